Context: an optimization exercise on an open-source flow, tuned for small area. The choices shown serve that exercise and are no tape-out recipe. Function was checked by simulation only, so behaviour that the tests miss may differ from the original. Order is by start time. A run may have started before the one above it ended, and the first run may already hold edits. Not every run is shown, and edits may drop behaviour that the tests do not exercise. Power and IR drop assume default switching activity.

[design/flow/config.mk]
export PLATFORM = sky130hd
export DESIGN_NAME = host_link_top
export DESIGN_NICKNAME = host_link_top
export VERILOG_FILES = /design/flow/design.v
export SDC_FILE = /design/flow/constraint.sdc
export NUM_CORES = 4
export LEC_CHECK = 0
export CAP_MARGIN = 20
export CORE_MARGIN = 2
export CORE_UTILIZATION = 40
export SLEW_MARGIN = 20
[design/flow/constraint.sdc]
create_clock -name core_clock -period 6.0 [get_ports {BUS_CLK}]
set_input_delay 1.2000 -clock core_clock [delete_from_list [all_inputs] [get_ports {BUS_CLK}]]
set_output_delay 1.2000 -clock core_clock [all_outputs]
set_load 0.01 [all_outputs]
[design/flow/design.v]
`timescale 1ns/1ps
`default_nettype none
module host_link_top (
  input  wire logic        BUS_CLK,
  input  wire logic        rst_n,
  input  wire logic        wr_wren,
  input  wire logic [31:0] wr_data,
  output logic             wr_full,
  input  wire logic        rd_rden,
  output logic      [31:0] rd_data,
  output logic             rd_empty,
  output logic             rd_eof,
  output logic             app_running,
  output logic             app_error
);
  localparam logic [1:0] cls_nop   = 2'd0;
  localparam logic [1:0] cls_start = 2'd1;
  localparam logic [1:0] cls_bad   = 2'd2;
  localparam logic [1:0] cls_cfg   = 2'd3;
  logic [4:0]  c_cnt;       
  logic [1:0]  wph;         
  logic [1:0]  wcls;        
  logic [5:0]  cw;          
  logic [5:0]  cr;          
  logic [1:0]  word_cnt;    
  logic        cmd_valid;
  logic [31:0] p_mem [6];
  logic [31:0] e_mem [6];
  logic [5:0]  cfg_mem;
  logic        accept;
  logic        pop;
  logic        take;
  logic [1:0]  hcls;
  logic [31:0] p_in;
  logic [31:0] cp;          
  logic [31:0] ce;          
  logic        c_is_cfg;
  logic        c_start;
  logic        c_bad;
  assign accept  = wr_wren && (c_cnt != 5'd16);
  assign pop     = (c_cnt != 5'd0) && !cmd_valid;
  assign wr_full = (c_cnt >= 5'd14);
  always_comb begin
    if (wr_data[15:8] == 8'h00)                               hcls = cls_nop;
    else if (wr_data[15:0] == 16'h0108)                       hcls = cls_cfg;
    else if (wr_data[15:0] == 16'h0908)                       hcls = cls_start;
    else                                                      hcls = cls_bad;
  end
  assign p_in = {(wcls == cls_cfg) ? wr_data[31:30] : wcls, wr_data[29:0]};
  always_comb begin
    cp       = '0;
    ce       = '0;
    c_is_cfg = 1'b0;
    for (int i = 0; i < 6; i++) begin
      cp       = cp | ({32{cr[i]}} & p_mem[i]);
      ce       = ce | ({32{cr[i]}} & e_mem[i]);
      c_is_cfg = c_is_cfg | (cr[i] & cfg_mem[i]);
    end
  end
  assign c_start = !c_is_cfg && (cp[31:30] == cls_start);
  assign c_bad   = !c_is_cfg && (cp[31:30] == cls_bad);
  always_ff @(posedge BUS_CLK or negedge rst_n) begin
    if (!rst_n) begin
      c_cnt     <= '0;
      wph       <= '0;
      cw        <= 6'b000001;
      cr        <= 6'b000001;
      word_cnt  <= '0;
      cmd_valid <= 1'b0;
    end else begin
      if (accept && !pop)      c_cnt <= c_cnt + 5'd1;
      else if (!accept && pop) c_cnt <= c_cnt - 5'd1;
      if (accept) begin
        wph <= (wph == 2'd2) ? 2'd0 : wph + 2'd1;
        if (wph == 2'd2) cw <= {cw[4:0], cw[5]};
      end
      if (take) begin
        cmd_valid <= 1'b0;
        cr        <= {cr[4:0], cr[5]};
      end
      if (pop) begin
        if (word_cnt == 2'd2) begin
          word_cnt  <= 2'd0;
          cmd_valid <= 1'b1;
        end else begin
          word_cnt <= word_cnt + 2'd1;
        end
      end
    end
  end
  always_ff @(posedge BUS_CLK) begin
    if (accept && wph == 2'd0) wcls <= hcls;
    for (int i = 0; i < 6; i++) begin
      if (accept && wph == 2'd1 && cw[i]) begin
        p_mem[i]   <= p_in;
        cfg_mem[i] <= (wcls == cls_cfg);
      end
      if (accept && wph == 2'd2 && cw[i]) e_mem[i] <= wr_data;
    end
  end
  logic        running;
  logic        waiting;     
  logic        cfgv;        
  logic [15:0] stride;
  logic [31:0] expbits;
  logic [15:0] expc;
  logic [15:0] rem;         
  logic [15:0] pace;
  logic        first;       
  logic        done_seen;
  logic        frame_wren;
  logic        f_high;
  assign take        = cmd_valid && (!running || !c_is_cfg);
  assign frame_wren  = running && !waiting && !f_high;
  assign app_running = running;
  always_ff @(posedge BUS_CLK or negedge rst_n) begin
    if (!rst_n) begin
      running   <= 1'b0;
      waiting   <= 1'b0;
      cfgv      <= 1'b0;
      stride    <= '0;
      expbits   <= '0;
      done_seen <= 1'b0;
      app_error <= 1'b0;
    end else begin
      if (take) begin
        if (c_is_cfg) begin   
          stride  <= cp[31:16];
          expbits <= ce;
          cfgv    <= 1'b1;
        end
        if (c_bad) app_error <= 1'b1;
        if (c_start) begin
          if (running)                   app_error <= 1'b1;
          else if (cp[15:0] == 16'd0)    done_seen <= 1'b1;
          else                           running   <= 1'b1;
        end
      end
      if (frame_wren) begin
        if (rem == 16'd1) begin
          running   <= 1'b0;
          done_seen <= 1'b1;
        end else if (cfgv && expc[15:1] != 15'd0) begin
          waiting <= 1'b1;
        end
      end
      if (waiting && pace == 16'd2) waiting <= 1'b0;
    end
  end
  always_ff @(posedge BUS_CLK) begin
    if (take && c_is_cfg) expc <= cp[15:0];
    if (take && c_start && !running) begin
      rem   <= cp[15:0];
      first <= 1'b1;
    end
    if (frame_wren) begin
      rem   <= rem - 16'd1;
      first <= 1'b0;
      pace  <= expc;
    end else if (waiting) begin
      pace <= pace - 16'd1;
    end
  end
  logic [2:0]  f_cnt;
  logic [5:0]  fw;
  logic [5:0]  fr;
  logic        half;        
  logic [15:0] ridx;        
  logic [15:0] fs_mem [6];
  logic [31:0] fe_mem [6];
  logic [5:0]  ff_mem;
  logic [15:0] hs;
  logic [31:0] he;
  logic        hf;
  logic [15:0] hidx;
  logic        rtake;
  logic        frame_rden;
  assign f_high     = f_cnt[2] && f_cnt[1];   
  assign rd_empty   = (f_cnt == 3'd0);
  assign rtake      = rd_rden && !rd_empty;
  assign frame_rden = rtake && half;
  assign rd_eof     = !running && done_seen && rd_empty;   
  always_comb begin
    hs = '0;
    he = '0;
    hf = 1'b0;
    for (int i = 0; i < 6; i++) begin
      hs = hs | ({16{fr[i]}} & fs_mem[i]);
      he = he | ({32{fr[i]}} & fe_mem[i]);
      hf = hf | (fr[i] & ff_mem[i]);
    end
  end
  assign hidx    = hf ? 16'd0 : ridx;
  assign rd_data = half ? {hidx, hs} : he;
  always_ff @(posedge BUS_CLK or negedge rst_n) begin
    if (!rst_n) begin
      f_cnt <= '0;
      fw    <= 6'b000001;
      fr    <= 6'b000001;
      half  <= 1'b0;
    end else begin
      if (frame_wren && !frame_rden)      f_cnt <= f_cnt + 3'd1;
      else if (!frame_wren && frame_rden) f_cnt <= f_cnt - 3'd1;
      if (frame_wren) fw <= {fw[4:0], fw[5]};
      if (frame_rden) fr <= {fr[4:0], fr[5]};
      if (rtake) half <= !half;
    end
  end
  always_ff @(posedge BUS_CLK) begin
    for (int i = 0; i < 6; i++) begin
      if (frame_wren && fw[i]) begin
        fs_mem[i] <= stride;
        fe_mem[i] <= expbits;
        ff_mem[i] <= first;
      end
    end
    if (frame_rden) ridx <= hidx + 16'd1;
  end
endmodule
`default_nettype wire
[design/flow/run.sh]
#!/bin/bash
# synth_recipe.tcl (not shown) runs the flow's synth.tcl, then flattens the netlist and writes it again
# the make line also repeats each setting of config.mk as NAME=value (left out here)
make -C /OpenROAD-flow-scripts/flow DESIGN_CONFIG=/design/flow/config.mk WORK_HOME=/design/flow/orfs CLKGATE_MAP_FILE= SYNTH_SCRIPT=/design/flow/synth_recipe.tcl finish
==> impl_results.html, run 1 <==
<table>
<tr><th>Metric</th><th>Value</th></tr>
<tr><th colspan="2">Routing</th></tr>
<tr><td>Routed wirelength normalized by instance count</td><td>24.6 um</td></tr>
<tr><td>Detailed Route Iter0 Violations</td><td>1696</td></tr>
<tr><td>Met2 routed wirelength</td><td>36400 um</td></tr>
<tr><td>Count of TritonRoute iterations in the first routing pass</td><td>7</td></tr>
<tr><td>DRC Markers</td><td>0</td></tr>
<tr><td>Routed vias</td><td>17100</td></tr>
<tr><td>M1 wire length</td><td>32000 um</td></tr>
<tr><td>Metal3 WL</td><td>5240 um</td></tr>
<tr><td>Number of nets with antenna violations after detailed routing</td><td>0</td></tr>
<tr><td>Highest metal layer with signal wires</td><td>met5</td></tr>
<tr><td>Total Wirelength</td><td>75000 um</td></tr>
<tr><td>Via density per instance</td><td>5.63</td></tr>
<tr><th colspan="2">Global route</th></tr>
<tr><td>Grt total ovfl</td><td>0</td></tr>
<tr><td>Initial antenna violation count</td><td>3</td></tr>
<tr><td>Largest net degree at the start of global routing</td><td>67</td></tr>
<tr><td>Wire length of the first global-routing pass</td><td>112000 um</td></tr>
<tr><td>Number of global-route vias before repair</td><td>17400</td></tr>
<tr><td>Overall global routing resource usage</td><td>18.4%</td></tr>
<tr><th colspan="2">Power</th></tr>
<tr><td>Internal power consumption</td><td>9600 uW</td></tr>
<tr><td>Combinational group share of total power</td><td>2.7%</td></tr>
<tr><td>Reported leakage power</td><td>0.0112 uW</td></tr>
<tr><td>Part of the power in registers</td><td>53.8%</td></tr>
<tr><td>Switching Power</td><td>2350 uW</td></tr>
<tr><td>Maximum ir drop on the vdd rail</td><td>217 uV</td></tr>
<tr><td>Total Power</td><td>11900 uW</td></tr>
<tr><td>Power density of the placed cells</td><td>332 mW/mm2</td></tr>
<tr><td>Switching share of total power</td><td>19.6%</td></tr>
<tr><td>Clk pwr share</td><td>43.6%</td></tr>
<tr><th colspan="2">Yosys</th></tr>
<tr><td>EDFF count, synth</td><td>750</td></tr>
<tr><td>Top_reg_cell synth</td><td>edfxtp_1</td></tr>
<tr><td>Synthesis warning total</td><td>5</td></tr>
<tr><td>Register area share after synthesis</td><td>79.2%</td></tr>
<tr><td>Number of nets in the synthesized netlist</td><td>1890</td></tr>
<tr><td>Post-synth ARST share</td><td>10.8%</td></tr>
<tr><td>Mean post-synth cell area</td><td>17.0 um2</td></tr>
<tr><td>Post-synthesis instance area</td><td>0.0313 mm2</td></tr>
<tr><td>Synthesized flop and latch total</td><td>842</td></tr>
<tr><td>Count of cell types in the netlist</td><td>60</td></tr>
<tr><td>Mapped Cells</td><td>1842</td></tr>
<tr><th colspan="2">Timing</th></tr>
<tr><td>RSZ-0062 raised after global routing</td><td>false</td></tr>
<tr><td>Least-Margin Pin Slew</td><td>1.09 ns</td></tr>
<tr><td>Setup WS post-layout</td><td>1.38 ns</td></tr>
<tr><td>Post-route fraction of the period consumed by the critical path</td><td>77.1%</td></tr>
<tr><td>Maximum operating frequency</td><td>216 MHz</td></tr>
<tr><td>Max-Slew Margin vs Limit</td><td>27.1%</td></tr>
<tr><td>Setup skew after layout</td><td>0.0237 ns</td></tr>
<tr><td>Worst Hold Slack</td><td>0.462 ns</td></tr>
<tr><td>Number of pins with negative max-slew slack in the final report</td><td>0</td></tr>
<tr><td>Final Setup Violations</td><td>0</td></tr>
<tr><td>Final number of hold-violating endpoints</td><td>0</td></tr>
<tr><td>Clock period minus final worst setup slack</td><td>4.62 ns</td></tr>
<tr><td>Final sum of negative setup slack</td><td>0 ns</td></tr>
<tr><th colspan="2">Clocking</th></tr>
<tr><td>Maximum clock path buffer count</td><td>3</td></tr>
<tr><td>Deepest level of the CTS H-tree</td><td>3</td></tr>
<tr><td># resized after CTS</td><td>0</td></tr>
<tr><td>Buffer cell driving the clock tree root</td><td>clkbuf_16</td></tr>
<tr><td>Clk sinks</td><td>842</td></tr>
<tr><td>Clock insertion delay at the later pin of the skew report</td><td>0.62 ns</td></tr>
<tr><td>TritonCTS buffer count</td><td>82</td></tr>
<tr><td>Number of buffers added for setup after CTS</td><td>0</td></tr>
<tr><td>Hold buffer count at cts</td><td>0</td></tr>
<tr><td>CTS tree</td><td>done</td></tr>
<tr><td>Clock transition at the register clock pins on the worst setup and hold paths after CTS</td><td>0.06 ns</td></tr>
<tr><th colspan="2">Die</th></tr>
<tr><td>Die outline area</td><td>0.0806 mm2</td></tr>
<tr><td>Vert. Die Dim</td><td>284 um</td></tr>
<tr><td>Core box area</td><td>0.0775 mm2</td></tr>
<tr><td>Number of standard-cell rows in the floorplan</td><td>102</td></tr>
<tr><td>Starting Density</td><td>40.5%</td></tr>
<tr><td>Count of boundary I/O pins</td><td>73</td></tr>
<tr><td>Die Width</td><td>284 um</td></tr>
<tr><th colspan="2">Job</th></tr>
<tr><td>Max_cap viols</td><td>0</td></tr>
<tr><th colspan="2">Worst setup path</th></tr>
<tr><td>Largest stage delay, worst path</td><td>0.64 ns</td></tr>
<tr><td>Count of buffering cells on the critical path with inverters included</td><td>2</td></tr>
<tr><td>Data arrival at the endpoint of the critical path</td><td>3.42 ns</td></tr>
<tr><td>Setup Crit Path Kind</td><td>reg -&gt; out</td></tr>
<tr><td>Slowest cell on crit path</td><td>dfrtp_2</td></tr>
<tr><td>Worst path top cell family by delay</td><td>buffers and inverters</td></tr>
<tr><td>Worst setup EP type</td><td>output pin</td></tr>
<tr><td>Launching element type of the critical path</td><td>flop</td></tr>
<tr><td>Endpoint required time on the critical path</td><td>4.80 ns</td></tr>
<tr><td>Largest fanout on the critical path</td><td>25</td></tr>
<tr><td>Worst-path cell chain</td><td>a22oi_1, nand3_1, inv_2, and2_1, mux2_2, clkdlybuf4s50_1</td></tr>
<tr><th colspan="2">Finish</th></tr>
<tr><td>Final core area utilization</td><td>46.5%</td></tr>
<tr><td>Antenna diodes</td><td>0</td></tr>
<tr><td>Fillers</td><td>6491</td></tr>
<tr><td>Area delta synth-&gt;final</td><td>15.0%</td></tr>
<tr><td>Top library cells by usage in the layout, fill and taps aside</td><td>edfxtp_1, a22oi_1, nor2_1</td></tr>
<tr><td># nets final</td><td>1985</td></tr>
<tr><td>Layout cell share with drive strength beyond 1</td><td>11.6%</td></tr>
<tr><td>Most common cell after layout, fill and taps aside</td><td>edfxtp_1</td></tr>
<tr><th colspan="2">Placed design</th></tr>
<tr><td>Dpl ws</td><td>1.94 ns</td></tr>
<tr><td>Post-DP HPWL</td><td>43200 um</td></tr>
<tr><td>Routability Congestion</td><td>0.770</td></tr>
<tr><td>Count of buffers from port buffering</td><td>72</td></tr>
<tr><th colspan="2">Status</th></tr>
<tr><td>Outcome</td><td>no timing/DRC/antenna violations</td></tr>
<tr><th colspan="2">Hold path</th></tr>
<tr><td>Class of the worst hold path</td><td>reg -&gt; reg</td></tr>
</table>
metrics by stage:
stage | std cells | area, um2
after detailed placement | 2893 | 33300
after CTS | 3045 | 36000
after global routing | 3045 | 36000
after floorplan | 1842 | 31300
after global placement | 2893 | 33300
final | 3045 | 36000
routing by layer:
layer,vias to the layer above,global-route usage (%)
met5,-,0
met4,4,5.12
met3,97,3.54
met2,565,30.2
met1,8805,25.2
li1,7671,-
final cells by class:
| cell class | count | area [um2] | area share, % |
|---|---|---|---|
| timing repair buffer | 121 | 1090 | 3.01 |
| multi-input combinational | 865 | 5980 | 16.6 |
| tap | 1040 | 1300 | 3.61 |
| inverter | 25 | 93.8 | 0.260 |
| clock inverter | 40 | 407 | 1.13 |
| clock buffer | 112 | 2340 | 6.49 |
| sequential | 842 | 24800 | 68.9 |
final timing paths:
check	from	endpoint	slack [ns]	depth (start not counted)
max	fr[1]$_DFFE_PN0P_	rd_data[17]	1.38	6
min	done_seen$_DFF_PN0_	done_seen$_DFF_PN0_	0.46	1
max reg2reg	running$_DFF_PN0_	fe_mem[0][23]$_DFFE_PP_	2.37	6
min reg2reg	done_seen$_DFF_PN0_	done_seen$_DFF_PN0_	0.46	1
max in group asynchronous	rst_n	fr[5]$_DFFE_PN0P_	4.09	2
min in group asynchronous	rst_n	cmd_valid$_DFF_PN0_	0.72	1
worst register-to-register path: stages, from the launching register on:
cell      delay (ns)
dfrtp_1         0.69
a21boi_1        0.26
nand2b_1        0.53
inv_2           0.23
buf_4           0.49
and2_2          0.62
buf_4           0.45
cells by family after synthesis:
family | after synthesis | synth area share (%)
adders and majority gates | 12 | 0.527
muxes | 22 | 0.790
buffers and inverters | 135 | 1.80
DFF | 842 | 79.2
xor gates and xnor gates | 44 | 1.23
and+or+nand+nor | 311 | 5.18
AOI/OAI and AO/OA | 476 | 11.3
sequential cells by signal, summed over array words and instances, names as in the netlist, 16 cells and up:
signal and flops:
e_mem 192, fe_mem 192, p_mem 192, pace 16
ridx 16, rem 16, expbits 32, stride 16
expc 16, fs_mem 96
power by group through the flow:
stage               Sequential (uW)  Clock (uW)  Combinational (uW)
floorplan                      6530           0                 189
global placement               6540           0                 307
detailed placement             6550           0                 323
CTS                            6420        5280                 324
global route                   6420        5510                 358
finish                         6420        5210                 317
cells in the mapped netlist (32+ instances only):
master / number / area share, %
a221oi_1: 59 / 1.6
a21oi_1: 43 / 0.69
edfxtp_1: 750 / 72
a222oi_1: 32 / 1.0
a22o_1: 46 / 1.3
nor2_1: 93 / 1.1
a22oi_1: 167 / 4.0
clkbuf_1: 88 / 1.1
nand2_1: 63 / 0.75
dfrtp_1: 87 / 6.9
a31oi_1: 65 / 1.3
nand3_1: 38 / 0.61
==> run 2: changes to the inputs <==
--- a/design/flow/config.mk
+++ b/design/flow/config.mk
@@ -8,4 +8,5 @@
 export CAP_MARGIN = 20
 export CORE_MARGIN = 2
-export CORE_UTILIZATION = 40
+export CORE_UTILIZATION = 65
+export CTS_BUF_LIST = sky130_fd_sc_hd__clkbuf_4 sky130_fd_sc_hd__clkbuf_8
 export SLEW_MARGIN = 20
==> impl_results.html, run 2 <==
<table>
<tr><th>Metric</th><th>Value</th></tr>
<tr><th colspan="2">Status</th></tr>
<tr><td>Outcome</td><td>no timing/DRC/antenna violations</td></tr>
<tr><th colspan="2">Die</th></tr>
<tr><td>Number of standard-cell rows in the floorplan</td><td>80</td></tr>
<tr><td>Count of boundary I/O pins</td><td>73</td></tr>
<tr><td>Die Width</td><td>224 um</td></tr>
<tr><td>Die outline area</td><td>0.0500 mm2</td></tr>
<tr><td>Core box area</td><td>0.0476 mm2</td></tr>
<tr><td>Vert. Die Dim</td><td>224 um</td></tr>
<tr><td>Starting Density</td><td>65.8%</td></tr>
<tr><th colspan="2">Worst setup path</th></tr>
<tr><td>Data arrival at the endpoint of the critical path</td><td>3.57 ns</td></tr>
<tr><td>Worst reg-to-reg path cell count</td><td>5</td></tr>
<tr><td>Largest fanout on the critical path</td><td>25</td></tr>
<tr><td>Setup Crit Path Kind</td><td>reg -&gt; out</td></tr>
<tr><td>Worst setup EP type</td><td>output pin</td></tr>
<tr><td>Endpoint required time on the critical path</td><td>4.80 ns</td></tr>
<tr><td>Launching element type of the critical path</td><td>flop</td></tr>
<tr><th colspan="2">Finish</th></tr>
<tr><td>Top library cells by usage in the layout, fill and taps aside</td><td>edfxtp_1, a22oi_1, clkbuf_8</td></tr>
<tr><td>Top Registers</td><td>e_mem: 192 flops, fe_mem: 192 flops, p_mem: 192 flops</td></tr>
<tr><td># nets final</td><td>2024</td></tr>
<tr><td>Total non-filler cell area in the finished layout</td><td>0.0355 mm2</td></tr>
<tr><td>Most common cell after layout, fill and taps aside</td><td>edfxtp_1</td></tr>
<tr><td>Area delta synth-&gt;final</td><td>13.3%</td></tr>
<tr><td>Final core area utilization</td><td>74.6%</td></tr>
<tr><td>Layout cell share with drive strength beyond 1</td><td>16.0%</td></tr>
<tr><td>Fillers</td><td>2900</td></tr>
<tr><th colspan="2">Clocking</th></tr>
<tr><td>Buffer cell driving the clock tree root</td><td>clkbuf_8</td></tr>
<tr><td># resized after CTS</td><td>0</td></tr>
<tr><td>TritonCTS buffer count</td><td>134</td></tr>
<tr><td>Hold buffer count at cts</td><td>0</td></tr>
<tr><td>Clk sinks</td><td>842</td></tr>
<tr><td>Clock transition at the register clock pins on the worst setup and hold paths after CTS</td><td>0.06 ns</td></tr>
<tr><td>Maximum clock path buffer count</td><td>3</td></tr>
<tr><td>CTS tree</td><td>done</td></tr>
<tr><td>Number of buffers added for setup after CTS</td><td>0</td></tr>
<tr><td>Clock insertion delay at the later pin of the skew report</td><td>0.78 ns</td></tr>
<tr><td>Deepest level of the CTS H-tree</td><td>4</td></tr>
<tr><th colspan="2">Yosys</th></tr>
<tr><td>Mapped Cells</td><td>1842</td></tr>
<tr><td>Most common cell in the synthesized netlist</td><td>edfxtp_1</td></tr>
<tr><td>Number of nets in the synthesized netlist</td><td>1890</td></tr>
<tr><td>Synthesized flop and latch total</td><td>842</td></tr>
<tr><td>Register area share after synthesis</td><td>79.2%</td></tr>
<tr><td>Top_reg_cell synth</td><td>edfxtp_1</td></tr>
<tr><td>Post-synth ARST share</td><td>10.8%</td></tr>
<tr><td>EDFF count, synth</td><td>750</td></tr>
<tr><td>Share of Yosys cell area claimed by the top area cell type</td><td>71.8%</td></tr>
<tr><td>Post-synthesis instance area</td><td>0.0313 mm2</td></tr>
<tr><td>Largest area contributor in the netlist</td><td>edfxtp_1</td></tr>
<tr><td>Top cell types by occurrence after synthesis</td><td>edfxtp_1, a22oi_1, nor2_1</td></tr>
<tr><td>Ranking of synthesized cells by area</td><td>edfxtp_1, dfrtp_1, a22oi_1, a221oi_1, a31oi_1</td></tr>
<tr><td>Count of cell types in the netlist</td><td>60</td></tr>
<tr><td>Mean post-synth cell area</td><td>17.0 um2</td></tr>
<tr><td>Synthesis warning total</td><td>5</td></tr>
<tr><th colspan="2">Global route</th></tr>
<tr><td>Wire length of the first global-routing pass</td><td>108000 um</td></tr>
<tr><td>Largest net degree at the start of global routing</td><td>96</td></tr>
<tr><td>Grt total ovfl</td><td>0</td></tr>
<tr><td>Overall global routing resource usage</td><td>29.5%</td></tr>
<tr><td>Number of global-route vias before repair</td><td>17500</td></tr>
<tr><td>Initial antenna violation count</td><td>2</td></tr>
<tr><th colspan="2">Hold path</th></tr>
<tr><td>Class of the worst hold path</td><td>in -&gt; async</td></tr>
<tr><th colspan="2">Power</th></tr>
<tr><td>Clk pwr share</td><td>42.8%</td></tr>
<tr><td>Total Power</td><td>11800 uW</td></tr>
<tr><td>Part of the power in registers</td><td>54.5%</td></tr>
<tr><td>Switching share of total power</td><td>20.4%</td></tr>
<tr><td>Internal power consumption</td><td>9400 uW</td></tr>
<tr><td>Combinational group share of total power</td><td>2.7%</td></tr>
<tr><td>Power density of the placed cells</td><td>332 mW/mm2</td></tr>
<tr><td>Switching Power</td><td>2410 uW</td></tr>
<tr><td>Maximum ir drop on the vdd rail</td><td>293 uV</td></tr>
<tr><td>Reported leakage power</td><td>0.0113 uW</td></tr>
<tr><th colspan="2">Timing</th></tr>
<tr><td>Final sum of negative setup slack</td><td>0 ns</td></tr>
<tr><td>RSZ-0062 raised after global routing</td><td>false</td></tr>
<tr><td>Final Setup Violations</td><td>0</td></tr>
<tr><td>Number of pins with negative max-slew slack in the final report</td><td>0</td></tr>
<tr><td>Post-route fraction of the period consumed by the critical path</td><td>79.5%</td></tr>
<tr><td>Final number of hold-violating endpoints</td><td>0</td></tr>
<tr><td>Maximum operating frequency</td><td>210 MHz</td></tr>
<tr><td>Setup skew after layout</td><td>0.0214 ns</td></tr>
<tr><td>Clock period minus final worst setup slack</td><td>4.77 ns</td></tr>
<tr><td>Max-Slew Margin vs Limit</td><td>27.9%</td></tr>
<tr><td>Least-Margin Pin Slew</td><td>1.08 ns</td></tr>
<tr><td>Setup WS post-layout</td><td>1.23 ns</td></tr>
<tr><th colspan="2">Routing</th></tr>
<tr><td>Detailed Route Iter0 Violations</td><td>2105</td></tr>
<tr><td>DRC Markers</td><td>0</td></tr>
<tr><td>Routed wirelength normalized by instance count</td><td>26.5 um</td></tr>
<tr><td>Total Wirelength</td><td>71600 um</td></tr>
<tr><td>Routed vias</td><td>17700</td></tr>
<tr><td>Number of nets with antenna violations after detailed routing</td><td>0</td></tr>
<tr><td>Via density per instance</td><td>6.53</td></tr>
<tr><td>Count of TritonRoute iterations in the first routing pass</td><td>6</td></tr>
<tr><th colspan="2">Placed design</th></tr>
<tr><td>Cell Area, Placed</td><td>0.0327 mm2</td></tr>
<tr><td>Dpl ws</td><td>1.88 ns</td></tr>
<tr><td>Count of buffers from port buffering</td><td>72</td></tr>
<tr><td>Post-DP HPWL</td><td>40300 um</td></tr>
<tr><td>Routability Congestion</td><td>0.804</td></tr>
<tr><th colspan="2">Job</th></tr>
<tr><td>Max_cap viols</td><td>0</td></tr>
</table>
==> run 2: cell count changes in the layout (fill, tap and decap cells not counted), sizes merged <==
cell      delta
clkbuf     +103
buf         -13
clkinv       -9
bufinv       -4
inv          +4
clkinvlp     +3
diode        +1
==> run 2: cells by family (layout without fill, tap and decap cells) <==
group / count (synthesis) / count (layout) / synth area share (%)
adders and majority gates: 12 / 12 / 0.527
AOI/OAI and AO/OA: 476 / 476 / 11.3
DFF: 842 / 842 / 79.2
other: 0 / 1 / 0
buffers and inverters: 135 / 382 / 1.80
xor gates and xnor gates: 44 / 44 / 1.23
and+or+nand+nor: 311 / 311 / 5.18
muxes: 22 / 22 / 0.790
==> run 2: area by class of cell <==
| type | count | area, um2 | share of cell area (%) |
|---|---|---|---|
| repair buffers | 108 | 1010 | 2.85 |
| clock inverters | 34 | 287 | 0.806 |
| clock buffers | 215 | 2550 | 7.17 |
| well taps | 615 | 769 | 2.17 |
| diodes | 1 | 2.50 | 0.00704 |
| flip-flops and latches | 842 | 24800 | 69.9 |
| multi-input cells | 865 | 5980 | 16.8 |
| inverters | 25 | 93.8 | 0.264 |
==> run 2: power groups by stage <==
stage / Clock, uW / Sequential, uW / Combinational (uW)
floorplan: 0 / 6530 / 189
global placement: 0 / 6550 / 311
detailed placement: 0 / 6550 / 320
CTS: 5120 / 6430 / 321
global route: 5380 / 6430 / 357
finish: 5060 / 6430 / 317
==> run 2: through the flow <==
| step | instances | hold WS, ns |
|---|---|---|
| floorplan | 1842 | 0.429 |
| global placement | 2455 | 0.447 |
| detailed placement | 2455 | 0.459 |
| CTS | 2704 | 0.373 |
| global route | 2705 | 0.414 |
| finish | 2705 | 0.409 |
==> run 2: routing by layer <==
layer | global-route usage, % | vias to the layer above | part of all wire [%]
met5 | 0 | - | 0
met4 | 8.75 | 0 | 1.5
li1 | - | 7765 | -
met2 | 44.8 | 864 | 47
met3 | 6.95 | 89 | 9.1
met1 | 43.6 | 8954 | 42
==> run 2: worst paths after layout <==
check | from | slack (ns) | end
min in group core_clock | fw[5]$_DFFE_PN0P_ | 0.47 | fw[5]$_DFFE_PN0P_
worst max-delay path | fr[1]$_DFFE_PN0P_ | 1.23 | rd_data[18]
max in group asynchronous | rst_n | 4.22 | cw[1]$_DFFE_PN0P_
worst min-delay path | rst_n | 0.41 | fr[1]$_DFFE_PN0P_
worst max register to register | running$_DFF_PN0_ | 2.16 | fs_mem[1][2]$_DFFE_PP_
worst min register to register | fw[5]$_DFFE_PN0P_ | 0.47 | fw[5]$_DFFE_PN0P_
==> run 2: critical path, cell delays in order (launching register included) <==
cell and delay [ns]:
dfrtp_2 0.60, a22oi_1 0.25, nand3_1 0.57, inv_2 0.49
nand2_1 0.15, a21oi_1 0.18, clkdlybuf4s50_1 0.55
==> run 3: changes to the inputs <==
--- a/design/flow/design.v
+++ b/design/flow/design.v
@@ -21,5 +21,5 @@
   logic [1:0]  wph;         
   logic [1:0]  wcls;        
-  logic [5:0]  cw;          
+  logic [2:0]  cw;          
   logic [5:0]  cr;          
   logic [1:0]  word_cnt;    
@@ -64,5 +64,5 @@
       c_cnt     <= '0;
       wph       <= '0;
-      cw        <= 6'b000001;
+      cw        <= '0;
       cr        <= 6'b000001;
       word_cnt  <= '0;
@@ -73,5 +73,5 @@
       if (accept) begin
         wph <= (wph == 2'd2) ? 2'd0 : wph + 2'd1;
-        if (wph == 2'd2) cw <= {cw[4:0], cw[5]};
+        if (wph == 2'd2) cw <= (cw == 3'd5) ? 3'd0 : cw + 3'd1;
       end
       if (take) begin
@@ -92,9 +92,9 @@
     if (accept && wph == 2'd0) wcls <= hcls;
     for (int i = 0; i < 6; i++) begin
-      if (accept && wph == 2'd1 && cw[i]) begin
+      if (accept && wph == 2'd1 && cw == 3'(i)) begin
         p_mem[i]   <= p_in;
         cfg_mem[i] <= (wcls == cls_cfg);
       end
-      if (accept && wph == 2'd2 && cw[i]) e_mem[i] <= wr_data;
+      if (accept && wph == 2'd2 && cw == 3'(i)) e_mem[i] <= wr_data;
     end
   end
@@ -163,5 +163,5 @@
   end
   logic [2:0]  f_cnt;
-  logic [5:0]  fw;
+  logic [2:0]  fw;
   logic [5:0]  fr;
   logic        half;        
@@ -196,5 +196,5 @@
     if (!rst_n) begin
       f_cnt <= '0;
-      fw    <= 6'b000001;
+      fw    <= '0;
       fr    <= 6'b000001;
       half  <= 1'b0;
@@ -202,5 +202,5 @@
       if (frame_wren && !frame_rden)      f_cnt <= f_cnt + 3'd1;
       else if (!frame_wren && frame_rden) f_cnt <= f_cnt - 3'd1;
-      if (frame_wren) fw <= {fw[4:0], fw[5]};
+      if (frame_wren) fw <= (fw == 3'd5) ? 3'd0 : fw + 3'd1;
       if (frame_rden) fr <= {fr[4:0], fr[5]};
       if (rtake) half <= !half;
@@ -209,5 +209,5 @@
   always_ff @(posedge BUS_CLK) begin
     for (int i = 0; i < 6; i++) begin
-      if (frame_wren && fw[i]) begin
+      if (frame_wren && fw == 3'(i)) begin
         fs_mem[i] <= stride;
         fe_mem[i] <= expbits;
--- a/design/flow/config.mk
+++ b/design/flow/config.mk
@@ -8,5 +8,6 @@
 export CAP_MARGIN = 20
 export CORE_MARGIN = 2
-export CORE_UTILIZATION = 65
-export CTS_BUF_LIST = sky130_fd_sc_hd__clkbuf_4 sky130_fd_sc_hd__clkbuf_8
+export CORE_UTILIZATION = 60
+export CTS_CLUSTER_DIAMETER = 60
+export CTS_CLUSTER_SIZE = 25
 export SLEW_MARGIN = 20
==> impl_results.html, run 3 <==
<table>
<tr><th>Metric</th><th>Value</th></tr>
<tr><th colspan="2">Placed design</th></tr>
<tr><td>Routability Congestion</td><td>0.829</td></tr>
<tr><td>Number of placed instances with taps included</td><td>2524</td></tr>
<tr><td>Count of buffers from port buffering</td><td>72</td></tr>
<tr><td>Post-DP HPWL</td><td>40400 um</td></tr>
<tr><th colspan="2">Worst setup path</th></tr>
<tr><td>Data arrival at the endpoint of the critical path</td><td>3.45 ns</td></tr>
<tr><td>Slowest cell on crit path</td><td>dfrtp_2</td></tr>
<tr><td>Setup Crit Path Kind</td><td>reg -&gt; out</td></tr>
<tr><td>Worst reg-to-reg path cell count</td><td>10</td></tr>
<tr><td>Endpoint required time on the critical path</td><td>4.80 ns</td></tr>
<tr><td>Largest fanout on the critical path</td><td>31</td></tr>
<tr><td>Largest stage delay, worst path</td><td>0.86 ns</td></tr>
<tr><td>Worst-path cell chain</td><td>a22oi_1, nand3_1, inv_2, and2_1, mux2_2, clkdlybuf4s50_1</td></tr>
<tr><td>Launching element type of the critical path</td><td>flop</td></tr>
<tr><td>Worst setup EP type</td><td>output pin</td></tr>
<tr><td>Worst path top cell family by delay</td><td>flip-flops</td></tr>
<tr><td>Count of buffering cells on the critical path with inverters included</td><td>2</td></tr>
<tr><td>Number of cells on the critical path</td><td>6</td></tr>
<tr><th colspan="2">Timing</th></tr>
<tr><td>Clock period minus final worst setup slack</td><td>4.65 ns</td></tr>
<tr><td>Final Setup Violations</td><td>0</td></tr>
<tr><td>Post-route fraction of the period consumed by the critical path</td><td>77.6%</td></tr>
<tr><td>Final number of hold-violating endpoints</td><td>0</td></tr>
<tr><td>Number of pins with negative max-slew slack in the final report</td><td>0</td></tr>
<tr><td>Max-Slew Margin vs Limit</td><td>27.9%</td></tr>
<tr><td>Setup skew after layout</td><td>0.0429 ns</td></tr>
<tr><td>Maximum operating frequency</td><td>215 MHz</td></tr>
<tr><td>RSZ-0062 raised after global routing</td><td>false</td></tr>
<tr><td>Least-Margin Pin Slew</td><td>1.08 ns</td></tr>
<tr><th colspan="2">Die</th></tr>
<tr><td>Core box area</td><td>0.0513 mm2</td></tr>
<tr><td>Count of boundary I/O pins</td><td>73</td></tr>
<tr><td>Starting Density</td><td>60.7%</td></tr>
<tr><td>Die Width</td><td>232 um</td></tr>
<tr><td>Number of standard-cell rows in the floorplan</td><td>83</td></tr>
<tr><td>Die outline area</td><td>0.0538 mm2</td></tr>
<tr><td>Vert. Die Dim</td><td>232 um</td></tr>
<tr><th colspan="2">Routing</th></tr>
<tr><td>Via density per instance</td><td>6.47</td></tr>
<tr><td>Count of TritonRoute iterations in the first routing pass</td><td>6</td></tr>
<tr><td>Routed vias</td><td>16900</td></tr>
<tr><td>DRC Markers</td><td>0</td></tr>
<tr><td>Detailed Route Iter0 Violations</td><td>1941</td></tr>
<tr><td>Total Wirelength</td><td>70900 um</td></tr>
<tr><td>Routed wirelength normalized by instance count</td><td>27.1 um</td></tr>
<tr><td>Number of nets with antenna violations after detailed routing</td><td>0</td></tr>
<tr><th colspan="2">Yosys</th></tr>
<tr><td>Register area share after synthesis</td><td>79.2%</td></tr>
<tr><td>Ranking of synthesized cells by area</td><td>edfxtp_1, dfrtp_1, a22oi_1, a221oi_1, a31oi_1</td></tr>
<tr><td>Top_reg_cell synth</td><td>edfxtp_1</td></tr>
<tr><td>Synthesis warning total</td><td>5</td></tr>
<tr><td>Mapped Cells</td><td>1840</td></tr>
<tr><td>EDFF count, synth</td><td>750</td></tr>
<tr><td>Count of cell types in the netlist</td><td>65</td></tr>
<tr><td>Largest area contributor in the netlist</td><td>edfxtp_1</td></tr>
<tr><td>Post-synth ARST share</td><td>10.2%</td></tr>
<tr><td>Synthesized flop and latch total</td><td>836</td></tr>
<tr><td>Most common cell in the synthesized netlist</td><td>edfxtp_1</td></tr>
<tr><td>Mean post-synth cell area</td><td>16.9 um2</td></tr>
<tr><td>Share of Yosys cell area claimed by the top area cell type</td><td>72.3%</td></tr>
<tr><td>Post-synthesis instance area</td><td>0.0311 mm2</td></tr>
<tr><td>Top cell types by occurrence after synthesis</td><td>edfxtp_1, a22oi_1, nor2_1</td></tr>
<tr><td>Number of nets in the synthesized netlist</td><td>1890</td></tr>
<tr><th colspan="2">Global route</th></tr>
<tr><td>Wire length of the first global-routing pass</td><td>106000 um</td></tr>
<tr><td>Initial antenna violation count</td><td>0</td></tr>
<tr><td>Largest net degree at the start of global routing</td><td>96</td></tr>
<tr><td>Number of global-route vias before repair</td><td>16500</td></tr>
<tr><td>Grt total ovfl</td><td>0</td></tr>
<tr><td>Overall global routing resource usage</td><td>26.8%</td></tr>
<tr><th colspan="2">Hold path</th></tr>
<tr><td>Number of cells traversed by the worst hold path</td><td>1</td></tr>
<tr><td>Class of the worst hold path</td><td>reg -&gt; reg</td></tr>
<tr><th colspan="2">Clocking</th></tr>
<tr><td>Maximum clock path buffer count</td><td>3</td></tr>
<tr><td>Clock transition at the register clock pins on the worst setup and hold paths after CTS</td><td>0.09 ns</td></tr>
<tr><td>Clk sinks</td><td>836</td></tr>
<tr><td>Hold buffer count at cts</td><td>0</td></tr>
<tr><td>Clock insertion delay at the later pin of the skew report</td><td>0.63 ns</td></tr>
<tr><td>TritonCTS buffer count</td><td>49</td></tr>
<tr><td>Number of buffers added for setup after CTS</td><td>0</td></tr>
<tr><td>CTS tree</td><td>done</td></tr>
<tr><td># resized after CTS</td><td>0</td></tr>
<tr><td>Buffer cell driving the clock tree root</td><td>clkbuf_16</td></tr>
<tr><td>Deepest level of the CTS H-tree</td><td>2</td></tr>
<tr><th colspan="2">Power</th></tr>
<tr><td>Reported leakage power</td><td>0.0105 uW</td></tr>
<tr><td>Power density of the placed cells</td><td>317 mW/mm2</td></tr>
<tr><td>Maximum ir drop on the vdd rail</td><td>296 uV</td></tr>
<tr><td>Total Power</td><td>10900 uW</td></tr>
<tr><th colspan="2">Finish</th></tr>
<tr><td>Non-filler cells in the finished layout</td><td>2617</td></tr>
<tr><td>Antenna diodes</td><td>0</td></tr>
<tr><td>Area delta synth-&gt;final</td><td>10.7%</td></tr>
<tr><td>Top Registers</td><td>e_mem: 192 flops, fe_mem: 192 flops, p_mem: 192 flops</td></tr>
<tr><td>Top library cells by usage in the layout, fill and taps aside</td><td>edfxtp_1, a22oi_1, nor2_1</td></tr>
<tr><td># nets final</td><td>1946</td></tr>
<tr><td>Most common cell after layout, fill and taps aside</td><td>edfxtp_1</td></tr>
<tr><td>Layout cell share with drive strength beyond 1</td><td>9.65%</td></tr>
<tr><th colspan="2">Job</th></tr>
<tr><td>Max_cap viols</td><td>0</td></tr>
<tr><th colspan="2">Status</th></tr>
<tr><td>Outcome</td><td>no timing/DRC/antenna violations</td></tr>
</table>
run 3: path summary, 6_finish.rpt:
path | start | endpoint | slack, ns
worst max-delay path | fr[3]$_DFFE_PN0P_ | rd_data[17] | 1.35
worst min-delay path | cfgv$_DFFE_PN0P_ | cfgv$_DFFE_PN0P_ | 0.48
worst max register to register | fr[5]$_DFFE_PN0P_ | ridx[10]$_DFFE_PP_ | 2.42
worst min register to register | cfgv$_DFFE_PN0P_ | cfgv$_DFFE_PN0P_ | 0.48
max in group asynchronous | rst_n | expbits[11]$_DFFE_PN0P_ | 4.15
min in group asynchronous | rst_n | half$_DFFE_PN0P_ | 0.60
run 3: final cells by class:
type,count,area [um2]
clock buffer,59,1310
fill,3502,16800
inverter,27,101
multi-input combinational,868,6050
clock inverter,33,402
timing repair buffer,114,1080
sequential,836,24700
tap,680,851
run 3: kinds of logic after synthesis:
family          synth area share, %
buf+inv                        1.79
compound gates                 11.3
fa+ha+maj                     0.611
xor+xnor                       1.32
simple gates                   5.24
flops                          79.2
mux                           0.578
run 3: report_power, final:
part / leakage (uW) / switching [uW] / total, uW / internal (uW)
registers: 0.00733 / 94.6 / 6610 / 6520
clock network: 0.000826 / 1970 / 3790 / 1820
logic: 0.00235 / 346 / 518 / 172
total: 0.0105 / 2410 / 10900 / 8500
run 3: through the flow:
| step | hold WS (ns) | setup TNS, ns | util, % | instance area [um2] | setup WS, ns |
|---|---|---|---|---|---|
| after global routing | 0.513 | 0 | 67.2 | 34500 | 1.17 |
| final | 0.480 | 0 | 67.2 | 34500 | 1.35 |
| after CTS | 0.477 | 0 | 67.2 | 34500 | 1.31 |
| after floorplan | 0.429 | -106.91 | - | 31200 | -0.593 |
| after global placement | 0.447 | 0 | 63.8 | 32700 | 2.03 |
| after detailed placement | 0.457 | 0 | 63.8 | 32700 | 1.99 |
run 3: per-layer routing:
layer,vias to the layer above,wire (um),GRT usage [%]
met5,-,0,0
li1,7556,-,-
met3,68,5150,4.67
met1,8724,31100,40.7
met4,0,984,5.51
met2,581,33600,41.5
==> run 4: changes to the inputs <==
==> design/flow/flow/run.sh (new file) <==
#!/bin/bash
# Standard ORFS layout, with a leaner clock tree (no dummy loads, larger sink
# clusters) and the smallest buffer for the port buffers.
set -euo pipefail
CTS="-sink_clustering_enable -repair_clock_nets -dont_use_dummy_load -buf_list sky130_fd_sc_hd__clkbuf_8 -sink_clustering_size ${CTS_SIZE:-20} -sink_clustering_max_diameter ${CTS_DIAM:-45}"
bash standard.sh \
  "CTS_ARGS=$CTS" \
  "BUFFER_PORTS_ARGS=-buffer_cell sky130_fd_sc_hd__buf_1" \
  finish > make_finish.log 2>&1
==> design/flow/standard.sh (new file) <==
#!/bin/bash
# synth_recipe.tcl (not shown) runs the flow's synth.tcl, then flattens the netlist and writes it again
# the make line also repeats each setting of config.mk as NAME=value (left out here)
make -C /OpenROAD-flow-scripts/flow DESIGN_CONFIG=/design/flow/config.mk WORK_HOME=/design/flow/orfs CLKGATE_MAP_FILE= SYNTH_SCRIPT=/design/flow/synth_recipe.tcl "${@:-finish}"
--- a/design/flow/config.mk
+++ b/design/flow/config.mk
@@ -9,5 +9,3 @@
 export CORE_MARGIN = 2
 export CORE_UTILIZATION = 60
-export CTS_CLUSTER_DIAMETER = 60
-export CTS_CLUSTER_SIZE = 25
 export SLEW_MARGIN = 20
removed: design/flow/run.sh
==> impl_results.html, run 4 <==
<table>
<tr><th>Metric</th><th>Value</th></tr>
<tr><th colspan="2">Clocking</th></tr>
<tr><td>Number of buffers added for setup after CTS</td><td>0</td></tr>
<tr><td>Clk sinks</td><td>836</td></tr>
<tr><td>Clock transition at the register clock pins on the worst setup and hold paths after CTS</td><td>0.08 ns</td></tr>
<tr><td>Clock insertion delay at the later pin of the skew report</td><td>0.70 ns</td></tr>
<tr><td>Buffer cell driving the clock tree root</td><td>clkbuf_8</td></tr>
<tr><td>Hold buffer count at cts</td><td>0</td></tr>
<tr><td>Deepest level of the CTS H-tree</td><td>3</td></tr>
<tr><td>CTS tree</td><td>done</td></tr>
<tr><td># resized after CTS</td><td>0</td></tr>
<tr><td>Maximum clock path buffer count</td><td>3</td></tr>
<tr><td>TritonCTS buffer count</td><td>88</td></tr>
<tr><th colspan="2">Job</th></tr>
<tr><td>Max_cap viols</td><td>0</td></tr>
<tr><th colspan="2">Finish</th></tr>
<tr><td>Top library cells by usage in the layout, fill and taps aside</td><td>edfxtp_1, a22oi_1, nor2_1</td></tr>
<tr><td>Most common cell after layout, fill and taps aside</td><td>edfxtp_1</td></tr>
<tr><td>Layout cell share with drive strength beyond 1</td><td>9.79%</td></tr>
<tr><td>Area delta synth-&gt;final</td><td>7.53%</td></tr>
<tr><td>Fillers</td><td>3616</td></tr>
<tr><td>Top Registers</td><td>e_mem: 192 flops, fe_mem: 192 flops, p_mem: 192 flops</td></tr>
<tr><td>Total non-filler cell area in the finished layout</td><td>0.0335 mm2</td></tr>
<tr><td># nets final</td><td>1983</td></tr>
<tr><td>Non-filler cells in the finished layout</td><td>2614</td></tr>
<tr><th colspan="2">Yosys</th></tr>
<tr><td>Count of cell types in the netlist</td><td>65</td></tr>
<tr><td>Number of nets in the synthesized netlist</td><td>1890</td></tr>
<tr><td>Mapped Cells</td><td>1840</td></tr>
<tr><td>Post-synthesis instance area</td><td>0.0311 mm2</td></tr>
<tr><td>Synthesis warning total</td><td>5</td></tr>
<tr><td>Mean post-synth cell area</td><td>16.9 um2</td></tr>
<tr><td>Most common cell in the synthesized netlist</td><td>edfxtp_1</td></tr>
<tr><td>Ranking of synthesized cells by area</td><td>edfxtp_1, dfrtp_1, a22oi_1, a221oi_1, a31oi_1</td></tr>
<tr><td>Register area share after synthesis</td><td>79.2%</td></tr>
<tr><td>EDFF count, synth</td><td>750</td></tr>
<tr><td>Synthesized flop and latch total</td><td>836</td></tr>
<tr><td>Largest area contributor in the netlist</td><td>edfxtp_1</td></tr>
<tr><td>Post-synth ARST share</td><td>10.2%</td></tr>
<tr><td>Top_reg_cell synth</td><td>edfxtp_1</td></tr>
<tr><td>Top cell types by occurrence after synthesis</td><td>edfxtp_1, a22oi_1, nor2_1</td></tr>
<tr><td>Share of Yosys cell area claimed by the top area cell type</td><td>72.3%</td></tr>
<tr><th colspan="2">Routing</th></tr>
<tr><td>Count of TritonRoute iterations in the first routing pass</td><td>7</td></tr>
<tr><td>Number of nets with antenna violations after detailed routing</td><td>0</td></tr>
<tr><td>Total Wirelength</td><td>71600 um</td></tr>
<tr><td>Via density per instance</td><td>6.51</td></tr>
<tr><td>Routed wirelength normalized by instance count</td><td>27.4 um</td></tr>
<tr><td>DRC Markers</td><td>0</td></tr>
<tr><td>Routed vias</td><td>17000</td></tr>
<tr><td>Detailed Route Iter0 Violations</td><td>1797</td></tr>
<tr><th colspan="2">Die</th></tr>
<tr><td>Vert. Die Dim</td><td>232 um</td></tr>
<tr><td>Number of standard-cell rows in the floorplan</td><td>83</td></tr>
<tr><td>Count of boundary I/O pins</td><td>73</td></tr>
<tr><td>Die Width</td><td>232 um</td></tr>
<tr><td>Core box area</td><td>0.0513 mm2</td></tr>
<tr><td>Die outline area</td><td>0.0538 mm2</td></tr>
<tr><td>Starting Density</td><td>60.7%</td></tr>
<tr><th colspan="2">Timing</th></tr>
<tr><td>Post-route fraction of the period consumed by the critical path</td><td>66.8%</td></tr>
<tr><td>Setup WS post-layout</td><td>1.99 ns</td></tr>
<tr><td>Maximum operating frequency</td><td>249 MHz</td></tr>
<tr><td>Max-Slew Margin vs Limit</td><td>36.3%</td></tr>
<tr><td>RSZ-0062 raised after global routing</td><td>false</td></tr>
<tr><td>Final Setup Violations</td><td>0</td></tr>
<tr><td>Least-Margin Pin Slew</td><td>0.955 ns</td></tr>
<tr><td>Clock period minus final worst setup slack</td><td>4.01 ns</td></tr>
<tr><td>Number of pins with negative max-slew slack in the final report</td><td>0</td></tr>
<tr><td>Final number of hold-violating endpoints</td><td>0</td></tr>
<tr><td>Setup skew after layout</td><td>0.0801 ns</td></tr>
<tr><th colspan="2">Worst setup path</th></tr>
<tr><td>Endpoint of the most critical register-to-register path</td><td>ridx[10]$_DFFE_PP_</td></tr>
<tr><td>Largest stage delay, worst path</td><td>0.55 ns</td></tr>
<tr><td>Worst setup EP type</td><td>output pin</td></tr>
<tr><td>R2r setup slk</td><td>2.60 ns</td></tr>
<tr><td>Setup Crit Path Kind</td><td>reg -&gt; out</td></tr>
<tr><td>Largest fanout on the critical path</td><td>50</td></tr>
<tr><td>Slowest cell on crit path</td><td>buf_4</td></tr>
<tr><td>Critical register-to-register path startpoint</td><td>fr[3]$_DFFE_PN0P_</td></tr>
<tr><td>Data arrival at the endpoint of the critical path</td><td>2.81 ns</td></tr>
<tr><td>Worst-path cell chain</td><td>buf_4, a22oi_1, and4_1, a31oi_1, buf_1</td></tr>
<tr><td>Launching element type of the critical path</td><td>flop</td></tr>
<tr><td>Count of buffering cells on the critical path with inverters included</td><td>2</td></tr>
<tr><td>Endpoint required time on the critical path</td><td>4.80 ns</td></tr>
<tr><td>Worst reg-to-reg path cell count</td><td>10</td></tr>
<tr><td>Crit. Startpoint</td><td>fr[0]$_DFFE_PN1P_</td></tr>
<tr><td>Worst path top cell family by delay</td><td>buffers and inverters</td></tr>
<tr><th colspan="2">Status</th></tr>
<tr><td>Outcome</td><td>no timing/DRC/antenna violations</td></tr>
<tr><th colspan="2">Power</th></tr>
<tr><td>Power density of the placed cells</td><td>304 mW/mm2</td></tr>
<tr><td>Total Power</td><td>10200 uW</td></tr>
<tr><td>Reported leakage power</td><td>0.0101 uW</td></tr>
<tr><td>Maximum ir drop on the vdd rail</td><td>246 uV</td></tr>
<tr><th colspan="2">Global route</th></tr>
<tr><td>Met2 capacity usage during global routing</td><td>41.6%</td></tr>
<tr><td>Grt total ovfl</td><td>0</td></tr>
<tr><td>Initial antenna violation count</td><td>4</td></tr>
<tr><td>Overall global routing resource usage</td><td>27.1%</td></tr>
<tr><td>Number of global-route vias before repair</td><td>17300</td></tr>
<tr><td>M3 GR Usage</td><td>5.64%</td></tr>
<tr><td>Largest net degree at the start of global routing</td><td>96</td></tr>
<tr><td>Routing usage on met1</td><td>39.6%</td></tr>
<tr><td>GRT Max-Usage Layer</td><td>met2</td></tr>
<tr><td>Wire length of the first global-routing pass</td><td>108000 um</td></tr>
<tr><th colspan="2">Placed design</th></tr>
<tr><td>Cell Area, Placed</td><td>0.0323 mm2</td></tr>
<tr><td>Routability Congestion</td><td>0.794</td></tr>
<tr><td>Number of placed instances with taps included</td><td>2523</td></tr>
<tr><td>Count of buffers from port buffering</td><td>72</td></tr>
<tr><td>Dpl ws</td><td>2.66 ns</td></tr>
<tr><td>Post-DP HPWL</td><td>39600 um</td></tr>
<tr><th colspan="2">Hold path</th></tr>
<tr><td>Class of the worst hold path</td><td>in -&gt; async</td></tr>
</table>
[run 4: kinds of logic after synthesis]
| group | after synthesis | synth area share, % |
|---|---|---|
| flops | 836 | 79.2 |
| compound gates | 472 | 11.3 |
| simple gates | 319 | 5.24 |
| buf+inv | 136 | 1.79 |
| xor+xnor | 47 | 1.32 |
| mux | 16 | 0.578 |
| fa+ha+maj | 14 | 0.611 |
[run 4: final cells by class]
class | count | area, um2 | share of cell area (%)
antenna | 3 | 7.51 | 0.0224
inverter | 27 | 101 | 0.303
timing repair buffer | 112 | 587 | 1.75
tap | 680 | 851 | 2.54
multi-input combinational | 868 | 6050 | 18.1
sequential | 836 | 24700 | 73.7
clock buffer | 88 | 1210 | 3.62
[run 4: worst max path at each step]
| stage | endpoint | slack [ns] | cells past startpoint |
|---|---|---|---|
| after CTS | rd_data[17] | 1.97 | 6 |
| final | rd_data[2] | 1.99 | 5 |
| after global placement | ridx[10]$_DFFE_PP_ | 2.68 | 10 |
| after floorplan | fe_mem[1][0]$_DFFE_PP_ | -0.59 | 4 |
| after detailed placement | ridx[10]$_DFFE_PP_ | 2.66 | 10 |
| after global routing | rd_data[17] | 1.87 | 6 |
[run 4: per-stage QoR]
step / hold WS [ns] / setup TNS (ns) / util, %
global route: 0.426 / 0 / 65.3
global placement: 0.448 / 0 / 62.9
detailed placement: 0.452 / 0 / 62.9
CTS: 0.415 / 0 / 65.3
floorplan: 0.429 / -106.91 / -
finish: 0.453 / 0 / 65.3
[run 4: report_power, final]
group	internal [uW]	switching (uW)
clock network	1300	1750
logic	151	353
registers	6520	101
[run 4: metal layers]
metal | vias to the layer above | routed length (um)
met2 | 593 | 33100
met4 | 0 | 1490
li1 | 7555 | -
met5 | - | 0
met1 | 8787 | 32000
met3 | 95 | 4970
==> run 5: changes to the inputs <==
==> design/flow/flow/run.sh (replaced) <==
#!/bin/bash
# Standard ORFS layout, with a leaner clock tree (no dummy loads, larger sink
# clusters) and the smallest buffer for the port buffers.
set -euo pipefail
CTS="-sink_clustering_enable -repair_clock_nets -dont_use_dummy_load -sink_clustering_buffer sky130_fd_sc_hd__clkbuf_8 -sink_clustering_size ${CTS_SIZE:-20} -sink_clustering_max_diameter ${CTS_DIAM:-45}"
bash standard.sh \
  "CTS_ARGS=$CTS" \
  "BUFFER_PORTS_ARGS=-buffer_cell sky130_fd_sc_hd__buf_1" \
  finish > make_finish.log 2>&1
==> impl_results.html, run 5 <==
<table>
<tr><th>Metric</th><th>Value</th></tr>
<tr><th colspan="2">Status</th></tr>
<tr><td>Outcome</td><td>no timing/DRC/antenna violations</td></tr>
<tr><th colspan="2">Die</th></tr>
<tr><td>Count of boundary I/O pins</td><td>73</td></tr>
<tr><td>Die outline area</td><td>0.0538 mm2</td></tr>
<tr><td>Core box area</td><td>0.0513 mm2</td></tr>
<tr><td>Vert. Die Dim</td><td>232 um</td></tr>
<tr><td>Starting Density</td><td>60.7%</td></tr>
<tr><td>Die Width</td><td>232 um</td></tr>
<tr><td>Number of standard-cell rows in the floorplan</td><td>83</td></tr>
<tr><th colspan="2">Worst setup path</th></tr>
<tr><td>Launching element type of the critical path</td><td>flop</td></tr>
<tr><td>Largest stage delay, worst path</td><td>0.54 ns</td></tr>
<tr><td>Largest fanout on the critical path</td><td>50</td></tr>
<tr><td>Data arrival at the endpoint of the critical path</td><td>2.70 ns</td></tr>
<tr><td>Endpoint of the most critical register-to-register path</td><td>ridx[10]$_DFFE_PP_</td></tr>
<tr><td>Setup Crit Path Kind</td><td>reg -&gt; out</td></tr>
<tr><td>Worst reg-to-reg path cell count</td><td>10</td></tr>
<tr><td>Slowest cell on crit path</td><td>buf_4</td></tr>
<tr><td>Endpoint required time on the critical path</td><td>4.80 ns</td></tr>
<tr><td>Worst setup EP type</td><td>output pin</td></tr>
<tr><td>Worst-path cell chain</td><td>buf_4, a22oi_1, and4_1, a31oi_1, buf_1</td></tr>
<tr><td>R2r setup slk</td><td>2.65 ns</td></tr>
<tr><td>Critical register-to-register path startpoint</td><td>fr[3]$_DFFE_PN0P_</td></tr>
<tr><th colspan="2">Clocking</th></tr>
<tr><td>Clk sinks</td><td>836</td></tr>
<tr><td>Number of buffers added for setup after CTS</td><td>0</td></tr>
<tr><td>Clock insertion delay at the later pin of the skew report</td><td>0.61 ns</td></tr>
<tr><td>CTS tree</td><td>done</td></tr>
<tr><td>Hold buffer count at cts</td><td>0</td></tr>
<tr><td>Maximum clock path buffer count</td><td>3</td></tr>
<tr><td>TritonCTS buffer count</td><td>88</td></tr>
<tr><td>Deepest level of the CTS H-tree</td><td>3</td></tr>
<tr><td>Clock transition at the register clock pins on the worst setup and hold paths after CTS</td><td>0.07 ns</td></tr>
<tr><td>Buffer cell driving the clock tree root</td><td>clkbuf_16</td></tr>
<tr><td># resized after CTS</td><td>0</td></tr>
<tr><th colspan="2">Yosys</th></tr>
<tr><td>Post-synth ARST share</td><td>10.2%</td></tr>
<tr><td>Synthesized flop and latch total</td><td>836</td></tr>
<tr><td>Register area share after synthesis</td><td>79.2%</td></tr>
<tr><td>Arithmetic-cell share of the synthesized area counting full adders, half adders and majority gates</td><td>0.611%</td></tr>
<tr><td>EDFF count, synth</td><td>750</td></tr>
<tr><td>Portion of netlist area occupied by mux cells</td><td>0.578%</td></tr>
<tr><td>Synthesized-area fraction occupied by and/or/nand/nor cells</td><td>5.24%</td></tr>
<tr><td>Top_reg_cell synth</td><td>edfxtp_1</td></tr>
<tr><td>Mapped Cells</td><td>1840</td></tr>
<tr><td>Most common cell in the synthesized netlist</td><td>edfxtp_1</td></tr>
<tr><td>Ranking of synthesized cells by area</td><td>edfxtp_1, dfrtp_1, a22oi_1, a221oi_1, a31oi_1</td></tr>
<tr><td>Fraction of the mapped netlist area in compound gates</td><td>11.3%</td></tr>
<tr><td>Synthesis warning total</td><td>5</td></tr>
<tr><td>Share of Yosys cell area claimed by the top area cell type</td><td>72.3%</td></tr>
<tr><td>Post-synthesis instance area</td><td>0.0311 mm2</td></tr>
<tr><td>Xor-xnor portion of the synthesized cell area</td><td>1.32%</td></tr>
<tr><td>Count of cell types in the netlist</td><td>65</td></tr>
<tr><td>Top cell types by occurrence after synthesis</td><td>edfxtp_1, a22oi_1, nor2_1</td></tr>
<tr><td>Number of nets in the synthesized netlist</td><td>1890</td></tr>
<tr><td>Mean post-synth cell area</td><td>16.9 um2</td></tr>
<tr><td>Largest area contributor in the netlist</td><td>edfxtp_1</td></tr>
<tr><td>Combinational family with the most area after synthesis</td><td>compound AO/OA/AOI/OAI gates</td></tr>
<tr><th colspan="2">Timing</th></tr>
<tr><td>Setup skew after layout</td><td>0.0665 ns</td></tr>
<tr><td>Final number of hold-violating endpoints</td><td>0</td></tr>
<tr><td>Max-Slew Margin vs Limit</td><td>34.6%</td></tr>
<tr><td>Number of pins with negative max-slew slack in the final report</td><td>0</td></tr>
<tr><td>Maximum operating frequency</td><td>257 MHz</td></tr>
<tr><td>Setup WS post-layout</td><td>2.10 ns</td></tr>
<tr><td>Post-route fraction of the period consumed by the critical path</td><td>64.9%</td></tr>
<tr><td>Worst Hold Slack</td><td>0.487 ns</td></tr>
<tr><td>Final Setup Violations</td><td>0</td></tr>
<tr><td>Least-Margin Pin Slew</td><td>0.981 ns</td></tr>
<tr><td>Clock period minus final worst setup slack</td><td>3.90 ns</td></tr>
<tr><td>Final sum of negative setup slack</td><td>0 ns</td></tr>
<tr><td>RSZ-0062 raised after global routing</td><td>false</td></tr>
<tr><th colspan="2">Routing</th></tr>
<tr><td>Total Wirelength</td><td>71800 um</td></tr>
<tr><td>Via density per instance</td><td>6.54</td></tr>
<tr><td>Routed vias</td><td>17100</td></tr>
<tr><td>Count of TritonRoute iterations in the first routing pass</td><td>6</td></tr>
<tr><td>Detailed Route Iter0 Violations</td><td>1738</td></tr>
<tr><td>Number of nets with antenna violations after detailed routing</td><td>0</td></tr>
<tr><td>DRC Markers</td><td>0</td></tr>
<tr><td>Routed wirelength normalized by instance count</td><td>27.5 um</td></tr>
<tr><th colspan="2">Finish</th></tr>
<tr><td>Top library cells by usage in the layout, fill and taps aside</td><td>edfxtp_1, a22oi_1, nor2_1</td></tr>
<tr><td>Layout cell share with drive strength beyond 1</td><td>9.79%</td></tr>
<tr><td>Most common cell after layout, fill and taps aside</td><td>edfxtp_1</td></tr>
<tr><td>Top Registers</td><td>e_mem: 192 flops, fe_mem: 192 flops, p_mem: 192 flops</td></tr>
<tr><td>Non-filler cells in the finished layout</td><td>2613</td></tr>
<tr><td>Fillers</td><td>3596</td></tr>
<tr><td>Total non-filler cell area in the finished layout</td><td>0.0336 mm2</td></tr>
<tr><td># nets final</td><td>1983</td></tr>
<tr><td>Area delta synth-&gt;final</td><td>7.84%</td></tr>
<tr><th colspan="2">Job</th></tr>
<tr><td>Max_cap viols</td><td>0</td></tr>
<tr><th colspan="2">Power</th></tr>
<tr><td>Reported leakage power</td><td>0.0102 uW</td></tr>
<tr><td>Clk pwr share</td><td>31.2%</td></tr>
<tr><td>Switching share of total power</td><td>21.6%</td></tr>
<tr><td>Part of the power in registers</td><td>63.9%</td></tr>
<tr><td>Combinational group share of total power</td><td>4.9%</td></tr>
<tr><td>Internal power consumption</td><td>8120 uW</td></tr>
<tr><td>Maximum ir drop on the vdd rail</td><td>232 uV</td></tr>
<tr><td>Switching Power</td><td>2240 uW</td></tr>
<tr><td>Power density of the placed cells</td><td>308 mW/mm2</td></tr>
<tr><th colspan="2">Global route</th></tr>
<tr><td>Number of global-route vias before repair</td><td>17300</td></tr>
<tr><td>Largest net degree at the start of global routing</td><td>96</td></tr>
<tr><td>Grt total ovfl</td><td>0</td></tr>
<tr><td>Initial antenna violation count</td><td>3</td></tr>
<tr><td>Overall global routing resource usage</td><td>27.1%</td></tr>
<tr><td>Wire length of the first global-routing pass</td><td>108000 um</td></tr>
<tr><th colspan="2">Placed design</th></tr>
<tr><td>Count of buffers from port buffering</td><td>72</td></tr>
<tr><td>Number of placed instances with taps included</td><td>2523</td></tr>
<tr><td>Post-DP HPWL</td><td>39600 um</td></tr>
<tr><td>Cell Area, Placed</td><td>0.0323 mm2</td></tr>
<tr><td>Routability Congestion</td><td>0.794</td></tr>
<tr><td>Dpl ws</td><td>2.66 ns</td></tr>
<tr><th colspan="2">Hold path</th></tr>
<tr><td>Number of cells traversed by the worst hold path</td><td>1</td></tr>
<tr><td>Class of the worst hold path</td><td>reg -&gt; reg</td></tr>
<tr><td>Worst hold start</td><td>cfgv$_DFFE_PN0P_</td></tr>
<tr><td>Destination of the worst hold path</td><td>cfgv$_DFFE_PN0P_</td></tr>
</table>
## run 5: cell counts after synthesis
No cell type changed its count.
## run 5: power groups by stage
stage                     Combinational [uW]  Clock [uW]  Sequential (uW)
after global routing                     555        3490             6640
after detailed placement                 511           0             6740
final                                    505        3230             6620
after global placement                   497           0             6740
after CTS                                515        3280             6620
after floorplan                          283           0             6720
## run 5: kinds of logic after synthesis
kind of cell	after synthesis
flops	836
fa+ha+maj	14
compound gates	472
simple gates	319
xor+xnor	47
mux	16
buf+inv	136
## run 5: through the flow
stage / total power (uW) / utilization [%]
floorplan: 7000 / -
global placement: 7230 / 62.9
detailed placement: 7260 / 62.9
CTS: 10400 / 65.5
global route: 10700 / 65.5
finish: 10400 / 65.5
## run 5: how the worst max path moves through the flow
stage / from / endpoint / slack [ns] / depth (start not counted)
after floorplan: running$_DFF_PN0_ / fe_mem[1][0]$_DFFE_PP_ / -0.59 / 4
after global routing: fr[3]$_DFFE_PN0P_ / rd_data[17] / 1.97 / 6
after detailed placement: fr[3]$_DFFE_PN0P_ / ridx[10]$_DFFE_PP_ / 2.66 / 10
final: fr[0]$_DFFE_PN1P_ / rd_data[2] / 2.10 / 5
after global placement: fr[3]$_DFFE_PN0P_ / ridx[10]$_DFFE_PP_ / 2.68 / 10
after CTS: fr[3]$_DFFE_PN0P_ / rd_data[17] / 2.08 / 6
## run 5: final cells by class
type	count	area, um2	share of cell area (%)
Antenna cell	2	5.00	0.0149
Clock buffer	88	1310	3.91
Inverter	27	101	0.302
Multi-Input combinational cell	868	6050	18.0
Sequential cell	836	24700	73.5
Tap cell	680	851	2.53
Timing Repair Buffer	112	587	1.75
## run 5: routing by layer
layer  up-vias  share of wire [%]  track usage [%]
met3       101                7.3             5.71
met2       608                 46             41.5
met5         -                  0                0
met4         0                2.2             8.47
li1       7543                  -                -
met1      8846                 44             39.8
## run 5: critical path, delay by kind of cell, from the launching register on
kind / cells / cell delay, ns
flip-flops: 1 / 0.53
AND/OR/NAND/NOR: 1 / 0.24
buffers and inverters: 2 / 0.74
AO/OA/AOI/OAI: 2 / 0.57
==> run 6: changes to the inputs <==
==> design/flow/flow/run.sh (replaced) <==
#!/bin/bash
# Standard ORFS layout, with a leaner clock tree (no dummy loads, larger sink
# clusters) and the smallest buffer for the port buffers.
set -euo pipefail
CTS="-sink_clustering_enable -repair_clock_nets -dont_use_dummy_load -sink_clustering_size ${CTS_SIZE:-35} -sink_clustering_max_diameter ${CTS_DIAM:-60}"
bash standard.sh \
  "CTS_ARGS=$CTS" \
  "BUFFER_PORTS_ARGS=-buffer_cell sky130_fd_sc_hd__buf_1" \
  finish > make_finish.log 2>&1
==> impl_results.html, run 6 <==
<table>
<tr><th>Metric</th><th>Value</th></tr>
<tr><th colspan="2">Finish</th></tr>
<tr><td>Most common cell after layout, fill and taps aside</td><td>edfxtp_1</td></tr>
<tr><td>Top Registers</td><td>e_mem: 192 flops, fe_mem: 192 flops, p_mem: 192 flops</td></tr>
<tr><td># nets final</td><td>1939</td></tr>
<tr><td>Total non-filler cell area in the finished layout</td><td>0.0334 mm2</td></tr>
<tr><td>Non-filler cells in the finished layout</td><td>2570</td></tr>
<tr><td>Layout cell share with drive strength beyond 1</td><td>7.68%</td></tr>
<tr><td>Top library cells by usage in the layout, fill and taps aside</td><td>edfxtp_1, a22oi_1, nor2_1</td></tr>
<tr><td>Area delta synth-&gt;final</td><td>7.17%</td></tr>
<tr><th colspan="2">Die</th></tr>
<tr><td>Core box area</td><td>0.0513 mm2</td></tr>
<tr><td>Die outline area</td><td>0.0538 mm2</td></tr>
<tr><td>Count of boundary I/O pins</td><td>73</td></tr>
<tr><td>Die Width</td><td>232 um</td></tr>
<tr><td>Number of standard-cell rows in the floorplan</td><td>83</td></tr>
<tr><td>Vert. Die Dim</td><td>232 um</td></tr>
<tr><td>Starting Density</td><td>60.7%</td></tr>
<tr><th colspan="2">Clocking</th></tr>
<tr><td>Hold buffer count at cts</td><td>0</td></tr>
<tr><td>Maximum clock path buffer count</td><td>3</td></tr>
<tr><td>Number of buffers added for setup after CTS</td><td>0</td></tr>
<tr><td>Buffer cell driving the clock tree root</td><td>clkbuf_16</td></tr>
<tr><td>CTS tree</td><td>done</td></tr>
<tr><td>TritonCTS buffer count</td><td>44</td></tr>
<tr><td>Clock transition at the register clock pins on the worst setup and hold paths after CTS</td><td>0.09 ns</td></tr>
<tr><td>Deepest level of the CTS H-tree</td><td>2</td></tr>
<tr><td># resized after CTS</td><td>0</td></tr>
<tr><td>Clock insertion delay at the later pin of the skew report</td><td>0.62 ns</td></tr>
<tr><td>Clk sinks</td><td>836</td></tr>
<tr><th colspan="2">Timing</th></tr>
<tr><td>RSZ-0062 raised after global routing</td><td>false</td></tr>
<tr><td>Maximum operating frequency</td><td>255 MHz</td></tr>
<tr><td>Max-Slew Margin vs Limit</td><td>34.7%</td></tr>
<tr><td>Post-route fraction of the period consumed by the critical path</td><td>65.3%</td></tr>
<tr><td>Least-Margin Pin Slew</td><td>0.980 ns</td></tr>
<tr><td>Clock period minus final worst setup slack</td><td>3.92 ns</td></tr>
<tr><td>Final sum of negative setup slack</td><td>0 ns</td></tr>
<tr><td>Setup skew after layout</td><td>0.0711 ns</td></tr>
<tr><td>Number of pins with negative max-slew slack in the final report</td><td>0</td></tr>
<tr><td>Final Setup Violations</td><td>0</td></tr>
<tr><td>Final number of hold-violating endpoints</td><td>0</td></tr>
<tr><th colspan="2">Routing</th></tr>
<tr><td>Routed wirelength normalized by instance count</td><td>27.6 um</td></tr>
<tr><td>Routed vias</td><td>16900</td></tr>
<tr><td>DRC Markers</td><td>0</td></tr>
<tr><td>Total Wirelength</td><td>70900 um</td></tr>
<tr><td>Met2 routed wirelength</td><td>32800 um</td></tr>
<tr><td>Metal3 WL</td><td>5010 um</td></tr>
<tr><td>Via density per instance</td><td>6.57</td></tr>
<tr><td>Count of TritonRoute iterations in the first routing pass</td><td>6</td></tr>
<tr><td>Detailed Route Iter0 Violations</td><td>1860</td></tr>
<tr><td>Number of nets with antenna violations after detailed routing</td><td>0</td></tr>
<tr><td>M1 wire length</td><td>31600 um</td></tr>
<tr><td>Highest metal layer with signal wires</td><td>met5</td></tr>
<tr><th colspan="2">Job</th></tr>
<tr><td>Max_cap viols</td><td>0</td></tr>
<tr><th colspan="2">Yosys</th></tr>
<tr><td>Synthesis warning total</td><td>5</td></tr>
<tr><td>Largest area contributor in the netlist</td><td>edfxtp_1</td></tr>
<tr><td>Share of Yosys cell area claimed by the top area cell type</td><td>72.3%</td></tr>
<tr><td>Count of cell types in the netlist</td><td>65</td></tr>
<tr><td>Most common cell in the synthesized netlist</td><td>edfxtp_1</td></tr>
<tr><td>Mean post-synth cell area</td><td>16.9 um2</td></tr>
<tr><td>EDFF count, synth</td><td>750</td></tr>
<tr><td>Ranking of synthesized cells by area</td><td>edfxtp_1, dfrtp_1, a22oi_1, a221oi_1, a31oi_1</td></tr>
<tr><td>Register area share after synthesis</td><td>79.2%</td></tr>
<tr><td>Mapped Cells</td><td>1840</td></tr>
<tr><td>Post-synthesis instance area</td><td>0.0311 mm2</td></tr>
<tr><td>Post-synth ARST share</td><td>10.2%</td></tr>
<tr><td>Number of nets in the synthesized netlist</td><td>1890</td></tr>
<tr><td>Synthesized flop and latch total</td><td>836</td></tr>
<tr><td>Top cell types by occurrence after synthesis</td><td>edfxtp_1, a22oi_1, nor2_1</td></tr>
<tr><td>Top_reg_cell synth</td><td>edfxtp_1</td></tr>
<tr><th colspan="2">Status</th></tr>
<tr><td>Outcome</td><td>no timing/DRC/antenna violations</td></tr>
<tr><th colspan="2">Global route</th></tr>
<tr><td>Wire length of the first global-routing pass</td><td>107000 um</td></tr>
<tr><td>Largest net degree at the start of global routing</td><td>96</td></tr>
<tr><td>Initial antenna violation count</td><td>4</td></tr>
<tr><td>Number of global-route vias before repair</td><td>16900</td></tr>
<tr><td>Grt total ovfl</td><td>0</td></tr>
<tr><td>Overall global routing resource usage</td><td>26.8%</td></tr>
<tr><th colspan="2">Worst setup path</th></tr>
<tr><td>Data arrival at the endpoint of the critical path</td><td>2.72 ns</td></tr>
<tr><td>Largest fanout on the critical path</td><td>50</td></tr>
<tr><td>Slowest cell on crit path</td><td>buf_4</td></tr>
<tr><td>R2r setup slk</td><td>2.68 ns</td></tr>
<tr><td>Launching element type of the critical path</td><td>flop</td></tr>
<tr><td>Worst setup EP type</td><td>output pin</td></tr>
<tr><td>Worst-path cell chain</td><td>buf_4, a22oi_1, and4_1, a31oi_1, buf_1</td></tr>
<tr><td>Endpoint required time on the critical path</td><td>4.80 ns</td></tr>
<tr><td>Setup Crit Path Kind</td><td>reg -&gt; out</td></tr>
<tr><td>Largest stage delay, worst path</td><td>0.55 ns</td></tr>
<tr><th colspan="2">Power</th></tr>
<tr><td>Reported leakage power</td><td>0.0100 uW</td></tr>
<tr><td>Maximum ir drop on the vdd rail</td><td>300 uV</td></tr>
<tr><td>Switching Power</td><td>2130 uW</td></tr>
<tr><td>Clk pwr share</td><td>29.5%</td></tr>
<tr><td>Power density of the placed cells</td><td>303 mW/mm2</td></tr>
<tr><td>Switching share of total power</td><td>21.0%</td></tr>
<tr><td>Part of the power in registers</td><td>65.5%</td></tr>
<tr><td>Internal power consumption</td><td>7980 uW</td></tr>
<tr><td>Combinational group share of total power</td><td>5.0%</td></tr>
<tr><th colspan="2">Placed design</th></tr>
<tr><td>Cell Area, Placed</td><td>0.0323 mm2</td></tr>
<tr><td>Count of buffers from port buffering</td><td>72</td></tr>
<tr><td>Routability Congestion</td><td>0.794</td></tr>
<tr><td>Number of placed instances with taps included</td><td>2523</td></tr>
<tr><td>Post-DP HPWL</td><td>39600 um</td></tr>
<tr><th colspan="2">Hold path</th></tr>
<tr><td>Class of the worst hold path</td><td>reg -&gt; reg</td></tr>
</table>
-- run 6: through the flow --
| stage | power (uW) | worst slack (ns) | hold slack, ns | utilization, % |
|---|---|---|---|---|
| after floorplan | 7000 | -0.593 | 0.429 | - |
| after CTS | 10200 | 2.06 | 0.486 | 65.1 |
| after global routing | 10400 | 1.96 | 0.508 | 65.1 |
| final | 10100 | 2.08 | 0.485 | 65.1 |
| after global placement | 7230 | 2.68 | 0.448 | 62.9 |
| after detailed placement | 7260 | 2.66 | 0.452 | 62.9 |
-- run 6: final timing paths --
kind,from,endpoint,cells after the start
hold reg to reg,cfgv$_DFFE_PN0P_,cfgv$_DFFE_PN0P_,1
hold / removal,cfgv$_DFFE_PN0P_,cfgv$_DFFE_PN0P_,1
setup / recovery,fr[0]$_DFFE_PN1P_,rd_data[2],5
max in group asynchronous,rst_n,cr[4]$_DFFE_PN0P_,2
min in group asynchronous,rst_n,fr[1]$_DFFE_PN0P_,1
setup reg to reg,fr[3]$_DFFE_PN0P_,ridx[10]$_DFFE_PP_,10
-- run 6: power by group through the flow --
stage / Clock [uW] / Sequential, uW / Combinational [uW]
floorplan: 0 / 6720 / 283
global route: 3220 / 6640 / 554
global placement: 0 / 6740 / 497
detailed placement: 0 / 6740 / 511
finish: 2980 / 6620 / 503
CTS: 3030 / 6610 / 514
-- run 6: cells by family after synthesis --
kind of cell | Yosys count | synth area share [%]
compound gates | 472 | 11.3
xor+xnor | 47 | 1.32
fa+ha+maj | 14 | 0.611
flops | 836 | 79.2
mux | 16 | 0.578
buf+inv | 136 | 1.79
simple gates | 319 | 5.24
-- run 6: area by class of cell --
type | instances | area [um2]
Inverter | 27 | 101
Tap cell | 680 | 851
Antenna cell | 3 | 7.51
Timing Repair Buffer | 112 | 587
Clock buffer | 44 | 1100
Sequential cell | 836 | 24700
Multi-Input combinational cell | 868 | 6050
Fill cell | 3609 | 17900
-- run 6: worst max-delay path: cells and delay by family, from the launching register on --
kind / cells / cell delay, ns
AND/OR/NAND/NOR: 1 / 0.24
buffers and inverters: 2 / 0.75
flip-flops: 1 / 0.54
AO/OA/AOI/OAI: 2 / 0.57
-- run 6: layer usage --
metal | vias to the layer above | track usage (%)
met5 | - | 0
met4 | 2 | 7.35
met3 | 87 | 5.00
met2 | 538 | 41.3
met1 | 8783 | 39.8
li1 | 7486 | -
==> run 7: changes to the inputs <==
--- a/design/flow/config.mk
+++ b/design/flow/config.mk
@@ -9,3 +9,4 @@
 export CORE_MARGIN = 2
 export CORE_UTILIZATION = 60
+export GPL_TIMING_DRIVEN = 0
 export SLEW_MARGIN = 20
==> impl_results.html, run 7 <==
<table>
<tr><th>Metric</th><th>Value</th></tr>
<tr><th colspan="2">Status</th></tr>
<tr><td>Outcome</td><td>no timing/DRC/antenna violations</td></tr>
<tr><th colspan="2">Clocking</th></tr>
<tr><td>Maximum clock path buffer count</td><td>3</td></tr>
<tr><td>Number of buffers added for setup after CTS</td><td>0</td></tr>
<tr><td>Clock insertion delay at the later pin of the skew report</td><td>0.64 ns</td></tr>
<tr><td># resized after CTS</td><td>0</td></tr>
<tr><td>TritonCTS buffer count</td><td>47</td></tr>
<tr><td>Clk sinks</td><td>836</td></tr>
<tr><td>Buffer cell driving the clock tree root</td><td>clkbuf_16</td></tr>
<tr><td>CTS tree</td><td>done</td></tr>
<tr><td>Hold buffer count at cts</td><td>0</td></tr>
<tr><td>Deepest level of the CTS H-tree</td><td>2</td></tr>
<tr><td>Clock transition at the register clock pins on the worst setup and hold paths after CTS</td><td>0.08 ns</td></tr>
<tr><th colspan="2">Finish</th></tr>
<tr><td>Area used by multi-input combinational logic</td><td>0.00605 mm2</td></tr>
<tr><td>Final core area utilization</td><td>67.0%</td></tr>
<tr><td>Top Registers</td><td>e_mem: 192 flops, fe_mem: 192 flops, p_mem: 192 flops</td></tr>
<tr><td>Antenna diodes</td><td>0</td></tr>
<tr><td>Area delta synth-&gt;final</td><td>10.4%</td></tr>
<tr><td>Top library cells by usage in the layout, fill and taps aside</td><td>edfxtp_1, a22oi_1, nor2_1</td></tr>
<tr><td>Layout cell share with drive strength beyond 1</td><td>9.77%</td></tr>
<tr><td>Fillers</td><td>3557</td></tr>
<tr><td>Area occupied by registers</td><td>0.0247 mm2</td></tr>
<tr><td># nets final</td><td>2099</td></tr>
<tr><td>Most common cell after layout, fill and taps aside</td><td>edfxtp_1</td></tr>
<tr><th colspan="2">Global route</th></tr>
<tr><td>Wire length of the first global-routing pass</td><td>113000 um</td></tr>
<tr><td>Initial antenna violation count</td><td>1</td></tr>
<tr><td>Number of global-route vias before repair</td><td>17500</td></tr>
<tr><td>Largest net degree at the start of global routing</td><td>33</td></tr>
<tr><td>Grt total ovfl</td><td>0</td></tr>
<tr><td>Overall global routing resource usage</td><td>29.1%</td></tr>
<tr><th colspan="2">Yosys</th></tr>
<tr><td>Synthesized-area fraction occupied by and/or/nand/nor cells</td><td>5.24%</td></tr>
<tr><td>EDFF count, synth</td><td>750</td></tr>
<tr><td>Top_reg_cell synth</td><td>edfxtp_1</td></tr>
<tr><td>Post-synthesis instance area</td><td>0.0311 mm2</td></tr>
<tr><td>Xor-xnor portion of the synthesized cell area</td><td>1.32%</td></tr>
<tr><td>Post-synth ARST share</td><td>10.2%</td></tr>
<tr><td>Synthesized flop and latch total</td><td>836</td></tr>
<tr><td>Fraction of the mapped netlist area in compound gates</td><td>11.3%</td></tr>
<tr><td>Combinational family with the most area after synthesis</td><td>compound AO/OA/AOI/OAI gates</td></tr>
<tr><td>Mapped Cells</td><td>1840</td></tr>
<tr><td>Arithmetic-cell share of the synthesized area counting full adders, half adders and majority gates</td><td>0.611%</td></tr>
<tr><td>Ranking of synthesized cells by area</td><td>edfxtp_1, dfrtp_1, a22oi_1, a221oi_1, a31oi_1</td></tr>
<tr><td>Portion of netlist area occupied by mux cells</td><td>0.578%</td></tr>
<tr><td>Top cell types by occurrence after synthesis</td><td>edfxtp_1, a22oi_1, nor2_1</td></tr>
<tr><td>Share of Yosys cell area claimed by the top area cell type</td><td>72.3%</td></tr>
<tr><td>Mean post-synth cell area</td><td>16.9 um2</td></tr>
<tr><td>Largest area contributor in the netlist</td><td>edfxtp_1</td></tr>
<tr><td>Number of nets in the synthesized netlist</td><td>1890</td></tr>
<tr><td>Synthesis warning total</td><td>5</td></tr>
<tr><td>Register area share after synthesis</td><td>79.2%</td></tr>
<tr><td>Most common cell in the synthesized netlist</td><td>edfxtp_1</td></tr>
<tr><td>Count of cell types in the netlist</td><td>65</td></tr>
<tr><th colspan="2">Placed design</th></tr>
<tr><td>Post-DP HPWL</td><td>52100 um</td></tr>
<tr><td>Dpl ws</td><td>1.92 ns</td></tr>
<tr><td>Count of buffers from port buffering</td><td>72</td></tr>
<tr><td>Routability Congestion</td><td>0.809</td></tr>
<tr><th colspan="2">Timing</th></tr>
<tr><td>Setup skew after layout</td><td>0.0429 ns</td></tr>
<tr><td>Max-Slew Margin vs Limit</td><td>36.6%</td></tr>
<tr><td>Least-Margin Pin Slew</td><td>0.951 ns</td></tr>
<tr><td>RSZ-0062 raised after global routing</td><td>false</td></tr>
<tr><td>Post-route fraction of the period consumed by the critical path</td><td>79.2%</td></tr>
<tr><td>Clock period minus final worst setup slack</td><td>4.75 ns</td></tr>
<tr><td>Maximum operating frequency</td><td>210 MHz</td></tr>
<tr><td>Final sum of negative setup slack</td><td>0 ns</td></tr>
<tr><td>Number of pins with negative max-slew slack in the final report</td><td>0</td></tr>
<tr><td>Setup WS post-layout</td><td>1.25 ns</td></tr>
<tr><td>Final Setup Violations</td><td>0</td></tr>
<tr><td>Worst Hold Slack</td><td>0.489 ns</td></tr>
<tr><td>Final number of hold-violating endpoints</td><td>0</td></tr>
<tr><th colspan="2">Worst setup path</th></tr>
<tr><td>Largest stage delay, worst path</td><td>0.78 ns</td></tr>
<tr><td>Worst setup EP type</td><td>output pin</td></tr>
<tr><td>Endpoint required time on the critical path</td><td>4.80 ns</td></tr>
<tr><td>Cell mode on critical path</td><td>clkbuf_1</td></tr>
<tr><td>Slowest cell on crit path</td><td>clkbuf_1</td></tr>
<tr><td>Worst-path cell chain</td><td>clkbuf_1, clkbuf_1, clkbuf_1, a221oi_1, o21ai_0, buf_1</td></tr>
<tr><td>Setup Crit Path Kind</td><td>reg -&gt; out</td></tr>
<tr><td>Launching element type of the critical path</td><td>flop</td></tr>
<tr><td>Data arrival at the endpoint of the critical path</td><td>3.55 ns</td></tr>
<tr><td>Largest fanout on the critical path</td><td>10</td></tr>
<tr><th colspan="2">Routing</th></tr>
<tr><td>Number of nets with antenna violations after detailed routing</td><td>0</td></tr>
<tr><td>Routed vias</td><td>17900</td></tr>
<tr><td>Total Wirelength</td><td>77000 um</td></tr>
<tr><td>Routed wirelength normalized by instance count</td><td>28.2 um</td></tr>
<tr><td>DRC Markers</td><td>0</td></tr>
<tr><td>Count of TritonRoute iterations in the first routing pass</td><td>8</td></tr>
<tr><td>Detailed Route Iter0 Violations</td><td>2067</td></tr>
<tr><td>Via density per instance</td><td>6.55</td></tr>
<tr><th colspan="2">Power</th></tr>
<tr><td>Reported leakage power</td><td>0.0106 uW</td></tr>
<tr><td>Maximum ir drop on the vdd rail</td><td>308 uV</td></tr>
<tr><td>Total Power</td><td>10300 uW</td></tr>
<tr><td>Power density of the placed cells</td><td>298 mW/mm2</td></tr>
<tr><th colspan="2">Die</th></tr>
<tr><td>Number of standard-cell rows in the floorplan</td><td>83</td></tr>
<tr><td>Vert. Die Dim</td><td>232 um</td></tr>
<tr><td>Core box area</td><td>0.0513 mm2</td></tr>
<tr><td>Die Width</td><td>232 um</td></tr>
<tr><td>Die outline area</td><td>0.0538 mm2</td></tr>
<tr><td>Count of boundary I/O pins</td><td>73</td></tr>
<tr><td>Starting Density</td><td>60.7%</td></tr>
<tr><th colspan="2">Hold path</th></tr>
<tr><td>Class of the worst hold path</td><td>reg -&gt; reg</td></tr>
<tr><th colspan="2">Job</th></tr>
<tr><td>Max_cap viols</td><td>0</td></tr>
</table>
run 7: cell count changes in the layout (fill, tap and decap cells not counted), moves of 8 or more:
cell      delta
buf_2       +60
buf_4       -18
clkbuf_1    +88
dfrtp_1     +11
buf_16       +8
dfrtp_2     -11
run 7: cell type report:
type | count | share of cell area (%)
flip-flops and latches | 836 | 71.8
multi-input cells | 868 | 17.6
clock buffers | 47 | 3.42
repair buffers | 160 | 3.10
well taps | 680 | 2.48
plain buffers | 109 | 1.33
inverters | 27 | 0.295
run 7: kinds of logic (layout without fill, tap and decap cells):
| kind of cell | count (synthesis) | in the layout |
|---|---|---|
| muxes | 16 | 16 |
| xor gates and xnor gates | 47 | 47 |
| DFF | 836 | 836 |
| AOI/OAI and AO/OA | 472 | 472 |
| buffers and inverters | 136 | 343 |
| adders and majority gates | 14 | 14 |
| and+or+nand+nor | 319 | 319 |
run 7: final timing paths:
path                                           start                      end  slack, ns  depth (start not counted)
worst max-delay path               fr[0]$_DFFE_PN1P_              rd_data[31]       1.25                          6
worst min-delay path            f_cnt[2]$_DFFE_PN0P_     f_cnt[2]$_DFFE_PN0P_       0.49                          1
worst max register to register     running$_DFF_PN0_  fe_mem[4][19]$_DFFE_PP_       1.79                         10
worst min register to register  f_cnt[2]$_DFFE_PN0P_     f_cnt[2]$_DFFE_PN0P_       0.49                          1
max in group asynchronous                      rst_n        cr[0]$_DFFE_PN1P_       4.63                          3
min in group asynchronous                      rst_n        running$_DFF_PN0_       0.57                          1
run 7: power by group:
| group | internal [uW] | switching, uW | leakage [uW] |
|---|---|---|---|
| Combinational | 183 | 349 | 0.00269 |
| Clock | 1390 | 1720 | 0.000579 |
| Sequential | 6520 | 94.0 | 0.00735 |
| Total | 8090 | 2160 | 0.0106 |
run 7: critical path, delay by kind of cell (launching register included):
family	cells	cell delay, ns
AO/OA/AOI/OAI	2	0.65
buffers and inverters	4	1.79
flip-flops	1	0.52
run 7: metal layers:
layer  global-route usage, %  share of wire (%)  wire [um]
met1                    42.1                 42      32100
met5                       0              0.014         11
met2                    46.7                 48      37100
met4                    8.33                2.4       1870
met3                    4.62                7.7       5940
run 7: per-stage QoR:
stage	cell area, um2	instances
final	34400	2727
after global routing	34400	2727
after global placement	32300	2592
after detailed placement	33200	2680
after floorplan	31200	1840
after CTS	34400	2727
==> run 8: changes to the inputs <==
==> design/flow/flow/run.sh (replaced) <==
#!/bin/bash
# Standard ORFS layout, with a leaner clock tree (no dummy loads, larger sink
# clusters) and the smallest buffer for the port buffers.
set -euo pipefail
CTS="-sink_clustering_enable -repair_clock_nets -dont_use_dummy_load -sink_clustering_size ${CTS_SIZE:-25} -sink_clustering_max_diameter ${CTS_DIAM:-60}"
bash standard.sh \
  "CTS_ARGS=$CTS" \
  "BUFFER_PORTS_ARGS=-buffer_cell sky130_fd_sc_hd__buf_1" \
  finish > make_finish.log 2>&1
--- a/design/flow/config.mk
+++ b/design/flow/config.mk
@@ -9,4 +9,3 @@
 export CORE_MARGIN = 2
 export CORE_UTILIZATION = 60
-export GPL_TIMING_DRIVEN = 0
 export SLEW_MARGIN = 20
==> impl_results.html, run 8 <==
<table>
<tr><th>Metric</th><th>Value</th></tr>
<tr><th colspan="2">Clocking</th></tr>
<tr><td>CTS tree</td><td>done</td></tr>
<tr><td>Clock insertion delay at the later pin of the skew report</td><td>0.62 ns</td></tr>
<tr><td>TritonCTS buffer count</td><td>47</td></tr>
<tr><td>Clock transition at the register clock pins on the worst setup and hold paths after CTS</td><td>0.09 ns</td></tr>
<tr><td>Clk sinks</td><td>836</td></tr>
<tr><td>Hold buffer count at cts</td><td>0</td></tr>
<tr><td># resized after CTS</td><td>0</td></tr>
<tr><td>Maximum clock path buffer count</td><td>3</td></tr>
<tr><td>Number of buffers added for setup after CTS</td><td>0</td></tr>
<tr><td>Buffer cell driving the clock tree root</td><td>clkbuf_16</td></tr>
<tr><td>Deepest level of the CTS H-tree</td><td>2</td></tr>
<tr><th colspan="2">Worst setup path</th></tr>
<tr><td>Largest stage delay, worst path</td><td>0.55 ns</td></tr>
<tr><td>Launching element type of the critical path</td><td>flop</td></tr>
<tr><td>Slowest cell on crit path</td><td>buf_4</td></tr>
<tr><td>Setup Crit Path Kind</td><td>reg -&gt; out</td></tr>
<tr><td>Endpoint required time on the critical path</td><td>4.80 ns</td></tr>
<tr><td>Count of buffering cells on the critical path with inverters included</td><td>2</td></tr>
<tr><td>Worst-path cell chain</td><td>buf_4, a22oi_1, and4_1, a31oi_1, buf_1</td></tr>
<tr><td>Worst path top cell family by delay</td><td>buffers and inverters</td></tr>
<tr><td>Largest fanout on the critical path</td><td>50</td></tr>
<tr><td>Worst setup EP type</td><td>output pin</td></tr>
<tr><td>Data arrival at the endpoint of the critical path</td><td>2.77 ns</td></tr>
<tr><th colspan="2">Finish</th></tr>
<tr><td>Top Registers</td><td>e_mem: 192 flops, fe_mem: 192 flops, p_mem: 192 flops</td></tr>
<tr><td>Top library cells by usage in the layout, fill and taps aside</td><td>edfxtp_1, a22oi_1, nor2_1</td></tr>
<tr><td>Fillers</td><td>3598</td></tr>
<tr><td>Most common cell after layout, fill and taps aside</td><td>edfxtp_1</td></tr>
<tr><td>Final core area utilization</td><td>65.2%</td></tr>
<tr><td>Area occupied by registers</td><td>0.0247 mm2</td></tr>
<tr><td>Area delta synth-&gt;final</td><td>7.42%</td></tr>
<tr><td>Non-filler cells in the finished layout</td><td>2573</td></tr>
<tr><td>Layout cell share with drive strength beyond 1</td><td>7.83%</td></tr>
<tr><td>Area used by multi-input combinational logic</td><td>0.00605 mm2</td></tr>
<tr><td># nets final</td><td>1942</td></tr>
<tr><th colspan="2">Timing</th></tr>
<tr><td>Least-Margin Pin Slew</td><td>0.954 ns</td></tr>
<tr><td>Post-route fraction of the period consumed by the critical path</td><td>66.1%</td></tr>
<tr><td>Final number of hold-violating endpoints</td><td>0</td></tr>
<tr><td>Clock period minus final worst setup slack</td><td>3.97 ns</td></tr>
<tr><td>Final Setup Violations</td><td>0</td></tr>
<tr><td>RSZ-0062 raised after global routing</td><td>false</td></tr>
<tr><td>Number of pins with negative max-slew slack in the final report</td><td>0</td></tr>
<tr><td>Max-Slew Margin vs Limit</td><td>36.4%</td></tr>
<tr><td>Maximum operating frequency</td><td>252 MHz</td></tr>
<tr><td>Setup skew after layout</td><td>0.0530 ns</td></tr>
<tr><td>Final sum of negative setup slack</td><td>0 ns</td></tr>
<tr><th colspan="2">Placed design</th></tr>
<tr><td>Post-DP HPWL</td><td>39600 um</td></tr>
<tr><td>Number of placed instances with taps included</td><td>2523</td></tr>
<tr><td>Count of buffers from port buffering</td><td>72</td></tr>
<tr><td>Routability Congestion</td><td>0.794</td></tr>
<tr><th colspan="2">Routing</th></tr>
<tr><td>Routed vias</td><td>17000</td></tr>
<tr><td>DRC Markers</td><td>0</td></tr>
<tr><td>Count of TritonRoute iterations in the first routing pass</td><td>6</td></tr>
<tr><td>Number of nets with antenna violations after detailed routing</td><td>0</td></tr>
<tr><td>Via density per instance</td><td>6.60</td></tr>
<tr><td>Detailed Route Iter0 Violations</td><td>1823</td></tr>
<tr><td>Total Wirelength</td><td>71000 um</td></tr>
<tr><td>Routed wirelength normalized by instance count</td><td>27.6 um</td></tr>
<tr><th colspan="2">Die</th></tr>
<tr><td>Vert. Die Dim</td><td>232 um</td></tr>
<tr><td>Number of standard-cell rows in the floorplan</td><td>83</td></tr>
<tr><td>Die Width</td><td>232 um</td></tr>
<tr><td>Die outline area</td><td>0.0538 mm2</td></tr>
<tr><td>Count of boundary I/O pins</td><td>73</td></tr>
<tr><td>Core box area</td><td>0.0513 mm2</td></tr>
<tr><td>Starting Density</td><td>60.7%</td></tr>
<tr><th colspan="2">Yosys</th></tr>
<tr><td>EDFF count, synth</td><td>750</td></tr>
<tr><td>Ranking of synthesized cells by area</td><td>edfxtp_1, dfrtp_1, a22oi_1, a221oi_1, a31oi_1</td></tr>
<tr><td>Synthesis warning total</td><td>5</td></tr>
<tr><td>Count of cell types in the netlist</td><td>65</td></tr>
<tr><td>Top_reg_cell synth</td><td>edfxtp_1</td></tr>
<tr><td>Synthesized flop and latch total</td><td>836</td></tr>
<tr><td>Top cell types by occurrence after synthesis</td><td>edfxtp_1, a22oi_1, nor2_1</td></tr>
<tr><td>Post-synthesis instance area</td><td>0.0311 mm2</td></tr>
<tr><td>Register area share after synthesis</td><td>79.2%</td></tr>
<tr><td>Largest area contributor in the netlist</td><td>edfxtp_1</td></tr>
<tr><td>Most common cell in the synthesized netlist</td><td>edfxtp_1</td></tr>
<tr><td>Mapped Cells</td><td>1840</td></tr>
<tr><td>Share of Yosys cell area claimed by the top area cell type</td><td>72.3%</td></tr>
<tr><td>Number of nets in the synthesized netlist</td><td>1890</td></tr>
<tr><td>Post-synth ARST share</td><td>10.2%</td></tr>
<tr><td>Mean post-synth cell area</td><td>16.9 um2</td></tr>
<tr><th colspan="2">Power</th></tr>
<tr><td>Power density of the placed cells</td><td>305 mW/mm2</td></tr>
<tr><td>Reported leakage power</td><td>0.0101 uW</td></tr>
<tr><td>Maximum ir drop on the vdd rail</td><td>305 uV</td></tr>
<tr><th colspan="2">Job</th></tr>
<tr><td>Max_cap viols</td><td>0</td></tr>
<tr><th colspan="2">Global route</th></tr>
<tr><td>Largest net degree at the start of global routing</td><td>96</td></tr>
<tr><td>Wire length of the first global-routing pass</td><td>107000 um</td></tr>
<tr><td>Initial antenna violation count</td><td>2</td></tr>
<tr><td>Grt total ovfl</td><td>0</td></tr>
<tr><td>Overall global routing resource usage</td><td>26.9%</td></tr>
<tr><td>Number of global-route vias before repair</td><td>16900</td></tr>
<tr><th colspan="2">Hold path</th></tr>
<tr><td>Class of the worst hold path</td><td>reg -&gt; reg</td></tr>
<tr><th colspan="2">Status</th></tr>
<tr><td>Outcome</td><td>no timing/DRC/antenna violations</td></tr>
</table>
run 8: cell counts after synthesis:
Identical to the previous run, type by type.
run 8: path summary, 6_finish.rpt:
kind	to	cells after the start	startpoint	slack (ns)
min in group asynchronous	fr[1]$_DFFE_PN0P_	1	rst_n	0.51
min	cfgv$_DFFE_PN0P_	1	cfgv$_DFFE_PN0P_	0.49
min reg2reg	cfgv$_DFFE_PN0P_	1	cfgv$_DFFE_PN0P_	0.49
max	rd_data[2]	5	fr[0]$_DFFE_PN1P_	2.03
max in group asynchronous	cr[4]$_DFFE_PN0P_	2	rst_n	4.33
max reg2reg	ridx[10]$_DFFE_PP_	10	fr[3]$_DFFE_PN0P_	2.68
run 8: cell type report:
cell class	instances	share of cell area [%]
flip-flops and latches	836	73.8
well taps	680	2.54
clock buffers	47	3.52
repair buffers	112	1.75
inverters	27	0.303
diodes	3	0.0224
multi-input cells	868	18.1
run 8: per-layer routing:
| metal | vias to the layer above | routed length (um) | GRT usage [%] |
|---|---|---|---|
| met3 | 108 | 5080 | 4.99 |
| met1 | 8804 | 31400 | 40.1 |
| li1 | 7490 | - | - |
| met5 | - | 0 | 0 |
| met4 | 0 | 1690 | 7.03 |
| met2 | 590 | 32900 | 41.4 |
run 8: logic make-up (layout without fill, tap and decap cells):
kind of cell               count (synthesis)  count (layout)  share of synthesized area [%]
AOI/OAI and AO/OA                        472             472                           11.3
xor gates and xnor gates                  47              47                           1.32
adders and majority gates                 14              14                          0.611
buffers and inverters                    136             186                           1.79
DFF                                      836             836                           79.2
muxes                                     16              16                          0.578
other                                      0               3                              0
and+or+nand+nor                          319             319                           5.24
run 8: per-stage QoR:
stage                     instance area, um2  total power, uW  setup slack, ns  hold WS (ns)
after CTS                              33500            10300             2.06         0.486
after global placement                 32300             7230             2.68         0.448
after floorplan                        31200             7000           -0.593         0.429
after global routing                   33500            10500             1.95         0.502
final                                  33500            10200             2.03         0.486
after detailed placement               32300             7260             2.66         0.452
run 8: report_power, final:
group / switching (uW) / internal [uW]
Sequential: 100 / 6520
Clock: 1700 / 1390
Combinational: 351 / 151
==> run 9: changes to the inputs <==
--- a/design/flow/design.v
+++ b/design/flow/design.v
@@ -145,5 +145,5 @@
         end
       end
-      if (waiting && pace == 16'd2) waiting <= 1'b0;
+      if (waiting && pace == expc) waiting <= 1'b0;
     end
   end
@@ -157,7 +157,7 @@
       rem   <= rem - 16'd1;
       first <= 1'b0;
-      pace  <= expc;
+      pace  <= 16'd2;
     end else if (waiting) begin
-      pace <= pace - 16'd1;
+      pace <= pace + 16'd1;
     end
   end
==> design/flow/flow/run.sh (replaced) <==
#!/bin/bash
# Standard ORFS layout, with a leaner clock tree (no dummy loads, larger sink
# clusters) and the smallest buffer for the port buffers.
set -euo pipefail
CTS="-sink_clustering_enable -repair_clock_nets -dont_use_dummy_load -sink_clustering_size ${CTS_SIZE:-35} -sink_clustering_max_diameter ${CTS_DIAM:-60}"
bash standard.sh \
  "CTS_ARGS=$CTS" \
  "BUFFER_PORTS_ARGS=-buffer_cell sky130_fd_sc_hd__buf_1" \
  finish > make_finish.log 2>&1
--- a/design/flow/config.mk
+++ b/design/flow/config.mk
@@ -8,4 +8,4 @@
 export CAP_MARGIN = 20
 export CORE_MARGIN = 2
-export CORE_UTILIZATION = 60
+export CORE_UTILIZATION = 70
 export SLEW_MARGIN = 20
==> impl_results.html, run 9 <==
<table>
<tr><th>Metric</th><th>Value</th></tr>
<tr><th colspan="2">Routing</th></tr>
<tr><td>Count of TritonRoute iterations in the first routing pass</td><td>8</td></tr>
<tr><td>Routed wirelength normalized by instance count</td><td>27.0 um</td></tr>
<tr><td>Detailed Route Iter0 Violations</td><td>1934</td></tr>
<tr><td>Total Wirelength</td><td>66900 um</td></tr>
<tr><td>Number of nets with antenna violations after detailed routing</td><td>0</td></tr>
<tr><td>DRC Markers</td><td>0</td></tr>
<tr><td>Routed vias</td><td>16900</td></tr>
<tr><td>Via density per instance</td><td>6.83</td></tr>
<tr><th colspan="2">Clocking</th></tr>
<tr><td>Maximum clock path buffer count</td><td>3</td></tr>
<tr><td>CTS tree</td><td>done</td></tr>
<tr><td>Clock transition at the register clock pins on the worst setup and hold paths after CTS</td><td>0.08 ns</td></tr>
<tr><td>TritonCTS buffer count</td><td>43</td></tr>
<tr><td>Buffer cell driving the clock tree root</td><td>clkbuf_16</td></tr>
<tr><td># resized after CTS</td><td>0</td></tr>
<tr><td>Deepest level of the CTS H-tree</td><td>2</td></tr>
<tr><td>Number of buffers added for setup after CTS</td><td>0</td></tr>
<tr><td>Clk sinks</td><td>836</td></tr>
<tr><td>Clock insertion delay at the later pin of the skew report</td><td>0.61 ns</td></tr>
<tr><td>Hold buffer count at cts</td><td>0</td></tr>
<tr><th colspan="2">Placed design</th></tr>
<tr><td>Routability Congestion</td><td>0.836</td></tr>
<tr><td>Count of buffers from port buffering</td><td>72</td></tr>
<tr><td>Dpl ws</td><td>2.27 ns</td></tr>
<tr><td>Number of placed instances with taps included</td><td>2436</td></tr>
<tr><td>Post-DP HPWL</td><td>37800 um</td></tr>
<tr><td>Cell Area, Placed</td><td>0.0320 mm2</td></tr>
<tr><th colspan="2">Die</th></tr>
<tr><td>Starting Density</td><td>70.5%</td></tr>
<tr><td>Core box area</td><td>0.0440 mm2</td></tr>
<tr><td>Die outline area</td><td>0.0460 mm2</td></tr>
<tr><td>Count of boundary I/O pins</td><td>73</td></tr>
<tr><td>Die Width</td><td>215 um</td></tr>
<tr><td>Vert. Die Dim</td><td>215 um</td></tr>
<tr><td>Number of standard-cell rows in the floorplan</td><td>77</td></tr>
<tr><th colspan="2">Yosys</th></tr>
<tr><td>Arithmetic-cell share of the synthesized area counting full adders, half adders and majority gates</td><td>0.572%</td></tr>
<tr><td>Fraction of the mapped netlist area in compound gates</td><td>11.0%</td></tr>
<tr><td>Number of nets in the synthesized netlist</td><td>1896</td></tr>
<tr><td>Register area share after synthesis</td><td>79.0%</td></tr>
<tr><td>Count of cell types in the netlist</td><td>58</td></tr>
<tr><td>Largest area contributor in the netlist</td><td>edfxtp_1</td></tr>
<tr><td>Combinational family with the most area after synthesis</td><td>compound AO/OA/AOI/OAI gates</td></tr>
<tr><td>Top cell types by occurrence after synthesis</td><td>edfxtp_1, a22oi_1, nor2_1</td></tr>
<tr><td>Share of Yosys cell area claimed by the top area cell type</td><td>71.0%</td></tr>
<tr><td>Portion of netlist area occupied by mux cells</td><td>0.645%</td></tr>
<tr><td>Ranking of synthesized cells by area</td><td>edfxtp_1, dfrtp_1, a22oi_1, a221oi_1, nor2_1</td></tr>
<tr><td>Most common cell in the synthesized netlist</td><td>edfxtp_1</td></tr>
<tr><td>Mean post-synth cell area</td><td>16.8 um2</td></tr>
<tr><td>Mapped Cells</td><td>1847</td></tr>
<tr><td>EDFF count, synth</td><td>734</td></tr>
<tr><td>Synthesis warning total</td><td>5</td></tr>
<tr><td>Post-synth ARST share</td><td>10.2%</td></tr>
<tr><td>Synthesized flop and latch total</td><td>836</td></tr>
<tr><td>Synthesized-area fraction occupied by and/or/nand/nor cells</td><td>5.28%</td></tr>
<tr><td>Top_reg_cell synth</td><td>edfxtp_1</td></tr>
<tr><td>Post-synthesis instance area</td><td>0.0310 mm2</td></tr>
<tr><td>Xor-xnor portion of the synthesized cell area</td><td>1.78%</td></tr>
<tr><th colspan="2">Status</th></tr>
<tr><td>Outcome</td><td>no timing/DRC/antenna violations</td></tr>
<tr><th colspan="2">Worst setup path</th></tr>
<tr><td>Setup Crit Path Kind</td><td>reg -&gt; out</td></tr>
<tr><td>Crit. Startpoint</td><td>fr[0]$_DFFE_PN1P_</td></tr>
<tr><td>Largest fanout on the critical path</td><td>25</td></tr>
<tr><td>Launching element type of the critical path</td><td>flop</td></tr>
<tr><td>Critical register-to-register path startpoint</td><td>running$_DFF_PN0_</td></tr>
<tr><td>Worst setup EP type</td><td>output pin</td></tr>
<tr><td>Data arrival at the endpoint of the critical path</td><td>2.97 ns</td></tr>
<tr><td>Endpoint required time on the critical path</td><td>4.80 ns</td></tr>
<tr><th colspan="2">Power</th></tr>
<tr><td>Combinational group share of total power</td><td>5.0%</td></tr>
<tr><td>Switching Power</td><td>2090 uW</td></tr>
<tr><td>Part of the power in registers</td><td>65.8%</td></tr>
<tr><td>Switching share of total power</td><td>20.8%</td></tr>
<tr><td>Power density of the placed cells</td><td>303 mW/mm2</td></tr>
<tr><td>Maximum ir drop on the vdd rail</td><td>327 uV</td></tr>
<tr><td>Reported leakage power</td><td>0.00994 uW</td></tr>
<tr><td>Clk pwr share</td><td>29.2%</td></tr>
<tr><td>Internal power consumption</td><td>7930 uW</td></tr>
<tr><th colspan="2">Global route</th></tr>
<tr><td>Overall global routing resource usage</td><td>29.5%</td></tr>
<tr><td>Grt total ovfl</td><td>0</td></tr>
<tr><td>Number of global-route vias before repair</td><td>16700</td></tr>
<tr><td>Wire length of the first global-routing pass</td><td>102000 um</td></tr>
<tr><td>Initial antenna violation count</td><td>2</td></tr>
<tr><td>Largest net degree at the start of global routing</td><td>97</td></tr>
<tr><th colspan="2">Finish</th></tr>
<tr><td>Most common cell after layout, fill and taps aside</td><td>edfxtp_1</td></tr>
<tr><td>Area delta synth-&gt;final</td><td>6.57%</td></tr>
<tr><td>Total non-filler cell area in the finished layout</td><td>0.0331 mm2</td></tr>
<tr><td>Layout cell share with drive strength beyond 1</td><td>7.53%</td></tr>
<tr><td>Antenna diodes</td><td>0</td></tr>
<tr><td>Top library cells by usage in the layout, fill and taps aside</td><td>edfxtp_1, a22oi_1, nor2_1</td></tr>
<tr><td>Top Registers</td><td>e_mem: 192 flops, fe_mem: 192 flops, p_mem: 192 flops</td></tr>
<tr><td>Non-filler cells in the finished layout</td><td>2479</td></tr>
<tr><td># nets final</td><td>1938</td></tr>
<tr><th colspan="2">Timing</th></tr>
<tr><td>Setup WS post-layout</td><td>1.83 ns</td></tr>
<tr><td>Post-route fraction of the period consumed by the critical path</td><td>69.5%</td></tr>
<tr><td>Final Setup Violations</td><td>0</td></tr>
<tr><td>Least-Margin Pin Slew</td><td>1.04 ns</td></tr>
<tr><td>Number of pins with negative max-slew slack in the final report</td><td>0</td></tr>
<tr><td>Final sum of negative setup slack</td><td>0 ns</td></tr>
<tr><td>Clock period minus final worst setup slack</td><td>4.17 ns</td></tr>
<tr><td>Maximum operating frequency</td><td>240 MHz</td></tr>
<tr><td>Final number of hold-violating endpoints</td><td>0</td></tr>
<tr><td>Setup skew after layout</td><td>0.0568 ns</td></tr>
<tr><td>RSZ-0062 raised after global routing</td><td>false</td></tr>
<tr><td>Max-Slew Margin vs Limit</td><td>31.0%</td></tr>
<tr><th colspan="2">Job</th></tr>
<tr><td>Max_cap viols</td><td>0</td></tr>
<tr><th colspan="2">Hold path</th></tr>
<tr><td>Worst hold start</td><td>cfgv$_DFFE_PN0P_</td></tr>
<tr><td>Class of the worst hold path</td><td>reg -&gt; reg</td></tr>
</table>
run 9: cell types whose count changed after synthesis, sizes merged, moves of 8 or more:
cell,before,now
nand4,4,12
dfxtp,1,17
clkbuf,88,73
edfxtp,750,734
o21ai,38,28
xor2,20,36
nor2,105,115
buf,21,37
run 9: worst paths after layout:
check / to / slack [ns] / depth (start not counted)
worst max register to register: fs_mem[3][11]$_DFFE_PP_ / 2.46 / 5
worst min-delay path: cfgv$_DFFE_PN0P_ / 0.49 / 1
min in group asynchronous: fr[2]$_DFFE_PN0P_ / 0.75 / 1
worst max-delay path: rd_data[17] / 1.83 / 6
worst min register to register: cfgv$_DFFE_PN0P_ / 0.49 / 1
max in group asynchronous: stride[1]$_DFFE_PN0P_ / 4.12 / 2
run 9: logic make-up (layout without fill, tap and decap cells):
group | Yosys count | count (layout)
buf+inv | 133 | 173
compound gates | 459 | 459
simple gates | 325 | 325
fa+ha+maj | 13 | 13
flops | 836 | 836
mux | 18 | 18
xor+xnor | 63 | 63
run 9: area by class of cell:
class                           instances  area, um2
Clock buffer                           43       1080
Inverter                               23       86.3
Sequential cell                       836      24500
Timing Repair Buffer                  107        549
Tap cell                              592        741
Fill cell                            2631      11000
Multi-Input combinational cell        878       6100
run 9: per-layer routing:
metal | wire, um | vias to the layer above | track usage [%]
met4 | 1310 | 2 | 7.41
met3 | 5100 | 81 | 4.43
met2 | 32100 | 649 | 47.0
met5 | 13 | - | 0
met1 | 28300 | 8736 | 44.2
li1 | - | 7461 | -
run 9: power by group through the flow:
| stage | Combinational, uW | Sequential (uW) | Clock [uW] |
|---|---|---|---|
| after CTS | 509 | 6590 | 2950 |
| after global routing | 559 | 6600 | 3130 |
| after global placement | 486 | 6700 | 0 |
| after detailed placement | 507 | 6720 | 0 |
| after floorplan | 289 | 6700 | 0 |
| final | 505 | 6590 | 2920 |
run 9: critical path, stage by stage, from the launching register on:
cell and delay [ns]:
dfstp_2 0.92, a22oi_1 0.18, nand3_1 0.43, inv_2 0.24, and2_1 0.23, mux2_2 0.26
buf_1 0.12
run 9: stage by stage:
| step | hold slack, ns | total power (uW) | utilization, % |
|---|---|---|---|
| 2_1_floorplan | 0.429 | 6990 | - |
| 3_3_place_gp | 0.460 | 7190 | 72.7 |
| 3_5_place_dp | 0.462 | 7220 | 72.7 |
| 4_1_cts | 0.488 | 10100 | 75.1 |
| 5_1_grt | 0.515 | 10300 | 75.1 |
| 6_report | 0.488 | 10000 | 75.1 |
==> run 10: changes to the inputs <==
==> design/flow/flow/run.sh (replaced) <==
#!/bin/bash
# Standard ORFS layout, with a leaner clock tree (no dummy loads, larger sink
# clusters) and the smallest buffer for the port buffers.
set -euo pipefail
CTS="-sink_clustering_enable -repair_clock_nets -dont_use_dummy_load -sink_clustering_size ${CTS_SIZE:-25} -sink_clustering_max_diameter ${CTS_DIAM:-60}"
bash standard.sh \
  "CTS_ARGS=$CTS" \
  "BUFFER_PORTS_ARGS=-buffer_cell sky130_fd_sc_hd__buf_1" \
  finish > make_finish.log 2>&1
--- a/design/flow/config.mk
+++ b/design/flow/config.mk
@@ -8,4 +8,4 @@
 export CAP_MARGIN = 20
 export CORE_MARGIN = 2
-export CORE_UTILIZATION = 70
+export CORE_UTILIZATION = 60
 export SLEW_MARGIN = 20
==> impl_results.html, run 10 <==
<table>
<tr><th>Metric</th><th>Value</th></tr>
<tr><th colspan="2">Status</th></tr>
<tr><td>Outcome</td><td>no timing/DRC/antenna violations</td></tr>
<tr><th colspan="2">Timing</th></tr>
<tr><td>Least-Margin Pin Slew</td><td>0.980 ns</td></tr>
<tr><td>Maximum operating frequency</td><td>227 MHz</td></tr>
<tr><td>Setup skew after layout</td><td>0.0427 ns</td></tr>
<tr><td>RSZ-0062 raised after global routing</td><td>false</td></tr>
<tr><td>Final Setup Violations</td><td>0</td></tr>
<tr><td>Clock period minus final worst setup slack</td><td>4.40 ns</td></tr>
<tr><td>Final number of hold-violating endpoints</td><td>0</td></tr>
<tr><td>Post-route fraction of the period consumed by the critical path</td><td>73.3%</td></tr>
<tr><td>Max-Slew Margin vs Limit</td><td>34.6%</td></tr>
<tr><td>Number of pins with negative max-slew slack in the final report</td><td>0</td></tr>
<tr><th colspan="2">Finish</th></tr>
<tr><td>Most common cell after layout, fill and taps aside</td><td>edfxtp_1</td></tr>
<tr><td>Layout cell share with drive strength beyond 1</td><td>8.11%</td></tr>
<tr><td>Top library cells by usage in the layout, fill and taps aside</td><td>edfxtp_1, a22oi_1, nor2_1</td></tr>
<tr><td>Top Registers</td><td>e_mem: 192 flops, fe_mem: 192 flops, p_mem: 192 flops</td></tr>
<tr><td>Area occupied by registers</td><td>0.0245 mm2</td></tr>
<tr><td>Non-filler cells in the finished layout</td><td>2581</td></tr>
<tr><td># nets final</td><td>1950</td></tr>
<tr><td>Area used by multi-input combinational logic</td><td>0.00610 mm2</td></tr>
<tr><td>Total non-filler cell area in the finished layout</td><td>0.0334 mm2</td></tr>
<tr><td>Area delta synth-&gt;final</td><td>7.54%</td></tr>
<tr><td>Fillers</td><td>3573</td></tr>
<tr><th colspan="2">Yosys</th></tr>
<tr><td>Synthesized-area fraction occupied by and/or/nand/nor cells</td><td>5.28%</td></tr>
<tr><td>Largest area contributor in the netlist</td><td>edfxtp_1</td></tr>
<tr><td>Top cell types by occurrence after synthesis</td><td>edfxtp_1, a22oi_1, nor2_1</td></tr>
<tr><td>Synthesis warning total</td><td>5</td></tr>
<tr><td>EDFF count, synth</td><td>734</td></tr>
<tr><td>Mean post-synth cell area</td><td>16.8 um2</td></tr>
<tr><td>Portion of netlist area occupied by mux cells</td><td>0.645%</td></tr>
<tr><td>Share of Yosys cell area claimed by the top area cell type</td><td>71.0%</td></tr>
<tr><td>Top_reg_cell synth</td><td>edfxtp_1</td></tr>
<tr><td>Number of nets in the synthesized netlist</td><td>1896</td></tr>
<tr><td>Most common cell in the synthesized netlist</td><td>edfxtp_1</td></tr>
<tr><td>Ranking of synthesized cells by area</td><td>edfxtp_1, dfrtp_1, a22oi_1, a221oi_1, nor2_1</td></tr>
<tr><td>Mapped Cells</td><td>1847</td></tr>
<tr><td>Combinational family with the most area after synthesis</td><td>compound AO/OA/AOI/OAI gates</td></tr>
<tr><td>Fraction of the mapped netlist area in compound gates</td><td>11.0%</td></tr>
<tr><td>Xor-xnor portion of the synthesized cell area</td><td>1.78%</td></tr>
<tr><td>Post-synthesis instance area</td><td>0.0310 mm2</td></tr>
<tr><td>Register area share after synthesis</td><td>79.0%</td></tr>
<tr><td>Count of cell types in the netlist</td><td>58</td></tr>
<tr><td>Synthesized flop and latch total</td><td>836</td></tr>
<tr><td>Post-synth ARST share</td><td>10.2%</td></tr>
<tr><td>Arithmetic-cell share of the synthesized area counting full adders, half adders and majority gates</td><td>0.572%</td></tr>
<tr><th colspan="2">Worst setup path</th></tr>
<tr><td>Data arrival at the endpoint of the critical path</td><td>3.20 ns</td></tr>
<tr><td>Largest fanout on the critical path</td><td>28</td></tr>
<tr><td>Worst setup EP type</td><td>output pin</td></tr>
<tr><td>Setup Crit Path Kind</td><td>reg -&gt; out</td></tr>
<tr><td>Largest stage delay, worst path</td><td>0.72 ns</td></tr>
<tr><td>Endpoint required time on the critical path</td><td>4.80 ns</td></tr>
<tr><td>Worst-path cell chain</td><td>buf_4, a22oi_1, nand3_1, inv_2, and2_1, mux2_2, buf_1</td></tr>
<tr><td>Slowest cell on crit path</td><td>dfrtp_2</td></tr>
<tr><td>Launching element type of the critical path</td><td>flop</td></tr>
<tr><td>Count of buffering cells on the critical path with inverters included</td><td>3</td></tr>
<tr><td>Worst path top cell family by delay</td><td>buffers and inverters</td></tr>
<tr><th colspan="2">Die</th></tr>
<tr><td>Count of boundary I/O pins</td><td>73</td></tr>
<tr><td>Die outline area</td><td>0.0536 mm2</td></tr>
<tr><td>Core box area</td><td>0.0512 mm2</td></tr>
<tr><td>Starting Density</td><td>60.6%</td></tr>
<tr><td>Vert. Die Dim</td><td>231 um</td></tr>
<tr><td>Die Width</td><td>231 um</td></tr>
<tr><td>Number of standard-cell rows in the floorplan</td><td>83</td></tr>
<tr><th colspan="2">Global route</th></tr>
<tr><td>Largest net degree at the start of global routing</td><td>67</td></tr>
<tr><td>Number of global-route vias before repair</td><td>16700</td></tr>
<tr><td>Wire length of the first global-routing pass</td><td>105000 um</td></tr>
<tr><td>Overall global routing resource usage</td><td>26.7%</td></tr>
<tr><td>Initial antenna violation count</td><td>2</td></tr>
<tr><td>Grt total ovfl</td><td>0</td></tr>
<tr><th colspan="2">Power</th></tr>
<tr><td>Total Power</td><td>10200 uW</td></tr>
<tr><td>Power density of the placed cells</td><td>306 mW/mm2</td></tr>
<tr><td>Reported leakage power</td><td>0.0100 uW</td></tr>
<tr><td>Maximum ir drop on the vdd rail</td><td>299 uV</td></tr>
<tr><th colspan="2">Routing</th></tr>
<tr><td>Detailed Route Iter0 Violations</td><td>1948</td></tr>
<tr><td>Number of nets with antenna violations after detailed routing</td><td>0</td></tr>
<tr><td>Routed vias</td><td>16800</td></tr>
<tr><td>Routed wirelength normalized by instance count</td><td>27.1 um</td></tr>
<tr><td>DRC Markers</td><td>0</td></tr>
<tr><td>Count of TritonRoute iterations in the first routing pass</td><td>6</td></tr>
<tr><td>Total Wirelength</td><td>70000 um</td></tr>
<tr><td>Via density per instance</td><td>6.51</td></tr>
<tr><th colspan="2">Placed design</th></tr>
<tr><td>Post-DP HPWL</td><td>39600 um</td></tr>
<tr><td>Routability Congestion</td><td>0.824</td></tr>
<tr><td>Cell Area, Placed</td><td>0.0322 mm2</td></tr>
<tr><td>Number of placed instances with taps included</td><td>2531</td></tr>
<tr><td>Count of buffers from port buffering</td><td>72</td></tr>
<tr><th colspan="2">Clocking</th></tr>
<tr><td>Hold buffer count at cts</td><td>0</td></tr>
<tr><td>Clock insertion delay at the later pin of the skew report</td><td>0.62 ns</td></tr>
<tr><td>Number of buffers added for setup after CTS</td><td>0</td></tr>
<tr><td>Deepest level of the CTS H-tree</td><td>2</td></tr>
<tr><td>Clock transition at the register clock pins on the worst setup and hold paths after CTS</td><td>0.09 ns</td></tr>
<tr><td>TritonCTS buffer count</td><td>48</td></tr>
<tr><td>Maximum clock path buffer count</td><td>3</td></tr>
<tr><td>CTS tree</td><td>done</td></tr>
<tr><td>Clk sinks</td><td>836</td></tr>
<tr><td>Buffer cell driving the clock tree root</td><td>clkbuf_16</td></tr>
<tr><td># resized after CTS</td><td>0</td></tr>
<tr><th colspan="2">Hold path</th></tr>
<tr><td>Class of the worst hold path</td><td>reg -&gt; reg</td></tr>
<tr><th colspan="2">Job</th></tr>
<tr><td>Max_cap viols</td><td>0</td></tr>
</table>
==> run 10: layer usage <==
| metal | GRT usage [%] | vias to the layer above | routed length [um] |
|---|---|---|---|
| met5 | 0 | - | 0 |
| met4 | 6.88 | 0 | 1410 |
| met3 | 4.80 | 73 | 4580 |
| met2 | 42.3 | 499 | 33500 |
| met1 | 38.9 | 8732 | 30600 |
| li1 | - | 7510 | - |
==> run 10: cell families after synthesis <==
family                     count (synthesis)
and+or+nand+nor                          325
xor gates and xnor gates                  63
adders and majority gates                 13
DFF                                      836
AOI/OAI and AO/OA                        459
buffers and inverters                    133
muxes                                     18
==> run 10: cell type report <==
type                       instances  area share (%)
antenna                            2          0.0150
timing repair buffer             114            1.83
sequential                       836            73.5
clock buffer                      48            3.60
multi-input combinational        878            18.3
tap                              680            2.55
inverter                          23           0.259
==> run 10: final timing paths <==
check                                     endpoint  depth (start not counted)                  start  slack [ns]
max reg2reg                     ridx[14]$_DFFE_PP_                         12      fr[5]$_DFFE_PN0P_        2.55
min                          app_error$_DFFE_PN0P_                          1  app_error$_DFFE_PN0P_        0.48
max in group asynchronous        cr[3]$_DFFE_PN0P_                          2                  rst_n        4.07
min reg2reg                  app_error$_DFFE_PN0P_                          1  app_error$_DFFE_PN0P_        0.48
min in group asynchronous  expbits[16]$_DFFE_PN0P_                          1                  rst_n        0.68
max                                    rd_data[17]                          7      fr[5]$_DFFE_PN0P_        1.60
==> run 10: power breakdown <==
part / switching [uW] / total [uW] / internal (uW) / leakage, uW
Clock: 1710 / 3130 / 1420 / 0.000592
Combinational: 342 / 491 / 149 / 0.00218
Sequential: 84.0 / 6580 / 6500 / 0.00727
Total: 2130 / 10200 / 8070 / 0.0100
==> run 10: per-stage QoR <==
stage,hold slack [ns],TNS (ns),util (%),worst slack [ns]
floorplan,0.429,-24.63,-,-0.251
global placement,0.455,0,62.8,2.22
detailed placement,0.454,0,62.8,2.22
global route,0.503,0,65.2,1.43
finish,0.479,0,65.2,1.60
CTS,0.477,0,65.2,1.57
==> run 10: worst reg2reg max path, stage by stage (launching register included) <==
cell	delay [ns]
dfrtp_2	0.62
buf_4	0.36
a22oi_1	0.23
nand3_1	0.40
inv_2	0.37
nand2_1	0.16
inv_1	0.09
ha_1	0.23
nand2_1	0.11
nor2_1	0.23
nand4_1	0.15
xnor2_1	0.16
nor2_1	0.06
==> run 11: changes to the inputs <==
--- a/design/flow/design.v
+++ b/design/flow/design.v
@@ -25,14 +25,20 @@
   logic [1:0]  word_cnt;    
   logic        cmd_valid;
-  logic [31:0] p_mem [6];
-  logic [31:0] e_mem [6];
-  logic [5:0]  cfg_mem;
+  logic [2:0]  wcur;        
+  logic        wsep;        
+  logic [2:0]  rcur;        
+  logic        rsep;        
+  logic [2:0]  rslot;       
+  logic [17:0] q_mem [6];   
+  logic [15:0] ps_mem [3];  
+  logic [31:0] pe_mem [3];  
   logic        accept;
   logic        pop;
   logic        take;
   logic [1:0]  hcls;
-  logic [31:0] p_in;
-  logic [31:0] cp;          
-  logic [31:0] ce;          
+  logic [17:0] cq;
+  logic [15:0] cparam;      
+  logic [15:0] cstride;
+  logic [31:0] ce;
   logic        c_is_cfg;
   logic        c_start;
@@ -47,17 +53,19 @@
     else                                                      hcls = cls_bad;
   end
-  assign p_in = {(wcls == cls_cfg) ? wr_data[31:30] : wcls, wr_data[29:0]};
+  assign rslot = rsep ? {rcur[1:0], rcur[2]} : rcur;
   always_comb begin
-    cp       = '0;
-    ce       = '0;
-    c_is_cfg = 1'b0;
-    for (int i = 0; i < 6; i++) begin
-      cp       = cp | ({32{cr[i]}} & p_mem[i]);
-      ce       = ce | ({32{cr[i]}} & e_mem[i]);
-      c_is_cfg = c_is_cfg | (cr[i] & cfg_mem[i]);
-    end
-  end
-  assign c_start = !c_is_cfg && (cp[31:30] == cls_start);
-  assign c_bad   = !c_is_cfg && (cp[31:30] == cls_bad);
+    cq      = '0;
+    cstride = '0;
+    ce      = '0;
+    for (int i = 0; i < 6; i++) cq = cq | ({18{cr[i]}} & q_mem[i]);
+    for (int i = 0; i < 3; i++) begin
+      cstride = cstride | ({16{rslot[i]}} & ps_mem[i]);
+      ce      = ce      | ({32{rslot[i]}} & pe_mem[i]);
+    end
+  end
+  assign cparam   = cq[15:0];
+  assign c_is_cfg = (cq[17:16] == cls_cfg);
+  assign c_start  = (cq[17:16] == cls_start);
+  assign c_bad    = (cq[17:16] == cls_bad);
   always_ff @(posedge BUS_CLK or negedge rst_n) begin
     if (!rst_n) begin
@@ -68,4 +76,8 @@
       word_cnt  <= '0;
       cmd_valid <= 1'b0;
+      wcur      <= 3'b001;
+      wsep      <= 1'b0;
+      rcur      <= 3'b001;
+      rsep      <= 1'b0;
     end else begin
       if (accept && !pop)      c_cnt <= c_cnt + 5'd1;
@@ -74,8 +86,18 @@
         wph <= (wph == 2'd2) ? 2'd0 : wph + 2'd1;
         if (wph == 2'd2) cw <= (cw == 3'd5) ? 3'd0 : cw + 3'd1;
+        if (wph == 2'd0 && hcls == cls_cfg && wsep) begin
+          wcur <= {wcur[1:0], wcur[2]};
+          wsep <= 1'b0;
+        end
+        if (wph == 2'd0 && hcls == cls_start) wsep <= 1'b1;
       end
       if (take) begin
         cmd_valid <= 1'b0;
         cr        <= {cr[4:0], cr[5]};
+        if (c_is_cfg) begin
+          rcur <= rslot;
+          rsep <= 1'b0;
+        end
+        if (c_start) rsep <= 1'b1;
       end
       if (pop) begin
@@ -92,9 +114,9 @@
     if (accept && wph == 2'd0) wcls <= hcls;
     for (int i = 0; i < 6; i++) begin
-      if (accept && wph == 2'd1 && cw == 3'(i)) begin
-        p_mem[i]   <= p_in;
-        cfg_mem[i] <= (wcls == cls_cfg);
-      end
-      if (accept && wph == 2'd2 && cw == 3'(i)) e_mem[i] <= wr_data;
+      if (accept && wph == 2'd1 && cw == 3'(i)) q_mem[i] <= {wcls, wr_data[15:0]};
+    end
+    for (int i = 0; i < 3; i++) begin
+      if (accept && wph == 2'd1 && wcls == cls_cfg && wcur[i]) ps_mem[i] <= wr_data[31:16];
+      if (accept && wph == 2'd2 && wcls == cls_cfg && wcur[i]) pe_mem[i] <= wr_data;
     end
   end
@@ -126,5 +148,5 @@
       if (take) begin
         if (c_is_cfg) begin   
-          stride  <= cp[31:16];
+          stride  <= cstride;
           expbits <= ce;
           cfgv    <= 1'b1;
@@ -133,5 +155,5 @@
         if (c_start) begin
           if (running)                   app_error <= 1'b1;
-          else if (cp[15:0] == 16'd0)    done_seen <= 1'b1;
+          else if (cparam == 16'd0)    done_seen <= 1'b1;
           else                           running   <= 1'b1;
         end
@@ -149,7 +171,7 @@
   end
   always_ff @(posedge BUS_CLK) begin
-    if (take && c_is_cfg) expc <= cp[15:0];
+    if (take && c_is_cfg) expc <= cparam;
     if (take && c_start && !running) begin
-      rem   <= cp[15:0];
+      rem   <= cparam;
       first <= 1'b1;
     end
==> impl_results.html, run 11 <==
<table>
<tr><th>Metric</th><th>Value</th></tr>
<tr><th colspan="2">Status</th></tr>
<tr><td>Outcome</td><td>no timing/DRC/antenna violations</td></tr>
<tr><th colspan="2">Clocking</th></tr>
<tr><td>Clock transition at the register clock pins on the worst setup and hold paths after CTS</td><td>0.07 ns</td></tr>
<tr><td>Maximum clock path buffer count</td><td>3</td></tr>
<tr><td>Buffer cell driving the clock tree root</td><td>clkbuf_16</td></tr>
<tr><td>Deepest level of the CTS H-tree</td><td>2</td></tr>
<tr><td>CTS tree</td><td>done</td></tr>
<tr><td>Number of buffers added for setup after CTS</td><td>0</td></tr>
<tr><td>Clk sinks</td><td>706</td></tr>
<tr><td># resized after CTS</td><td>0</td></tr>
<tr><td>Clock insertion delay at the later pin of the skew report</td><td>0.61 ns</td></tr>
<tr><td>TritonCTS buffer count</td><td>42</td></tr>
<tr><td>Hold buffer count at cts</td><td>0</td></tr>
<tr><th colspan="2">Yosys</th></tr>
<tr><td>Mapped Cells</td><td>1616</td></tr>
<tr><td>Share of Yosys cell area claimed by the top area cell type</td><td>67.8%</td></tr>
<tr><td>Most common cell in the synthesized netlist</td><td>edfxtp_1</td></tr>
<tr><td>Synthesis warning total</td><td>6</td></tr>
<tr><td>Ranking of synthesized cells by area</td><td>edfxtp_1, dfrtp_1, a22oi_1, a222oi_1, a21oi_1</td></tr>
<tr><td>EDFF count, synth</td><td>596</td></tr>
<tr><td>Mean post-synth cell area</td><td>16.3 um2</td></tr>
<tr><td>Number of nets in the synthesized netlist</td><td>1665</td></tr>
<tr><td>Post-synthesis instance area</td><td>0.0264 mm2</td></tr>
<tr><td>Register area share after synthesis</td><td>77.9%</td></tr>
<tr><td>Synthesized flop and latch total</td><td>706</td></tr>
<tr><td>Top cell types by occurrence after synthesis</td><td>edfxtp_1, a22oi_1, nor2_1</td></tr>
<tr><td>Largest area contributor in the netlist</td><td>edfxtp_1</td></tr>
<tr><td>Top_reg_cell synth</td><td>edfxtp_1</td></tr>
<tr><td>Post-synth ARST share</td><td>13.2%</td></tr>
<tr><td>Count of cell types in the netlist</td><td>54</td></tr>
<tr><th colspan="2">Global route</th></tr>
<tr><td>Wire length of the first global-routing pass</td><td>84600 um</td></tr>
<tr><td>Overall global routing resource usage</td><td>25.1%</td></tr>
<tr><td>Largest net degree at the start of global routing</td><td>65</td></tr>
<tr><td>Grt total ovfl</td><td>0</td></tr>
<tr><td>Number of global-route vias before repair</td><td>13600</td></tr>
<tr><td>Initial antenna violation count</td><td>0</td></tr>
<tr><th colspan="2">Routing</th></tr>
<tr><td>Via density per instance</td><td>6.37</td></tr>
<tr><td>Routed wirelength normalized by instance count</td><td>25.1 um</td></tr>
<tr><td>Count of TritonRoute iterations in the first routing pass</td><td>8</td></tr>
<tr><td>Total Wirelength</td><td>56500 um</td></tr>
<tr><td>Routed vias</td><td>14300</td></tr>
<tr><td>Number of nets with antenna violations after detailed routing</td><td>0</td></tr>
<tr><td>Detailed Route Iter0 Violations</td><td>1767</td></tr>
<tr><td>DRC Markers</td><td>0</td></tr>
<tr><th colspan="2">Finish</th></tr>
<tr><td># nets final</td><td>1717</td></tr>
<tr><td>Area occupied by registers</td><td>0.0206 mm2</td></tr>
<tr><td>Area used by multi-input combinational logic</td><td>0.00546 mm2</td></tr>
<tr><td>Flip-flop count of the largest register, all copies and words added</td><td>192</td></tr>
<tr><td>Non-filler cells in the finished layout</td><td>2251</td></tr>
<tr><td>Top Registers</td><td>fe_mem: 192 flops, q_mem: 108 flops</td></tr>
<tr><td>Area delta synth-&gt;final</td><td>7.55%</td></tr>
<tr><td>Fillers</td><td>3049</td></tr>
<tr><td>Most common cell after layout, fill and taps aside</td><td>edfxtp_1</td></tr>
<tr><td>Antenna diodes</td><td>0</td></tr>
<tr><td>Top library cells by usage in the layout, fill and taps aside</td><td>edfxtp_1, a22oi_1, nor2_1</td></tr>
<tr><td>Layout cell share with drive strength beyond 1</td><td>8.16%</td></tr>
<tr><td>Register with the most flip-flops</td><td>fe_mem</td></tr>
<tr><th colspan="2">Die</th></tr>
<tr><td>Die Width</td><td>214 um</td></tr>
<tr><td>Number of standard-cell rows in the floorplan</td><td>76</td></tr>
<tr><td>Starting Density</td><td>61.0%</td></tr>
<tr><td>Die outline area</td><td>0.0457 mm2</td></tr>
<tr><td>Count of boundary I/O pins</td><td>73</td></tr>
<tr><td>Core box area</td><td>0.0433 mm2</td></tr>
<tr><td>Vert. Die Dim</td><td>214 um</td></tr>
<tr><th colspan="2">Placed design</th></tr>
<tr><td>Dpl ws</td><td>2.43 ns</td></tr>
<tr><td>Number of placed instances with taps included</td><td>2209</td></tr>
<tr><td>Post-DP HPWL</td><td>33200 um</td></tr>
<tr><td>Routability Congestion</td><td>0.848</td></tr>
<tr><td>Count of buffers from port buffering</td><td>72</td></tr>
<tr><th colspan="2">Timing</th></tr>
<tr><td>Post-route fraction of the period consumed by the critical path</td><td>69.7%</td></tr>
<tr><td>Least-Margin Pin Slew</td><td>1.06 ns</td></tr>
<tr><td>Final sum of negative setup slack</td><td>0 ns</td></tr>
<tr><td>Setup skew after layout</td><td>0.0604 ns</td></tr>
<tr><td>Maximum operating frequency</td><td>239 MHz</td></tr>
<tr><td>RSZ-0062 raised after global routing</td><td>false</td></tr>
<tr><td>Final Setup Violations</td><td>0</td></tr>
<tr><td>Setup WS post-layout</td><td>1.82 ns</td></tr>
<tr><td>Number of pins with negative max-slew slack in the final report</td><td>0</td></tr>
<tr><td>Max-Slew Margin vs Limit</td><td>29.6%</td></tr>
<tr><td>Final number of hold-violating endpoints</td><td>0</td></tr>
<tr><td>Clock period minus final worst setup slack</td><td>4.18 ns</td></tr>
<tr><td>Worst Hold Slack</td><td>0.477 ns</td></tr>
<tr><th colspan="2">Worst setup path</th></tr>
<tr><td>Launching element type of the critical path</td><td>flop</td></tr>
<tr><td>Largest stage delay, worst path</td><td>0.77 ns</td></tr>
<tr><td>Worst-path cell chain</td><td>a22oi_1, nand3_1, inv_1, and2_1, mux2_2, buf_1</td></tr>
<tr><td>Setup Crit Path Kind</td><td>reg -&gt; out</td></tr>
<tr><td>Largest fanout on the critical path</td><td>27</td></tr>
<tr><td>Worst setup EP type</td><td>output pin</td></tr>
<tr><td>Endpoint required time on the critical path</td><td>4.80 ns</td></tr>
<tr><td>Data arrival at the endpoint of the critical path</td><td>2.98 ns</td></tr>
<tr><td>Slowest cell on crit path</td><td>dfrtp_2</td></tr>
<tr><th colspan="2">Hold path</th></tr>
<tr><td>Class of the worst hold path</td><td>reg -&gt; reg</td></tr>
<tr><th colspan="2">Power</th></tr>
<tr><td>Power density of the placed cells</td><td>299 mW/mm2</td></tr>
<tr><td>Reported leakage power</td><td>0.00866 uW</td></tr>
<tr><td>Maximum ir drop on the vdd rail</td><td>243 uV</td></tr>
<tr><th colspan="2">Job</th></tr>
<tr><td>Max_cap viols</td><td>0</td></tr>
</table>
run 11: stage by stage:
stage	area [um2]	util (%)	total power [uW]
after floorplan	26400	-	5780
after CTS	28400	65.6	8540
after detailed placement	27300	63.2	5910
after global routing	28400	65.6	8730
final	28400	65.6	8480
after global placement	27300	63.2	5890
run 11: critical path, delay by kind of cell (launching register included):
kind,cells,cell delay (ns)
AO/OA/AOI/OAI,1,0.16
buffers and inverters,2,0.52
flip-flops,1,0.77
multiplexers,1,0.26
AND/OR/NAND/NOR,2,0.72
run 11: cell families after synthesis:
logic type / share of synthesized area, %
simple gates: 6.35
compound gates: 10.2
buf+inv: 1.69
mux: 1.14
flops: 77.9
xor+xnor: 1.99
fa+ha+maj: 0.673
run 11: final timing paths:
path                                            start                       to  slack, ns  cells past startpoint
worst min register to register  app_error$_DFFE_PN0N_    app_error$_DFFE_PN0N_       0.48                      1
worst max-delay path                fr[1]$_DFFE_PN0P_              rd_data[17]       1.82                      6
min in group asynchronous                       rst_n        fr[2]$_DFFE_PN0P_       0.74                      1
worst max register to register      fr[1]$_DFFE_PN0P_       ridx[12]$_DFFE_PP_       2.58                     10
worst min-delay path            app_error$_DFFE_PN0N_    app_error$_DFFE_PN0N_       0.48                      1
max in group asynchronous                       rst_n  expbits[19]$_DFFE_PN0P_       4.17                      2
run 11: cell type report:
class                           count  area share [%]
Sequential cell                   706            72.5
Multi-Input combinational cell    796            19.2
Clock buffer                       42            3.70
Tap cell                          585            2.58
Timing Repair Buffer              102            1.76
Inverter                           20           0.264
run 11: power breakdown:
| group | switching [uW] | internal, uW | total (uW) |
|---|---|---|---|
| Clock | 1440 | 1240 | 2680 |
| Sequential | 76.4 | 5380 | 5450 |
| Combinational | 205 | 136 | 342 |
run 11: per-layer routing:
metal	part of all wire, %	up-vias	wire [um]	global-route usage [%]
li1	-	6527	-	-
met2	45	485	25500	37.0
met5	0	-	0	0
met4	1.6	0	916	5.99
met3	7.0	57	3980	3.54
met1	46	7275	26100	40.2
==> run 12: changes to the inputs <==
==> design/flow/flow/run.sh (replaced) <==
#!/bin/bash
# Standard ORFS layout, with a leaner clock tree (no dummy loads, larger sink
# clusters) and the smallest buffer for the port buffers.
set -euo pipefail
CTS="-sink_clustering_enable -repair_clock_nets -dont_use_dummy_load -sink_clustering_size ${CTS_SIZE:-30} -sink_clustering_max_diameter ${CTS_DIAM:-50}"
bash standard.sh \
  "CTS_ARGS=$CTS" \
  "BUFFER_PORTS_ARGS=-buffer_cell sky130_fd_sc_hd__buf_1" \
  finish > make_finish.log 2>&1
--- a/design/flow/config.mk
+++ b/design/flow/config.mk
@@ -8,4 +8,4 @@
 export CAP_MARGIN = 20
 export CORE_MARGIN = 2
-export CORE_UTILIZATION = 60
+export CORE_UTILIZATION = 75
 export SLEW_MARGIN = 20
==> impl_results.html, run 12 <==
<table>
<tr><th>Metric</th><th>Value</th></tr>
<tr><th colspan="2">Finish</th></tr>
<tr><td>Register with the most flip-flops</td><td>fe_mem</td></tr>
<tr><td>Top Registers</td><td>fe_mem: 192 flops, q_mem: 108 flops</td></tr>
<tr><td>Top library cells by usage in the layout, fill and taps aside</td><td>edfxtp_1, a22oi_1, nor2_1</td></tr>
<tr><td>Total non-filler cell area in the finished layout</td><td>0.0283 mm2</td></tr>
<tr><td>Area delta synth-&gt;final</td><td>7.13%</td></tr>
<tr><td>Area used by multi-input combinational logic</td><td>0.00546 mm2</td></tr>
<tr><td># nets final</td><td>1715</td></tr>
<tr><td>Area occupied by registers</td><td>0.0206 mm2</td></tr>
<tr><td>Layout cell share with drive strength beyond 1</td><td>8.05%</td></tr>
<tr><td>Fillers</td><td>1785</td></tr>
<tr><td>Flip-flop count of the largest register, all copies and words added</td><td>192</td></tr>
<tr><td>Most common cell after layout, fill and taps aside</td><td>edfxtp_1</td></tr>
<tr><td>Non-filler cells in the finished layout</td><td>2120</td></tr>
<tr><th colspan="2">Yosys</th></tr>
<tr><td>Register area share after synthesis</td><td>77.9%</td></tr>
<tr><td>Post-synthesis instance area</td><td>0.0264 mm2</td></tr>
<tr><td>Post-synth ARST share</td><td>13.2%</td></tr>
<tr><td>Top_reg_cell synth</td><td>edfxtp_1</td></tr>
<tr><td>Synthesis warning total</td><td>6</td></tr>
<tr><td>Share of Yosys cell area claimed by the top area cell type</td><td>67.8%</td></tr>
<tr><td>Synthesized flop and latch total</td><td>706</td></tr>
<tr><td>EDFF count, synth</td><td>596</td></tr>
<tr><td>Largest area contributor in the netlist</td><td>edfxtp_1</td></tr>
<tr><td>Mapped Cells</td><td>1616</td></tr>
<tr><td>Number of nets in the synthesized netlist</td><td>1665</td></tr>
<tr><td>Count of cell types in the netlist</td><td>54</td></tr>
<tr><td>Most common cell in the synthesized netlist</td><td>edfxtp_1</td></tr>
<tr><td>Top cell types by occurrence after synthesis</td><td>edfxtp_1, a22oi_1, nor2_1</td></tr>
<tr><td>Mean post-synth cell area</td><td>16.3 um2</td></tr>
<tr><td>Ranking of synthesized cells by area</td><td>edfxtp_1, dfrtp_1, a22oi_1, a222oi_1, a21oi_1</td></tr>
<tr><th colspan="2">Routing</th></tr>
<tr><td>Count of TritonRoute iterations in the first routing pass</td><td>12</td></tr>
<tr><td>Routed vias</td><td>14900</td></tr>
<tr><td>Total Wirelength</td><td>55900 um</td></tr>
<tr><td>Number of nets with antenna violations after detailed routing</td><td>0</td></tr>
<tr><td>Via density per instance</td><td>7.02</td></tr>
<tr><td>DRC Markers</td><td>0</td></tr>
<tr><td>Detailed Route Iter0 Violations</td><td>2055</td></tr>
<tr><td>Routed wirelength normalized by instance count</td><td>26.4 um</td></tr>
<tr><th colspan="2">Die</th></tr>
<tr><td>Die outline area</td><td>0.0367 mm2</td></tr>
<tr><td>Count of boundary I/O pins</td><td>73</td></tr>
<tr><td>Vert. Die Dim</td><td>192 um</td></tr>
<tr><td>Core box area</td><td>0.0346 mm2</td></tr>
<tr><td>Number of standard-cell rows in the floorplan</td><td>68</td></tr>
<tr><td>Die Width</td><td>192 um</td></tr>
<tr><td>Starting Density</td><td>76.3%</td></tr>
<tr><th colspan="2">Timing</th></tr>
<tr><td>Least-Margin Pin Slew</td><td>1.16 ns</td></tr>
<tr><td>Clock period minus final worst setup slack</td><td>4.52 ns</td></tr>
<tr><td>Setup skew after layout</td><td>0.0504 ns</td></tr>
<tr><td>RSZ-0062 raised after global routing</td><td>false</td></tr>
<tr><td>Number of pins with negative max-slew slack in the final report</td><td>0</td></tr>
<tr><td>Maximum operating frequency</td><td>221 MHz</td></tr>
<tr><td>Post-route fraction of the period consumed by the critical path</td><td>75.4%</td></tr>
<tr><td>Final Setup Violations</td><td>0</td></tr>
<tr><td>Final number of hold-violating endpoints</td><td>0</td></tr>
<tr><td>Max-Slew Margin vs Limit</td><td>22.5%</td></tr>
<tr><td>Setup WS post-layout</td><td>1.48 ns</td></tr>
<tr><th colspan="2">Status</th></tr>
<tr><td>Outcome</td><td>no timing/DRC/antenna violations</td></tr>
<tr><th colspan="2">Clocking</th></tr>
<tr><td>Maximum clock path buffer count</td><td>3</td></tr>
<tr><td>Buffer cell driving the clock tree root</td><td>clkbuf_16</td></tr>
<tr><td>Clk sinks</td><td>706</td></tr>
<tr><td>Clock transition at the register clock pins on the worst setup and hold paths after CTS</td><td>0.06 ns</td></tr>
<tr><td>TritonCTS buffer count</td><td>45</td></tr>
<tr><td>Hold buffer count at cts</td><td>0</td></tr>
<tr><td>Deepest level of the CTS H-tree</td><td>2</td></tr>
<tr><td>Number of buffers added for setup after CTS</td><td>0</td></tr>
<tr><td>Clock insertion delay at the later pin of the skew report</td><td>0.61 ns</td></tr>
<tr><td>CTS tree</td><td>done</td></tr>
<tr><td># resized after CTS</td><td>0</td></tr>
<tr><th colspan="2">Worst setup path</th></tr>
<tr><td>Worst setup EP type</td><td>output pin</td></tr>
<tr><td>Slowest cell on crit path</td><td>dfstp_2</td></tr>
<tr><td>Worst path top cell family by delay</td><td>flip-flops</td></tr>
<tr><td>Largest stage delay, worst path</td><td>1.02 ns</td></tr>
<tr><td>Number of cells on the critical path</td><td>6</td></tr>
<tr><td>Worst reg-to-reg path cell count</td><td>10</td></tr>
<tr><td>Largest fanout on the critical path</td><td>33</td></tr>
<tr><td>Setup Crit Path Kind</td><td>reg -&gt; out</td></tr>
<tr><td>Count of buffering cells on the critical path with inverters included</td><td>2</td></tr>
<tr><td>Launching element type of the critical path</td><td>flop</td></tr>
<tr><td>Data arrival at the endpoint of the critical path</td><td>3.32 ns</td></tr>
<tr><td>Worst-path cell chain</td><td>a22oi_1, nand3_1, inv_1, and2_1, mux2_2, buf_1</td></tr>
<tr><td>Endpoint required time on the critical path</td><td>4.80 ns</td></tr>
<tr><th colspan="2">Power</th></tr>
<tr><td>Internal power consumption</td><td>6840 uW</td></tr>
<tr><td>Reported leakage power</td><td>0.00867 uW</td></tr>
<tr><td>Maximum ir drop on the vdd rail</td><td>343 uV</td></tr>
<tr><td>Part of the power in registers</td><td>63.9%</td></tr>
<tr><td>Combinational group share of total power</td><td>4.0%</td></tr>
<tr><td>Switching share of total power</td><td>19.9%</td></tr>
<tr><td>Power density of the placed cells</td><td>302 mW/mm2</td></tr>
<tr><td>Clk pwr share</td><td>32.2%</td></tr>
<tr><td>Switching Power</td><td>1700 uW</td></tr>
<tr><th colspan="2">Placed design</th></tr>
<tr><td>Cell Area, Placed</td><td>0.0272 mm2</td></tr>
<tr><td>Post-DP HPWL</td><td>32400 um</td></tr>
<tr><td>Routability Congestion</td><td>0.816</td></tr>
<tr><td>Dpl ws</td><td>2.11 ns</td></tr>
<tr><td>Number of placed instances with taps included</td><td>2074</td></tr>
<tr><td>Count of buffers from port buffering</td><td>72</td></tr>
<tr><th colspan="2">Global route</th></tr>
<tr><td>Wire length of the first global-routing pass</td><td>84000 um</td></tr>
<tr><td>Initial antenna violation count</td><td>0</td></tr>
<tr><td>Largest net degree at the start of global routing</td><td>87</td></tr>
<tr><td>Grt total ovfl</td><td>0</td></tr>
<tr><td>Number of global-route vias before repair</td><td>14600</td></tr>
<tr><td>Overall global routing resource usage</td><td>31.1%</td></tr>
<tr><th colspan="2">Job</th></tr>
<tr><td>Max_cap viols</td><td>0</td></tr>
<tr><th colspan="2">Hold path</th></tr>
<tr><td>Class of the worst hold path</td><td>reg -&gt; reg</td></tr>
<tr><td>Number of cells traversed by the worst hold path</td><td>1</td></tr>
</table>
==> run 12: cell families (layout without fill, tap and decap cells) <==
| family | Yosys count | count (layout) | share of synthesized area [%] |
|---|---|---|---|
| DFF | 706 | 706 | 77.9 |
| AOI/OAI and AO/OA | 370 | 370 | 10.2 |
| and+or+nand+nor | 326 | 326 | 6.35 |
| buffers and inverters | 114 | 162 | 1.69 |
| xor gates and xnor gates | 60 | 60 | 1.99 |
| muxes | 27 | 27 | 1.14 |
| adders and majority gates | 13 | 13 | 0.673 |
| other | 0 | 1 | 0 |
==> run 12: stage by stage <==
| stage | power (uW) | setup TNS, ns | hold WS (ns) | util, % |
|---|---|---|---|---|
| 2_1_floorplan | 5780 | -86.74 | 0.429 | - |
| 3_3_place_gp | 5880 | 0 | 0.455 | 78.4 |
| 3_5_place_dp | 5900 | 0 | 0.475 | 78.4 |
| 4_1_cts | 8580 | 0 | 0.491 | 81.7 |
| 5_1_grt | 8770 | 0 | 0.503 | 81.7 |
| 6_report | 8540 | 0 | 0.491 | 81.7 |
==> run 12: worst reg2reg max path: stages (launching register included) <==
cell and delay (ns):
dfstp_2 1.02, a22oi_1 0.22, nand3_1 0.43, inv_1 0.39
and2_1 0.30, ha_1 0.21, and2_1 0.21, nand4_1 0.17
nor2_1 0.07, xnor2_1 0.13, nor2_1 0.05
==> run 12: routing by layer <==
layer	up-vias	track usage, %	wire [um]
met5	-	0	0
met4	0	8.82	1220
met3	84	4.99	5900
met2	826	48.8	26700
met1	7447	46.6	22000
li1	6521	-	-
==> run 12: power by group through the flow <==
stage | clock network (uW) | registers (uW) | logic, uW
after floorplan | 0 | 5530 | 245
after global placement | 0 | 5550 | 329
after detailed placement | 0 | 5560 | 344
after CTS | 2780 | 5450 | 346
after global routing | 2920 | 5470 | 389
final | 2750 | 5450 | 341
==> run 12: final cells by class <==
type / instances / share of cell area (%)
clock buffers: 45 / 3.98
flip-flops and latches: 706 / 72.7
multi-input cells: 796 / 19.3
well taps: 455 / 2.01
inverters: 20 / 0.265
diodes: 1 / 0.00885
repair buffers: 97 / 1.68
==> run 12: path summary, 6_finish.rpt <==
kind                                           endpoint  slack, ns         startpoint
worst max-delay path                        rd_data[17]       1.48  fr[0]$_DFFE_PN1P_
worst min-delay path                   cfgv$_DFFE_PN0P_       0.49   cfgv$_DFFE_PN0P_
worst max register to register       ridx[10]$_DFFE_PP_       2.55  fr[0]$_DFFE_PN1P_
worst min register to register         cfgv$_DFFE_PN0P_       0.49   cfgv$_DFFE_PN0P_
max in group asynchronous       expbits[24]$_DFFE_PN0P_       4.14              rst_n
min in group asynchronous       expbits[10]$_DFFE_PN0P_       0.58              rst_n
==> run 13: changes to the inputs <==
==> design/flow/flow/run.sh (replaced) <==
#!/bin/bash
# Standard ORFS layout, with a leaner clock tree (no dummy loads, larger sink
# clusters) and the smallest buffer for the port buffers.
set -euo pipefail
CTS="-sink_clustering_enable -repair_clock_nets -dont_use_dummy_load -sink_clustering_size ${CTS_SIZE:-35} -sink_clustering_max_diameter ${CTS_DIAM:-60}"
bash standard.sh \
  "CTS_ARGS=$CTS" \
  "BUFFER_PORTS_ARGS=-buffer_cell sky130_fd_sc_hd__buf_1" \
  finish > make_finish.log 2>&1
--- a/design/flow/config.mk
+++ b/design/flow/config.mk
@@ -8,4 +8,4 @@
 export CAP_MARGIN = 20
 export CORE_MARGIN = 2
-export CORE_UTILIZATION = 75
+export CORE_UTILIZATION = 70
 export SLEW_MARGIN = 20
==> impl_results.html, run 13 <==
<table>
<tr><th>Metric</th><th>Value</th></tr>
<tr><th colspan="2">Finish</th></tr>
<tr><td>Register with the most flip-flops</td><td>fe_mem</td></tr>
<tr><td># nets final</td><td>1710</td></tr>
<tr><td>Fillers</td><td>2241</td></tr>
<tr><td>Area occupied by registers</td><td>0.0206 mm2</td></tr>
<tr><td>Most common cell after layout, fill and taps aside</td><td>edfxtp_1</td></tr>
<tr><td>Total non-filler cell area in the finished layout</td><td>0.0282 mm2</td></tr>
<tr><td>Flip-flop count of the largest register, all copies and words added</td><td>192</td></tr>
<tr><td>Antenna diodes</td><td>0</td></tr>
<tr><td>Area delta synth-&gt;final</td><td>6.87%</td></tr>
<tr><td>Top Registers</td><td>fe_mem: 192 flops, q_mem: 108 flops</td></tr>
<tr><td>Top library cells by usage in the layout, fill and taps aside</td><td>edfxtp_1, a22oi_1, nor2_1</td></tr>
<tr><td>Final core area utilization</td><td>75.4%</td></tr>
<tr><td>Non-filler cells in the finished layout</td><td>2170</td></tr>
<tr><td>Area used by multi-input combinational logic</td><td>0.00546 mm2</td></tr>
<tr><td>Layout cell share with drive strength beyond 1</td><td>7.78%</td></tr>
<tr><th colspan="2">Worst setup path</th></tr>
<tr><td>Worst setup EP type</td><td>output pin</td></tr>
<tr><td>Worst reg-to-reg path cell count</td><td>10</td></tr>
<tr><td>R2r setup slk</td><td>2.66 ns</td></tr>
<tr><td>Critical register-to-register path startpoint</td><td>fr[5]$_DFFE_PN0P_</td></tr>
<tr><td>Endpoint of the most critical register-to-register path</td><td>ridx[14]$_DFFE_PP_</td></tr>
<tr><td>Endpoint required time on the critical path</td><td>4.80 ns</td></tr>
<tr><td>Largest fanout on the critical path</td><td>18</td></tr>
<tr><td>Setup Crit Path Kind</td><td>reg -&gt; out</td></tr>
<tr><td>Launching element type of the critical path</td><td>flop</td></tr>
<tr><td>Data arrival at the endpoint of the critical path</td><td>2.99 ns</td></tr>
<tr><th colspan="2">Global route</th></tr>
<tr><td>Overall global routing resource usage</td><td>29.2%</td></tr>
<tr><td>Grt total ovfl</td><td>0</td></tr>
<tr><td>Number of global-route vias before repair</td><td>14300</td></tr>
<tr><td>Initial antenna violation count</td><td>0</td></tr>
<tr><td>Wire length of the first global-routing pass</td><td>84500 um</td></tr>
<tr><td>Largest net degree at the start of global routing</td><td>67</td></tr>
<tr><th colspan="2">Yosys</th></tr>
<tr><td>Ranking of synthesized cells by area</td><td>edfxtp_1, dfrtp_1, a22oi_1, a222oi_1, a21oi_1</td></tr>
<tr><td>Mean post-synth cell area</td><td>16.3 um2</td></tr>
<tr><td>Count of cell types in the netlist</td><td>54</td></tr>
<tr><td>Top cell types by occurrence after synthesis</td><td>edfxtp_1, a22oi_1, nor2_1</td></tr>
<tr><td>Synthesized flop and latch total</td><td>706</td></tr>
<tr><td>Top_reg_cell synth</td><td>edfxtp_1</td></tr>
<tr><td>Register area share after synthesis</td><td>77.9%</td></tr>
<tr><td>Share of Yosys cell area claimed by the top area cell type</td><td>67.8%</td></tr>
<tr><td>Post-synth ARST share</td><td>13.2%</td></tr>
<tr><td>Synthesis warning total</td><td>6</td></tr>
<tr><td>Post-synthesis instance area</td><td>0.0264 mm2</td></tr>
<tr><td>Most common cell in the synthesized netlist</td><td>edfxtp_1</td></tr>
<tr><td>EDFF count, synth</td><td>596</td></tr>
<tr><td>Number of nets in the synthesized netlist</td><td>1665</td></tr>
<tr><td>Mapped Cells</td><td>1616</td></tr>
<tr><td>Largest area contributor in the netlist</td><td>edfxtp_1</td></tr>
<tr><th colspan="2">Clocking</th></tr>
<tr><td>TritonCTS buffer count</td><td>40</td></tr>
<tr><td>Buffer cell driving the clock tree root</td><td>clkbuf_16</td></tr>
<tr><td>Deepest level of the CTS H-tree</td><td>2</td></tr>
<tr><td>CTS tree</td><td>done</td></tr>
<tr><td>Maximum clock path buffer count</td><td>3</td></tr>
<tr><td># resized after CTS</td><td>0</td></tr>
<tr><td>Clock insertion delay at the later pin of the skew report</td><td>0.59 ns</td></tr>
<tr><td>Clk sinks</td><td>706</td></tr>
<tr><td>Hold buffer count at cts</td><td>0</td></tr>
<tr><td>Number of buffers added for setup after CTS</td><td>0</td></tr>
<tr><td>Clock transition at the register clock pins on the worst setup and hold paths after CTS</td><td>0.07 ns</td></tr>
<tr><th colspan="2">Hold path</th></tr>
<tr><td>Worst hold start</td><td>app_error$_DFFE_PN0N_</td></tr>
<tr><td>Class of the worst hold path</td><td>reg -&gt; reg</td></tr>
<tr><td>Number of cells traversed by the worst hold path</td><td>1</td></tr>
<tr><td>Destination of the worst hold path</td><td>app_error$_DFFE_PN0N_</td></tr>
<tr><th colspan="2">Power</th></tr>
<tr><td>Power density of the placed cells</td><td>297 mW/mm2</td></tr>
<tr><td>Maximum ir drop on the vdd rail</td><td>280 uV</td></tr>
<tr><td>Reported leakage power</td><td>0.00861 uW</td></tr>
<tr><th colspan="2">Routing</th></tr>
<tr><td>Routed wirelength normalized by instance count</td><td>25.5 um</td></tr>
<tr><td>Routed vias</td><td>14500</td></tr>
<tr><td>Via density per instance</td><td>6.68</td></tr>
<tr><td>Number of nets with antenna violations after detailed routing</td><td>0</td></tr>
<tr><td>Count of TritonRoute iterations in the first routing pass</td><td>9</td></tr>
<tr><td>DRC Markers</td><td>0</td></tr>
<tr><td>Detailed Route Iter0 Violations</td><td>2140</td></tr>
<tr><td>Total Wirelength</td><td>55300 um</td></tr>
<tr><th colspan="2">Timing</th></tr>
<tr><td>RSZ-0062 raised after global routing</td><td>false</td></tr>
<tr><td>Setup WS post-layout</td><td>1.81 ns</td></tr>
<tr><td>Final number of hold-violating endpoints</td><td>0</td></tr>
<tr><td>Maximum operating frequency</td><td>239 MHz</td></tr>
<tr><td>Clock period minus final worst setup slack</td><td>4.19 ns</td></tr>
<tr><td>Number of pins with negative max-slew slack in the final report</td><td>0</td></tr>
<tr><td>Setup skew after layout</td><td>0.0455 ns</td></tr>
<tr><td>Least-Margin Pin Slew</td><td>1.11 ns</td></tr>
<tr><td>Post-route fraction of the period consumed by the critical path</td><td>69.8%</td></tr>
<tr><td>Max-Slew Margin vs Limit</td><td>25.7%</td></tr>
<tr><td>Final Setup Violations</td><td>0</td></tr>
<tr><th colspan="2">Job</th></tr>
<tr><td>Max_cap viols</td><td>0</td></tr>
<tr><th colspan="2">Placed design</th></tr>
<tr><td>Dpl ws</td><td>2.31 ns</td></tr>
<tr><td>Count of buffers from port buffering</td><td>72</td></tr>
<tr><td>Routability Congestion</td><td>0.826</td></tr>
<tr><td>Number of placed instances with taps included</td><td>2130</td></tr>
<tr><td>Cell Area, Placed</td><td>0.0272 mm2</td></tr>
<tr><td>Post-DP HPWL</td><td>32900 um</td></tr>
<tr><th colspan="2">Die</th></tr>
<tr><td>Die Width</td><td>198 um</td></tr>
<tr><td>Vert. Die Dim</td><td>198 um</td></tr>
<tr><td>Starting Density</td><td>70.6%</td></tr>
<tr><td>Die outline area</td><td>0.0393 mm2</td></tr>
<tr><td>Count of boundary I/O pins</td><td>73</td></tr>
<tr><td>Number of standard-cell rows in the floorplan</td><td>71</td></tr>
<tr><td>Core box area</td><td>0.0374 mm2</td></tr>
<tr><th colspan="2">Status</th></tr>
<tr><td>Outcome</td><td>no timing/DRC/antenna violations</td></tr>
</table>
-- run 13: cell types whose count changed in the layout (fill, tap and decap cells not counted), sizes merged --
cell,previous run,this run
clkbuf,46,41
diode,1,0
-- run 13: how the worst max path moves through the flow --
stage | from | to | slack [ns]
2_1_floorplan | running$_DFF_PN0_ | fe_mem[1][0]$_DFFE_PP_ | -0.59
3_3_place_gp | wr_wren | pe_mem[1][9]$_DFFE_PP_ | 2.41
3_5_place_dp | wr_wren | pe_mem[0][14]$_DFFE_PP_ | 2.31
4_1_cts | fr[0]$_DFFE_PN1P_ | rd_data[17] | 1.79
5_1_grt | fr[0]$_DFFE_PN1P_ | rd_data[17] | 1.67
6_report | fr[0]$_DFFE_PN1P_ | rd_data[17] | 1.81
-- run 13: final cells by class --
type                            instances  share of cell area (%)
Clock buffer                           40                    3.55
Timing Repair Buffer                   97                    1.64
Inverter                               20                   0.266
Sequential cell                       706                    72.9
Tap cell                              511                    2.27
Multi-Input combinational cell        796                    19.4
-- run 13: power breakdown --
| part | leakage [uW] | total, uW | switching, uW | internal (uW) |
|---|---|---|---|---|
| sequential | 0.00612 | 5460 | 78.2 | 5380 |
| combinational | 0.00199 | 343 | 206 | 136 |
| clock | 0.000493 | 2570 | 1390 | 1190 |
-- run 13: per-stage QoR --
step,total power (uW),TNS [ns],hold WS [ns]
finish,8370,0,0.467
global route,8630,0,0.487
CTS,8410,0,0.467
detailed placement,5910,0,0.446
global placement,5890,0,0.444
floorplan,5780,-86.74,0.429
-- run 13: critical path, cell delays in order (launching register included) --
cell and delay (ns):
dfstp_2 0.81, a22oi_1 0.17, nand3_1 0.40, inv_1 0.37
and2_1 0.29, mux2_2 0.26, buf_1 0.13
-- run 13: logic make-up (layout without fill, tap and decap cells) --
family	after synthesis	count (layout)	share of synthesized area (%)
mux	27	27	1.14
simple gates	326	326	6.35
flops	706	706	77.9
xor+xnor	60	60	1.99
fa+ha+maj	13	13	0.673
compound gates	370	370	10.2
buf+inv	114	157	1.69
-- run 13: layer usage --
metal,track usage (%),vias up,share of wire (%)
li1,-,6502,-
met1,44.9,7234,42
met2,43.9,696,46
met3,6.35,61,9.9
met4,6.29,0,1.5
met5,0,-,0
==> run 14: changes to the inputs <==
--- a/design/flow/design.v
+++ b/design/flow/design.v
@@ -167,5 +167,5 @@
         end
       end
-      if (waiting && pace == expc) waiting <= 1'b0;
+      if (waiting && pace == 16'd2) waiting <= 1'b0;
     end
   end
@@ -179,8 +179,6 @@
       rem   <= rem - 16'd1;
       first <= 1'b0;
-      pace  <= 16'd2;
-    end else if (waiting) begin
-      pace <= pace + 16'd1;
-    end
+    end
+    pace <= waiting ? pace - 16'd1 : expc;
   end
   logic [2:0]  f_cnt;
==> impl_results.html, run 14 <==
<table>
<tr><th>Metric</th><th>Value</th></tr>
<tr><th colspan="2">Power</th></tr>
<tr><td>Maximum ir drop on the vdd rail</td><td>281 uV</td></tr>
<tr><td>Total Power</td><td>8300 uW</td></tr>
<tr><td>Power density of the placed cells</td><td>296 mW/mm2</td></tr>
<tr><td>Internal power consumption</td><td>6650 uW</td></tr>
<tr><td>Switching Power</td><td>1660 uW</td></tr>
<tr><td>Switching share of total power</td><td>19.9%</td></tr>
<tr><td>Clk pwr share</td><td>30.2%</td></tr>
<tr><td>Combinational group share of total power</td><td>4.2%</td></tr>
<tr><td>Reported leakage power</td><td>0.00857 uW</td></tr>
<tr><td>Part of the power in registers</td><td>65.6%</td></tr>
<tr><th colspan="2">Placed design</th></tr>
<tr><td>Post-DP HPWL</td><td>32200 um</td></tr>
<tr><td>Number of placed instances with taps included</td><td>2125</td></tr>
<tr><td>Count of buffers from port buffering</td><td>72</td></tr>
<tr><td>Dpl ws</td><td>2.21 ns</td></tr>
<tr><td>Routability Congestion</td><td>0.820</td></tr>
<tr><td>Cell Area, Placed</td><td>0.0271 mm2</td></tr>
<tr><th colspan="2">Clocking</th></tr>
<tr><td>Clock transition at the register clock pins on the worst setup and hold paths after CTS</td><td>0.08 ns</td></tr>
<tr><td>Clock insertion delay at the later pin of the skew report</td><td>0.58 ns</td></tr>
<tr><td># resized after CTS</td><td>0</td></tr>
<tr><td>Clk sinks</td><td>706</td></tr>
<tr><td>Deepest level of the CTS H-tree</td><td>2</td></tr>
<tr><td>Buffer cell driving the clock tree root</td><td>clkbuf_16</td></tr>
<tr><td>Number of buffers added for setup after CTS</td><td>0</td></tr>
<tr><td>CTS tree</td><td>done</td></tr>
<tr><td>Hold buffer count at cts</td><td>0</td></tr>
<tr><td>TritonCTS buffer count</td><td>38</td></tr>
<tr><td>Maximum clock path buffer count</td><td>3</td></tr>
<tr><th colspan="2">Job</th></tr>
<tr><td>Max_cap viols</td><td>0</td></tr>
<tr><th colspan="2">Routing</th></tr>
<tr><td>DRC Markers</td><td>0</td></tr>
<tr><td>Total Wirelength</td><td>53900 um</td></tr>
<tr><td>Detailed Route Iter0 Violations</td><td>1960</td></tr>
<tr><td>Routed wirelength normalized by instance count</td><td>24.9 um</td></tr>
<tr><td>Count of TritonRoute iterations in the first routing pass</td><td>8</td></tr>
<tr><td>Routed vias</td><td>14500</td></tr>
<tr><td>Via density per instance</td><td>6.72</td></tr>
<tr><td>Number of nets with antenna violations after detailed routing</td><td>0</td></tr>
<tr><th colspan="2">Timing</th></tr>
<tr><td>RSZ-0062 raised after global routing</td><td>false</td></tr>
<tr><td>Final Setup Violations</td><td>0</td></tr>
<tr><td>Setup WS post-layout</td><td>1.83 ns</td></tr>
<tr><td>Maximum operating frequency</td><td>240 MHz</td></tr>
<tr><td>Setup skew after layout</td><td>0.0506 ns</td></tr>
<tr><td>Number of pins with negative max-slew slack in the final report</td><td>0</td></tr>
<tr><td>Final sum of negative setup slack</td><td>0 ns</td></tr>
<tr><td>Clock period minus final worst setup slack</td><td>4.17 ns</td></tr>
<tr><td>Post-route fraction of the period consumed by the critical path</td><td>69.5%</td></tr>
<tr><td>Max-Slew Margin vs Limit</td><td>29.5%</td></tr>
<tr><td>Final number of hold-violating endpoints</td><td>0</td></tr>
<tr><td>Least-Margin Pin Slew</td><td>1.06 ns</td></tr>
<tr><th colspan="2">Global route</th></tr>
<tr><td>Grt total ovfl</td><td>0</td></tr>
<tr><td>Overall global routing resource usage</td><td>28.3%</td></tr>
<tr><td>Number of global-route vias before repair</td><td>14200</td></tr>
<tr><td>Initial antenna violation count</td><td>1</td></tr>
<tr><td>Wire length of the first global-routing pass</td><td>82400 um</td></tr>
<tr><td>Largest net degree at the start of global routing</td><td>66</td></tr>
<tr><th colspan="2">Yosys</th></tr>
<tr><td>Mapped Cells</td><td>1613</td></tr>
<tr><td>Count of cell types in the netlist</td><td>58</td></tr>
<tr><td>Largest area contributor in the netlist</td><td>edfxtp_1</td></tr>
<tr><td>Share of Yosys cell area claimed by the top area cell type</td><td>68.0%</td></tr>
<tr><td>Top_reg_cell synth</td><td>edfxtp_1</td></tr>
<tr><td>EDFF count, synth</td><td>596</td></tr>
<tr><td>Synthesis warning total</td><td>6</td></tr>
<tr><td>Post-synth ARST share</td><td>13.2%</td></tr>
<tr><td>Top cell types by occurrence after synthesis</td><td>edfxtp_1, a22oi_1, nor2_1</td></tr>
<tr><td>Post-synthesis instance area</td><td>0.0263 mm2</td></tr>
<tr><td>Mean post-synth cell area</td><td>16.3 um2</td></tr>
<tr><td>Most common cell in the synthesized netlist</td><td>edfxtp_1</td></tr>
<tr><td>Number of nets in the synthesized netlist</td><td>1663</td></tr>
<tr><td>Register area share after synthesis</td><td>78.1%</td></tr>
<tr><td>Synthesized flop and latch total</td><td>706</td></tr>
<tr><td>Ranking of synthesized cells by area</td><td>edfxtp_1, dfrtp_1, a22oi_1, a222oi_1, a21oi_1</td></tr>
<tr><th colspan="2">Die</th></tr>
<tr><td>Number of standard-cell rows in the floorplan</td><td>71</td></tr>
<tr><td>Die outline area</td><td>0.0392 mm2</td></tr>
<tr><td>Starting Density</td><td>70.4%</td></tr>
<tr><td>Die Width</td><td>198 um</td></tr>
<tr><td>Core box area</td><td>0.0374 mm2</td></tr>
<tr><td>Vert. Die Dim</td><td>198 um</td></tr>
<tr><td>Count of boundary I/O pins</td><td>73</td></tr>
<tr><th colspan="2">Worst setup path</th></tr>
<tr><td>Setup Crit Path Kind</td><td>reg -&gt; out</td></tr>
<tr><td>Worst-path cell chain</td><td>buf_4, a22oi_1, and4_1, a31oi_1, buf_1</td></tr>
<tr><td>Launching element type of the critical path</td><td>flop</td></tr>
<tr><td>Largest stage delay, worst path</td><td>0.95 ns</td></tr>
<tr><td>Largest fanout on the critical path</td><td>27</td></tr>
<tr><td>Worst setup EP type</td><td>output pin</td></tr>
<tr><td>Count of buffering cells on the critical path with inverters included</td><td>2</td></tr>
<tr><td>Worst path top cell family by delay</td><td>flip-flops</td></tr>
<tr><td>Data arrival at the endpoint of the critical path</td><td>2.97 ns</td></tr>
<tr><td>Slowest cell on crit path</td><td>dfstp_2</td></tr>
<tr><td>Endpoint required time on the critical path</td><td>4.80 ns</td></tr>
<tr><th colspan="2">Finish</th></tr>
<tr><td>Flip-flop count of the largest register, all copies and words added</td><td>192</td></tr>
<tr><td># nets final</td><td>1704</td></tr>
<tr><td>Non-filler cells in the finished layout</td><td>2163</td></tr>
<tr><td>Top library cells by usage in the layout, fill and taps aside</td><td>edfxtp_1, a22oi_1, nor2_1</td></tr>
<tr><td>Register with the most flip-flops</td><td>fe_mem</td></tr>
<tr><td>Fillers</td><td>2302</td></tr>
<tr><td>Area delta synth-&gt;final</td><td>6.57%</td></tr>
<tr><td>Total non-filler cell area in the finished layout</td><td>0.0281 mm2</td></tr>
<tr><td>Most common cell after layout, fill and taps aside</td><td>edfxtp_1</td></tr>
<tr><td>Top Registers</td><td>fe_mem: 192 flops, q_mem: 108 flops</td></tr>
<tr><td>Antenna diodes</td><td>0</td></tr>
<tr><td>Layout cell share with drive strength beyond 1</td><td>7.63%</td></tr>
<tr><th colspan="2">Status</th></tr>
<tr><td>Outcome</td><td>no timing/DRC/antenna violations</td></tr>
<tr><th colspan="2">Hold path</th></tr>
<tr><td>Class of the worst hold path</td><td>reg -&gt; reg</td></tr>
</table>
-- run 14: cell count changes in the layout (fill, tap and decap cells not counted), sizes merged, moves of 4 or more --
cell   previous run  this run
xor2             33        15
a21oi            88       101
nand4            11         5
nor2            105       111
xnor2            27        32
nand2            64        60
nor3             15        19
o21ai            29        25
-- run 14: logic make-up after synthesis --
kind of cell,Yosys count,synth area share [%]
AO/OA/AOI/OAI,379,10.5
XOR/XNOR,47,1.56
adder cells (fa/ha/maj),14,0.722
buffers and inverters,114,1.70
flip-flops,706,78.1
multiplexers,27,1.15
AND/OR/NAND/NOR,326,6.31
-- run 14: layer usage --
metal	share of wire [%]	global-route usage (%)	wire, um	up-vias
met1	43	43.7	23000	7319
met3	9.1	5.35	4920	77
met2	46	42.6	25100	665
met5	0	0	0	-
met4	1.8	7.30	944	0
li1	-	-	-	6483
-- run 14: worst paths after layout --
check / cells after the start / endpoint / start / slack (ns)
setup / recovery: 5 / rd_data[11] / fr[0]$_DFFE_PN1P_ / 1.83
setup reg to reg: 6 / expbits[2]$_DFFE_PN0P_ / cr[1]$_DFFE_PN0N_ / 2.82
min in group asynchronous: 1 / fr[5]$_DFFE_PN0P_ / rst_n / 0.64
hold reg to reg: 1 / cfgv$_DFFE_PN0P_ / cfgv$_DFFE_PN0P_ / 0.48
hold / removal: 1 / cfgv$_DFFE_PN0P_ / cfgv$_DFFE_PN0P_ / 0.48
max in group asynchronous: 2 / wph[0]$_DFFE_PN0P_ / rst_n / 4.08
-- run 14: power by group through the flow --
stage               clock, uW  combinational, uW  sequential (uW)
floorplan                   0                235             5530
global placement            0                334             5550
detailed placement          0                346             5550
CTS                      2550                352             5440
global route             2700                398             5460
finish                   2510                347             5450
-- run 14: layout make-up --
type,instances,area [um2],area share (%)
inverters,18,67.6,0.241
well taps,511,639,2.28
multi-input cells,793,5370,19.1
clock buffers,38,951,3.39
flip-flops and latches,706,20600,73.3
repair buffers,97,462,1.64
-- run 14: through the flow --
| step | utilization, % | hold WS, ns |
|---|---|---|
| finish | 75.0 | 0.478 |
| global route | 75.0 | 0.506 |
| CTS | 75.0 | 0.483 |
| detailed placement | 72.5 | 0.463 |
| global placement | 72.5 | 0.456 |
| floorplan | - | 0.429 |
-- run 14: worst reg2reg max path: cells and delay by family, from the launching register on --
kind            cells  cell delay [ns]
flops               1             0.89
buf+inv             1             0.58
compound gates      2             0.33
simple gates        3             1.29

==> afterwards: timing with drivers on the ports <==
Ports are ideal in the flow. The routed layouts listed here were re-timed in OpenROAD.
Step 1: set_driving_cell puts a clkbuf_16 on BUS_CLK and a buf_2 on each other input, an assumption about the parent block.
Step 2 moves the port delays by t, midway between the first and last clock arrival at a register: inputs arrive t later, outputs are due t later. That takes back most of the time a late clock gives input paths.
Three values: ideal ports, drivers, drivers and shift; two values: the first two.
| run | shift t [ns] | setup WS [ns] | hold slack, ns | worst setup path after step 2 | worst data-port slew with drivers (ns) |
|---|---|---|---|---|---|
| run 1 | 0.667 | 1.376 / 1.314 / 1.933 | 0.462 / 0.462 / 0.462 | input to register | 0.11 |
| run 2 | 0.821 | 1.230 / 1.178 / 1.908 | 0.409 / 0.411 / 0.466 | input to register | 0.06 |
| run 3 | 0.674 | 1.347 / 1.284 / 1.958 | 0.480 / 0.480 / 0.480 | register to output | 0.07 |
| run 4 | 0.719 | 1.991 / 1.931 / 2.598 | 0.453 / 0.430 / 0.484 | register to register | 0.07 |
| run 5 | 0.643 | 2.104 / 2.042 / 2.653 | 0.487 / 0.487 / 0.487 | register to register | 0.08 |
| run 6 | 0.643 | 2.084 / 2.022 / 2.665 | 0.485 / 0.485 / 0.485 | register to output | 0.07 |
| run 7 | 0.673 | 1.247 / 1.182 / 1.791 | 0.489 / 0.489 / 0.489 | register to register | 0.06 |
| run 8 | 0.651 | 2.035 / 1.975 / 2.626 | 0.486 / 0.486 / 0.486 | register to output | 0.07 |
| run 9 | 0.649 | 1.827 / 1.762 / 2.268 | 0.488 / 0.488 / 0.488 | input to register | 0.08 |
| run 10 | 0.661 | 1.600 / 1.536 / 2.197 | 0.479 / 0.479 / 0.479 | register to output | 0.07 |
| run 11 | 0.635 | 1.817 / 1.757 / 2.392 | 0.477 / 0.477 / 0.477 | register to output | 0.05 |
| run 12 | 0.631 | 1.478 / 1.426 / 2.057 | 0.491 / 0.491 / 0.491 | register to output | 0.07 |
| run 13 | 0.620 | 1.810 / 1.753 / 2.339 | 0.467 / 0.467 / 0.467 | input to register | 0.06 |
| run 14 | 0.611 | 1.832 / 1.776 / 2.259 | 0.478 / 0.478 / 0.478 | input to register | 0.07 |
After both steps every run listed still meets setup and hold.
